This is an optimization exercise on Yosys and OpenROAD, whose aim is small area, not a production implementation.
At most, simulation tests tie the RTL to the original design; equivalence was not proved.
The runs stand in the order in which they began. Some may have run side by side, so a run need not build on the results above it, and the first need not be the original design.
The series may have gaps, and a smaller design here may also do less where the tests do not look.
No functional check of the RTL was part of runs 1 and 3.
Power and IR drop assume default switching activity.

===== run.sh =====
#!/bin/bash
# synth_recipe.tcl (not shown) runs the flow's synth.tcl, then flattens the netlist and writes it again
# the make line also repeats each setting of config.mk as NAME=value (left out here)
make -C /OpenROAD-flow-scripts/flow DESIGN_CONFIG=/design/flow/config.mk WORK_HOME=/design/flow/orfs CLKGATE_MAP_FILE= SYNTH_SCRIPT=/design/flow/synth_recipe.tcl finish

===== config.mk =====
export PLATFORM = sky130hd
export DESIGN_NAME = icache_top
export DESIGN_NICKNAME = icache_top
export VERILOG_FILES = /design/flow/design.v
export SDC_FILE = /design/flow/constraint.sdc
export NUM_CORES = 4
export LEC_CHECK = 0
export CAP_MARGIN = 20
export CORE_MARGIN = 2
export CORE_UTILIZATION = 30
export PLACE_DENSITY = 0.42
export SLEW_MARGIN = 20

===== constraint.sdc =====
create_clock -name core_clock -period 7.0 [get_ports {clk_i}]
set_input_delay 1.4000 -clock core_clock [delete_from_list [all_inputs] [get_ports {clk_i}]]
set_output_delay 1.4000 -clock core_clock [all_outputs]
set_load 0.01 [all_outputs]

===== design.v =====
package icache_pkg;
  typedef logic [32-1:0]        pc_t;
  typedef logic [(32 - $clog2((4 * 32) / 8))-1:0] line_addr_t;
  typedef logic [$clog2(8)-1:0]       set_idx_t;
  typedef logic [((32 - $clog2((4 * 32) / 8)) - $clog2(8))-1:0]       tag_t;
  typedef logic [$clog2(2)-1:0]       way_idx_t;
  typedef logic [$clog2(4)-1:0]      slot_t;
  typedef logic [32-1:0]        instr_t;
  typedef logic [(4 * 32)-1:0]      line_t;
  typedef struct packed {
    pc_t pc;
  } fetch_req_t;
  typedef struct packed {
    instr_t [2-1:0] instrs;
  } fetch_rsp_t;
  typedef struct packed {
    line_addr_t line_addr;
  } mem_req_t;
  typedef struct packed {
    line_t data;
  } mem_rsp_t;
  typedef enum logic [1:0] {
    IDLE,
    LOOKUP,
    MISS_REQ,
    MISS_WAIT
  } ic_state_e;
endpackage
`timescale 1ns/1ps
module icache_top
(
  input  logic       clk_i,
  input  logic       rst_ni,
  input  logic       req_valid_i,
  output logic       req_ready_o,
  input  icache_pkg::fetch_req_t req_i,
  output logic       rsp_valid_o,
  input  logic       rsp_ready_i,
  output icache_pkg::fetch_rsp_t rsp_o,
  output logic       mem_req_valid_o,
  input  logic       mem_req_ready_i,
  output icache_pkg::mem_req_t   mem_req_o,
  input  logic       mem_rsp_valid_i,
  output logic       mem_rsp_ready_o,
  input  icache_pkg::mem_rsp_t   mem_rsp_i
);
  localparam int TW = ((32 - $clog2((4 * 32) / 8)) - $clog2(8));
  logic [1:0]  state_q;
  logic        rsp_valid_q;
  logic        mem_req_valid_q;
  logic [3:0]  lfsr_q;
  logic [29:0] pc_q;
  logic        miss_b_q;
  logic        miss_way_q;
  logic [TW-1:0]  tag_mem  [2][8];
  logic [127:0]   data_mem [2][8];
  logic [7:0]     valid_q  [2];
  logic idle, lookup, miss_wait;
  assign idle      = (state_q == 2'd0);
  assign lookup    = (state_q == 2'd1);
  assign miss_wait = (state_q == 2'd3);
  logic accept;
  assign req_ready_o = idle && !rsp_valid_q;
  assign accept      = req_valid_i && req_ready_o;
  logic [2:0]    set_a;
  logic [1:0]    slot;
  logic [4:0]    pos;       
  logic [TW-1:0] tag_a;
  logic          xline;
  logic          set7;
  assign set_a = pc_q[4:2];
  assign slot  = pc_q[1:0];
  assign pos   = pc_q[4:0];
  assign tag_a = pc_q[29:5];
  assign xline = (slot == 2'd3);
  assign set7  = (set_a == 3'd7);
  logic          inc_c;
  logic [TW-1:0] tag_inc;
  assign inc_c   = set7 && (miss_b_q || !state_q[1]);
  assign tag_inc = tag_a + TW'(inc_c);
  logic [1:0] ev_set_hi;
  logic [2:0] ev_set, od_set;
  assign ev_set_hi = set_a[2:1] + 2'(set_a[0]);
  assign ev_set    = {ev_set_hi, 1'b0};
  assign od_set    = {set_a[2:1], 1'b1};
  logic [1:0] h_ev, h_od;
  logic [1:0] v_ev, v_od;
  for (genvar w = 0; w < 2; w++) begin : g_cmp
    assign v_ev[w] = valid_q[w][ev_set];
    assign v_od[w] = valid_q[w][od_set];
    assign h_ev[w] = v_ev[w] && (tag_mem[w][ev_set] == tag_inc);
    assign h_od[w] = v_od[w] && (tag_mem[w][od_set] == tag_a);
  end
  logic [1:0] hit_a_w, hit_b_w, valid_a, valid_b;
  assign hit_a_w = set_a[0] ? h_od : h_ev;
  assign hit_b_w = set_a[0] ? h_ev : h_od;
  assign valid_a = set_a[0] ? v_od : v_ev;
  assign valid_b = set_a[0] ? v_ev : v_od;
  logic hit_a, hit_b, hit_all, miss_b;
  assign hit_a   = |hit_a_w;
  assign hit_b   = |hit_b_w;
  assign hit_all = hit_a && (!xline || hit_b);
  assign miss_b  = hit_a && xline;
  logic [3:0]  ev_idx, od_idx;
  logic [15:0] ev_dec, od_dec;
  logic [1:0]  ev_way, od_way;
  assign ev_idx = pos[4:1] + 4'(pos[0]);
  assign od_idx = pos[4:1];
  assign ev_dec = 16'd1 << ev_idx;
  assign od_dec = 16'd1 << od_idx;
  assign ev_way = (set_a[0] ^ xline) ? h_od : h_ev;
  assign od_way = hit_a_w;
  logic [31:0] ev_word, od_word;
  always_comb begin
    ev_word = '0;
    od_word = '0;
    for (int i = 0; i < 16; i++) begin
      for (int w = 0; w < 2; w++) begin
        ev_word = ev_word | ({32{ev_dec[i] & ev_way[w]}} & data_mem[w][i/2][(i%2)*64 +: 32]);
        od_word = od_word | ({32{od_dec[i] & od_way[w]}} & data_mem[w][i/2][(i%2)*64 + 32 +: 32]);
      end
    end
  end
  assign rsp_o.instrs[0] = pos[0] ? od_word : ev_word;
  assign rsp_o.instrs[1] = pos[0] ? ev_word : od_word;
  assign rsp_valid_o     = rsp_valid_q;
  assign mem_req_valid_o = mem_req_valid_q;
  assign mem_req_o.line_addr = {tag_inc, set_a + 3'(miss_b_q)};
  assign mem_rsp_ready_o = miss_wait;
  logic [1:0] valid_sel;
  logic       victim;
  assign valid_sel = miss_b ? valid_b : valid_a;
  assign victim    = !valid_sel[0] ? 1'b0 : (!valid_sel[1] ? 1'b1 : lfsr_q[0]);
  logic [1:0] state_d;
  always_comb begin
    state_d = state_q;
    case (state_q)
      2'd0: if (accept) state_d = 2'd1;
      2'd1: state_d = hit_all ? 2'd0 : 2'd2;
      2'd2: if (mem_req_valid_q && mem_req_ready_i) state_d = 2'd3;
      2'd3: if (mem_rsp_valid_i) state_d = 2'd1;
      default: state_d = 2'd0;
    endcase
  end
  always_ff @(posedge clk_i or negedge rst_ni) begin
    if (!rst_ni) begin
      state_q         <= 2'd0;
      rsp_valid_q     <= 1'b0;
      mem_req_valid_q <= 1'b0;
      lfsr_q          <= 4'h1;
    end else begin
      state_q <= state_d;
      lfsr_q  <= {lfsr_q[2:0], lfsr_q[3] ^ lfsr_q[2]};
      if (lookup && hit_all) begin
        rsp_valid_q <= 1'b1;
      end else if (rsp_ready_i) begin
        rsp_valid_q <= 1'b0;
      end
      if (state_q == 2'd2 && !mem_req_valid_q) begin
        mem_req_valid_q <= 1'b1;
      end else if (mem_req_ready_i) begin
        mem_req_valid_q <= 1'b0;
      end
    end
  end
  always_ff @(posedge clk_i) begin
    if (accept) begin
      pc_q <= req_i.pc[31:2];
    end
    if (lookup) begin
      miss_b_q   <= miss_b;
      miss_way_q <= victim;
    end
  end
  logic       we;
  logic [2:0] wr_set;
  assign we     = miss_wait && mem_rsp_valid_i;
  assign wr_set = set_a + 3'(miss_b_q);
  for (genvar w = 0; w < 2; w++) begin : g_way
    for (genvar s = 0; s < 8; s++) begin : g_set
      logic           wen;
      logic [TW-1:0]  t_q;
      logic [127:0]   d_q;
      logic           v_q;
      assign wen = we && (wr_set == 3'(s)) && (miss_way_q == 1'(w));
      always_ff @(posedge clk_i) begin
        if (wen) begin
          t_q <= tag_inc;
          d_q <= mem_rsp_i.data;
        end
      end
      always_ff @(posedge clk_i or negedge rst_ni) begin
        if (!rst_ni) begin
          v_q <= 1'b0;
        end else if (wen) begin
          v_q <= 1'b1;
        end
      end
      assign tag_mem[w][s]  = t_q;
      assign data_mem[w][s] = d_q;
      assign valid_q[w][s]  = v_q;
    end
  end
endmodule

==> results of run 1 <==
==> worst min path at each step <==
| stage | endpoint | cells after the start | slack [ns] |
|---|---|---|---|
| 3_5_place_dp | lfsr_q[2]$_DFF_PN0_ | 0 | 0.34 |
| 5_1_grt | lfsr_q[2]$_DFF_PN0_ | 0 | 0.37 |
| 2_1_floorplan | lfsr_q[2]$_DFF_PN0_ | 0 | 0.33 |
| 4_1_cts | lfsr_q[2]$_DFF_PN0_ | 0 | 0.35 |
| 3_3_place_gp | lfsr_q[2]$_DFF_PN0_ | 0 | 0.33 |
| 6_report | lfsr_q[2]$_DFF_PN0_ | 0 | 0.35 |
==> cells by family (layout without fill, tap and decap cells) <==
family / count (synthesis) / in the layout / share of synthesized area [%]
other: 0 / 11 / 0
AND/OR/NAND/NOR: 731 / 731 / 3.63
multiplexers: 458 / 458 / 6.96
buffers and inverters: 362 / 1286 / 1.56
adder cells (fa/ha/maj): 13 / 13 / 0.170
XOR/XNOR: 113 / 113 / 1.25
AO/OA/AOI/OAI: 995 / 995 / 8.13
flip-flops: 2504 / 2504 / 78.3
==> timing repair <==
action	CTS	global route
endpoints found under the setup margin	64	64
resized for setup	441	68
pin swaps	70	31
cloned	14	1
setup buffers	79	17
hold buffers	0	0
==> worst max-delay path: stages, from the launching register on <==
cell	delay (ns)
edfxtp_1	0.40
ha_4	0.17
ha_4	0.13
o21a_1	0.13
ha_2	0.20
ha_4	0.13
nand4_1	0.11
buf_6	0.16
or4_4	0.53
or4_4	0.49
xor2_4	0.20
a211oi_2	0.21
nand4_1	0.21
buf_6	0.21
buf_6	0.12
nor4_4	0.28
buf_4	0.17
buf_12	0.13
buf_12	0.13
buf_8	0.12
a221o_1	0.19
mux2_2	0.17
clkdlybuf4s15_2	0.23
==> layer usage <==
layer / vias up / global-route usage (%) / share of wire [%] / routed length [microns]
li1: 23000 / - / - / -
met1: 28700 / 25.5 / 43 / 137000
met2: 1553 / 32.7 / 49 / 157000
met3: 426 / 3.00 / 4.9 / 15600
met4: 16 / 5.25 / 2.7 / 8700
met5: - / 0 / 0.029 / 93
==> through the flow <==
step           TNS [ns]  instances  total power (uW)  hold slack [ns]
4_1_cts           -3.18      10300             36900            0.353
6_report         -0.701      10300             36500            0.348
2_1_floorplan  -3601.13       5176             19900            0.331
3_3_place_gp      -1.56       9670             22100            0.333
3_5_place_dp      -1.69       9670             22200            0.340
5_1_grt          -11.39      10300             37800            0.367
==> sequential cells by signal (all words and copies together), names as in the netlist <==
signal and cells:
g_way.g_set.d_q 2048, g_way.g_set.t_q 400, g_way.g_set.v_q 16, lfsr_q 4
mem_req_valid_q 1, miss_b_q 1, miss_way_q 1, pc_q 30
rsp_valid_q 1, state_q 2
==> cell type report <==
class	instances	share of cell area (%)
timing repair buffer	719	6.94
antenna	11	0.0233
inverter	58	0.185
tap	4180	4.42
multi-input combinational	2310	17.4
clock buffer	376	6.51
clock inverter	133	1.08
sequential	2504	63.5
==> power by group through the flow <==
stage               logic, uW  registers (uW)  clock network (uW)
global placement         4730           17400                   0
global route             5220           17100               15400
finish                   4920           17100               14500
CTS                      4970           17100               14800
detailed placement       4740           17400                   0
floorplan                2540           17400                   0
==> cells in the mapped netlist (all sizes together), types with 11 or more instances <==
cell     count
nor3        27
nand4       85
mux2i      226
xnor3       14
or2         20
buf        108
dfrtp       23
o32ai       15
xor2        26
a221o       64
o2111ai     35
nor4        27
nand2      310
ha          13
clkbuf     196
a222oi      78
nand3      123
a22oi      308
o21ai       91
a21oi       78
a22o        62
inv         57
mux2        72
edfxtp    2480
a2bb2oi     11
xnor2       72
a32oi       50
mux4       160
nor2        97
a221oi      94
o211ai      51
==> metrics.cfg, run 1 <==
[power]
swShare_pct=25.5
leakagePower_uw=0.0382
p_int_uw=27200
p_comb_share_pct=13.5
ir_drop_mv=0.184
p_seq_share_pct=46.8
p_per_area_nw_per_um2=309
switchingPower_uw=9320
pwr-share-clk_pct=39.7

[critical_path]
r2r_end=rsp_valid_q$_DFFE_PN0P_
critPathLaunchType=flip-flop
startpoint=pc_q[3]$_DFFE_PP_
crit_end=rsp_o[10]
worstSetupPathType=reg2out
required_ns=5.60
end_kind=primary output
worst_r2r_startpoint=pc_q[3]$_DFFE_PP_
path_max_fanout=6
r2r_slack_ns=2.01
worstRegToRegCells=19
cp.arrival_ns=5.69

[drt]
drt_iter0_markers=4997
drc=0
wl_microns=318000
wl_per_cell_microns=30.9
viasPerCell=5.22
drtAntennaViolNets=0
vias=53700
drt_pass1_iterations=6

[placed_design]
place_area_sq_um=107000
place_hpwl_microns=190000
place_ws_ns=-0.304
io_buffers=259
routabilityCongestion=0.828

[logic_synthesis]
syn_avg_cell_area_sq_um=18.5
synth-edff-count=2480
synth_top_cell_by_area=edfxtp_1
yosys_most_used_dff=edfxtp_1
synth_seq_area_share_pct=78.3
ys_top_cells_by_area=edfxtp_1 78%, mux4_2 3.8%, a22oi_1 2.4%
yosysWarnings=4
synth-seq-cells=2504
synthDistinctLibCells=74
synthArstFlopShare_pct=0.958
syn_nets=5355
syn_area_sq_um=95900
yosysTopAreaCellShare_pct=77.7
syn_inst=5176

[final_layout]
layout-drive-gt1-share_pct=21.3
nFillCells=29400
fin_area_sq_um=118000
regArea_sq_um=75100
layout_commonest_cell=edfxtp_1
area_delta_synth_final_pct=23.3
final_nets=6058
final_cell_mix=2,480 x edfxtp_1, 305 x nand2_1, 296 x a22oi_1, 295 x clkbuf_16, 276 x buf_4
post-route-util_pct=37.2
multi_input_area_sq_um=20500

[global_route]
antenna_found_initial=35
grt_pass1_wl_microns=443000
grt_max_degree=94
track_usage_pct=19.2
grt_pass1_vias=54800
grt.overflow.total=0

[sta]
hold_viol=0
fmax_mhz=141
setup_viol=28
maxSlewViolCount=0
finalCriticalPeriod_ns=7.09
tightest_slew_ns=1.17
relSlewSlack_pct=21.8
fin_skew_ns=0.0547
grt_setup_unrepaired=true
finalWorstSetupSlack_ns=-0.0913
fin_crit_sh_pct=101

[clock_network]
clk_pin_slew_worst_paths_ns=0.06
clock_latency_ns=0.90
cts_buffers=286
cts_htree_levels=5
clockRootBuffer=clkbuf_16
cts_tree=built
ctsLongestPathBuffers=4
cts_num_sinks=2504

[die]
ioPinCount=262
dieHeight_microns=569
row_count=207
dieArea_sq_um=324000
die_x_microns=569
core_sq_um=318000
initial_core_util_pct=30.1

[hold_path]
min_from=lfsr_q[1]$_DFF_PN0_
hold_path.class=reg2reg

[job]
drv_cap=0

[outcome]
violations=negative setup slack
status=finished with violations

==> inputs of run 2 (changes only) <==
--- a/design.v
+++ b/design.v
@@ -108,8 +108,13 @@
   assign od_idx = pos[4:1];
   assign ev_dec = 16'd1 << ev_idx;
   assign od_dec = 16'd1 << od_idx;
-  assign ev_way = (set_a[0] ^ xline) ? h_od : h_ev;
-  assign od_way = hit_a_w;
+  logic ev_way1_q, od_way1_q;
+  always_ff @(posedge clk_i) begin
+    ev_way1_q <= (set_a[0] ^ xline) ? h_od[1] : h_ev[1];
+    od_way1_q <= hit_a_w[1];
+  end
+  assign ev_way = {ev_way1_q, !ev_way1_q};
+  assign od_way = {od_way1_q, !od_way1_q};
   logic [31:0] ev_word, od_word;
   always_comb begin
     ev_word = '0;
==> run 2 against run 1 <==
  * Now clean on timing, DRC and antenna
  * Largest cell class unchanged
  * Final area shrank 5.9%
  * Fmax up 4.4%
  * Register-to-register slack worse by 0.51 ns
  * Critical path type unchanged
  * Hold slack improved by 0.010 ns
  * Largest power group unchanged
==> metrics.cfg, run 2 <==
[outcome]
status=finished clean  ; was finished with violations

[critical_path]
worst_r2r_startpoint=pc_q[3]$_DFFE_PP_  ; unchanged
end_kind=primary output  ; unchanged
path_max_fanout=8  ; was 6
worstRegToRegCells=17  ; was 19
r2r_slack_ns=1.50  ; was 2.01 ns
cpLargestDelayFamily=compound AO/OA/AOI/OAI gates  ; was simple AND/OR/NAND/NOR gates
required_ns=5.60  ; about the same
cpMostUsedCell=buf_12
cp.arrival_ns=5.39  ; was 5.69 ns
slowest_stage=or4_1  ; was or4_4
slowest_delay_ns=0.74  ; was 0.53 ns
cp_num_cells=14  ; was 22
critPathLaunchType=flip-flop  ; unchanged
r2r_end=state_q[1]$_DFFE_PN0P_  ; was rsp_valid_q$_DFFE_PN0P_
worstSetupPathType=reg2out  ; unchanged
path_cells=ha_4 > xor2_1 > o22ai_1 > a21oi_2 > buf_4 > nor2_4 > buf_12 > buf_12 > a22o_1 > a221oi_1 > nand3_1 > or4_1 > mux2_2 > clkdlybuf4s50_1  ; was ha_4 > ha_4 > o21a_1 > ha_2 > ha_4 > nand4_1 > buf_6 > or4_4 > or4_4 > xor2_4 > a211oi_2 > nand4_1 > buf_6 > buf_6 > nor4_4 > buf_4 > buf_12 > buf_12 > buf_8 > a221o_1 > mux2_2 > clkdlybuf4s15_2
worst-path-buf-inv=4  ; was 8

[logic_synthesis]
synth_top_cell_by_area=edfxtp_1  ; unchanged
syn_nets=4879  ; was 5,355
synth_most_common_cell=edfxtp_1  ; unchanged
synthArstFlopShare_pct=0.958  ; about the same
synth-seq-cells=2506  ; was 2,504
syn_inst=4700  ; was 5,176
yosysWarnings=4  ; unchanged
synth-edff-count=2480  ; unchanged
syn_area_sq_um=92200  ; was 95,900 sq um
syn_avg_cell_area_sq_um=19.6  ; was 18.5 sq um
yosys_most_used_dff=edfxtp_1  ; unchanged
synth_common_cells=2,480 x edfxtp_1, 622 x a22oi_1, 202 x a22o_1  ; was 2,480 x edfxtp_1, 310 x nand2_1, 308 x a22oi_1
synth_seq_area_share_pct=81.5  ; was 78.3%
yosysTopAreaCellShare_pct=80.8  ; was 77.7%
synthDistinctLibCells=63  ; was 74
ys_top_cells_by_area=edfxtp_1 81%, a22oi_1 5.1%, mux4_2 2.3%  ; was edfxtp_1 78%, mux4_2 3.8%, a22oi_1 2.4%

[placed_design]
place_hpwl_microns=189000  ; was 190,000 microns
io_buffers=259  ; unchanged
dp_cells=9047  ; was 9,670
routabilityCongestion=0.755  ; was 0.828
place_ws_ns=0.674  ; was -0.304 ns

[drt]
drt_iter0_markers=5578  ; was 4,997
wl_microns=341000  ; was 318,000 microns
wl_per_cell_microns=35.5  ; was 30.9 microns
drtAntennaViolNets=0  ; unchanged
routedLengthMet1_microns=152000  ; was 137,000 microns
wl_met3_microns=22500  ; was 15,600 microns
vias=52300  ; was 53,700
wl_met2_microns=159000  ; was 157,000 microns
top_layer_used=met5  ; unchanged
viasPerCell=5.44  ; was 5.22
drc=0  ; unchanged
drt_pass1_iterations=6  ; unchanged

[hold_path]
min_path_cells=0  ; unchanged
min_from=lfsr_q[1]$_DFF_PN0_  ; unchanged
hold_path.class=reg2reg  ; unchanged
whs_endpoint=lfsr_q[2]$_DFF_PN0_  ; unchanged

[final_layout]
nFillCells=28600  ; was 29,400
area_delta_synth_final_pct=20.8  ; was 23.3%
final_cells=9615  ; was 10,300
top_register=g_way.g_set.d_q  ; unchanged
reg_top3=g_way.g_set.d_q (2048), g_way.g_set.t_q (400), pc_q (30)  ; unchanged
final_cell_mix=2,480 x edfxtp_1, 622 x a22oi_1, 291 x clkbuf_16, 259 x clkdlybuf4s50_1, 223 x buf_4  ; was 2,480 x edfxtp_1, 305 x nand2_1, 296 x a22oi_1, 295 x clkbuf_16, 276 x buf_4
final_nets=5469  ; was 6,058
layout-drive-gt1-share_pct=17.5  ; was 21.3%
multi_input_area_sq_um=16700  ; was 20,500 sq um
largest_reg_flops=2048  ; unchanged
layout_commonest_cell=edfxtp_1  ; unchanged
regArea_sq_um=75100  ; about the same

[sta]
grt_setup_unrepaired=false  ; was true
finalWorstSetupSlack_ns=0.208  ; was -0.0913 ns
fmax_mhz=147  ; was 141 MHz
finalCriticalPeriod_ns=6.79  ; was 7.09 ns
fin_skew_ns=0.0768  ; was 0.0547 ns
relSlewSlack_pct=23.0  ; was 21.8%
tightest_slew_ns=1.15  ; was 1.17 ns
hold_viol=0  ; unchanged
maxSlewViolCount=0  ; unchanged
setup_viol=0  ; was 28
fin_crit_sh_pct=97.0  ; was 101%

[job]
drv_cap=0  ; unchanged

[die]
ioPinCount=262  ; unchanged
dieArea_sq_um=312000  ; was 324,000 sq um
row_count=203  ; was 207
initial_core_util_pct=30.1  ; about the same
core_sq_um=306000  ; was 318,000 sq um
dieHeight_microns=558  ; was 569 microns
die_x_microns=558  ; was 569 microns

[clock_network]
ctsLongestPathBuffers=4  ; unchanged
cts_num_sinks=2506  ; was 2,504
clockRootBuffer=clkbuf_16  ; unchanged
clock_latency_ns=0.91  ; was 0.90 ns
cts_hold_buf=0  ; unchanged
clk_pin_slew_worst_paths_ns=0.06  ; about the same
cts_buffers=284  ; was 286
cts_htree_levels=5  ; unchanged
cts_tree=built  ; unchanged

[power]
leakagePower_uw=0.0346  ; was 0.0382 uW
ir_drop_mv=0.198  ; was 0.184 mV
p_per_area_nw_per_um2=325  ; was 309 nW/um^2

[global_route]
grt_max_degree=97  ; was 94
grt.overflow.total=0  ; unchanged
antenna_found_initial=53  ; was 35
grt_pass1_wl_microns=461000  ; was 443,000 microns
track_usage_pct=21.5  ; was 19.2%
grt_pass1_vias=51700  ; was 54,800

run 2: cell types whose count changed in the layout (fill, tap and decap cells not counted), moves of 118 or more:
cell / change
a22oi_1: +326
nand2_1: -267
mux2i_1: -202
a22o_1: +141
a221oi_1: +118
run 2: final cells by class:
cell class / count / area share, %
sequential: 2506 / 67.5
multi-input combinational: 1930 / 15.0
clock buffer: 350 / 6.76
timing repair buffer: 552 / 5.10
tap: 4100 / 4.61
clock inverter: 149 / 0.978
inverter: 16 / 0.0539
antenna: 12 / 0.0270
run 2: power by group:
part,internal [uW],switching [uW]
clock,8010,6080
sequential,16900,180
combinational,1800,3170
total,26800,9430
run 2: timing repair:
| item | CTS | global route |
|---|---|---|
| resized for setup | 3 | 0 |
| setup endpoints to repair | 38 | 30 |
| pin swaps | 11 | 9 |
| setup buffers | 31 | 26 |
run 2: stage by stage:
step,TNS (ns),area (sq um),power (uW),hold slack [ns],utilization (%)
2_1_floorplan,-4825.44,92200,19600,0.331,-
3_3_place_gp,0,102000,22400,0.339,33.4
3_5_place_dp,0,102000,22500,0.337,33.4
4_1_cts,0,111000,36500,0.364,36.3
5_1_grt,0,111000,37300,0.363,36.4
6_report,0,111000,36200,0.358,36.4
run 2: metal layers:
layer	vias to the layer above	GRT usage, %
met5	-	0
met2	1921	34.3
li1	21300	-
met3	407	3.72
met1	28700	30.9
met4	38	4.32
run 2: logic make-up after synthesis:
family / after synthesis / share of synthesized area (%)
compound gates: 1073 / 9.30
xor+xnor: 122 / 1.23
fa+ha+maj: 13 / 0.177
buf+inv: 264 / 1.15
flops: 2506 / 81.5
mux: 184 / 3.38
simple gates: 538 / 3.25
run 2: worst max path at each step:
stage                      startpoint                                 to  slack, ns
floorplan           pc_q[4]$_DFFE_PP_  g_way[1].g_set[5].v_q$_DFFE_PN0P_      -2.41
global placement    pc_q[3]$_DFFE_PP_                          rsp_o[53]       0.67
detailed placement  pc_q[3]$_DFFE_PP_                          rsp_o[53]       0.67
CTS                 pc_q[3]$_DFFE_PP_                          rsp_o[47]      0.006
global route        pc_q[3]$_DFFE_PP_                          rsp_o[41]      0.002
finish              pc_q[3]$_DFFE_PP_                          rsp_o[46]       0.21
==> inputs of run 3 (changes only) <==
--- a/design.v
+++ b/design.v
@@ -188,11 +188,13 @@
       logic [127:0]   d_q;
       logic           v_q;
       assign wen = we && (wr_set == 3'(s)) && (miss_way_q == 1'(w));
+      logic sel, load, keep;
+      assign sel  = (wr_set == 3'(s)) && (miss_way_q == 1'(w));
+      assign load = sel && miss_wait;
+      assign keep = !(sel && state_q[1]);
       always_ff @(posedge clk_i) begin
-        if (wen) begin
-          t_q <= tag_inc;
-          d_q <= mem_rsp_i.data;
-        end
+        t_q <= ({TW{load}} & tag_inc) | ({TW{keep}} & t_q);
+        d_q <= ({128{load}} & mem_rsp_i.data) | ({128{keep}} & d_q);
       end
       always_ff @(posedge clk_i or negedge rst_ni) begin
         if (!rst_ni) begin
--- a/config.mk
+++ b/config.mk
@@ -7,6 +7,9 @@
 export LEC_CHECK = 0
 export CAP_MARGIN = 20
 export CORE_MARGIN = 2
-export CORE_UTILIZATION = 30
-export PLACE_DENSITY = 0.42
+export CORE_UTILIZATION = 60
+export CTS_BUF_LIST = sky130_fd_sc_hd__clkbuf_16
+export CTS_CLUSTER_DIAMETER = 80
+export CTS_CLUSTER_SIZE = 25
+export PLACE_DENSITY = 0.7
 export SLEW_MARGIN = 20
==> run 3 against run 2 <==
  * Now fails the layout checks on negative setup slack
  * Routed wire length increased by 11%
  * Largest power group unchanged
  * Flip-flop and latch count unchanged
  * Combinational power increased by 130%
==> metrics.cfg, run 3 <==
[outcome]
status=finished with violations  ; was finished clean
violations=negative setup slack

[final_layout]
layout_commonest_cell=dfxtp_1  ; was edfxtp_1
layout-drive-gt1-share_pct=8.52  ; was 17.5%
area_delta_synth_final_pct=8.64  ; was 20.8%
regArea_sq_um=50600  ; was 75,100 sq um
final_cells=10300  ; was 9,615
final_cell_mix=2,450 x dfxtp_1, 2,214 x a22o_1, 793 x a22oi_1, 498 x nand2_1, 360 x o21ai_0  ; was 2,480 x edfxtp_1, 622 x a22oi_1, 291 x clkbuf_16, 259 x clkdlybuf4s50_1, 223 x buf_4
largest_reg_flops=2048  ; unchanged
reg_top3=g_way.g_set.d_q (2048), g_way.g_set.t_q (400), pc_q (30)  ; unchanged
multi_input_area_sq_um=39000  ; was 16,700 sq um
nFillCells=12100  ; was 28,600
final_nets=8327  ; was 5,469
top_register=g_way.g_set.d_q  ; unchanged

[sta]
maxSlewViolCount=0  ; unchanged
tightest_slew_ns=1.29  ; was 1.15 ns
fin_crit_sh_pct=101  ; was 97.0%
grt_setup_unrepaired=true  ; was false
setup_viol=2  ; was 0
finalSetupTns_ns=-0.0711  ; was 0 ns
relSlewSlack_pct=14.0  ; was 23.0%
fin_skew_ns=0.0243  ; was 0.0768 ns
hold_viol=0  ; unchanged
hold_ws_ns=0.364  ; was 0.358 ns
finalCriticalPeriod_ns=7.04  ; was 6.79 ns
fmax_mhz=142  ; was 147 MHz
finalWorstSetupSlack_ns=-0.0406  ; was 0.208 ns

[die]
initial_core_util_pct=60.4  ; was 30.1%
die_x_microns=398  ; was 558 microns
dieHeight_microns=398  ; was 558 microns
ioPinCount=262  ; unchanged
row_count=144  ; was 203
dieArea_sq_um=158000  ; was 312,000 sq um
core_sq_um=154000  ; was 306,000 sq um

[drt]
viasPerCell=7.77  ; was 5.44
drc=0  ; unchanged
drt_pass1_iterations=8  ; was 6
drt_iter0_markers=11300  ; was 5,578
drtAntennaViolNets=0  ; unchanged
wl_per_cell_microns=36.9  ; was 35.5 microns
vias=79800  ; was 52,300
wl_microns=379000  ; was 341,000 microns

[clock_network]
clockRootBuffer=clkbuf_16  ; unchanged
cts_tree=built  ; unchanged
clk_pin_slew_worst_paths_ns=0.10  ; was 0.06 ns
cts_buffers=118  ; was 284
cts_num_sinks=2506  ; unchanged
cts_htree_levels=3  ; was 5
clock_latency_ns=0.82  ; was 0.91 ns
ctsLongestPathBuffers=3  ; was 4

[logic_synthesis]
synth-edff-count=32  ; was 2,480
synth_seq_area_share_pct=54.3  ; was 81.5%
syn_nets=8736  ; was 4,879
syn_area_sq_um=93200  ; was 92,200 sq um
ys_top_cells_by_area=dfxtp_1 53%, a22o_1 21%, a22oi_1 6.4%  ; was edfxtp_1 81%, a22oi_1 5.1%, mux4_2 2.3%
syn_avg_cell_area_sq_um=10.9  ; was 19.6 sq um
syn_inst=8557  ; was 4,700
yosys_most_used_dff=dfxtp_1  ; was edfxtp_1
synthArstFlopShare_pct=0.958  ; unchanged
synthDistinctLibCells=84  ; was 63
synth_top_cell_by_area=dfxtp_1  ; was edfxtp_1
synth_common_cells=2,450 x dfxtp_1, 2,214 x a22o_1, 845 x clkbuf_1  ; was 2,480 x edfxtp_1, 622 x a22oi_1, 202 x a22o_1
synth-seq-cells=2506  ; unchanged
yosysTopAreaCellShare_pct=52.6  ; was 80.8%
synth_most_common_cell=dfxtp_1  ; was edfxtp_1
yosysWarnings=4  ; unchanged

[global_route]
grt_pass1_wl_microns=541000  ; was 461,000 microns
antenna_found_initial=35  ; was 53
grt.overflow.total=0  ; unchanged
grt_max_degree=132  ; was 97
track_usage_pct=46.2  ; was 21.5%
grt_pass1_vias=74900  ; was 51,700

[power]
leakagePower_uw=0.0386  ; was 0.0346 uW
p_seq_share_pct=53.7  ; was 47.3%
p_comb_share_pct=27.1  ; was 13.7%
pwr-share-clk_pct=19.2  ; was 38.9%
ir_drop_mv=0.320  ; was 0.198 mV
swShare_pct=31.6  ; was 26.1%
p_per_area_nw_per_um2=420  ; was 325 nW/um^2
switchingPower_uw=13400  ; was 9430 uW
total_power_uw=42500  ; was 36,200 uW
p_int_uw=29100  ; was 26,800 uW

[placed_design]
place_hpwl_microns=208000  ; was 189,000 microns
routabilityCongestion=0.889  ; was 0.755
io_buffers=259  ; unchanged
dp_cells=10000  ; was 9,047

[critical_path]
required_ns=5.60  ; about the same
critPathLaunchType=flip-flop  ; unchanged
cpLargestDelayFamily=simple AND/OR/NAND/NOR gates  ; was compound AO/OA/AOI/OAI gates
slowest_stage=nor2_4  ; was or4_1
startpoint=pc_q[1]$_DFFE_PP_  ; was pc_q[3]$_DFFE_PP_
r2r_slack_ns=1.88  ; was 1.50 ns
path_cells=ha_1 > xnor2_1 > nand3_1 > nor2_4 > buf_4 > a22oi_1 > nand4_1 > or3_1 > mux2_2 > clkdlybuf4s50_1  ; was ha_4 > xor2_1 > o22ai_1 > a21oi_2 > buf_4 > nor2_4 > buf_12 > buf_12 > a22o_1 > a221oi_1 > nand3_1 > or4_1 > mux2_2 > clkdlybuf4s50_1
cp_num_cells=10  ; was 14
worstRegToRegCells=8  ; was 17
worst_r2r_startpoint=pc_q[3]$_DFFE_PP_  ; unchanged
r2r_end=g_way[0].g_set[0].d_q[46]$_DFF_P_  ; was state_q[1]$_DFFE_PN0P_
slowest_delay_ns=0.82  ; was 0.74 ns
worst-path-buf-inv=2  ; was 4
end_kind=primary output  ; unchanged
worstSetupPathType=reg2out  ; unchanged
cp.arrival_ns=5.64  ; was 5.39 ns
crit_end=rsp_o[38]  ; was rsp_o[46]
path_max_fanout=14  ; was 8

[hold_path]
hold_path.class=reg2reg  ; unchanged
min_from=lfsr_q[1]$_DFF_PN0_  ; unchanged

[job]
drv_cap=0  ; unchanged

==> run 3: stage by stage <==
| step | cell area [sq um] | setup slack [ns] | util (%) |
|---|---|---|---|
| after global routing | 101000 | -0.00420 | 65.6 |
| after CTS | 101000 | 0.0145 | 65.4 |
| after floorplan | 93200 | 2.71 | - |
| after detailed placement | 97100 | 0.759 | 63.0 |
| after global placement | 97100 | 0.783 | 62.9 |
| final | 101000 | -0.0406 | 65.6 |
==> run 3: timing repair <==
action | CTS | global route
setup buffers | 20 | 17
pin swaps | 1 | 5
gates resized for setup | 1 | 2
hold buffers | 0 | 0
endpoints found under the setup margin | 22 | 27
cloned | 0 | 1
==> run 3: power by group through the flow <==
stage | registers (uW) | logic, uW | clock network, uW
6_report | 22800 | 11500 | 8160
3_5_place_dp | 23000 | 11100 | 0
3_3_place_gp | 22700 | 10800 | 0
5_1_grt | 23400 | 12100 | 8600
2_1_floorplan | 22100 | 7800 | 0
4_1_cts | 22700 | 11200 | 8100
==> run 3: worst min-delay path by stage <==
stage,slack [ns],depth (start not counted),to
floorplan,0.33,0,lfsr_q[2]$_DFF_PN0_
global placement,0.34,0,lfsr_q[2]$_DFF_PN0_
detailed placement,0.35,0,lfsr_q[2]$_DFF_PN0_
CTS,0.36,0,lfsr_q[2]$_DFF_PN0_
global route,0.39,0,lfsr_q[2]$_DFF_PN0_
finish,0.36,0,lfsr_q[2]$_DFF_PN0_
==> run 3: metal layers <==
layer / GRT usage, % / up-vias / wire [microns]
li1: - / 32000 / -
met1: 60.8 / 39600 / 138000
met2: 67.2 / 6632 / 157000
met3: 14.9 / 1547 / 57900
met4: 25.1 / 30 / 26000
met5: 0 / - / 198
==> run 3: logic make-up after synthesis <==
logic type	synth area share [%]
xor gates and xnor gates	1.38
and+or+nand+nor	5.64
adders and majority gates	0.175
AOI/OAI and AO/OA	31.0
buffers and inverters	4.66
muxes	2.88
DFF	54.3
==> run 3: area by class of cell <==
type	instances	area share (%)
multi-input combinational	4948	38.6
timing repair buffer	538	5.23
inverter	36	0.133
tap	2044	2.53
sequential	2506	50.0
clock inverter	57	0.491
antenna	20	0.0494
clock buffer	122	3.02
==> inputs of run 4 (changes only) <==
--- a/design.v
+++ b/design.v
@@ -188,13 +188,11 @@
       logic [127:0]   d_q;
       logic           v_q;
       assign wen = we && (wr_set == 3'(s)) && (miss_way_q == 1'(w));
-      logic sel, load, keep;
-      assign sel  = (wr_set == 3'(s)) && (miss_way_q == 1'(w));
-      assign load = sel && miss_wait;
-      assign keep = !(sel && state_q[1]);
       always_ff @(posedge clk_i) begin
-        t_q <= ({TW{load}} & tag_inc) | ({TW{keep}} & t_q);
-        d_q <= ({128{load}} & mem_rsp_i.data) | ({128{keep}} & d_q);
+        if (wen) begin
+          t_q <= tag_inc;
+          d_q <= mem_rsp_i.data;
+        end
       end
       always_ff @(posedge clk_i or negedge rst_ni) begin
         if (!rst_ni) begin
--- a/config.mk
+++ b/config.mk
@@ -9,7 +9,7 @@
 export CORE_MARGIN = 2
 export CORE_UTILIZATION = 60
 export CTS_BUF_LIST = sky130_fd_sc_hd__clkbuf_16
-export CTS_CLUSTER_DIAMETER = 80
-export CTS_CLUSTER_SIZE = 25
+export CTS_CLUSTER_DIAMETER = 100
+export CTS_CLUSTER_SIZE = 30
 export PLACE_DENSITY = 0.7
 export SLEW_MARGIN = 20
==> run 4 against run 3 <==
  * The run now finishes clean
  * Sequential share of layout area increased by 24 points
  * Final area increased by 0.54%
  * Clock-buffer cell count decreased by 26
  * Critical path type unchanged
  * Critical endpoint is now rsp_o[39]
==> metrics.cfg, run 4 <==
[clock_network]
clk_pin_slew_worst_paths_ns=0.11  ; was 0.10 ns
cts_tree=built  ; unchanged
ctsLongestPathBuffers=3  ; unchanged
cts_hold_buf=0  ; unchanged
cts_htree_levels=3  ; unchanged
clock_latency_ns=0.79  ; was 0.82 ns
cts_buffers=94  ; was 118
clockRootBuffer=clkbuf_16  ; unchanged
cts_num_sinks=2506  ; unchanged

[final_layout]
final_cell_mix=2,480 x edfxtp_1, 622 x a22oi_1, 258 x clkdlybuf4s50_1, 202 x a22o_1, 201 x a221oi_1  ; was 2,450 x dfxtp_1, 2,214 x a22o_1, 793 x a22oi_1, 498 x nand2_1, 360 x o21ai_0
largest_reg_flops=2048  ; unchanged
reg_top3=g_way.g_set.d_q (2048), g_way.g_set.t_q (400), pc_q (30)  ; unchanged
area_delta_synth_final_pct=10.5  ; was 8.64%
final_nets=5205  ; was 8,327
top_register=g_way.g_set.d_q  ; unchanged
layout-drive-gt1-share_pct=11.9  ; was 8.52%
nFillCells=9845  ; was 12,100
final_cells=7104  ; was 10,300
layout_commonest_cell=edfxtp_1  ; was dfxtp_1

[logic_synthesis]
synth_common_cells=2,480 x edfxtp_1, 622 x a22oi_1, 202 x a22o_1  ; was 2,450 x dfxtp_1, 2,214 x a22o_1, 845 x clkbuf_1
synthDistinctLibCells=63  ; was 84
synth-edff-count=2480  ; was 32
ys_top_cells_by_area=edfxtp_1 81%, a22oi_1 5.1%, mux4_2 2.3%  ; was dfxtp_1 53%, a22o_1 21%, a22oi_1 6.4%
syn_inst=4700  ; was 8,557
syn_avg_cell_area_sq_um=19.6  ; was 10.9 sq um
synthArstFlopShare_pct=0.958  ; unchanged
yosysWarnings=4  ; unchanged
synth_most_common_cell=edfxtp_1  ; was dfxtp_1
syn_area_sq_um=92200  ; was 93,200 sq um
synth-seq-cells=2506  ; unchanged
yosys_most_used_dff=edfxtp_1  ; was dfxtp_1
synth_top_cell_by_area=edfxtp_1  ; was dfxtp_1
yosysTopAreaCellShare_pct=80.8  ; was 52.6%
synth_seq_area_share_pct=81.5  ; was 54.3%
syn_nets=4879  ; was 8,736

[critical_path]
slowest_delay_ns=0.68  ; was 0.82 ns
required_ns=5.60  ; about the same
cp.arrival_ns=5.45  ; was 5.64 ns
critPathLaunchType=flip-flop  ; unchanged
path_cells=ha_1 > xor2_1 > nand3_1 > nor2_4 > buf_4 > a22oi_1 > nand4_1 > or4_1 > mux2_2 > clkdlybuf4s50_1  ; was ha_1 > xnor2_1 > nand3_1 > nor2_4 > buf_4 > a22oi_1 > nand4_1 > or3_1 > mux2_2 > clkdlybuf4s50_1
worst_r2r_startpoint=pc_q[2]$_DFFE_PP_  ; was pc_q[3]$_DFFE_PP_
startpoint=pc_q[0]$_DFFE_PP_  ; was pc_q[1]$_DFFE_PP_
worstRegToRegCells=15  ; was 8
worstSetupPathType=reg2out  ; unchanged
r2r_end=state_q[1]$_DFFE_PN0P_  ; was g_way[0].g_set[0].d_q[46]$_DFF_P_
slowest_stage=nor2_4  ; unchanged
end_kind=primary output  ; unchanged
path_max_fanout=19  ; was 14
r2r_slack_ns=1.60  ; was 1.88 ns

[power]
p_comb_share_pct=16.4  ; was 27.1%
total_power_uw=28600  ; was 42,500 uW
p_per_area_nw_per_um2=281  ; was 420 nW/um^2
switchingPower_uw=7420  ; was 13,400 uW
pwr-share-clk_pct=23.8  ; was 19.2%
p_int_uw=21200  ; was 29,100 uW
ir_drop_mv=0.266  ; was 0.320 mV
p_seq_share_pct=59.7  ; was 53.7%
swShare_pct=25.9  ; was 31.6%
leakagePower_uw=0.0312  ; was 0.0386 uW

[drt]
drt_iter0_markers=8782  ; was 11,300
drt_pass1_iterations=6  ; was 8
drc=0  ; unchanged
drtAntennaViolNets=0  ; unchanged
wl_microns=272000  ; was 379,000 microns
viasPerCell=7.32  ; was 7.77
wl_per_cell_microns=38.3  ; was 36.9 microns
vias=52000  ; was 79,800

[hold_path]
min_from=lfsr_q[1]$_DFF_PN0_  ; unchanged
whs_endpoint=lfsr_q[2]$_DFF_PN0_  ; unchanged
min_path_cells=0  ; unchanged
hold_path.class=reg2reg  ; unchanged

[global_route]
antenna_found_initial=34  ; was 35
grt.overflow.total=0  ; unchanged
track_usage_pct=34.5  ; was 46.2%
grt_pass1_wl_microns=380000  ; was 541,000 microns
grt_max_degree=116  ; was 132
grt_pass1_vias=49500  ; was 74,900

[placed_design]
routabilityCongestion=0.842  ; was 0.889
io_buffers=259  ; unchanged
dp_cells=6934  ; was 10,000
place_hpwl_microns=152000  ; was 208,000 microns

[sta]
maxSlewViolCount=0  ; unchanged
fin_skew_ns=0.0407  ; was 0.0243 ns
relSlewSlack_pct=21.9  ; was 14.0%
setup_viol=0  ; was 2
fmax_mhz=146  ; was 142 MHz
fin_crit_sh_pct=97.8  ; was 101%
hold_ws_ns=0.361  ; was 0.364 ns
tightest_slew_ns=1.17  ; was 1.29 ns
grt_setup_unrepaired=false  ; was true
hold_viol=0  ; unchanged
finalCriticalPeriod_ns=6.85  ; was 7.04 ns

[die]
row_count=143  ; was 144
core_sq_um=152000  ; was 154,000 sq um
initial_core_util_pct=60.5  ; was 60.4%
dieArea_sq_um=157000  ; was 158,000 sq um
dieHeight_microns=396  ; was 398 microns
die_x_microns=396  ; was 398 microns
ioPinCount=262  ; unchanged

[job]
drv_cap=0  ; unchanged

[outcome]
status=finished clean  ; was finished with violations

-- run 4: stage by stage --
stage / setup TNS (ns) / setup slack (ns) / area, sq um / util (%)
2_1_floorplan: -4825.44 / -2.41 / 92200 / -
3_3_place_gp: 0 / 0.658 / 98800 / 64.9
3_5_place_dp: 0 / 0.625 / 98900 / 65.0
4_1_cts: 0 / 0.00579 / 102000 / 66.7
5_1_grt: 0 / 0.00715 / 102000 / 66.8
6_report: 0 / 0.154 / 102000 / 66.9
-- run 4: metal layers --
metal | global-route usage [%] | vias up | wire length, microns
met3 | 9.30 | 550 | 40700
li1 | - | 20500 | -
met1 | 51.1 | 26800 | 100000
met5 | 0 | - | 234
met2 | 51.4 | 4116 | 122000
met4 | 9.62 | 36 | 8700
-- run 4: logic make-up (layout without fill, tap and decap cells) --
family                   count (synthesis)  in the layout  synth area share (%)
flip-flops                            2506           2506                  81.5
adder cells (fa/ha/maj)                 13             13                 0.177
AND/OR/NAND/NOR                        538            538                  3.25
buffers and inverters                  264            623                  1.15
other                                    0             15                     0
multiplexers                           184            184                  3.38
XOR/XNOR                               122            122                  1.23
AO/OA/AOI/OAI                         1073           1073                  9.30
-- run 4: worst max-delay path by stage --
stage | end | slack (ns) | cells after the start
2_1_floorplan | g_way[1].g_set[5].v_q$_DFFE_PN0P_ | -2.41 | 9
3_5_place_dp | rsp_o[38] | 0.63 | 13
6_report | rsp_o[39] | 0.15 | 10
4_1_cts | rsp_o[38] | 0.006 | 13
5_1_grt | rsp_o[53] | 0.007 | 11
3_3_place_gp | rsp_o[38] | 0.66 | 12
-- run 4: final cells by class --
| type | instances | area [sq um] | share of cell area [%] |
|---|---|---|---|
| clock inverters | 33 | 228 | 0.224 |
| repair buffers | 478 | 4760 | 4.68 |
| diodes | 15 | 37.5 | 0.0369 |
| inverters | 16 | 60.1 | 0.0590 |
| multi-input cells | 1930 | 16700 | 16.4 |
| well taps | 2030 | 2540 | 2.50 |
| flip-flops and latches | 2506 | 75100 | 73.8 |
| clock buffers | 96 | 2400 | 2.36 |
-- run 4: timing repair --
| item | CTS | global route |
|---|---|---|
| pin swaps | 0 | 6 |
| setup buffers | 3 | 23 |
| gates resized for setup | 0 | 2 |
| endpoints found under the setup margin | 20 | 28 |
-- run 4: critical path: cells and delay by family, from the launching register on --
kind	cells	cell delay, ns
and+or+nand+nor	4	1.73
DFF	1	0.59
xor gates and xnor gates	1	0.44
adders and majority gates	1	0.35
muxes	1	0.29
buffers and inverters	2	1.09
AOI/OAI and AO/OA	1	0.17
-- run 4: power groups by stage --
stage	Clock [uW]	Sequential, uW	Combinational, uW
2_1_floorplan	0	17400	2170
3_3_place_gp	0	17400	4550
3_5_place_dp	0	17400	4590
4_1_cts	6850	17100	4630
5_1_grt	7320	17100	4900
6_report	6820	17100	4710
==> inputs of run 5 (changes only) <==
==> flow/run.sh (new file) <==
#!/bin/bash
# Own flow: the standard layout, with small port buffers and power
# (area) recovery after global routing. Each step's log is under orfs/logs.
set -euo pipefail
export BUFFER_PORTS_ARGS="-buffer_cell sky130_fd_sc_hd__buf_1"
export RECOVER_POWER=100
bash standard.sh > standard.log 2>&1
==> standard.sh (new file) <==
#!/bin/bash
# synth_recipe.tcl (not shown) runs the flow's synth.tcl, then flattens the netlist and writes it again
# the make line also repeats each setting of config.mk as NAME=value (left out here)
make -C /OpenROAD-flow-scripts/flow DESIGN_CONFIG=/design/flow/config.mk WORK_HOME=/design/flow/orfs CLKGATE_MAP_FILE= SYNTH_SCRIPT=/design/flow/synth_recipe.tcl "${@:-finish}"
--- a/config.mk
+++ b/config.mk
@@ -9,7 +9,7 @@
 export CORE_MARGIN = 2
 export CORE_UTILIZATION = 60
 export CTS_BUF_LIST = sky130_fd_sc_hd__clkbuf_16
-export CTS_CLUSTER_DIAMETER = 100
-export CTS_CLUSTER_SIZE = 30
+export CTS_CLUSTER_DIAMETER = 80
+export CTS_CLUSTER_SIZE = 25
 export PLACE_DENSITY = 0.7
 export SLEW_MARGIN = 20
removed: run.sh
==> run 5 against run 4 <==
  * Clock power increased by 13%
  * Critical path type unchanged
  * The layout now fails its checks (max-capacitance violations, max-slew violations)
  * Non-clock buffer count decreased by 40
  * Utilization decreased by 1.2 points
==> metrics.cfg, run 5 <==
[global_route]
antenna_found_initial=43  ; was 34
grt_pass1_vias=49800  ; was 49,500
grt_pass1_wl_microns=379000  ; was 380,000 microns
grt_max_degree=123  ; was 116
grt.overflow.total=0  ; unchanged
grt-busiest-layer=met2  ; unchanged
met3_usage_pct=9.24  ; was 9.30%
track_usage_pct=34.6  ; was 34.5%
met2_usage_pct=51.4  ; about the same
grt_use_met1_pct=50.6  ; was 51.1%

[final_layout]
final_nets=5187  ; was 5,205
multi_input_area_sq_um=16500  ; was 16,700 sq um
layout_commonest_cell=edfxtp_1  ; unchanged
area_delta_synth_final_pct=8.46  ; was 10.5%
layout-drive-gt1-share_pct=10.9  ; was 11.9%
largest_reg_flops=2048  ; unchanged
reg_top3=g_way.g_set.d_q (2048), g_way.g_set.t_q (400), pc_q (30)  ; unchanged
regArea_sq_um=75100  ; unchanged
post-route-util_pct=65.6  ; was 66.9%
fin_area_sq_um=99900  ; was 102,000 sq um
top_register=g_way.g_set.d_q  ; unchanged
final_cell_mix=2,480 x edfxtp_1, 622 x a22oi_1, 202 x a22o_1, 201 x a221oi_1, 164 x nand4_1  ; was 2,480 x edfxtp_1, 622 x a22oi_1, 258 x clkdlybuf4s50_1, 202 x a22o_1, 201 x a221oi_1
nFillCells=10000  ; was 9,845

[logic_synthesis]
syn_nets=4879  ; unchanged
synth-xor-area-share_pct=1.23  ; unchanged
synthDistinctLibCells=63  ; unchanged
ys_top_cells_by_area=edfxtp_1 81%, a22oi_1 5.1%, mux4_2 2.3%  ; unchanged
synth_seq_area_share_pct=81.5  ; unchanged
synth_most_common_cell=edfxtp_1  ; unchanged
syn_inst=4700  ; unchanged
synth_compound_area_share_pct=9.30  ; unchanged
synth-edff-count=2480  ; unchanged
synth_mux_area_share_pct=3.38  ; unchanged
synthArstFlopShare_pct=0.958  ; unchanged
synth-seq-cells=2506  ; unchanged
yosys.area_share.simple_pct=3.25  ; unchanged
yosysTopAreaCellShare_pct=80.8  ; unchanged
yosysWarnings=4  ; unchanged
synth_adder_area_share_pct=0.177  ; unchanged
synth_comb_area_leader=compound AO/OA/AOI/OAI gates  ; unchanged
yosys_most_used_dff=edfxtp_1  ; unchanged
synth_top_cell_by_area=edfxtp_1  ; unchanged
synth_common_cells=2,480 x edfxtp_1, 622 x a22oi_1, 202 x a22o_1  ; unchanged
syn_avg_cell_area_sq_um=19.6  ; unchanged
syn_area_sq_um=92200  ; unchanged

[sta]
fmax_mhz=147  ; was 146 MHz
finalSetupTns_ns=0  ; unchanged
fin_skew_ns=0.0312  ; was 0.0407 ns
setup_viol=0  ; unchanged
finalCriticalPeriod_ns=6.81  ; was 6.85 ns
grt_setup_unrepaired=false  ; unchanged
fin_crit_sh_pct=97.2  ; was 97.8%
maxSlewViolCount=1699  ; was 0
relSlewSlack_pct=-86.5  ; was 21.9%
hold_viol=0  ; unchanged
finalWorstSetupSlack_ns=0.195  ; was 0.154 ns
tightest_slew_ns=2.80  ; was 1.17 ns

[critical_path]
crit_end=rsp_o[9]  ; was rsp_o[39]
cp.arrival_ns=5.41  ; was 5.45 ns
startpoint=pc_q[3]$_DFFE_PP_  ; was pc_q[0]$_DFFE_PP_
required_ns=5.60  ; about the same
critPathLaunchType=flip-flop  ; unchanged
worst_r2r_startpoint=pc_q[3]$_DFFE_PP_  ; was pc_q[2]$_DFFE_PP_
end_kind=primary output  ; unchanged
path_max_fanout=14  ; was 19
worstRegToRegCells=11  ; was 15
r2r_slack_ns=0.40  ; was 1.60 ns
worstSetupPathType=reg2out  ; unchanged
r2r_end=state_q[1]$_DFFE_PN0P_  ; unchanged

[drt]
wl_per_cell_microns=38.2  ; was 38.3 microns
wl_microns=271000  ; was 272,000 microns
drc=0  ; unchanged
vias=51700  ; was 52,000
viasPerCell=7.28  ; was 7.32
drt_iter0_markers=8692  ; was 8,782
drt_pass1_iterations=6  ; unchanged
drtAntennaViolNets=0  ; unchanged

[outcome]
status=finished with violations  ; was finished clean
violations=max-capacitance violations, max-slew violations

[clock_network]
cts_buffers=116  ; was 94
clk_pin_slew_worst_paths_ns=0.10  ; was 0.11 ns
ctsLongestPathBuffers=3  ; unchanged
clockRootBuffer=clkbuf_16  ; unchanged
cts_htree_levels=3  ; unchanged
clock_latency_ns=0.80  ; was 0.79 ns
cts_num_sinks=2506  ; unchanged
cts_hold_buf=0  ; unchanged
cts_tree=built  ; unchanged

[placed_design]
io_buffers=259  ; unchanged
place_hpwl_microns=147000  ; was 152,000 microns
routabilityCongestion=0.834  ; was 0.842
place_area_sq_um=97000  ; was 98,900 sq um
place_ws_ns=0.835  ; was 0.625 ns

[power]
leakagePower_uw=0.0304  ; was 0.0312 uW
p_per_area_nw_per_um2=290  ; was 281 nW/um^2
ir_drop_mv=0.245  ; was 0.266 mV

[die]
row_count=143  ; unchanged
ioPinCount=262  ; unchanged
core_sq_um=152000  ; unchanged
dieArea_sq_um=157000  ; unchanged
initial_core_util_pct=60.5  ; unchanged
die_x_microns=396  ; unchanged
dieHeight_microns=396  ; unchanged

[hold_path]
hold_path.class=reg2reg  ; unchanged
min_path_cells=0  ; unchanged

[job]
drv_cap=29  ; was 0

run 5: cell counts after synthesis:
Identical to the previous run, type by type.
run 5: cell families (layout without fill, tap and decap cells):
logic type	count (synthesis)	in the layout
muxes	184	184
buffers and inverters	264	620
adders and majority gates	13	13
AOI/OAI and AO/OA	1073	1073
xor gates and xnor gates	122	122
other	0	18
and+or+nand+nor	538	538
DFF	2506	2506
run 5: worst max-delay path, stage by stage (launching register included):
cell      delay, ns
edfxtp_1       0.74
inv_2          0.27
nand2_1        0.11
buf_4          0.29
o22ai_1        0.20
a21oi_4        0.49
buf_4          0.24
nor2_4         0.10
buf_4          0.28
a22o_1         0.23
a221oi_1       0.28
nand3_1        0.10
or4_1          0.75
mux2_2         0.36
buf_1          0.13
run 5: worst min-delay path by stage:
stage | from | endpoint | slack, ns
final | lfsr_q[1]$_DFF_PN0_ | lfsr_q[2]$_DFF_PN0_ | 0.36
after global routing | lfsr_q[1]$_DFF_PN0_ | lfsr_q[2]$_DFF_PN0_ | 0.38
after CTS | lfsr_q[1]$_DFF_PN0_ | lfsr_q[2]$_DFF_PN0_ | 0.36
after detailed placement | lfsr_q[1]$_DFF_PN0_ | lfsr_q[2]$_DFF_PN0_ | 0.35
after global placement | lfsr_q[1]$_DFF_PN0_ | lfsr_q[2]$_DFF_PN0_ | 0.34
after floorplan | lfsr_q[1]$_DFF_PN0_ | lfsr_q[2]$_DFF_PN0_ | 0.33
run 5: cell type report:
type | instances | share of cell area [%]
Clock buffer | 117 | 2.93
Clock inverter | 49 | 0.436
Sequential cell | 2506 | 75.2
Multi-Input combinational cell | 1930 | 16.5
Timing Repair Buffer | 438 | 2.33
Tap cell | 2030 | 2.54
Antenna cell | 18 | 0.0451
Inverter | 16 | 0.0601
run 5: power by group:
group | total (uW) | internal, uW | leakage, uW | switching (uW)
clock network | 7690 | 3160 | 0.00172 | 4540
logic | 4190 | 1310 | 0.00603 | 2880
registers | 17100 | 16900 | 0.0226 | 174
total | 29000 | 21400 | 0.0304 | 7590
run 5: what timing repair did:
action	CTS	global route
endpoints found under the setup margin	15	8
gates resized for setup	2	0
setup buffers	0	5
run 5: metrics by stage:
| step | cells | hold WS [ns] | total power (uW) |
|---|---|---|---|
| 2_1_floorplan | 4700 | 0.331 | 19600 |
| 3_3_place_gp | 6913 | 0.336 | 21500 |
| 3_5_place_dp | 6915 | 0.348 | 21600 |
| 4_1_cts | 7081 | 0.361 | 29000 |
| 5_1_grt | 7094 | 0.379 | 29700 |
| 6_report | 7104 | 0.359 | 29000 |
run 5: metal layers:
layer	up-vias	wire, microns
met4	42	10100
met5	-	257
met1	26500	97900
li1	20500	-
met3	594	41100
met2	4129	122000
==> inputs of run 6 (changes only) <==
--- a/design.v
+++ b/design.v
@@ -101,13 +101,12 @@
   assign hit_b   = |hit_b_w;
   assign hit_all = hit_a && (!xline || hit_b);
   assign miss_b  = hit_a && xline;
-  logic [3:0]  ev_idx, od_idx;
+  logic [3:0]  od_idx;
   logic [15:0] ev_dec, od_dec;
   logic [1:0]  ev_way, od_way;
-  assign ev_idx = pos[4:1] + 4'(pos[0]);
   assign od_idx = pos[4:1];
-  assign ev_dec = 16'd1 << ev_idx;
   assign od_dec = 16'd1 << od_idx;
+  assign ev_dec = pos[0] ? {od_dec[14:0], od_dec[15]} : od_dec;
   logic ev_way1_q, od_way1_q;
   always_ff @(posedge clk_i) begin
     ev_way1_q <= (set_a[0] ^ xline) ? h_od[1] : h_ev[1];
@@ -188,11 +187,13 @@
       logic [127:0]   d_q;
       logic           v_q;
       assign wen = we && (wr_set == 3'(s)) && (miss_way_q == 1'(w));
+      logic sel, load, keep;
+      assign sel  = (wr_set == 3'(s)) && (miss_way_q == 1'(w));
+      assign load = sel && miss_wait;
+      assign keep = !(sel && state_q[1]);
       always_ff @(posedge clk_i) begin
-        if (wen) begin
-          t_q <= tag_inc;
-          d_q <= mem_rsp_i.data;
-        end
+        t_q <= ({TW{load}} & tag_inc) | ({TW{keep}} & t_q);
+        d_q <= ({128{load}} & mem_rsp_i.data) | ({128{keep}} & d_q);
       end
       always_ff @(posedge clk_i or negedge rst_ni) begin
         if (!rst_ni) begin
==> flow/run.sh (replaced) <==
#!/bin/bash
# Own flow: the standard layout, with small port buffers.
set -euo pipefail
export BUFFER_PORTS_ARGS="-buffer_cell sky130_fd_sc_hd__buf_1"
bash standard.sh > standard.log 2>&1
==> run 6 against run 5 <==
  * Fails layout checks on negative setup slack
  * Routed wire length up 38%
  * Synthesized area up 0.73%
  * Sequential power up 42%
  * Clock-buffer cell count up 8
  * Utilization down 1.3 points
  * Critical endpoint is now rsp_o[8]
  * Critical path depth down 5
  * Sequential share of layout area down 24 points
  * Global-route usage up 11 points
  * Critical path type unchanged
  * Clock power up 7.9%
==> metrics.cfg, run 6 <==
[hold_path]
min_path_cells=0  ; unchanged
hold_path.class=reg2reg  ; unchanged

[global_route]
grt_pass1_wl_microns=534000  ; was 379,000 microns
grt_max_degree=141  ; was 123
met2_usage_pct=66.4  ; was 51.4%
met3_usage_pct=13.9  ; was 9.24%
grt.overflow.total=0  ; unchanged
grt-busiest-layer=met2  ; unchanged
grt_pass1_vias=74200  ; was 49,800
track_usage_pct=45.6  ; was 34.6%
antenna_found_initial=40  ; was 43
grt_use_met1_pct=59.2  ; was 50.6%

[sta]
fin_crit_sh_pct=101  ; was 97.2%
finalWorstSetupSlack_ns=-0.0706  ; was 0.195 ns
hold_viol=0  ; unchanged
finalCriticalPeriod_ns=7.07  ; was 6.81 ns
fin_skew_ns=0.0360  ; was 0.0312 ns
finalSetupTns_ns=-0.150  ; was 0 ns
maxSlewViolCount=0  ; was 1,699
tightest_slew_ns=1.35  ; was 2.80 ns
setup_viol=3  ; was 0
relSlewSlack_pct=9.77  ; was -86.5%
fmax_mhz=141  ; was 147 MHz
grt_setup_unrepaired=false  ; unchanged

[placed_design]
place_hpwl_microns=200000  ; was 147,000 microns
routabilityCongestion=0.857  ; was 0.834
place_area_sq_um=95100  ; was 97,000 sq um
place_ws_ns=1.09  ; was 0.835 ns
io_buffers=259  ; unchanged

[logic_synthesis]
syn_inst=8488  ; was 4,700
yosysTopAreaCellShare_pct=52.8  ; was 80.8%
syn_avg_cell_area_sq_um=10.9  ; was 19.6 sq um
synth_adder_area_share_pct=0.148  ; was 0.177%
yosysWarnings=4  ; unchanged
synth-xor-area-share_pct=1.29  ; was 1.23%
synth_compound_area_share_pct=30.7  ; was 9.30%
synth_most_common_cell=dfxtp_1  ; was edfxtp_1
synth_common_cells=2,450 x dfxtp_1, 2,280 x a22o_1, 867 x clkbuf_1  ; was 2,480 x edfxtp_1, 622 x a22oi_1, 202 x a22o_1
syn_nets=8665  ; was 4,879
syn_area_sq_um=92800  ; was 92,200 sq um
synth_comb_area_leader=compound AO/OA/AOI/OAI gates  ; unchanged
synth_top_cell_by_area=dfxtp_1  ; was edfxtp_1
synthDistinctLibCells=72  ; was 63
synth-edff-count=32  ; was 2,480
synth-seq-cells=2506  ; unchanged
ys_top_cells_by_area=dfxtp_1 53%, a22o_1 22%, a22oi_1 4.2%  ; was edfxtp_1 81%, a22oi_1 5.1%, mux4_2 2.3%
yosys_most_used_dff=dfxtp_1  ; was edfxtp_1
synthArstFlopShare_pct=0.958  ; unchanged
yosys.area_share.simple_pct=5.28  ; was 3.25%
synth_seq_area_share_pct=54.5  ; was 81.5%
synth_mux_area_share_pct=3.45  ; was 3.38%

[drt]
drt_iter0_markers=11500  ; was 8,692
drt_pass1_iterations=8  ; was 6
wl_microns=373000  ; was 271,000 microns
viasPerCell=7.74  ; was 7.28
vias=78600  ; was 51,700
drc=0  ; unchanged
wl_per_cell_microns=36.7  ; was 38.2 microns
drtAntennaViolNets=0  ; unchanged

[final_layout]
reg_top3=g_way.g_set.d_q (2048), g_way.g_set.t_q (400), pc_q (30)  ; unchanged
final_nets=8200  ; was 5,187
largest_reg_flops=2048  ; unchanged
fin_area_sq_um=99000  ; was 99,900 sq um
area_delta_synth_final_pct=6.60  ; was 8.46%
layout-drive-gt1-share_pct=8.05  ; was 10.9%
nFillCells=12100  ; was 10,000
layout_commonest_cell=dfxtp_1  ; was edfxtp_1
top_register=g_way.g_set.d_q  ; unchanged
multi_input_area_sq_um=38600  ; was 16,500 sq um
final_cell_mix=2,449 x dfxtp_1, 2,280 x a22o_1, 518 x a22oi_1, 457 x nand2_1, 366 x o21ai_0  ; was 2,480 x edfxtp_1, 622 x a22oi_1, 202 x a22o_1, 201 x a221oi_1, 164 x nand4_1
regArea_sq_um=50600  ; was 75,100 sq um

[die]
ioPinCount=262  ; unchanged
core_sq_um=154000  ; was 152,000 sq um
initial_core_util_pct=60.3  ; was 60.5%
dieHeight_microns=397  ; was 396 microns
dieArea_sq_um=158000  ; was 157,000 sq um
row_count=144  ; was 143
die_x_microns=397  ; was 396 microns

[critical_path]
worstSetupPathType=reg2out  ; unchanged
end_kind=primary output  ; unchanged
cp.arrival_ns=5.67  ; was 5.41 ns
required_ns=5.60  ; about the same
cpLargestDelayFamily=simple AND/OR/NAND/NOR gates  ; was buffers and inverters
worstRegToRegCells=15  ; was 11
cp_num_cells=9  ; was 14
path_cells=nand2_1 > nor2_4 > buf_4 > a22o_1 > a221oi_1 > nand4_1 > or3_1 > mux2_2 > buf_1  ; was inv_2 > nand2_1 > buf_4 > o22ai_1 > a21oi_4 > buf_4 > nor2_4 > buf_4 > a22o_1 > a221oi_1 > nand3_1 > or4_1 > mux2_2 > buf_1
slowest_stage=nor2_4  ; was or4_1
slowest_delay_ns=1.04  ; was 0.75 ns
critPathLaunchType=flip-flop  ; unchanged
path_max_fanout=17  ; was 14
worst-path-buf-inv=2  ; was 5

[clock_network]
cts_buffers=121  ; was 116
cts_hold_buf=0  ; unchanged
cts_num_sinks=2506  ; unchanged
cts_tree=built  ; unchanged
clk_pin_slew_worst_paths_ns=0.10  ; about the same
clock_latency_ns=0.81  ; was 0.80 ns
cts_htree_levels=3  ; unchanged
cts_resized=0  ; was 2
clockRootBuffer=clkbuf_16  ; unchanged
ctsLongestPathBuffers=3  ; unchanged
cts_setup_buffers=0  ; unchanged

[power]
leakagePower_uw=0.0377  ; was 0.0304 uW
p_per_area_nw_per_um2=449  ; was 290 nW/um^2
ir_drop_mv=0.258  ; was 0.245 mV
total_power_uw=44400  ; was 29,000 uW

[job]
drv_cap=0  ; was 29

[outcome]
violations=negative setup slack  ; was max-capacitance violations, max-slew violations
status=finished with violations  ; unchanged

run 6: cell types whose count changed in the layout (fill, tap and decap cells not counted), moves of 69 or more:
cell	delta
edfxtp_1	-2448
dfxtp_1	+2447
a22o_1	+2078
nand2_1	+419
o21ai_0	+360
clkbuf_1	-159
buf_1	+129
a22oi_1	-104
nor2_1	+90
buf_4	+69
run 6: area by class of cell:
class	count	area share, %
sequential	2506	51.1
multi-input combinational	4875	39.0
timing repair buffer	481	3.28
clock buffer	125	3.16
tap	2044	2.58
clock inverter	64	0.580
inverter	38	0.144
antenna	27	0.0683
run 6: layer usage:
| layer | share of wire (%) | vias up | wire, microns |
|---|---|---|---|
| met5 | 0.059 | - | 220 |
| met4 | 7.8 | 32 | 29200 |
| met3 | 15 | 1661 | 55200 |
| met2 | 41 | 6367 | 154000 |
| met1 | 36 | 39000 | 135000 |
| li1 | - | 31600 | - |
run 6: where the power goes:
group / leakage [uW] / internal, uW / switching (uW)
clock network: 0.00187 / 3480 / 4820
logic: 0.0150 / 6140 / 5670
registers: 0.0207 / 20800 / 3510
total: 0.0377 / 30400 / 14000
run 6: path summary, 6_finish.rpt:
check / start / end / slack, ns
hold reg to reg: lfsr_q[1]$_DFF_PN0_ / lfsr_q[2]$_DFF_PN0_ / 0.38
max in group asynchronous: rst_ni / lfsr_q[0]$_DFF_PN1_ / 6.14
hold / removal: lfsr_q[1]$_DFF_PN0_ / lfsr_q[2]$_DFF_PN0_ / 0.38
min in group asynchronous: rst_ni / rsp_valid_q$_DFFE_PN0P_ / 0.56
setup / recovery: pc_q[3]$_DFFE_PP_ / rsp_o[8] / -0.07
setup reg to reg: pc_q[3]$_DFFE_PP_ / miss_way_q$_SDFFCE_PN0P_ / 1.25
run 6: stage by stage:
| step | hold slack (ns) | std cells | utilization [%] |
|---|---|---|---|
| after floorplan | 0.331 | 8488 | - |
| after detailed placement | 0.350 | 9942 | 61.8 |
| after global routing | 0.384 | 10100 | 64.3 |
| final | 0.379 | 10200 | 64.3 |
| after CTS | 0.371 | 10100 | 64.2 |
| after global placement | 0.335 | 9939 | 61.8 |
run 6: cells by family after synthesis:
kind of cell    count (synthesis)
compound gates               3499
xor+xnor                      127
mux                           193
simple gates                 1045
fa+ha+maj                      11
flops                        2506
buf+inv                      1107
run 6: worst register-to-register path: cells and delay by family (launching register included):
| kind | cells | cell delay (ns) |
|---|---|---|
| AND/OR/NAND/NOR | 4 | 2.22 |
| adder cells (fa/ha/maj) | 4 | 1.03 |
| flip-flops | 1 | 1.00 |
| multiplexers | 1 | 0.13 |
| AO/OA/AOI/OAI | 6 | 1.14 |
==> inputs of run 7 (changes only) <==
--- a/config.mk
+++ b/config.mk
@@ -12,4 +12,5 @@
 export CTS_CLUSTER_DIAMETER = 80
 export CTS_CLUSTER_SIZE = 25
 export PLACE_DENSITY = 0.7
+export SETUP_SLACK_MARGIN = 0.2
 export SLEW_MARGIN = 20
==> run 7 against run 6 <==
  * The run now finishes clean
  * Highest routed layer unchanged
  * Sequential share of layout area fell by 0.084 points
  * Critical path type unchanged
  * Synthesized cell count did not move
  * Non-clock buffer count rose by 16
  * Flip-flop and latch count did not move
  * Utilization rose by 0.11 points
  * Hold slack got worse by 0.0015 ns
==> metrics.cfg, run 7 <==
[sta]
fin_crit_sh_pct=97.3  ; was 101%
fin_skew_ns=0.0299  ; was 0.0360 ns
maxSlewViolCount=0  ; unchanged
hold_viol=0  ; unchanged
relSlewSlack_pct=8.93  ; was 9.77%
setup_viol=0  ; was 3
grt_setup_unrepaired=false  ; unchanged
tightest_slew_ns=1.37  ; was 1.35 ns
finalCriticalPeriod_ns=6.81  ; was 7.07 ns
finalWorstSetupSlack_ns=0.188  ; was -0.0706 ns
hold_ws_ns=0.378  ; was 0.379 ns
fmax_mhz=147  ; was 141 MHz
finalSetupTns_ns=0  ; was -0.150 ns

[final_layout]
nFillCells=12100  ; about the same
layout-drive-gt1-share_pct=8.23  ; was 8.05%
area_delta_synth_final_pct=6.78  ; was 6.60%
top_register=g_way.g_set.d_q  ; unchanged
layout_commonest_cell=dfxtp_1  ; unchanged
final_nets=8216  ; was 8,200
regArea_sq_um=50600  ; unchanged
reg_top3=g_way.g_set.d_q (2048), g_way.g_set.t_q (400), pc_q (30)  ; unchanged
multi_input_area_sq_um=38600  ; unchanged
largest_reg_flops=2048  ; unchanged
final_cell_mix=2,449 x dfxtp_1, 2,280 x a22o_1, 518 x a22oi_1, 457 x nand2_1, 366 x o21ai_0  ; unchanged

[drt]
drc=0  ; unchanged
wl_per_cell_microns=36.7  ; about the same
viasPerCell=7.73  ; was 7.74
drt_pass1_iterations=7  ; was 8
vias=78600  ; about the same
drtAntennaViolNets=0  ; unchanged
drt_iter0_markers=11600  ; was 11,500
wl_microns=373000  ; about the same

[global_route]
grt_pass1_wl_microns=534000  ; unchanged
grt_pass1_vias=74200  ; unchanged
antenna_found_initial=40  ; unchanged
grt.overflow.total=0  ; unchanged
track_usage_pct=45.6  ; unchanged
grt_max_degree=141  ; unchanged

[critical_path]
worst_r2r_startpoint=pc_q[4]$_DFFE_PP_  ; was pc_q[3]$_DFFE_PP_
cpLargestDelayFamily=simple AND/OR/NAND/NOR gates  ; unchanged
r2r_slack_ns=1.27  ; was 1.25 ns
slowest_delay_ns=0.87  ; was 1.04 ns
path_max_fanout=22  ; was 17
worstSetupPathType=reg2out  ; unchanged
slowest_stage=nor2_4  ; unchanged
startpoint=pc_q[4]$_DFFE_PP_  ; was pc_q[3]$_DFFE_PP_
critPathLaunchType=flip-flop  ; unchanged
path_cells=or3b_2 > nor2_4 > buf_4 > a22o_1 > a221oi_1 > nand3_1 > or4_1 > mux2_2 > buf_1  ; was nand2_1 > nor2_4 > buf_4 > a22o_1 > a221oi_1 > nand4_1 > or3_1 > mux2_2 > buf_1
worst-path-buf-inv=2  ; unchanged
cp.arrival_ns=5.41  ; was 5.67 ns
end_kind=primary output  ; unchanged
required_ns=5.60  ; about the same

[die]
die_x_microns=397  ; unchanged
ioPinCount=262  ; unchanged
dieHeight_microns=397  ; unchanged
initial_core_util_pct=60.3  ; unchanged
row_count=144  ; unchanged
dieArea_sq_um=158000  ; unchanged
core_sq_um=154000  ; unchanged

[power]
ir_drop_mv=0.258  ; about the same
p_per_area_nw_per_um2=448  ; was 449 nW/um^2
leakagePower_uw=0.0377  ; about the same
total_power_uw=44400  ; about the same

[outcome]
status=finished clean  ; was finished with violations

[logic_synthesis]
synthDistinctLibCells=72  ; unchanged
synthArstFlopShare_pct=0.958  ; unchanged
syn_avg_cell_area_sq_um=10.9  ; unchanged
synth_common_cells=2,450 x dfxtp_1, 2,280 x a22o_1, 867 x clkbuf_1  ; unchanged
synth-seq-cells=2506  ; unchanged
synth_seq_area_share_pct=54.5  ; unchanged
syn_inst=8488  ; unchanged
yosysTopAreaCellShare_pct=52.8  ; unchanged
ys_top_cells_by_area=dfxtp_1 53%, a22o_1 22%, a22oi_1 4.2%  ; unchanged
yosysWarnings=4  ; unchanged
syn_nets=8665  ; unchanged
yosys_most_used_dff=dfxtp_1  ; unchanged
synth_top_cell_by_area=dfxtp_1  ; unchanged
synth-edff-count=32  ; unchanged
syn_area_sq_um=92800  ; unchanged
synth_most_common_cell=dfxtp_1  ; unchanged

[clock_network]
cts_tree=built  ; unchanged
cts_resized=0  ; unchanged
cts_buffers=121  ; unchanged
clk_pin_slew_worst_paths_ns=0.10  ; about the same
cts_setup_buffers=0  ; unchanged
clockRootBuffer=clkbuf_16  ; unchanged
clock_latency_ns=0.80  ; was 0.81 ns
cts_htree_levels=3  ; unchanged
cts_num_sinks=2506  ; unchanged
cts_hold_buf=0  ; unchanged
ctsLongestPathBuffers=3  ; unchanged

[job]
drv_cap=0  ; unchanged

[hold_path]
min_from=lfsr_q[1]$_DFF_PN0_  ; unchanged
hold_path.class=reg2reg  ; unchanged

[placed_design]
routabilityCongestion=0.857  ; unchanged
place_ws_ns=1.09  ; unchanged
place_hpwl_microns=200000  ; unchanged
io_buffers=259  ; unchanged

-- run 7: where the power goes --
part	switching, uW	internal [uW]	leakage (uW)
Sequential	3500	20800	0.0207
Clock	4820	3480	0.00187
Combinational	5680	6150	0.0151
-- run 7: layer usage --
metal  wire (microns)  vias up  GRT usage [%]  share of wire (%)
met5              194        -         0.0908              0.052
met4            28700       32           28.3                7.7
met3            55000     1637           13.9                 15
met2           155000     6416           66.4                 41
met1           135000    38900           59.2                 36
li1                 -    31700              -                  -
-- run 7: metrics by stage --
| stage | area [sq um] | instances | utilization (%) |
|---|---|---|---|
| after floorplan | 92800 | 8488 | - |
| after global placement | 95100 | 9939 | 61.8 |
| after detailed placement | 95100 | 9942 | 61.8 |
| after CTS | 98800 | 10100 | 64.2 |
| after global routing | 99100 | 10200 | 64.4 |
| final | 99100 | 10200 | 64.4 |
-- run 7: logic make-up after synthesis --
family | count (synthesis) | share of synthesized area (%)
flops | 2506 | 54.5
xor+xnor | 127 | 1.29
compound gates | 3499 | 30.7
fa+ha+maj | 11 | 0.148
simple gates | 1045 | 5.28
mux | 193 | 3.45
buf+inv | 1107 | 4.59
-- run 7: worst paths after layout --
path,to,cells after the start
worst max-delay path,rsp_o[12],9
worst min-delay path,lfsr_q[2]$_DFF_PN0_,0
worst max register to register,miss_way_q$_SDFFCE_PN0P_,12
worst min register to register,lfsr_q[2]$_DFF_PN0_,0
max in group asynchronous,lfsr_q[0]$_DFF_PN1_,2
min in group asynchronous,mem_req_valid_q$_DFFE_PN0P_,2
-- run 7: final cells by class --
type                       instances  share of cell area [%]
timing repair buffer             497                    3.43
multi-input combinational       4875                    39.0
sequential                      2506                    51.1
clock buffer                     125                    3.16
antenna                           29                  0.0732
clock inverter                    64                   0.579
tap                             2044                    2.58
inverter                          38                   0.144
==> inputs of run 8 (changes only) <==
--- a/config.mk
+++ b/config.mk
@@ -7,10 +7,10 @@
 export LEC_CHECK = 0
 export CAP_MARGIN = 20
 export CORE_MARGIN = 2
-export CORE_UTILIZATION = 60
+export CORE_UTILIZATION = 80
 export CTS_BUF_LIST = sky130_fd_sc_hd__clkbuf_16
 export CTS_CLUSTER_DIAMETER = 80
 export CTS_CLUSTER_SIZE = 25
-export PLACE_DENSITY = 0.7
+export PLACE_DENSITY = 0.88
 export SETUP_SLACK_MARGIN = 0.2
 export SLEW_MARGIN = 20
==> run 8 against run 7 <==
  * Final area is 1.9% lower
  * Die area is 25% lower
  * Synthesized area unchanged
  * Global-route usage increased by 13 points
  * Flip-flop and latch count unchanged
  * Sequential share of layout area rose by 0.96 points
  * Critical path depth is 2 higher
  * Largest power group unchanged
  * Highest routed layer unchanged
==> metrics.cfg, run 8 <==
[outcome]
status=finished clean  ; unchanged

[critical_path]
path_max_fanout=19  ; was 22
slowest_delay_ns=1.03  ; was 0.87 ns
worstSetupPathType=reg2out  ; unchanged
cp.arrival_ns=5.52  ; was 5.41 ns
worst_r2r_startpoint=pc_q[4]$_DFFE_PP_  ; unchanged
cpLargestDelayFamily=simple AND/OR/NAND/NOR gates  ; unchanged
path_cells=and2_0 > mux2i_1 > nand2b_1 > nor2_4 > buf_4 > a22o_1 > a221oi_1 > nand4_1 > or4_1 > mux2_2 > buf_1  ; was or3b_2 > nor2_4 > buf_4 > a22o_1 > a221oi_1 > nand3_1 > or4_1 > mux2_2 > buf_1
required_ns=5.60  ; about the same
critPathLaunchType=flip-flop  ; unchanged
worst-path-buf-inv=2  ; unchanged
worstRegToRegCells=15  ; was 12
end_kind=primary output  ; unchanged
slowest_stage=nor2_4  ; unchanged
r2r_end=miss_way_q$_SDFFCE_PN0P_  ; unchanged
r2r_slack_ns=1.01  ; was 1.27 ns

[hold_path]
min_from=lfsr_q[1]$_DFF_PN0_  ; unchanged
min_path_cells=0  ; unchanged
hold_path.class=reg2reg  ; unchanged
whs_endpoint=lfsr_q[2]$_DFF_PN0_  ; unchanged

[clock_network]
ctsLongestPathBuffers=3  ; unchanged
cts_buffers=110  ; was 121
cts_tree=built  ; unchanged
clk_pin_slew_worst_paths_ns=0.10  ; about the same
clock_latency_ns=0.79  ; was 0.80 ns
cts_hold_buf=0  ; unchanged
cts_resized=0  ; unchanged
cts_num_sinks=2506  ; unchanged
clockRootBuffer=clkbuf_16  ; unchanged
cts_htree_levels=3  ; unchanged

[final_layout]
layout_commonest_cell=dfxtp_1  ; unchanged
final_cell_mix=2,449 x dfxtp_1, 2,280 x a22o_1, 518 x a22oi_1, 457 x nand2_1, 366 x o21ai_0  ; unchanged
area_delta_synth_final_pct=4.80  ; was 6.78%
top_register=g_way.g_set.d_q  ; unchanged
largest_reg_flops=2048  ; unchanged
reg_top3=g_way.g_set.d_q (2048), g_way.g_set.t_q (400), pc_q (30)  ; unchanged
nFillCells=6279  ; was 12,100
final_nets=8178  ; was 8,216
layout-drive-gt1-share_pct=7.29  ; was 8.23%

[sta]
hold_ws_ns=0.378  ; about the same
maxSlewViolCount=0  ; unchanged
finalSetupTns_ns=0  ; unchanged
finalCriticalPeriod_ns=6.92  ; was 6.81 ns
fmax_mhz=144  ; was 147 MHz
fin_crit_sh_pct=98.9  ; was 97.3%
hold_viol=0  ; unchanged
tightest_slew_ns=1.39  ; was 1.37 ns
grt_setup_unrepaired=false  ; unchanged
setup_viol=0  ; unchanged
fin_skew_ns=0.0345  ; was 0.0299 ns
relSlewSlack_pct=6.35  ; was 8.93%

[global_route]
grt_max_degree=139  ; was 141
grt_pass1_wl_microns=518000  ; was 534,000 microns
track_usage_pct=58.4  ; was 45.6%
grt_pass1_vias=79300  ; was 74,200
grt.overflow.total=0  ; unchanged
antenna_found_initial=60  ; was 40

[logic_synthesis]
synth_common_cells=2,450 x dfxtp_1, 2,280 x a22o_1, 867 x clkbuf_1  ; unchanged
synth-seq-cells=2506  ; unchanged
yosysWarnings=4  ; unchanged
synthDistinctLibCells=72  ; unchanged
yosysTopAreaCellShare_pct=52.8  ; unchanged
synth_top_cell_by_area=dfxtp_1  ; unchanged
ys_top_cells_by_area=dfxtp_1 53%, a22o_1 22%, a22oi_1 4.2%  ; unchanged
synth_seq_area_share_pct=54.5  ; unchanged
syn_avg_cell_area_sq_um=10.9  ; unchanged
synth_most_common_cell=dfxtp_1  ; unchanged
syn_inst=8488  ; unchanged
syn_nets=8665  ; unchanged
synthArstFlopShare_pct=0.958  ; unchanged
synth-edff-count=32  ; unchanged
yosys_most_used_dff=dfxtp_1  ; unchanged
syn_area_sq_um=92800  ; unchanged

[job]
drv_cap=0  ; unchanged

[power]
ir_drop_mv=0.383  ; was 0.258 mV
p_per_area_nw_per_um2=452  ; was 448 nW/um^2
leakagePower_uw=0.0371  ; was 0.0377 uW

[die]
dieHeight_microns=345  ; was 397 microns
row_count=124  ; was 144
ioPinCount=262  ; unchanged
die_x_microns=345  ; was 397 microns
initial_core_util_pct=81.0  ; was 60.3%
core_sq_um=115000  ; was 154,000 sq um
dieArea_sq_um=119000  ; was 158,000 sq um

[placed_design]
routabilityCongestion=0.915  ; was 0.857
io_buffers=259  ; unchanged
place_hpwl_microns=189000  ; was 200,000 microns

[drt]
wl_per_cell_microns=37.4  ; was 36.7 microns
vias=82200  ; was 78,600
drt_pass1_iterations=10  ; was 7
drc=0  ; unchanged
drt_iter0_markers=16000  ; was 11,600
wl_microns=358000  ; was 373,000 microns
drtAntennaViolNets=0  ; unchanged
viasPerCell=8.59  ; was 7.73

-- run 8: cell counts after synthesis --
Identical to the previous run, type by type.
-- run 8: worst max path at each step --
stage | startpoint | endpoint | slack, ns | cells past startpoint
3_5_place_dp | pc_q[3]$_DFFE_PP_ | miss_way_q$_SDFFCE_PN0P_ | 1.13 | 17
2_1_floorplan | pc_q[3]$_DFFE_PP_ | rsp_o[0] | 2.50 | 14
6_report | pc_q[1]$_DFFE_PP_ | rsp_o[14] | 0.08 | 11
5_1_grt | pc_q[2]$_DFFE_PP_ | rsp_o[14] | 0.25 | 10
3_3_place_gp | pc_q[3]$_DFFE_PP_ | rsp_o[25] | 1.33 | 9
4_1_cts | pc_q[3]$_DFFE_PP_ | rsp_o[39] | 0.45 | 9
-- run 8: worst reg2reg max path, cell delays in order (launching register included) --
cell,delay [ns]
edfxtp_1,1.08
ha_2,0.35
o21a_1,0.16
ha_1,0.30
ha_1,0.30
nand4_2,0.34
nor3_1,0.56
nand3_1,0.16
xor2_1,0.77
buf_4,0.31
xnor2_1,0.14
nor4_4,0.38
a22oi_2,0.23
o31a_1,0.34
mux2i_1,0.17
o21ba_1,0.17
-- run 8: layer usage --
layer / GRT usage, % / vias up / share of wire, %
li1: - / 31500 / -
met1: 70.3 / 38900 / 31
met2: 79.3 / 8785 / 39
met3: 28.0 / 2982 / 19
met4: 46.8 / 50 / 11
met5: 0.441 / - / 0.15
-- run 8: kinds of logic after synthesis --
family | after synthesis | share of synthesized area [%]
DFF | 2506 | 54.5
xor gates and xnor gates | 127 | 1.29
adders and majority gates | 11 | 0.148
muxes | 193 | 3.45
and+or+nand+nor | 1045 | 5.28
AOI/OAI and AO/OA | 3499 | 30.7
buffers and inverters | 1107 | 4.59
-- run 8: layout make-up --
cell class              count  area (sq um)  share of cell area [%]
well taps                1512          1890                    1.94
multi-input cells        4875         38600                    39.7
clock inverters            11          53.8                  0.0553
inverters                  38           143                   0.147
flip-flops and latches   2506         50600                    52.0
clock buffers             114          2850                    2.93
diodes                     43           108                   0.111
repair buffers            470          3020                    3.11
-- run 8: through the flow --
stage	power [uW]	std cells	util (%)	worst slack, ns	cell area, sq um
2_1_floorplan	32000	8488	-	2.50	92800
3_3_place_gp	34900	9390	82.0	1.33	94100
3_5_place_dp	35900	9393	82.1	1.13	94100
4_1_cts	43000	9518	84.6	0.450	97000
5_1_grt	45300	9546	84.8	0.253	97200
6_report	44000	9569	84.8	0.0792	97300
-- run 8: power by group --
group	switching, uW	internal [uW]	leakage, uW
combinational	5930	6130	0.0149
clock	4440	2910	0.00147
sequential	3740	20800	0.0207
-- run 8: repair_timing --
action	4_1_cts	5_1_grt
setup buffers	0	5
hold endpoints to repair	0	0
setup endpoints to repair	0	9
==> inputs of run 9 (changes only) <==
--- a/config.mk
+++ b/config.mk
@@ -7,10 +7,10 @@
 export LEC_CHECK = 0
 export CAP_MARGIN = 20
 export CORE_MARGIN = 2
-export CORE_UTILIZATION = 80
+export CORE_UTILIZATION = 70
 export CTS_BUF_LIST = sky130_fd_sc_hd__clkbuf_16
 export CTS_CLUSTER_DIAMETER = 80
 export CTS_CLUSTER_SIZE = 25
-export PLACE_DENSITY = 0.88
+export PLACE_DENSITY = 0.8
 export SETUP_SLACK_MARGIN = 0.2
 export SLEW_MARGIN = 20
==> run 9 against run 8 <==
  * Die area up 14%
  * Critical endpoint is now rsp_o[49]
  * Combinational power about the same
  * Clock power up 3.3%
  * Worst setup slack better by 0.067 ns
  * Register-to-register slack better by 0.23 ns
  * First-iteration DRC count down 16%
  * Non-clock buffer count down 24
  * Fmax up 0.98%
  * Largest power group unchanged
==> metrics.cfg, run 9 <==
[die]
ioPinCount=262  ; unchanged
die_x_microns=368  ; was 345 microns
row_count=133  ; was 124
dieHeight_microns=368  ; was 345 microns
dieArea_sq_um=136000  ; was 119,000 sq um
core_sq_um=131000  ; was 115,000 sq um
initial_core_util_pct=70.6  ; was 81.0%

[critical_path]
worst-path-buf-inv=4  ; was 2
worstRegToRegCells=15  ; unchanged
cpMostUsedCell=buf_4
cpLargestDelayFamily=simple AND/OR/NAND/NOR gates  ; unchanged
end_kind=primary output  ; unchanged
slowest_delay_ns=0.59  ; was 1.03 ns
path_cells=buf_4 > nand2_1 > o21ai_2 > nor2b_1 > buf_4 > and2_4 > buf_4 > a221oi_1 > nand4_1 > or3_1 > mux2_2 > buf_1  ; was and2_0 > mux2i_1 > nand2b_1 > nor2_4 > buf_4 > a22o_1 > a221oi_1 > nand4_1 > or4_1 > mux2_2 > buf_1
required_ns=5.60  ; about the same
cp.arrival_ns=5.45  ; was 5.52 ns
worstSetupPathType=reg2out  ; unchanged
path_max_fanout=52  ; was 19
slowest_stage=and2_4  ; was nor2_4
critPathLaunchType=flip-flop  ; unchanged
cp_num_cells=12  ; was 11

[final_layout]
fin_area_sq_um=97500  ; was 97,300 sq um
layout-drive-gt1-share_pct=7.22  ; was 7.29%
final_cell_mix=2,449 x dfxtp_1, 2,280 x a22o_1, 518 x a22oi_1, 457 x nand2_1, 366 x o21ai_0  ; unchanged
top_register=g_way.g_set.d_q  ; unchanged
final_cells=9792  ; was 9,569
reg_top3=g_way.g_set.d_q (2048), g_way.g_set.t_q (400), pc_q (30)  ; unchanged
layout_commonest_cell=dfxtp_1  ; unchanged
area_delta_synth_final_pct=5.05  ; was 4.80%
largest_reg_flops=2048  ; unchanged
final_nets=8156  ; was 8,178

[drt]
viasPerCell=8.13  ; was 8.59
routedLengthMet1_microns=120000  ; was 112,000 microns
wl_met2_microns=144000  ; was 138,000 microns
wl_microns=357000  ; was 358,000 microns
wl_per_cell_microns=36.5  ; was 37.4 microns
drtAntennaViolNets=0  ; unchanged
wl_met3_microns=59100  ; was 69,300 microns
drt_pass1_iterations=9  ; was 10
drc=0  ; unchanged
drt_iter0_markers=13300  ; was 16,000
vias=79700  ; was 82,200
top_layer_used=met5  ; unchanged

[logic_synthesis]
synth_most_common_cell=dfxtp_1  ; unchanged
syn_nets=8665  ; unchanged
synth_top_cell_by_area=dfxtp_1  ; unchanged
synthArstFlopShare_pct=0.958  ; unchanged
yosysTopAreaCellShare_pct=52.8  ; unchanged
yosys_most_used_dff=dfxtp_1  ; unchanged
synth-seq-cells=2506  ; unchanged
ys_top_cells_by_area=dfxtp_1 53%, a22o_1 22%, a22oi_1 4.2%  ; unchanged
syn_inst=8488  ; unchanged
syn_area_sq_um=92800  ; unchanged
syn_avg_cell_area_sq_um=10.9  ; unchanged
synth_seq_area_share_pct=54.5  ; unchanged
synth-edff-count=32  ; unchanged
synth_common_cells=2,450 x dfxtp_1, 2,280 x a22o_1, 867 x clkbuf_1  ; unchanged
yosysWarnings=4  ; unchanged
synthDistinctLibCells=72  ; unchanged

[power]
leakagePower_uw=0.0371  ; about the same
ir_drop_mv=0.300  ; was 0.383 mV
p_per_area_nw_per_um2=449  ; was 452 nW/um^2

[placed_design]
io_buffers=259  ; unchanged
dp_cells=9616  ; was 9,393
place_area_sq_um=94300  ; was 94,100 sq um
place_hpwl_microns=188000  ; was 189,000 microns
routabilityCongestion=0.883  ; was 0.915

[clock_network]
clk_pin_slew_worst_paths_ns=0.10  ; about the same
clock_latency_ns=0.82  ; was 0.79 ns
cts_buffers=112  ; was 110
cts_tree=built  ; unchanged
clockRootBuffer=clkbuf_16  ; unchanged
ctsLongestPathBuffers=3  ; unchanged
cts_hold_buf=0  ; unchanged
cts_htree_levels=3  ; unchanged
cts_num_sinks=2506  ; unchanged

[sta]
hold_viol=0  ; unchanged
maxSlewViolCount=0  ; unchanged
setup_viol=0  ; unchanged
grt_setup_unrepaired=false  ; unchanged
finalSetupTns_ns=0  ; unchanged
fmax_mhz=146  ; was 144 MHz
fin_crit_sh_pct=97.9  ; was 98.9%
finalCriticalPeriod_ns=6.85  ; was 6.92 ns
relSlewSlack_pct=9.56  ; was 6.35%
fin_skew_ns=0.0242  ; was 0.0345 ns
tightest_slew_ns=1.35  ; was 1.39 ns

[job]
drv_cap=0  ; unchanged

[global_route]
grt_pass1_vias=76100  ; was 79,300
grt_max_degree=138  ; was 139
grt.overflow.total=0  ; unchanged
grt_pass1_wl_microns=517000  ; was 518,000 microns
track_usage_pct=50.9  ; was 58.4%
antenna_found_initial=42  ; was 60

[hold_path]
hold_path.class=reg2reg  ; unchanged
min_path_cells=0  ; unchanged

[outcome]
status=finished clean  ; unchanged

-- run 9: changes by cell type in the layout (fill, tap and decap cells not counted), sizes merged, moves of 2 or more --
cell      before  now
inv           48   54
clkbuf       114  116
clkinv         1    7
diode         43   29
buf          470  446
clkinvlp       0    3
-- run 9: per-layer routing --
layer	track usage (%)	up-vias
met5	1.32	-
met4	35.7	39
met3	18.6	2171
met2	72.7	7402
met1	63.9	38500
li1	-	31500
-- run 9: worst paths after layout --
path	startpoint	endpoint	slack, ns
setup / recovery	pc_q[0]$_DFFE_PP_	rsp_o[49]	0.15
hold / removal	lfsr_q[1]$_DFF_PN0_	lfsr_q[2]$_DFF_PN0_	0.36
setup reg to reg	pc_q[4]$_DFFE_PP_	miss_way_q$_SDFFCE_PN0P_	1.24
hold reg to reg	lfsr_q[1]$_DFF_PN0_	lfsr_q[2]$_DFF_PN0_	0.36
max in group asynchronous	rst_ni	lfsr_q[0]$_DFF_PN1_	6.14
min in group asynchronous	rst_ni	mem_req_valid_q$_DFFE_PN0P_	0.57
-- run 9: power by group --
group / switching, uW / internal [uW]
Clock: 4560 / 3030
Combinational: 5700 / 6110
Sequential: 3570 / 20800
Total: 13800 / 30000
-- run 9: worst reg2reg max path: stages (launching register included) --
cell and delay [ns]:
edfxtp_1 0.74, buf_12 0.42, ha_4 0.23, o21a_1 0.12
ha_1 0.32, ha_1 0.31, nand4_2 0.35, or4_1 0.68
o21ai_1 0.20, a21oi_1 0.09, or4b_2 0.66, nor4_1 0.49
a22oi_2 0.23, o31a_1 0.34, mux2i_1 0.17, o21ba_1 0.16
-- run 9: layout make-up --
type                       count  area, sq um
sequential                  2506        50600
multi-input combinational   4875        38600
fill                        9153        33900
clock buffer                 116         2900
timing repair buffer         446         2760
tap                         1755         2200
clock inverter                27          188
inverter                      38          143
antenna                       29         72.6
-- run 9: logic make-up after synthesis --
kind of cell    count (synthesis)  share of synthesized area, %
compound gates               3499                          30.7
flops                        2506                          54.5
buf+inv                      1107                          4.59
simple gates                 1045                          5.28
mux                           193                          3.45
xor+xnor                      127                          1.29
fa+ha+maj                      11                         0.148
-- run 9: what timing repair did --
item,CTS,global route
endpoints found under the setup margin,2,18
pin swaps,0,2
setup buffers,0,3
gates resized for setup,1,1
-- run 9: per-stage QoR --
stage | total power, uW | setup slack (ns) | hold slack (ns) | utilization (%)
after floorplan | 32000 | 2.50 | 0.331 | -
after global placement | 35000 | 1.11 | 0.334 | 71.7
after detailed placement | 35800 | 1.01 | 0.340 | 71.7
after CTS | 43100 | 0.335 | 0.363 | 74.1
after global routing | 45400 | 0.244 | 0.378 | 74.2
final | 43800 | 0.146 | 0.363 | 74.2
==> inputs of run 10 (changes only) <==
==> flow/run.sh (replaced) <==
#!/bin/bash
# Own flow: the standard layout, with small port buffers and a clock
# tree built without dummy balancing loads.
set -euo pipefail
export BUFFER_PORTS_ARGS="-buffer_cell sky130_fd_sc_hd__buf_1"
export CTS_ARGS="-sink_clustering_enable -repair_clock_nets -dont_use_dummy_load -buf_list sky130_fd_sc_hd__clkbuf_16 -sink_clustering_size 28 -sink_clustering_max_diameter 70"
bash standard.sh > standard.log 2>&1
--- a/config.mk
+++ b/config.mk
@@ -9,8 +9,8 @@
 export CORE_MARGIN = 2
 export CORE_UTILIZATION = 70
 export CTS_BUF_LIST = sky130_fd_sc_hd__clkbuf_16
-export CTS_CLUSTER_DIAMETER = 80
-export CTS_CLUSTER_SIZE = 25
+export CTS_CLUSTER_DIAMETER = 70
+export CTS_CLUSTER_SIZE = 28
 export PLACE_DENSITY = 0.8
 export SETUP_SLACK_MARGIN = 0.2
 export SLEW_MARGIN = 20
==> run 10 against run 9 <==
  * Worst setup slack better by 0.021 ns
  * Flip-flop and latch count stayed put
  * Clock-buffer cell count is 4 higher
  * Sequential power hardly changed
  * Hold slack worse by 0.0039 ns
  * Clock skew is 0.034 ns higher
  * Via count hardly changed
  * Global-route usage hardly changed
  * Die area stayed put
  * Routed wire length is 0.10% higher
  * Synthesized cell count stayed put
  * Clock power is 1% lower
  * Critical path type unchanged
  * Critical endpoint is now rsp_o[55]
  * Largest cell class unchanged
  * Largest power group unchanged
==> metrics.cfg, run 10 <==
[outcome]
status=finished clean  ; unchanged

[drt]
drt_iter0_markers=13300  ; about the same
drc=0  ; unchanged
viasPerCell=8.15  ; was 8.13
wl_per_cell_microns=36.6  ; was 36.5 microns
vias=79600  ; was 79,700
wl_microns=357000  ; about the same
drtAntennaViolNets=0  ; unchanged
drt_pass1_iterations=9  ; unchanged

[power]
p_int_uw=30000  ; about the same
p_per_area_nw_per_um2=448  ; was 449 nW/um^2
switchingPower_uw=13700  ; was 13,800 uW
ir_drop_mv=0.267  ; was 0.300 mV
total_power_uw=43700  ; was 43,800 uW
swShare_pct=31.4  ; was 31.6%
p_seq_share_pct=55.8  ; was 55.7%
leakagePower_uw=0.0370  ; was 0.0371 uW
p_comb_share_pct=27.0  ; about the same
pwr-share-clk_pct=17.2  ; was 17.3%

[clock_network]
cts_buffers=120  ; was 112
clk_pin_slew_worst_paths_ns=0.09  ; was 0.10 ns
cts_htree_levels=3  ; unchanged
clock_latency_ns=0.84  ; was 0.82 ns
cts_tree=built  ; unchanged
ctsLongestPathBuffers=3  ; unchanged
cts_num_sinks=2506  ; unchanged
cts_hold_buf=0  ; unchanged
clockRootBuffer=clkbuf_16  ; unchanged

[logic_synthesis]
synthArstFlopShare_pct=0.958  ; unchanged
synth_most_common_cell=dfxtp_1  ; unchanged
synth_common_cells=2,450 x dfxtp_1, 2,280 x a22o_1, 867 x clkbuf_1  ; unchanged
synthDistinctLibCells=72  ; unchanged
syn_area_sq_um=92800  ; unchanged
yosys_most_used_dff=dfxtp_1  ; unchanged
synth-edff-count=32  ; unchanged
ys_top_cells_by_area=dfxtp_1 53%, a22o_1 22%, a22oi_1 4.2%  ; unchanged
syn_avg_cell_area_sq_um=10.9  ; unchanged
syn_inst=8488  ; unchanged
synth_seq_area_share_pct=54.5  ; unchanged
synth_top_cell_by_area=dfxtp_1  ; unchanged
syn_nets=8665  ; unchanged
synth-seq-cells=2506  ; unchanged
yosysTopAreaCellShare_pct=52.8  ; unchanged
yosysWarnings=4  ; unchanged

[critical_path]
path_cells=buf_4 > and2_0 > mux2i_1 > or2_2 > nor2_4 > buf_4 > a22o_1 > a221oi_1 > nand3_1 > nor2_1 > nand4_1 > mux2_2 > buf_1  ; was buf_4 > nand2_1 > o21ai_2 > nor2b_1 > buf_4 > and2_4 > buf_4 > a221oi_1 > nand4_1 > or3_1 > mux2_2 > buf_1
crit_end=rsp_o[55]  ; was rsp_o[49]
required_ns=5.60  ; about the same
critPathLaunchType=flip-flop  ; unchanged
path_max_fanout=52  ; unchanged
startpoint=pc_q[0]$_DFFE_PP_  ; unchanged
worstRegToRegCells=15  ; unchanged
worst_r2r_startpoint=pc_q[4]$_DFFE_PP_  ; unchanged
r2r_end=miss_way_q$_SDFFCE_PN0P_  ; unchanged
slowest_stage=nor2_4  ; was and2_4
cpMostUsedCell=buf_4  ; unchanged
r2r_slack_ns=1.15  ; was 1.24 ns
cp.arrival_ns=5.43  ; was 5.45 ns
worstSetupPathType=reg2out  ; unchanged
slowest_delay_ns=1.02  ; was 0.59 ns
end_kind=primary output  ; unchanged

[die]
ioPinCount=262  ; unchanged
dieArea_sq_um=136000  ; unchanged
row_count=133  ; unchanged
initial_core_util_pct=70.6  ; unchanged
die_x_microns=368  ; unchanged
dieHeight_microns=368  ; unchanged
core_sq_um=131000  ; unchanged

[global_route]
grt_max_degree=138  ; unchanged
track_usage_pct=50.9  ; about the same
grt_pass1_wl_microns=517000  ; unchanged
grt_pass1_vias=76100  ; about the same
grt.overflow.total=0  ; unchanged
antenna_found_initial=47  ; was 42

[placed_design]
io_buffers=259  ; unchanged
place_hpwl_microns=188000  ; unchanged
routabilityCongestion=0.883  ; unchanged

[final_layout]
largest_reg_flops=2048  ; unchanged
layout_commonest_cell=dfxtp_1  ; unchanged
final_nets=8164  ; was 8,156
top_register=g_way.g_set.d_q  ; unchanged
nFillCells=9136  ; was 9,153
layout-drive-gt1-share_pct=7.15  ; was 7.22%
reg_top3=g_way.g_set.d_q (2048), g_way.g_set.t_q (400), pc_q (30)  ; unchanged
area_delta_synth_final_pct=4.98  ; was 5.05%
final_cell_mix=2,449 x dfxtp_1, 2,280 x a22o_1, 518 x a22oi_1, 457 x nand2_1, 366 x o21ai_0  ; unchanged

[sta]
tightest_slew_ns=1.31  ; was 1.35 ns
fin_crit_sh_pct=97.6  ; was 97.9%
fin_skew_ns=0.0585  ; was 0.0242 ns
finalCriticalPeriod_ns=6.83  ; was 6.85 ns
finalSetupTns_ns=0  ; unchanged
fmax_mhz=146  ; about the same
hold_viol=0  ; unchanged
setup_viol=0  ; unchanged
grt_setup_unrepaired=false  ; unchanged
relSlewSlack_pct=12.2  ; was 9.56%
maxSlewViolCount=0  ; unchanged

[hold_path]
hold_path.class=reg2reg  ; unchanged

[job]
drv_cap=0  ; unchanged

## run 10: changes by cell type in the layout (fill, tap and decap cells not counted), sizes merged
cell,before,now
clkinv,7,1
bufinv,1,0
inv,54,37
clkbuf,116,120
diode,29,30
clkinvlp,3,0
## run 10: repair_timing
| action | in CTS | in global routing |
|---|---|---|
| pin swaps | 0 | 1 |
| cloned | 0 | 0 |
| setup endpoints to repair | 2 | 9 |
| resized for setup | 1 | 2 |
| setup buffers | 0 | 2 |
## run 10: area by class of cell
cell class                      instances  area (sq um)  area share [%]
Sequential cell                      2506         50600            51.9
Multi-Input combinational cell       4875         38600            39.7
Clock buffer                          120          3000            3.08
Timing Repair Buffer                  446          2770            2.84
Tap cell                             1755          2200            2.25
Inverter                               38           143           0.146
Antenna cell                           30          75.1          0.0770
## run 10: how the worst min path moves through the flow
stage          cells after the start  slack (ns)                  end                 from
2_1_floorplan                      0        0.33  lfsr_q[2]$_DFF_PN0_  lfsr_q[1]$_DFF_PN0_
3_3_place_gp                       0        0.33  lfsr_q[2]$_DFF_PN0_  lfsr_q[1]$_DFF_PN0_
3_5_place_dp                       0        0.34  lfsr_q[2]$_DFF_PN0_  lfsr_q[1]$_DFF_PN0_
4_1_cts                            0        0.36  lfsr_q[2]$_DFF_PN0_  lfsr_q[1]$_DFF_PN0_
5_1_grt                            0        0.37  lfsr_q[2]$_DFF_PN0_  lfsr_q[1]$_DFF_PN0_
6_report                           0        0.36  lfsr_q[2]$_DFF_PN0_  lfsr_q[1]$_DFF_PN0_
## run 10: cell families (layout without fill, tap and decap cells)
| logic type | after synthesis | in the layout | share of synthesized area (%) |
|---|---|---|---|
| flops | 2506 | 2506 | 54.5 |
| other cells | 0 | 30 | 0 |
| mux | 193 | 193 | 3.45 |
| fa+ha+maj | 11 | 11 | 0.148 |
| simple gates | 1045 | 1045 | 5.28 |
| buf+inv | 1107 | 604 | 4.59 |
| xor+xnor | 127 | 127 | 1.29 |
| compound gates | 3499 | 3499 | 30.7 |
## run 10: routing by layer
metal	vias up	part of all wire, %	GRT usage (%)
met5	-	0.14	1.14
met3	2123	17	19.6
li1	31500	-	-
met4	36	9.1	36.3
met2	7293	41	72.5
met1	38700	33	63.0
## run 10: worst max-delay path, delay by kind of cell, from the launching register on
kind | cells | cell delay (ns)
AOI/OAI and AO/OA | 2 | 0.23
buffers and inverters | 3 | 1.19
DFF | 1 | 0.47
muxes | 2 | 0.40
and+or+nand+nor | 6 | 2.30
## run 10: power groups by stage
stage	sequential (uW)	combinational (uW)	clock, uW
5_1_grt	25000	12500	7900
3_3_place_gp	24100	10900	0
6_report	24400	11800	7510
4_1_cts	24200	11400	7400
2_1_floorplan	23400	8520	0
3_5_place_dp	24400	11300	0
## run 10: stage by stage
step / hold slack (ns) / instances / instance area (sq um) / util [%] / setup WS [ns]
final: 0.359 / 9770 / 97500 / 74.1 / 0.168
after floorplan: 0.331 / 8488 / 92800 / - / 2.50
after global routing: 0.374 / 9756 / 97400 / 74.1 / 0.227
after CTS: 0.360 / 9736 / 97300 / 74.0 / 0.336
after global placement: 0.334 / 9616 / 94300 / 71.7 / 1.11
after detailed placement: 0.340 / 9616 / 94300 / 71.7 / 1.01
==> inputs of run 11 (changes only) <==
==> config.mk (replaced) <==
export PLATFORM = sky130hd
export DESIGN_NAME = icache_top
export DESIGN_NICKNAME = icache_top
export VERILOG_FILES = /design/flow/design.v
export SDC_FILE = /design/flow/constraint.sdc
export NUM_CORES = 4
export LEC_CHECK = 0
export CAP_MARGIN = 5
export CORE_MARGIN = 2
export CORE_UTILIZATION = 70
export PLACE_DENSITY = 0.8
export SETUP_SLACK_MARGIN = 0.2
export SLEW_MARGIN = 5
==> run 11 against run 10 <==
  * Non-clock buffer count shrank 3
  * Final area grew 0.20%
  * Still clean
  * Combinational power about the same
  * Global-route usage rose by 0.20 points
  * Largest power group unchanged
  * Critical endpoint is now rsp_o[54]
  * Utilization rose by 0.15 points
==> metrics.cfg, run 11 <==
[hold_path]
hold_path.class=reg2reg  ; unchanged

[power]
p_int_uw=30300  ; was 30,000 uW
p_per_area_nw_per_um2=451  ; was 448 nW/um^2
pwr-share-clk_pct=17.9  ; was 17.2%
p_comb_share_pct=26.8  ; was 27.0%
switchingPower_uw=13800  ; was 13,700 uW
p_seq_share_pct=55.3  ; was 55.8%
swShare_pct=31.4  ; about the same
ir_drop_mv=0.301  ; was 0.267 mV
total_power_uw=44100  ; was 43,700 uW
leakagePower_uw=0.0371  ; was 0.0370 uW

[logic_synthesis]
syn_nets=8665  ; unchanged
yosys_most_used_dff=dfxtp_1  ; unchanged
synthArstFlopShare_pct=0.958  ; unchanged
synth_most_common_cell=dfxtp_1  ; unchanged
ys_top_cells_by_area=dfxtp_1 53%, a22o_1 22%, a22oi_1 4.2%  ; unchanged
yosysTopAreaCellShare_pct=52.8  ; unchanged
synth_common_cells=2,450 x dfxtp_1, 2,280 x a22o_1, 867 x clkbuf_1  ; unchanged
synth-edff-count=32  ; unchanged
syn_inst=8488  ; unchanged
synthDistinctLibCells=72  ; unchanged
syn_area_sq_um=92800  ; unchanged
synth_seq_area_share_pct=54.5  ; unchanged
yosysWarnings=4  ; unchanged
synth-seq-cells=2506  ; unchanged
synth_top_cell_by_area=dfxtp_1  ; unchanged
syn_avg_cell_area_sq_um=10.9  ; unchanged

[outcome]
status=finished clean  ; unchanged

[global_route]
grt_pass1_vias=76500  ; was 76,100
grt.overflow.total=0  ; unchanged
antenna_found_initial=48  ; was 47
grt_pass1_wl_microns=518000  ; was 517,000 microns
grt_use_met1_pct=63.0  ; about the same
met3_usage_pct=20.2  ; was 19.6%
met2_usage_pct=72.4  ; was 72.5%
grt_max_degree=138  ; unchanged
grt-busiest-layer=met2  ; unchanged
track_usage_pct=51.1  ; was 50.9%

[critical_path]
worstSetupPathType=reg2out  ; unchanged
r2r_slack_ns=1.21  ; was 1.15 ns
path_max_fanout=52  ; unchanged
end_kind=primary output  ; unchanged
required_ns=5.60  ; about the same
cp.arrival_ns=5.47  ; was 5.43 ns
critPathLaunchType=flip-flop  ; unchanged

[drt]
vias=79800  ; was 79,600
drt_pass1_iterations=10  ; was 9
drtAntennaViolNets=0  ; unchanged
drt_iter0_markers=13500  ; was 13,300
viasPerCell=8.16  ; was 8.15
wl_per_cell_microns=36.6  ; about the same
wl_microns=358000  ; was 357,000 microns
drc=0  ; unchanged

[sta]
maxSlewViolCount=0  ; unchanged
finalCriticalPeriod_ns=6.87  ; was 6.83 ns
grt_setup_unrepaired=true  ; was false
fin_crit_sh_pct=98.1  ; was 97.6%
setup_viol=0  ; unchanged
finalSetupTns_ns=0  ; unchanged
fmax_mhz=146  ; about the same
fin_skew_ns=0.0423  ; was 0.0585 ns
tightest_slew_ns=1.44  ; was 1.31 ns
hold_viol=0  ; unchanged
relSlewSlack_pct=4.18  ; was 12.2%

[clock_network]
cts_hold_buf=0  ; unchanged
clock_latency_ns=0.86  ; was 0.84 ns
cts_htree_levels=4  ; was 3
clk_pin_slew_worst_paths_ns=0.09  ; about the same
cts_tree=built  ; unchanged
cts_buffers=130  ; was 120
clockRootBuffer=clkbuf_16  ; unchanged
ctsLongestPathBuffers=3  ; unchanged
cts_num_sinks=2506  ; unchanged

[final_layout]
final_cell_mix=2,449 x dfxtp_1, 2,280 x a22o_1, 518 x a22oi_1, 457 x nand2_1, 366 x o21ai_0  ; unchanged
area_delta_synth_final_pct=5.19  ; was 4.98%
layout-drive-gt1-share_pct=7.21  ; was 7.15%
top_register=g_way.g_set.d_q  ; unchanged
final_nets=8171  ; was 8,164
largest_reg_flops=2048  ; unchanged
reg_top3=g_way.g_set.d_q (2048), g_way.g_set.t_q (400), pc_q (30)  ; unchanged
layout_commonest_cell=dfxtp_1  ; unchanged

[placed_design]
routabilityCongestion=0.883  ; unchanged
io_buffers=259  ; unchanged
place_hpwl_microns=188000  ; about the same

[die]
dieArea_sq_um=136000  ; unchanged
ioPinCount=262  ; unchanged
row_count=133  ; unchanged
dieHeight_microns=368  ; unchanged
initial_core_util_pct=70.6  ; unchanged
core_sq_um=131000  ; unchanged
die_x_microns=368  ; unchanged

[job]
drv_cap=0  ; unchanged

-- run 11: critical path, cell delays in order, from the launching register on --
cell      delay, ns
edfxtp_1       0.46
buf_4          0.59
and2_0         0.44
mux2i_1        0.14
or2_2          0.39
nor2_4         0.90
buf_4          0.49
a22oi_1        0.14
o21ai_0        0.13
a211oi_1       0.07
nand4_1        0.44
mux2_2         0.27
buf_1          0.15
-- run 11: power by group through the flow --
stage	sequential (uW)	combinational, uW	clock (uW)
6_report	24400	11800	7870
5_1_grt	25000	12500	8260
4_1_cts	24200	11400	7750
3_5_place_dp	24400	11300	0
3_3_place_gp	24100	10900	0
2_1_floorplan	23400	8520	0
-- run 11: path summary, 6_finish.rpt --
kind / end / depth (start not counted) / startpoint
max reg2reg: miss_way_q$_SDFFCE_PN0P_ / 15 / pc_q[4]$_DFFE_PP_
min: lfsr_q[2]$_DFF_PN0_ / 0 / lfsr_q[1]$_DFF_PN0_
max: rsp_o[54] / 12 / pc_q[0]$_DFFE_PP_
max in group asynchronous: lfsr_q[0]$_DFF_PN1_ / 2 / rst_ni
min reg2reg: lfsr_q[2]$_DFF_PN0_ / 0 / lfsr_q[1]$_DFF_PN0_
min in group asynchronous: g_way[1].g_set[3].v_q$_DFFE_PN0P_ / 2 / rst_ni
-- run 11: area by class of cell --
type / count / area (sq um)
Sequential cell: 2506 / 50600
Multi-Input combinational cell: 4875 / 38600
Fill cell: 9145 / 33800
Clock buffer: 130 / 3250
Timing Repair Buffer: 443 / 2720
Tap cell: 1755 / 2200
Inverter: 38 / 143
Antenna cell: 35 / 87.6
-- run 11: logic make-up after synthesis --
kind of cell,share of synthesized area (%)
AOI/OAI and AO/OA,30.7
xor gates and xnor gates,1.29
adders and majority gates,0.148
buffers and inverters,4.59
DFF,54.5
muxes,3.45
and+or+nand+nor,5.28
-- run 11: timing repair --
item	in CTS	in global routing
setup buffers	0	1
endpoints found under the setup margin	1	13
pin swaps	0	2
gates cloned	0	0
resized for setup	1	2
-- run 11: routing by layer --
metal / routed length [microns] / vias up
met5: 342 / -
met4: 32300 / 42
met3: 60100 / 2184
met2: 145000 / 7356
met1: 121000 / 38800
li1: - / 31500
-- run 11: metrics by stage --
stage          worst slack (ns)  std cells  utilization [%]  instance area, sq um  hold slack [ns]
6_report                  0.135       9782             74.3                 97600            0.365
5_1_grt                   0.183       9767             74.2                 97600            0.375
3_5_place_dp               1.03       9616             71.7                 94300            0.340
3_3_place_gp               1.11       9616             71.7                 94300            0.334
2_1_floorplan              2.50       8488                -                 92800            0.331
4_1_cts                   0.336       9746             74.2                 97500            0.360
==> inputs of run 12 (changes only) <==
==> flow/run.sh (replaced) <==
#!/bin/bash
# Own flow: the standard layout, with small port buffers and a clock
# tree built without dummy balancing loads.
set -euo pipefail
export BUFFER_PORTS_ARGS="-buffer_cell sky130_fd_sc_hd__buf_1"
export CTS_ARGS="-sink_clustering_enable -repair_clock_nets -dont_use_dummy_load -buf_list sky130_fd_sc_hd__clkbuf_8 -root_buf sky130_fd_sc_hd__clkbuf_16 -sink_clustering_size 16 -sink_clustering_max_diameter 60"
bash standard.sh > standard.log 2>&1
--- a/config.mk
+++ b/config.mk
@@ -5,9 +5,9 @@
 export SDC_FILE = /design/flow/constraint.sdc
 export NUM_CORES = 4
 export LEC_CHECK = 0
-export CAP_MARGIN = 5
+export CAP_MARGIN = 20
 export CORE_MARGIN = 2
 export CORE_UTILIZATION = 70
 export PLACE_DENSITY = 0.8
 export SETUP_SLACK_MARGIN = 0.2
-export SLEW_MARGIN = 5
+export SLEW_MARGIN = 20
==> run 12 against run 11 <==
  * Still clean on timing, DRC and antenna
  * Worst setup slack better by 0.048 ns
  * First-iteration DRC count up 5.7%
  * Combinational power about the same
  * Final area down 0.76%
  * Clock skew up 0.019 ns
  * Sequential power about the same
  * Critical path type unchanged
==> metrics.cfg, run 12 <==
[final_layout]
layout_commonest_cell=dfxtp_1  ; unchanged
top_register=g_way.g_set.d_q  ; unchanged
final_nets=8222  ; was 8,171
layout-drive-gt1-share_pct=7.83  ; was 7.21%
fin_area_sq_um=96900  ; was 97,600 sq um
final_cell_mix=2,449 x dfxtp_1, 2,280 x a22o_1, 518 x a22oi_1, 457 x nand2_1, 366 x o21ai_0  ; unchanged
reg_top3=g_way.g_set.d_q (2048), g_way.g_set.t_q (400), pc_q (30)  ; unchanged
area_delta_synth_final_pct=4.39  ; was 5.19%
largest_reg_flops=2048  ; unchanged
nFillCells=9281  ; was 9,145

[die]
row_count=133  ; unchanged
die_x_microns=368  ; unchanged
initial_core_util_pct=70.6  ; unchanged
ioPinCount=262  ; unchanged
dieHeight_microns=368  ; unchanged
dieArea_sq_um=136000  ; unchanged
core_sq_um=131000  ; unchanged

[global_route]
grt_max_degree=138  ; unchanged
grt_pass1_vias=76300  ; was 76,500
grt.overflow.total=0  ; unchanged
track_usage_pct=51.0  ; was 51.1%
antenna_found_initial=49  ; was 48
grt_pass1_wl_microns=517000  ; was 518,000 microns

[logic_synthesis]
synth_common_cells=2,450 x dfxtp_1, 2,280 x a22o_1, 867 x clkbuf_1  ; unchanged
synth_adder_area_share_pct=0.148  ; unchanged
ys_top_cells_by_area=dfxtp_1 53%, a22o_1 22%, a22oi_1 4.2%  ; unchanged
synth-xor-area-share_pct=1.29  ; unchanged
synthDistinctLibCells=72  ; unchanged
yosysTopAreaCellShare_pct=52.8  ; unchanged
yosys_most_used_dff=dfxtp_1  ; unchanged
syn_nets=8665  ; unchanged
syn_avg_cell_area_sq_um=10.9  ; unchanged
synth_mux_area_share_pct=3.45  ; unchanged
synth_top_cell_by_area=dfxtp_1  ; unchanged
synth_compound_area_share_pct=30.7  ; unchanged
synth_comb_area_leader=compound AO/OA/AOI/OAI gates  ; unchanged
synth-edff-count=32  ; unchanged
synth_most_common_cell=dfxtp_1  ; unchanged
synth-seq-cells=2506  ; unchanged
synth_seq_area_share_pct=54.5  ; unchanged
yosys.area_share.simple_pct=5.28  ; unchanged
syn_inst=8488  ; unchanged
syn_area_sq_um=92800  ; unchanged
yosysWarnings=4  ; unchanged
synthArstFlopShare_pct=0.958  ; unchanged

[critical_path]
required_ns=5.60  ; about the same
path_max_fanout=52  ; unchanged
cpLargestDelayFamily=simple AND/OR/NAND/NOR gates  ; unchanged
worst-path-buf-inv=3  ; unchanged
cp.arrival_ns=5.42  ; was 5.47 ns
slowest_delay_ns=0.72  ; was 0.90 ns
cpMostUsedCell=buf_4  ; unchanged
critPathLaunchType=flip-flop  ; unchanged
end_kind=primary output  ; unchanged
worstSetupPathType=reg2out  ; unchanged
path_cells=buf_4 > and2_0 > mux2i_1 > or2_2 > nor2_4 > buf_4 > a22oi_1 > nand4_1 > or3_1 > mux2_2 > buf_1  ; was buf_4 > and2_0 > mux2i_1 > or2_2 > nor2_4 > buf_4 > a22oi_1 > o21ai_0 > a211oi_1 > nand4_1 > mux2_2 > buf_1
slowest_stage=nor2_4  ; unchanged

[placed_design]
place_area_sq_um=94300  ; about the same
io_buffers=259  ; unchanged
place_hpwl_microns=188000  ; about the same
routabilityCongestion=0.883  ; unchanged

[power]
leakagePower_uw=0.0368  ; was 0.0371 uW
ir_drop_mv=0.242  ; was 0.301 mV
p_per_area_nw_per_um2=444  ; was 451 nW/um^2

[clock_network]
cts_tree=built  ; unchanged
cts_hold_buf=0  ; unchanged
ctsLongestPathBuffers=3  ; unchanged
cts_num_sinks=2506  ; unchanged
clock_latency_ns=0.86  ; about the same
cts_htree_levels=4  ; unchanged
cts_buffers=178  ; was 130
clk_pin_slew_worst_paths_ns=0.10  ; was 0.09 ns
clockRootBuffer=clkbuf_16  ; unchanged

[sta]
fmax_mhz=147  ; was 146 MHz
maxSlewViolCount=0  ; unchanged
fin_skew_ns=0.0616  ; was 0.0423 ns
finalCriticalPeriod_ns=6.82  ; was 6.87 ns
setup_viol=0  ; unchanged
grt_setup_unrepaired=false  ; was true
tightest_slew_ns=1.39  ; was 1.44 ns
finalSetupTns_ns=0  ; unchanged
hold_viol=0  ; unchanged
fin_crit_sh_pct=97.4  ; was 98.1%
relSlewSlack_pct=7.26  ; was 4.18%

[drt]
drt_pass1_iterations=9  ; was 10
drt_iter0_markers=14300  ; was 13,500
vias=80000  ; was 79,800
wl_microns=358000  ; about the same
drc=0  ; unchanged
drtAntennaViolNets=0  ; unchanged
viasPerCell=8.13  ; was 8.16
wl_per_cell_microns=36.4  ; was 36.6 microns

[hold_path]
hold_path.class=reg2reg  ; unchanged

[job]
drv_cap=0  ; unchanged

[outcome]
status=finished clean  ; unchanged

## run 12: cell counts after synthesis
No cell type changed its count.
## run 12: logic make-up (layout without fill, tap and decap cells)
| family | count (synthesis) | after routing |
|---|---|---|
| flip-flops | 2506 | 2506 |
| adder cells (fa/ha/maj) | 11 | 11 |
| multiplexers | 193 | 193 |
| other | 0 | 35 |
| buffers and inverters | 1107 | 660 |
| AND/OR/NAND/NOR | 1045 | 1047 |
| AO/OA/AOI/OAI | 3499 | 3499 |
| XOR/XNOR | 127 | 127 |
## run 12: area by class of cell
class	count	area [sq um]	area share [%]
Sequential cell	2506	50600	52.2
Multi-Input combinational cell	4877	38700	39.9
Timing Repair Buffer	444	2740	2.82
Clock buffer	178	2460	2.54
Tap cell	1755	2200	2.27
Inverter	38	143	0.147
Antenna cell	35	87.6	0.0904
## run 12: timing repair
item,in CTS,in global routing
setup endpoints to repair,2,7
cloned,0,2
setup buffers,0,1
pin swaps,0,3
resized for setup,1,2
## run 12: through the flow
stage	power, uW	hold slack [ns]	setup slack (ns)	util, %	std cells
global route	44700	0.384	0.211	73.7	9814
CTS	42300	0.367	0.316	73.6	9794
global placement	35000	0.334	1.11	71.7	9616
floorplan	32000	0.331	2.50	-	8488
finish	43000	0.376	0.183	73.7	9833
detailed placement	35800	0.340	1.01	71.7	9616
## run 12: path summary, 6_finish.rpt
| kind | cells after the start | slack (ns) | end | start |
|---|---|---|---|---|
| max | 11 | 0.18 | rsp_o[49] | pc_q[0]$_DFFE_PP_ |
| min | 0 | 0.38 | lfsr_q[2]$_DFF_PN0_ | lfsr_q[1]$_DFF_PN0_ |
| max reg2reg | 15 | 1.24 | miss_way_q$_SDFFCE_PN0P_ | pc_q[4]$_DFFE_PP_ |
| min reg2reg | 0 | 0.38 | lfsr_q[2]$_DFF_PN0_ | lfsr_q[1]$_DFF_PN0_ |
| max in group asynchronous | 2 | 6.13 | lfsr_q[0]$_DFF_PN1_ | rst_ni |
| min in group asynchronous | 2 | 0.58 | lfsr_q[1]$_DFF_PN0_ | rst_ni |
## run 12: power breakdown
part	internal [uW]	total [uW]	switching, uW
clock network	2290	6810	4520
registers	20800	24400	3550
logic	6110	11800	5690
## run 12: worst register-to-register path, cell delays in order (launching register included)
cell and delay [ns]:
edfxtp_1 0.74, buf_12 0.44, ha_4 0.23, o21a_1 0.12
ha_1 0.33, ha_1 0.32, nand4_2 0.33, or4_1 0.67
o21ai_1 0.21, a21oi_1 0.09, or4b_2 0.66, nor4_1 0.49
a22oi_2 0.23, o31a_1 0.34, mux2i_1 0.18, o21ba_1 0.16
## run 12: layer usage
metal	track usage [%]	wire [microns]	up-vias
met3	19.4	60800	2177
met5	0.214	425	-
met1	63.7	121000	38700
li1	-	-	31600
met2	72.3	144000	7465
met4	36.5	32100	42
==> inputs of run 13 (changes only) <==
==> flow/run.sh (replaced) <==
#!/bin/bash
# Own flow: the standard synthesis, an area remap of its combinational
# logic (flip-flops untouched), then the standard layout with small port
# buffers and a clock tree of clkbuf_8 leaves without dummy balancing loads.
# Each tool writes its own log in this folder (ORFS's step logs are under
# orfs/logs).
set -euo pipefail
export BUFFER_PORTS_ARGS="-buffer_cell sky130_fd_sc_hd__buf_1"
export CTS_ARGS="-sink_clustering_enable -repair_clock_nets -dont_use_dummy_load -buf_list sky130_fd_sc_hd__clkbuf_8 -root_buf sky130_fd_sc_hd__clkbuf_16 -sink_clustering_size 16 -sink_clustering_max_diameter 60"
R=orfs/results/${FLOW_PLATFORM}/icache_top/base
LIB=${FLOW_HOME}/platforms/${FLOW_PLATFORM}/lib/sky130_fd_sc_hd__tt_025C_1v80.lib

bash standard.sh synth > standard_synth.log 2>&1
cp $R/1_2_yosys.v standard_1_2_yosys.v
python3 flow/splitlib.py "$LIB" seq.lib comb.lib > splitlib.log 2>&1
REMAP_LIB="$LIB" REMAP_IN=standard_1_2_yosys.v REMAP_OUT=remapped.v REMAP_ABC=flow/abc_area.script \
  yosys -c flow/remap.tcl > remap.log 2>&1
cp remapped.v $R/1_2_yosys.v
rm -f $R/1_synth.odb $R/1_synth.sdc
bash standard.sh > standard.log 2>&1
==> flow/abc_area.script (new file) <==
&get -n; &st; &syn2; &dch -f; &nf -a -R 1000; &put
==> flow/remap.tcl (new file) <==
# Area remap of the standard synthesis: the flip-flops (and their instance
# names) are kept as they are, the combinational cells are read as logic and
# mapped again by ABC with an area-oriented script.
yosys -import
set lib $::env(REMAP_LIB)
read_liberty -lib seq.lib
read_liberty -ignore_miss_func comb.lib
read_verilog $::env(REMAP_IN)
hierarchy -check -top $::env(FLOW_TOP)
flatten
opt_clean -purge
# flatten dropped the combinational cells' modules: define them again as
# library cells for ABC's result
read_liberty -lib comb.lib
# the flattened cells' pin wires must not name the nets of ports
yosys rename -hide w:_*_.*
opt_clean -purge
tee -o remap_before.txt stat -liberty $lib
abc -script $::env(REMAP_ABC) -liberty $lib -dont_use *probe* -dont_use *lpflow* -D [expr {int($::env(FLOW_PERIOD_NS) * 1000)}]
splitnets
opt_clean -purge
hilomap -singleton -hicell sky130_fd_sc_hd__conb_1 HI -locell sky130_fd_sc_hd__conb_1 LO
insbuf -buf sky130_fd_sc_hd__buf_4 A X
opt_clean -purge
tee -o remap_after.txt stat -liberty $lib
check -assert -mapped
write_verilog -noattr -nohex -nodec $::env(REMAP_OUT)
==> flow/splitlib.py (new file) <==
# Split the platform's liberty file into its sequential cells and its
# combinational cells, so that Yosys can read the combinational cells as
# logic while the flip-flops stay as they are.
import re, sys
src, seq_out, comb_out = sys.argv[1:4]
t = open(src).read()
i = t.index('\n    cell (')
head, body = t[:i], t[i:]
j = body.rstrip().rfind('}')
body = body.rstrip()[:j]
cells = [c for c in re.split(r'(?=\n    cell \()', body) if c.strip()]
seq, comb = [], []
for c in cells:
    (seq if re.search(r'\n\s+(ff|latch|statetable)\s*\(', c) else comb).append(c)
open(seq_out, 'w').write(head + ''.join(seq) + '\n}\n')
open(comb_out, 'w').write(head + ''.join(comb) + '\n}\n')
print(len(seq), 'sequential cells,', len(comb), 'combinational cells')
==> run 13 against run 12 <==
  * Final area shrank 1.2%
  * Fmax is 0.20% lower
  * Clock power shrank 0.6%
  * Now fails the layout checks on max-slew violations
  * Clock skew shrank 0.012 ns
  * Via count grew 1.8%
  * First-iteration DRC count increased by 12%
  * Non-clock buffer count up 40
  * Critical endpoint is now rsp_o[8]
  * Synthesized cell count decreased by 11%
==> metrics.cfg, run 13 <==
[outcome]
status=finished with violations  ; was finished clean
violations=max-slew violations

[hold_path]
whs_endpoint=lfsr_q[2]$_DFF_PN0_  ; unchanged
min_path_cells=0  ; unchanged
min_from=lfsr_q[1]$_DFF_PN0_  ; unchanged
hold_path.class=reg2reg  ; unchanged

[die]
die_x_microns=357  ; was 368 microns
ioPinCount=262  ; unchanged
dieArea_sq_um=128000  ; was 136,000 sq um
row_count=129  ; was 133
initial_core_util_pct=70.6  ; about the same
core_sq_um=124000  ; was 131,000 sq um
dieHeight_microns=357  ; was 368 microns

[logic_synthesis]
syn_area_sq_um=87300  ; was 92,800 sq um
syn_inst=7553  ; was 8,488
syn_avg_cell_area_sq_um=11.6  ; was 10.9 sq um
syn_nets=7719  ; was 8,665
yosysWarnings=4  ; unchanged

[critical_path]
path_max_fanout=16  ; was 52
worstSetupPathType=reg2out  ; unchanged
required_ns=5.60  ; about the same
worst_r2r_startpoint=pc_q[4]$_DFFE_PP_  ; unchanged
worstRegToRegCells=19  ; was 15
critPathLaunchType=flip-flop  ; unchanged
end_kind=primary output  ; unchanged
r2r_end=rsp_valid_q$_DFFE_PN0P_  ; was miss_way_q$_SDFFCE_PN0P_
r2r_slack_ns=1.18  ; was 1.24 ns
cp.arrival_ns=5.43  ; was 5.42 ns

[sta]
fmax_mhz=146  ; was 147 MHz
fin_crit_sh_pct=97.6  ; was 97.4%
maxSlewViolCount=110  ; was 0
relSlewSlack_pct=-19.2  ; was 7.26%
finalSetupTns_ns=0  ; unchanged
setup_viol=0  ; unchanged
grt_setup_unrepaired=false  ; unchanged
fin_skew_ns=0.0492  ; was 0.0616 ns
finalWorstSetupSlack_ns=0.169  ; was 0.183 ns
finalCriticalPeriod_ns=6.83  ; was 6.82 ns
tightest_slew_ns=1.79  ; was 1.39 ns
hold_viol=0  ; unchanged
hold_ws_ns=0.361  ; was 0.376 ns

[final_layout]
largest_reg_flops=2048  ; unchanged
area_delta_synth_final_pct=9.64  ; was 4.39%
layout_commonest_cell=dfxtp_1  ; unchanged
layout-drive-gt1-share_pct=6.34  ; was 7.83%
nFillCells=8372  ; was 9,281
final_nets=8381  ; was 8,222
final_cell_mix=2,449 x dfxtp_1, 2,138 x a22o_1, 675 x nand2_1, 420 x o21ai_0, 348 x a222oi_1  ; was 2,449 x dfxtp_1, 2,280 x a22o_1, 518 x a22oi_1, 457 x nand2_1, 366 x o21ai_0
post-route-util_pct=77.4  ; was 73.7%
top_register=g_way.g_set.d_q  ; unchanged
fin_area_sq_um=95800  ; was 96,900 sq um
reg_top3=g_way.g_set.d_q (2048), g_way.g_set.t_q (400), pc_q (30)  ; unchanged

[clock_network]
cts_buffers=176  ; was 178
cts_hold_buf=0  ; unchanged
clock_latency_ns=0.85  ; was 0.86 ns
cts_setup_buffers=0  ; unchanged
ctsLongestPathBuffers=3  ; unchanged
cts_tree=built  ; unchanged
clockRootBuffer=clkbuf_16  ; unchanged
cts_resized=0  ; was 1
cts_num_sinks=2506  ; unchanged
clk_pin_slew_worst_paths_ns=0.11  ; was 0.10 ns
cts_htree_levels=4  ; unchanged

[power]
p_int_uw=26900  ; was 29,200 uW
switchingPower_uw=13100  ; was 13,800 uW
p_per_area_nw_per_um2=417  ; was 444 nW/um^2
leakagePower_uw=0.0365  ; was 0.0368 uW
swShare_pct=32.7  ; was 32.0%
pwr-share-clk_pct=16.9  ; was 15.9%
p_comb_share_pct=26.2  ; was 27.5%
ir_drop_mv=0.344  ; was 0.242 mV
p_seq_share_pct=56.8  ; was 56.7%

[drt]
wl_microns=356000  ; was 358,000 microns
drt_iter0_markers=16000  ; was 14,300
viasPerCell=8.23  ; was 8.13
wl_per_cell_microns=36.0  ; was 36.4 microns
drtAntennaViolNets=0  ; unchanged
drt_pass1_iterations=29  ; was 9
drc=0  ; unchanged
vias=81400  ; was 80,000

[global_route]
grt.overflow.total=0  ; unchanged
grt_max_degree=155  ; was 138
antenna_found_initial=41  ; was 49
track_usage_pct=53.9  ; was 51.0%
grt_pass1_vias=77900  ; was 76,300
grt_pass1_wl_microns=515000  ; was 517,000 microns

[placed_design]
place_hpwl_microns=182000  ; was 188,000 microns
place_area_sq_um=93100  ; was 94,300 sq um
routabilityCongestion=0.901  ; was 0.883
place_ws_ns=1.27  ; was 1.01 ns
io_buffers=259  ; unchanged

[job]
drv_cap=0  ; unchanged

-- run 13: cell count changes in the layout (fill, tap and decap cells not counted), moves of 38 or more --
cell,change
mux2_1,+69
a221oi_1,-60
mux2_2,-44
a222oi_1,+300
nand2_1,+218
o22ai_1,+78
o21ai_0,+54
nand3_1,+38
a22o_1,-142
mux4_2,-92
clkinv_1,+39
a22oi_1,-286
a21oi_1,+95
-- run 13: cell type report --
type,instances,area (sq um),area share [%]
Sequential cell,2506,50600,52.8
Timing Repair Buffer,484,3090,3.22
Tap cell,1637,2050,2.14
Clock buffer,176,2430,2.54
Antenna cell,35,87.6,0.0915
Multi-Input combinational cell,5005,37300,39.0
Inverter,42,159,0.166
-- run 13: power groups by stage --
| stage | Combinational [uW] | Clock (uW) | Sequential, uW |
|---|---|---|---|
| after global placement | 9650 | 0 | 22500 |
| after detailed placement | 10000 | 0 | 22800 |
| after CTS | 10100 | 6610 | 22500 |
| after floorplan | 7000 | 0 | 22000 |
| after global routing | 11000 | 7140 | 23200 |
| final | 10500 | 6770 | 22700 |
-- run 13: how the worst max path moves through the flow --
stage	start	end	slack (ns)	cells after the start
2_1_floorplan	pc_q[4]$_DFFE_PP_	g_way[0].g_set[6].d_q[0]$_DFF_P_	-4.26	7
3_3_place_gp	pc_q[1]$_DFFE_PP_	rsp_o[57]	1.26	11
3_5_place_dp	pc_q[1]$_DFFE_PP_	rsp_o[57]	1.27	11
4_1_cts	pc_q[1]$_DFFE_PP_	rsp_o[57]	0.38	11
5_1_grt	pc_q[1]$_DFFE_PP_	rsp_o[35]	0.21	14
6_report	pc_q[1]$_DFFE_PP_	rsp_o[8]	0.17	13
-- run 13: stage by stage --
step                total power [uW]  std cells
CTS                            39200       9842
global placement               32200       9664
detailed placement             32800       9666
finish                         40000       9885
global route                   41400       9866
floorplan                      29000       7553
-- run 13: critical path: stages (launching register included) --
cell and delay (ns):
edfxtp_1 0.66, nand2_1 0.28, nor2_1 0.24, a21oi_1 0.07, nand2b_1 0.35, nor2_4 0.91, buf_4 0.47, buf_4 0.25
a222oi_1 0.12, nand4_1 0.18, nor2_1 0.06, nand4_1 0.59, mux2_1 0.23, buf_1 0.16
-- run 13: layer usage --
metal  wire length [microns]  track usage [%]  up-vias
li1                        -                -    32200
met3                   63900             21.1     2137
met5                     287                0        -
met4                   30200             36.8       34
met2                  142000             75.9     8134
met1                  120000             68.0    38800
==> inputs of run 14 (changes only) <==
--- a/config.mk
+++ b/config.mk
@@ -5,9 +5,9 @@
 export SDC_FILE = /design/flow/constraint.sdc
 export NUM_CORES = 4
 export LEC_CHECK = 0
-export CAP_MARGIN = 20
+export CAP_MARGIN = 30
 export CORE_MARGIN = 2
 export CORE_UTILIZATION = 70
 export PLACE_DENSITY = 0.8
 export SETUP_SLACK_MARGIN = 0.2
-export SLEW_MARGIN = 20
+export SLEW_MARGIN = 35
==> run 14 against run 13 <==
  * Via count grew 0.58%
  * Final area up 0.84%
  * Total power increased by 0.29%
  * Clock-buffer cell count increased by 1
  * Clock skew rose by 0.035 ns
  * Worst setup slack improved by 0.0093 ns
  * Synthesized cell count is the same
  * The run now finishes clean
==> metrics.cfg, run 14 <==
[global_route]
grt_pass1_wl_microns=516000  ; was 515,000 microns
grt_pass1_vias=78100  ; was 77,900
track_usage_pct=54.0  ; was 53.9%
antenna_found_initial=34  ; was 41
grt_max_degree=129  ; was 155
grt.overflow.total=0  ; unchanged

[drt]
drt_pass1_iterations=28  ; was 29
drc=0  ; unchanged
drtAntennaViolNets=0  ; unchanged
viasPerCell=8.26  ; was 8.23
wl_microns=357000  ; was 356,000 microns
vias=81800  ; was 81,400
wl_per_cell_microns=36.0  ; about the same
drt_iter0_markers=15600  ; was 16,000

[logic_synthesis]
syn_inst=7553  ; unchanged
syn_area_sq_um=87300  ; unchanged
syn_avg_cell_area_sq_um=11.6  ; unchanged
syn_nets=7719  ; unchanged
yosysWarnings=4  ; unchanged

[power]
p_per_area_nw_per_um2=415  ; was 417 nW/um^2
p_int_uw=27000  ; was 26,900 uW
swShare_pct=32.7  ; about the same
pwr-share-clk_pct=17.0  ; was 16.9%
p_seq_share_pct=56.7  ; was 56.8%
p_comb_share_pct=26.3  ; was 26.2%
ir_drop_mv=0.291  ; was 0.344 mV
leakagePower_uw=0.0368  ; was 0.0365 uW
switchingPower_uw=13100  ; about the same

[sta]
finalWorstSetupSlack_ns=0.178  ; was 0.169 ns
hold_ws_ns=0.377  ; was 0.361 ns
fin_crit_sh_pct=97.5  ; was 97.6%
fin_skew_ns=0.0843  ; was 0.0492 ns
maxSlewViolCount=0  ; was 110
finalCriticalPeriod_ns=6.82  ; was 6.83 ns
setup_viol=0  ; unchanged
relSlewSlack_pct=20.6  ; was -19.2%
tightest_slew_ns=1.19  ; was 1.79 ns
hold_viol=0  ; unchanged
grt_setup_unrepaired=false  ; unchanged
fmax_mhz=147  ; was 146 MHz

[critical_path]
critPathLaunchType=flip-flop  ; unchanged
worstSetupPathType=reg2out  ; unchanged
required_ns=5.60  ; about the same
path_max_fanout=18  ; was 16
cp.arrival_ns=5.42  ; was 5.43 ns
end_kind=primary output  ; unchanged
worstRegToRegCells=19  ; unchanged

[final_layout]
area_delta_synth_final_pct=10.6  ; was 9.64%
largest_reg_flops=2048  ; unchanged
layout_commonest_cell=dfxtp_1  ; unchanged
final_cells=9912  ; was 9,885
final_cell_mix=2,449 x dfxtp_1, 2,138 x a22o_1, 675 x nand2_1, 420 x o21ai_0, 348 x a222oi_1  ; unchanged
layout-drive-gt1-share_pct=6.76  ; was 6.34%
final_nets=8410  ; was 8,381
reg_top3=g_way.g_set.d_q (2048), g_way.g_set.t_q (400), pc_q (30)  ; unchanged
top_register=g_way.g_set.d_q  ; unchanged

[outcome]
status=finished clean  ; was finished with violations

[hold_path]
min_path_cells=0  ; unchanged
hold_path.class=reg2reg  ; unchanged

[clock_network]
clockRootBuffer=clkbuf_16  ; unchanged
ctsLongestPathBuffers=3  ; unchanged
cts_num_sinks=2506  ; unchanged
clk_pin_slew_worst_paths_ns=0.10  ; was 0.11 ns
cts_htree_levels=4  ; unchanged
cts_tree=built  ; unchanged
cts_buffers=177  ; was 176
clock_latency_ns=0.84  ; was 0.85 ns
cts_resized=0  ; unchanged

[die]
core_sq_um=124000  ; unchanged
ioPinCount=262  ; unchanged
initial_core_util_pct=70.6  ; unchanged
dieHeight_microns=357  ; unchanged
row_count=129  ; unchanged
die_x_microns=357  ; unchanged
dieArea_sq_um=128000  ; unchanged

[placed_design]
place_ws_ns=1.23  ; was 1.27 ns
routabilityCongestion=0.901  ; unchanged
io_buffers=259  ; unchanged
dp_cells=9684  ; was 9,666
place_hpwl_microns=185000  ; was 182,000 microns

[job]
drv_cap=0  ; unchanged

run 14: cell count changes in the layout (fill, tap and decap cells not counted), moves of 2 or more:
| cell | before | now |
|---|---|---|
| xnor2_2 | 2 | 4 |
| buf_8 | 1 | 5 |
| buf_1 | 259 | 257 |
| nand3_2 | 5 | 7 |
| buf_6 | 1 | 3 |
| nand3_1 | 128 | 126 |
| diode_2 | 35 | 33 |
| clkbuf_2 | 0 | 2 |
| buf_4 | 191 | 188 |
| buf_16 | 2 | 27 |
| xnor2_1 | 72 | 70 |
run 14: path summary, 6_finish.rpt:
path	slack, ns	from	end
setup reg to reg	1.04	pc_q[3]$_DFFE_PP_	rsp_valid_q$_DFFE_PN0P_
setup / recovery	0.18	pc_q[1]$_DFFE_PP_	rsp_o[35]
hold reg to reg	0.38	lfsr_q[1]$_DFF_PN0_	lfsr_q[2]$_DFF_PN0_
max in group asynchronous	6.12	rst_ni	g_way[0].g_set[6].v_q$_DFFE_PN0P_
min in group asynchronous	0.56	rst_ni	rsp_valid_q$_DFFE_PN0P_
hold / removal	0.38	lfsr_q[1]$_DFF_PN0_	lfsr_q[2]$_DFF_PN0_
run 14: final cells by class:
| class | count | area (sq um) |
|---|---|---|
| Timing Repair Buffer | 512 | 3840 |
| Sequential cell | 2506 | 50600 |
| Multi-Input combinational cell | 5005 | 37400 |
| Tap cell | 1637 | 2050 |
| Fill cell | 8216 | 27200 |
| Inverter | 42 | 159 |
| Antenna cell | 33 | 82.6 |
| Clock buffer | 177 | 2450 |
run 14: layer usage:
metal	track usage, %	wire length [microns]
met2	75.8	141000
met4	38.3	31800
met3	20.4	64700
met5	0	131
met1	68.2	119000
run 14: per-stage QoR:
stage	total power [uW]	cell area (sq um)	utilization [%]	setup TNS [ns]
final	40100	96600	78.0	0
after global routing	41500	96500	78.0	0
after CTS	39300	96100	77.6	0
after detailed placement	32900	93600	75.6	0
after global placement	32200	93100	75.2	0
after floorplan	29000	87400	-	-2330.79
run 14: worst max-delay path: stages, from the launching register on:
cell and delay, ns:
edfxtp_1 0.61, nand2_1 0.29, nor2_1 0.11, a21oi_1 0.20
or2_0 0.53, nor2_4 0.31, buf_4 0.39, a22oi_1 0.24
nand2_1 0.06, a21oi_1 0.14, nand4_1 0.13, nor2_1 0.12
nand4_1 0.71, mux2_1 0.62, buf_1 0.13
run 14: power by group through the flow:
stage | sequential (uW) | clock [uW] | combinational (uW)
2_1_floorplan | 22000 | 0 | 7000
3_3_place_gp | 22500 | 0 | 9650
3_5_place_dp | 22800 | 0 | 10100
4_1_cts | 22600 | 6640 | 10100
5_1_grt | 23200 | 7160 | 11100
6_report | 22700 | 6800 | 10600
run 14: timing repair:
action	in CTS	in global routing
setup buffers	0	5
endpoints found under the hold margin	0	0
hold buffers	0	0
setup endpoints to repair	0	10
==> inputs of run 15 (changes only) <==
--- a/flow/run.sh
+++ b/flow/run.sh
@@ -1,11 +1,14 @@
 #!/bin/bash
 # Own flow: the standard synthesis, an area remap of its combinational
 # logic (flip-flops untouched), then the standard layout with small port
-# buffers and a clock tree of clkbuf_8 leaves without dummy balancing loads.
+# buffers, a fanout limit of 40 for the resizer, and a clock tree of
+# clkbuf_8 leaves without dummy balancing loads.
 # Each tool writes its own log in this folder (ORFS's step logs are under
 # orfs/logs).
 set -euo pipefail
 export BUFFER_PORTS_ARGS="-buffer_cell sky130_fd_sc_hd__buf_1"
+export PRE_GLOBAL_PLACE_TCL="$PWD/flow/max_fanout.tcl"
+export PRE_RESIZE_TCL="$PWD/flow/max_fanout.tcl"
 export CTS_ARGS="-sink_clustering_enable -repair_clock_nets -dont_use_dummy_load -buf_list sky130_fd_sc_hd__clkbuf_8 -root_buf sky130_fd_sc_hd__clkbuf_16 -sink_clustering_size 16 -sink_clustering_max_diameter 60"
 R=orfs/results/${FLOW_PLATFORM}/icache_top/base
 LIB=${FLOW_HOME}/platforms/${FLOW_PLATFORM}/lib/sky130_fd_sc_hd__tt_025C_1v80.lib
==> flow/max_fanout.tcl (new file) <==
# Keep the resizer from driving a whole cache line's control net (about
# 150 loads spread over the die) from one buffer: its routed slew then
# exceeds the library limit.
set_max_fanout 40 [current_design]
--- a/config.mk
+++ b/config.mk
@@ -5,9 +5,9 @@
 export SDC_FILE = /design/flow/constraint.sdc
 export NUM_CORES = 4
 export LEC_CHECK = 0
-export CAP_MARGIN = 30
+export CAP_MARGIN = 20
 export CORE_MARGIN = 2
 export CORE_UTILIZATION = 70
 export PLACE_DENSITY = 0.8
 export SETUP_SLACK_MARGIN = 0.2
-export SLEW_MARGIN = 35
+export SLEW_MARGIN = 20
==> run 15 against run 14 <==
  * Non-clock buffer count grew 93
  * Fmax is 0.55% higher
  * Register-to-register slack better by 0.26 ns
  * Critical endpoint is now rsp_o[3]
  * Largest power group unchanged
  * Highest routed layer unchanged
==> metrics.cfg, run 15 <==
[critical_path]
critPathLaunchType=flip-flop  ; unchanged
r2r_end=rsp_valid_q$_DFFE_PN0P_  ; unchanged
path_max_fanout=32  ; was 18
slowest_stage=nor2_4  ; was nand4_1
cp.arrival_ns=5.38  ; was 5.42 ns
slowest_delay_ns=0.89  ; was 0.71 ns
required_ns=5.60  ; about the same
end_kind=primary output  ; unchanged
cpLargestDelayFamily=simple AND/OR/NAND/NOR gates  ; unchanged
r2r_slack_ns=1.30  ; was 1.04 ns
worstRegToRegCells=19  ; unchanged
worst-path-buf-inv=3  ; was 2
worst_r2r_startpoint=pc_q[3]$_DFFE_PP_  ; unchanged
path_cells=buf_4 > and2_0 > nor3_1 > nand2_1 > nor2_4 > buf_4 > a22oi_1 > nand2_1 > a21oi_1 > nand4_1 > nor2_1 > nand4_1 > mux2_1 > buf_1  ; was nand2_1 > nor2_1 > a21oi_1 > or2_0 > nor2_4 > buf_4 > a22oi_1 > nand2_1 > a21oi_1 > nand4_1 > nor2_1 > nand4_1 > mux2_1 > buf_1
worstSetupPathType=reg2out  ; unchanged

[clock_network]
clock_latency_ns=0.86  ; was 0.84 ns
clk_pin_slew_worst_paths_ns=0.10  ; about the same
cts_buffers=178  ; was 177
ctsLongestPathBuffers=3  ; unchanged
cts_hold_buf=0  ; unchanged
clockRootBuffer=clkbuf_16  ; unchanged
cts_tree=built  ; unchanged
cts_num_sinks=2506  ; unchanged
cts_htree_levels=4  ; unchanged

[placed_design]
routabilityCongestion=0.928  ; was 0.901
io_buffers=259  ; unchanged
dp_cells=9786  ; was 9,684
place_hpwl_microns=202000  ; was 185,000 microns
place_ws_ns=1.08  ; was 1.23 ns

[drt]
wl_microns=357000  ; about the same
drtAntennaViolNets=0  ; unchanged
viasPerCell=8.22  ; was 8.26
routedLengthMet1_microns=119000  ; about the same
wl_per_cell_microns=35.6  ; was 36.0 microns
top_layer_used=met5  ; unchanged
wl_met3_microns=65900  ; was 64,700 microns
drt_iter0_markers=15800  ; was 15,600
vias=82400  ; was 81,800
drt_pass1_iterations=27  ; was 28
wl_met2_microns=140000  ; was 141,000 microns
drc=0  ; unchanged

[final_layout]
layout-drive-gt1-share_pct=7.25  ; was 6.76%
final_nets=8504  ; was 8,410
layout_commonest_cell=dfxtp_1  ; unchanged
final_cells=10000  ; was 9,912
largest_reg_flops=2048  ; unchanged
final_cell_mix=2,450 x dfxtp_1, 2,138 x a22o_1, 689 x nand2_1, 420 x o21ai_0, 348 x a222oi_1  ; was 2,449 x dfxtp_1, 2,138 x a22o_1, 675 x nand2_1, 420 x o21ai_0, 348 x a222oi_1
top_register=g_way.g_set.d_q  ; unchanged
area_delta_synth_final_pct=10.1  ; was 10.6%
reg_top3=g_way.g_set.d_q (2048), g_way.g_set.t_q (400), pc_q (30)  ; unchanged

[hold_path]
min_path_cells=0  ; unchanged
whs_endpoint=lfsr_q[2]$_DFF_PN0_  ; unchanged
min_from=lfsr_q[1]$_DFF_PN0_  ; unchanged
hold_path.class=reg2reg  ; unchanged

[die]
ioPinCount=262  ; unchanged
dieHeight_microns=357  ; unchanged
die_x_microns=357  ; unchanged
initial_core_util_pct=70.6  ; unchanged
row_count=129  ; unchanged
dieArea_sq_um=128000  ; unchanged
core_sq_um=124000  ; unchanged

[sta]
fmax_mhz=147  ; about the same
grt_setup_unrepaired=false  ; unchanged
relSlewSlack_pct=12.0  ; was 20.6%
finalCriticalPeriod_ns=6.78  ; was 6.82 ns
maxSlewViolCount=0  ; unchanged
fin_crit_sh_pct=96.9  ; was 97.5%
setup_viol=0  ; unchanged
fin_skew_ns=0.0854  ; was 0.0843 ns
tightest_slew_ns=1.32  ; was 1.19 ns
hold_viol=0  ; unchanged
finalSetupTns_ns=0  ; unchanged
finalWorstSetupSlack_ns=0.216  ; was 0.178 ns

[logic_synthesis]
yosysWarnings=4  ; unchanged
syn_nets=7719  ; unchanged
syn_area_sq_um=87300  ; unchanged
syn_avg_cell_area_sq_um=11.6  ; unchanged
syn_inst=7553  ; unchanged

[power]
leakagePower_uw=0.0368  ; about the same
ir_drop_mv=0.282  ; was 0.291 mV
p_per_area_nw_per_um2=416  ; was 415 nW/um^2

[job]
drv_cap=0  ; unchanged

[global_route]
track_usage_pct=54.1  ; was 54.0%
antenna_found_initial=44  ; was 34
grt_pass1_vias=78300  ; was 78,100
grt_pass1_wl_microns=516000  ; about the same
grt_max_degree=41  ; was 129
grt.overflow.total=0  ; unchanged

[outcome]
status=finished clean  ; unchanged

[run 15: worst max path at each step]
stage                      startpoint                                to  slack, ns  cells past startpoint
floorplan           pc_q[4]$_DFFE_PP_  g_way[0].g_set[6].d_q[0]$_DFF_P_      -4.26                      7
global placement    pc_q[3]$_DFFE_PP_                         rsp_o[49]       1.09                      9
detailed placement  pc_q[3]$_DFFE_PP_                         rsp_o[49]       1.08                      9
CTS                 pc_q[3]$_DFFE_PP_                         rsp_o[49]       0.23                      9
global route        pc_q[1]$_DFFE_PP_                         rsp_o[57]       0.22                     11
finish              pc_q[0]$_DFFE_PP_                          rsp_o[3]       0.22                     14
[run 15: repair_timing]
item | CTS | global route
setup buffers | 0 | 5
setup endpoints to repair | 0 | 13
gates resized for setup | 0 | 1
[run 15: stage by stage]
stage / power, uW / area (sq um) / util [%] / hold WS [ns]
after global routing: 41400 / 96100 / 77.6 / 0.380
after detailed placement: 32800 / 93500 / 75.5 / 0.346
after global placement: 32200 / 93400 / 75.5 / 0.337
after floorplan: 29000 / 87400 / - / 0.331
final: 40000 / 96200 / 77.7 / 0.365
after CTS: 39300 / 95900 / 77.5 / 0.368
[run 15: where the power goes]
group	internal [uW]	switching, uW
Sequential	19700	3020
Clock	2290	4480
Combinational	4970	5530
Total	27000	13000
[run 15: worst reg2reg max path, stage by stage, from the launching register on]
cell	delay [ns]
edfxtp_1	0.75
and2_0	0.35
nand2_1	0.18
a21oi_1	0.31
and2_0	0.24
buf_4	0.19
nand3_1	0.15
nor3_1	0.48
nand3_1	0.18
xnor2_1	0.43
xnor2_1	0.14
nor4_1	0.29
nand4_1	0.21
nor4_1	0.28
nand4_1	0.36
nand2_1	0.28
o21ai_0	0.13
o21ai_0	0.43
nand2_1	0.17
o21ai_0	0.11
[run 15: routing by layer]
metal	GRT usage, %	vias up
li1	-	32500
met1	68.4	39300
met2	74.4	8370
met3	22.8	2258
met4	37.6	24
met5	0.259	-
[run 15: area by class of cell]
class                           instances  area [sq um]
Multi-Input combinational cell       5005         37100
Antenna cell                           42           105
Inverter                               42           159
Clock buffer                          178          2460
Timing Repair Buffer                  605          3690
Fill cell                            8327         27600
Sequential cell                      2506         50600
Tap cell                             1637          2050

-- re-timing with driven ports --
The flow's constraints put no driver on any port. The routed layouts listed below were extracted and timed again, unchanged, in two steps.
Step 1 sets driving cells, clkbuf_16 on the clock port and buf_2 on the other inputs (assumed; they add their load-dependent delay and slew).
Step 2 times the ports against the registers' clock, not the clock port: input delays grow and output delays shrink by t, the midpoint of the rising clock arrivals with the driver on.
Three values: ideal, step 1, step 2; two values: the first two.
run | t (ns) | setup slack, ns | worst slew at a driven data input, ns
run 1 | 0.955 | -0.091 / -0.184 / 0.770 | 0.18
run 2 | 0.963 | 0.208 / 0.107 / 1.070 | 0.26
run 3 | 0.897 | -0.041 / -0.132 / 0.765 | 0.25
run 4 | 0.855 | 0.154 / 0.062 / 0.916 | 0.19
run 5 | 0.876 | 0.195 / 0.106 / 0.400 | 0.23
run 6 | 0.891 | -0.071 / -0.167 / 0.725 | 0.26
run 7 | 0.887 | 0.188 / 0.095 / 0.981 | 0.26
run 8 | 0.861 | 0.079 / -0.006 / 0.855 | 0.21
run 9 | 0.889 | 0.146 / 0.065 / 0.955 | 0.27
run 10 | 0.879 | 0.168 / 0.085 / 0.964 | 0.27
run 11 | 0.905 | 0.135 / 0.052 / 0.957 | 0.26
run 12 | 0.902 | 0.183 / 0.100 / 1.003 | 0.26
run 13 | 0.904 | 0.169 / 0.079 / 0.984 | 0.18
run 14 | 0.879 | 0.178 / 0.097 / 0.976 | 0.20
run 15 | 0.896 | 0.216 / 0.132 / 1.028 | 0.22
